From an optimization exercise on the open Yosys and OpenROAD flow, aimed at small area, a short achievable clock period and few clock cycles per item; shortcuts taken in it are not production practice. Where RTL was checked, it was by simulation tests only, not by an equivalence proof against the original. The runs stand in the order in which they began. Some may have run side by side, so a run need not build on the results above it, and the first need not be the original design. Some runs may be left out. An edit can pass the tests and still lose a function that they never use. The RTL of runs 1 to 5, 8, 16 and 18 was laid out without a check of its function. Power figures rest on the tool's default switching activity, not on a simulated workload.

===== flow/design.v =====
module muldiv_sequencer #(
   parameter int WIDTH = 32
) (
   input  logic              clk,
   input  logic              rst,
   input  logic              op_valid,
   input  logic [1:0]        op_code,
   input  logic [WIDTH-1:0]  src_a,
   input  logic [WIDTH-1:0]  src_b,
   input  logic              flush,
   output logic              busy,
   output logic              res_valid,
   output logic [WIDTH-1:0]  res_hi,
   output logic [WIDTH-1:0]  res_lo
);
   localparam int N = 39;
   logic st_mul_q, st_pre_q, st_neg_q, st_aln_q, st_itr_q, st_fxr_q, st_fxq_q, st_done_q;
   logic st_mul_d, st_pre_d, st_neg_d, st_aln_d, st_itr_d, st_fxr_d, st_fxq_d, st_done_d;
   logic [31:0] h_q, h_d, l_q, l_d;
   logic [34:0] d_q, d_d;           
   logic [4:0]  w_q, w_d;           
   logic [4:0]  cnt_q, cnt_d;
   logic        sgn_q, sgn_d;       
   logic        na_q, na_d;         
   logic        nb_q, nb_d;         
   wire idle = ~(st_mul_q | st_pre_q | st_neg_q | st_aln_q | st_itr_q |
                 st_fxr_q | st_fxq_q | st_done_q);
   wire op_signed = ~op_code[0];
   wire accept    = idle & op_valid & ~flush;
   wire [35:0] bx  = {{4{op_signed & src_b[31]}}, src_b};
   wire [36:0] bxs = {bx, 1'b0};
   function automatic logic [4:0] win(input logic [36:0] v, input logic [3:0] j);
      logic [4:0] r;
      r = '0;
      for (int k = 0; k < 9; k++)
         if (j == k) r = v[4*k +: 5];
      win = r;
   endfunction
   logic [35:0] sfx;
   logic [3:0]  js;
   always_comb begin
      sfx[35] = 1'b1;
      for (int t = 34; t >= 0; t--) sfx[t] = sfx[t+1] & (bx[t] == bx[35]);
      js = 4'd8;
      for (int j = 7; j >= 0; j--)
         if (sfx[4*j+3]) js = j[3:0];
   end
   logic [2:0] dg1, dg0;
   wire        dsub = ~nb_q;                     
   wire        csub = ~(na_q ^ nb_q);            
   always_comb begin
      dg1 = 3'b000;
      dg0 = 3'b000;
      if (st_mul_q) begin
         dg1 = w_q[4:2];
         dg0 = w_q[2:0];
      end else if (st_aln_q) begin
         dg1 = dsub ? 3'b110 : 3'b001;           
      end else if (st_itr_q) begin
         if (cnt_q[0]) dg0 = dsub ? 3'b100 : 3'b011;    
         else          dg0 = dsub ? 3'b110 : 3'b001;    
      end else if (st_pre_q) begin
         dg0 = csub ? 3'b110 : 3'b001;
      end
   end
   function automatic logic [35:0] booth(input logic [2:0] t, input logic [34:0] a);
      logic zero, two;
      logic [34:0] y;
      zero  = (t == 3'b000) | (t == 3'b111);
      two   = (t == 3'b100) | (t == 3'b011);
      y     = zero ? 35'd0 : (two ? {a[33:0], 1'b0} : a);
      booth = {t[2], y ^ {35{t[2]}}};
   endfunction
   wire [35:0] bt1 = booth(dg1, d_q);
   wire [35:0] bt0 = booth(dg0, d_q);
   wire        n1  = bt1[35];
   wire        n0  = bt0[35];
   wire [N-1:0] i1 = {{2{bt1[34]}}, bt1[34:0], n1, n1};    
   wire [N-1:0] i2 = {{4{bt0[34]}}, bt0[34:0]};
   logic [N-1:0] i0;
   logic         cin;
   always_comb begin
      cin = 1'b0;
      if (st_mul_q)                 begin i0 = {6'd0, h_q[0], l_q, 3'b000, n1}; cin = n0; end
      else if (st_pre_q)            begin i0 = {{7{sgn_q & h_q[31]}}, h_q}; cin = n0; end
      else if (st_neg_q | st_fxr_q) begin i0 = ~{7'd0, h_q}; cin = 1'b1; end
      else if (st_fxq_q)            begin i0 = ~{7'd0, l_q}; cin = 1'b1; end
      else                          begin i0 = {7'd0, h_q}; cin = n1 | n0; end
   end
   wire [N-1:0] cs_s = i0 ^ i1 ^ i2;
   wire [N-1:0] cs_c = (i0 & i1) | (i0 & i2) | (i1 & i2);
   function automatic logic [N-1:0] add(input logic [N-1:0] a, input logic [N-1:0] b,
                                        input logic ci);
      logic [N:0] g, p, gg, pp;
      logic [N-1:0] s;
      g[0] = ci; p[0] = 1'b0;
      for (int i = 1; i <= N; i++) begin
         g[i] = a[i-1] & b[i-1];
         p[i] = a[i-1] ^ b[i-1];
      end
      gg = g; pp = p;
      for (int d = 1; d <= 32; d = d * 2)
         for (int i = 2*d - 1; i <= N; i = i + 2*d) begin
            gg[i] = gg[i] | (pp[i] & gg[i-d]);
            pp[i] = pp[i] & pp[i-d];
         end
      for (int d = 16; d >= 1; d = d / 2)
         for (int i = 3*d - 1; i <= N; i = i + 2*d) begin
            gg[i] = gg[i] | (pp[i] & gg[i-d]);
            pp[i] = pp[i] & pp[i-d];
         end
      for (int i = 0; i < N; i++) s[i] = p[i+1] ^ gg[i];
      add = s;
   endfunction
   wire [N-1:0] t  = add(cs_s, {cs_c[N-2:0], 1'b0}, cin);
   wire         q  = ~t[N-1];
   wire [26:0] pu  = h_q[27:1];
   wire        inc = ~t[38] & t[37];
   wire        dec = t[38];
   logic [26:0] pu_n;
   always_comb begin
      logic all1, all0;
      all1 = 1'b1; all0 = 1'b1;
      for (int i = 0; i < 27; i++) begin
         pu_n[i] = pu[i] ^ ((inc & all1) | (dec & all0));
         all1 = all1 & pu[i];
         all0 = all0 & ~pu[i];
      end
   end
   wire t_zero = (t == '0);
   wire fast   = na_q ? (~t[N-1] & ~t_zero) : t[N-1];
   wire fixq   = na_q ^ nb_q;
   always_comb begin
      st_mul_d = 1'b0; st_pre_d = 1'b0; st_neg_d = 1'b0; st_aln_d = 1'b0;
      st_itr_d = 1'b0; st_fxr_d = 1'b0; st_fxq_d = 1'b0; st_done_d = 1'b0;
      h_d = h_q; l_d = l_q; d_d = d_q; w_d = w_q; cnt_d = cnt_q;
      sgn_d = sgn_q; na_d = na_q; nb_d = nb_q;
      if (idle) begin
         sgn_d = op_signed;
         na_d  = op_signed & src_a[31];
         nb_d  = op_signed & src_b[31];
         l_d   = '0;
         if (op_code[1]) begin
            h_d      = src_a;
            d_d      = {{3{op_signed & src_b[31]}}, src_b};
            st_pre_d = accept;
         end else begin
            h_d      = '0;
            d_d      = {{3{op_signed & src_a[31]}}, src_a};
            w_d      = win(bxs, js);
            cnt_d    = {1'b0, js};
            st_mul_d = accept;
         end
      end
      if (st_mul_q) begin
         h_d   = {pu_n, t[36:32]};
         l_d   = t[31:0];
         w_d   = win(bxs, cnt_q[3:0] - 4'd1);
         cnt_d = cnt_q - 5'd1;
         if (cnt_q == 5'd0) st_done_d = 1'b1;
         else               st_mul_d  = 1'b1;
      end
      if (st_pre_q) begin
         cnt_d = 5'd1;
         if (fast)      st_done_d = 1'b1;
         else if (na_q) st_neg_d  = 1'b1;
         else           st_aln_d  = 1'b1;
      end
      if (st_neg_q) begin
         h_d      = t[31:0];
         st_aln_d = 1'b1;
      end
      if (st_aln_q) begin
         if (q && cnt_q != 5'd31) begin
            d_d      = {d_q[32:0], 2'b00};
            cnt_d    = cnt_q + 5'd2;
            st_aln_d = 1'b1;
         end else
            st_itr_d = 1'b1;
      end
      if (st_itr_q) begin
         if (q) h_d = t[31:0];
         l_d   = {l_q[30:0], q};
         if (!cnt_q[0]) d_d = {{2{d_q[34]}}, d_q[34:2]};
         cnt_d = cnt_q - 5'd1;
         if (cnt_q == 5'd0) begin
            if (na_q)      st_fxr_d  = 1'b1;
            else if (fixq) st_fxq_d  = 1'b1;
            else           st_done_d = 1'b1;
         end else st_itr_d = 1'b1;
      end
      if (st_fxr_q) begin
         h_d = t[31:0];
         if (fixq) st_fxq_d  = 1'b1;
         else      st_done_d = 1'b1;
      end
      if (st_fxq_q) begin
         l_d       = t[31:0];
         st_done_d = 1'b1;
      end
      if (flush) begin
         st_mul_d = 1'b0; st_pre_d = 1'b0; st_neg_d = 1'b0; st_aln_d = 1'b0;
         st_itr_d = 1'b0; st_fxr_d = 1'b0; st_fxq_d = 1'b0; st_done_d = 1'b0;
      end
   end
   always_ff @(posedge clk or posedge rst) begin
      if (rst) begin
         st_mul_q  <= 1'b0;
         st_pre_q  <= 1'b0;
         st_neg_q  <= 1'b0;
         st_aln_q  <= 1'b0;
         st_itr_q  <= 1'b0;
         st_fxr_q  <= 1'b0;
         st_fxq_q  <= 1'b0;
         st_done_q <= 1'b0;
      end else begin
         st_mul_q  <= st_mul_d;
         st_pre_q  <= st_pre_d;
         st_neg_q  <= st_neg_d;
         st_aln_q  <= st_aln_d;
         st_itr_q  <= st_itr_d;
         st_fxr_q  <= st_fxr_d;
         st_fxq_q  <= st_fxq_d;
         st_done_q <= st_done_d;
      end
   end
   always_ff @(posedge clk) begin
      h_q   <= h_d;
      l_q   <= l_d;
      d_q   <= d_d;
      w_q   <= w_d;
      cnt_q <= cnt_d;
      sgn_q <= sgn_d;
      na_q  <= na_d;
      nb_q  <= nb_d;
   end
   assign busy      = op_valid & ~flush & ~st_done_q;
   assign res_valid = st_done_q;
   assign res_hi    = h_q;
   assign res_lo    = l_q;
endmodule

===== flow/run.sh =====
#!/bin/bash
# synth_recipe.tcl (not shown) runs the flow's synth.tcl, then flattens the netlist and writes it again
# the make line also repeats each setting of config.mk as NAME=value (left out here)
make -C /OpenROAD-flow-scripts/flow DESIGN_CONFIG=/design/flow/config.mk WORK_HOME=/design/flow/orfs CLKGATE_MAP_FILE= SYNTH_SCRIPT=/design/flow/synth_recipe.tcl finish

===== flow/config.mk =====
export PLATFORM = sky130hd
export DESIGN_NAME = muldiv_sequencer
export DESIGN_NICKNAME = muldiv_sequencer
export VERILOG_FILES = /design/flow/design.v
export SDC_FILE = /design/flow/constraint.sdc
export NUM_CORES = 4
export LEC_CHECK = 0
export CAP_MARGIN = 20
export CORE_MARGIN = 2
export CORE_UTILIZATION = 40
export SLEW_MARGIN = 20

===== flow/constraint.sdc =====
create_clock -name core_clock -period 11.0 [get_ports {clk}]
set_input_delay 2.2000 -clock core_clock [delete_from_list [all_inputs] [get_ports {clk}]]
set_output_delay 2.2000 -clock core_clock [all_outputs]
set_load 0.01 [all_outputs]

==> results by group, run 1 <==
Status
  • Status: complete, no violations

Synth
  • Seq/Total Area, Yosys: between 20% and 30%
  • Top cells by area, synth: dfxtp_1 (10%), edfxtp_1 (9.2%), a21oi_1 (8.5%), fa_1 (8.3%), nand2_1 (6.5%)
  • EDFF count, synth: 42
  • Ys flop type: dfxtp_1
  • Post-synthesis average cell area: 7.230 sq um
  • Top cell type's share of synthesized area: 10.22%
  • Synth cell types: 73
  • Cell taking the most area after synthesis: dfxtp_1
  • Syn Inst Count: ~1,900
  • Syn Nets: 2,071
  • Most frequent cell after synthesis: nand2_1
  • Synth top cells by count: nand2_1 (237), a21oi_1 (232), nor2_1 (190)
  • Yosys reg bits: 120
  • Post-Syn Area: between 10,000 and 15,000 sq um
  • Yosys Warn Count: 1
  • Asr flop ratio synth: 6.667%

Floorplan
  • Row count: 67
  • I/O pins: 136
  • Die width: 189.2 um
  • Die Y: between 150 and 200 um
  • Core area: around 34,000 sq um
  • Total die area: 35,780 sq um
  • Initial Util: around two fifths

Worst setup path
  • CP most frequent cell: a21oi_1
  • Top delay family on crit path: compound AO/OA/AOI/OAI gates
  • CP bufs+invs: 2
  • Crit-path max FO: 34
  • Critical Path RT: 11.31 ns
  • Max stage delay cell, worst path: nor4_1
  • Endpoint type of the worst setup path: register
  • Startpoint types: register
  • WP data arrival: 9.09 ns
  • Critical path class: register to register
  • Slowest stage delay, CP: 0.85 ns

STA
  • Final max-slew violation count: 0
  • RSZ-0062 raised after global routing: false
  • Layout Skew: approximately 0.017 ns
  • Setup TNS: 0 ns
  • Min cycle time layout: 8.775 ns
  • Fin crit share: 79.77%
  • # setup viols final: 0
  • Slew @ Worst Pin: about 1.1 ns
  • Fmax: approximately 110 MHz
  • Fin. Hold Viols: 0
  • Slew HR: 24.38%

Layout
  • Antenna Cells: 0
  • P&R area growth vs syn: 14.86%
  • Share of cells above drive strength 1: 4.662%
  • Fill cells: 3,324
  • Area of the multi-input gates: 9861 sq um
  • FF/Latch Area: 2867 sq um
  • Fin nets: 2,070
  • Core Util, Final: 46.86%

Clock tree
  • CTS tree: built
  • CTS HTree Levels: 4
  • Setup Fix Bufs, Post-CTS: 0
  • Clock transition at path regs: ~0.07 ns
  • CTS Buffer Depth: 2
  • Clock sinks: 120
  • Hold_buf cts: 0
  • Root Driver: clkbuf_16
  • Later-pin clock latency in the skew report: between 0.4 and 0.5 ns
  • Resized cells post-CTS: 0
  • Num CTS Buffers: 17

Placed design
  • Routability cong.: 0.9716
  • DP Wirelength: 39.06 mm
  • IO Port Bufs: 135

Power and ir drop
  • Leak pwr: 6.412 nW
  • P_sw: 2.504 mW
  • VDD IR-drop max: 0.1278 mV
  • Register share of total power: 23.4%
  • Pwr/cell area: between 300 and 400 nW/um^2
  • Net Sw Frac: 52.88%
  • Clock power share: 12.1%
  • Logic pwr share: 64.5%
  • Int Power: 2.231 mW

Drt
  • Post-DRT Antenna Nets: 0
  • Drt pass-1 iters: 6
  • Remaining DRCs: 0
  • Routed vias: 14,270
  • Initial DRC count: about 1,500
  • WL/cell: 21.88 um
  • Vias per cell: 6.054
  • DRT Wirelength: roughly 52 mm

Global routing
  • Overflow after GRT: 0
  • Largest net degree at the start of global routing: 83
  • Vias in the first global route: 13,035
  • First-pass GRT wire length: 79.02 mm
  • Initial antenna violation count: 0
  • All-Layer GR Usage: 28.59%

Flow run
  • Max Cap Viol: 0

Hold path
  • Worst min path class: register to register
-- metrics by stage --
step	instances	area, sq um	total power, mW	setup slack, ns	hold WS (ns)
after floorplan	1897	13710	3.028	3.902	0.5037
after global placement	2325	15170	4.048	2.560	0.5761
after detailed placement	2325	15170	4.104	2.354	0.5776
after CTS	2357	15750	4.678	2.350	0.5908
after global routing	2357	15750	5.090	1.437	0.6515
final	2357	15750	4.735	2.225	0.5907
-- area by class of cell --
class	count	share of cell area [%]
Multi-Input combinational cell	1502	62.60
Inverter	96	2.288
Tap cell	448	3.558
Timing Repair Buffer	159	9.690
Clock inverter	14	0.9452
Clock buffer	18	2.724
Sequential cell	120	18.20
-- path summary, 6_finish.rpt --
check / from / to / slack [ns] / cells past startpoint
max: na_q / h_q[31] / 2.23 / 30
min: st_fxr_q / st_fxq_q / 0.59 / 2
max reg2reg: na_q / h_q[31] / 2.23 / 30
min reg2reg: st_fxr_q / st_fxq_q / 0.59 / 2
max in group asynchronous: rst / st_mul_q / 8.74 / 2
min in group asynchronous: rst / st_mul_q / 2.00 / 2
-- layer usage --
metal / wire [um] / vias up / GRT usage, % / part of all wire (%)
li1: - / 6685 / - / -
met1: 23180 / 6763 / 41.82 / 45
met2: 22260 / 739 / 42.45 / 43
met3: 4706 / 83 / 4.541 / 9.1
met4: 1433 / 0 / 9.886 / 2.8
met5: 0 / - / 0 / 0
-- kinds of logic (layout without fill, tap and decap cells) --
group | after synthesis | after routing | share of synthesized area, %
flip-flops | 120 | 120 | 20.87
AO/OA/AOI/OAI | 587 | 587 | 25.60
multiplexers | 80 | 80 | 5.875
AND/OR/NAND/NOR | 642 | 642 | 21.59
buffers and inverters | 275 | 287 | 7.654
adder cells (fa/ha/maj) | 104 | 104 | 12.61
XOR/XNOR | 89 | 89 | 5.802
-- worst reg2reg max path: cells and delay by family, from the launching register on --
kind | cells | cell delay (ns)
xor gates and xnor gates | 2 | 0.57
DFF | 1 | 0.41
AOI/OAI and AO/OA | 14 | 3.27
muxes | 1 | 0.20
and+or+nand+nor | 7 | 2.59
adders and majority gates | 4 | 1.42
buffers and inverters | 2 | 0.21
-- state kept, by name, summed over array words and instances (netlist names) --
| signal | flops |
|---|---|
| cnt_q | 5 |
| d_q | 35 |
| h_q | 32 |
| l_q | 32 |
| na_q | 1 |
| nb_q | 1 |
| sgn_q | 1 |
| st_aln_q | 1 |
| st_done_q | 1 |
| st_fxq_q | 1 |
| st_fxr_q | 1 |
| st_itr_q | 1 |
| st_mul_q | 1 |
| st_neg_q | 1 |
| st_pre_q | 1 |
| w_q | 5 |
-- placed cells by master, fill, tap and decap left out, drive strengths merged, types with 8 or more instances in the layout --
cell type	n
nand2	237
a21oi	232
nor2	191
o21ai	147
clkdlybuf4s50	134
inv	98
mux2i	76
nand3	70
dfxtp	70
xnor2	62
fa	57
a211oi	56
ha	47
a22oi	42
edfxtp	42
xor2	26
buf	25
and3	22
nand4	20
clkbuf	18
a21o	13
a22o	13
nor3	13
or4	12
o22ai	11
and2	10
nand2b	9
a221oi	9
a31oi	9
nor2b	8
a2111oi	8
o31ai	8
dfrtp	8
or2	8
-- power groups by stage --
stage / sequential [mW] / clock, mW / combinational (mW)
global route: 1.15 / 0.591 / 3.35
global placement: 1.10 / 0 / 2.95
CTS: 1.09 / 0.578 / 3.01
detailed placement: 1.10 / 0 / 3.00
finish: 1.11 / 0.571 / 3.06
floorplan: 0.825 / 0 / 2.20
==> run 2: changes to the inputs <==
--- a/flow/config.mk
+++ b/flow/config.mk
@@ -5,7 +5,9 @@
 export SDC_FILE = /design/flow/constraint.sdc
 export NUM_CORES = 4
 export LEC_CHECK = 0
+export ABC_CLOCK_PERIOD_IN_PS = 5000
 export CAP_MARGIN = 20
 export CORE_MARGIN = 2
 export CORE_UTILIZATION = 40
+export SETUP_SLACK_MARGIN = 5
 export SLEW_MARGIN = 20
==> run 2 against run 1 <==
  * Register-to-register slack improved by 1.9 ns
  * Non-clock buffer count is 115 higher
  * Combinational power is 32% higher
  * Design area is 17% higher
  * Critical path depth grew 4
  * Total power grew 21%
  * Critical endpoint is now st_done_q
  * Largest power group unchanged
==> results by group, run 2 <==
Global routing
  • All-Layer GR Usage: 31.39% (+2.8 points)
  • Busiest grt layer: met2
  • Met3 Use GR: 5.134% (+0.59 points)
  • Overflow after GRT: 0 (unchanged)
  • M1 GR Usage: 44.05% (+2.2 points)
  • Initial antenna violation count: 0 (unchanged)
  • Vias in the first global route: 14,061 (+7.9%)
  • Met2 global-route usage: 48.51% (+6.1 points)
  • First-pass GRT wire length: 86.24 mm (+9.1%)
  • Largest net degree at the start of global routing: 73 (-12%)

Power and ir drop
  • Post-route total power: 5.750 mW (+21%)
  • Pwr/cell area: 311.4 nW/um^2 (+3.6%)
  • VDD IR-drop max: 0.1510 mV (+18%)
  • Leak pwr: 7.405 nW (+15%)

Layout
  • Post-route insts no fill: 2,475 (+5.0%)
  • Most common cell after layout, fill and taps aside: nand2_1
  • Most frequent cells in the layout: nand2_1 (224), a21oi_1 (193), nor2_1 (176), clkdlybuf4s50_1 (134), o21ai_0 (98)
  • Max reg flops: 35 (unchanged)
  • Fin nets: 2,188 (+5.7%)
  • Share of cells above drive strength 1: 19.73% (+15 points)
  • Antenna Cells: 0 (unchanged)
  • Largest Register: d_q
  • P&R area growth vs syn: 34.63%
  • Largest registers: d_q (35), h_q (32), l_q (32)

Synth
  • Post-synthesis average cell area: 7.230 sq um (unchanged)
  • Top cell type's share of synthesized area: 10.22% (unchanged)
  • Synth top cells by count: nand2_1 (237), a21oi_1 (232), nor2_1 (190)
  • Top cells by area, synth: dfxtp_1 (10%), edfxtp_1 (9.2%), a21oi_1 (8.5%), fa_1 (8.3%), nand2_1 (6.5%)
  • Most frequent cell after synthesis: nand2_1
  • EDFF count, synth: 42 (unchanged)
  • Largest family of logic cells by synthesized area: compound AO/OA/AOI/OAI gates
  • Simple-gate share of the synthesized area: 21.59% (unchanged)
  • Multiplexer share of the synthesized area: 5.875% (unchanged)
  • Cell taking the most area after synthesis: dfxtp_1
  • Yosys reg bits: 120 (unchanged)
  • Yosys Warn Count: 1 (unchanged)
  • XOR/XNOR share of the synthesized area: 5.802% (unchanged)
  • Seq/Total Area, Yosys: 20.87% (unchanged)
  • Adder-Cell Fraction of Synth Area: 12.61% (unchanged)
  • Compound-Gate Fraction of Synth Area: 25.60% (unchanged)
  • Ys flop type: dfxtp_1
  • Synth cell types: 73 (unchanged)
  • Syn Inst Count: 1,897 (unchanged)
  • Asr flop ratio synth: 6.667% (unchanged)
  • Syn Nets: 2,071 (unchanged)
  • Post-Syn Area: 13,710 sq um (unchanged)

Status
  • Status: complete, no violations

STA
  • Fin. Hold Viols: 0 (unchanged)
  • Hold slack: 0.6098 ns (+0.01912 ns)
  • Fmax: 144.9 MHz (+27%)
  • Fin crit share: 62.75% (-17 points)
  • Worst setup margin: 4.097 ns (+1.872 ns)
  • Slew @ Worst Pin: 0.9068 ns (-0.2275 ns)
  • Final max-slew violation count: 0 (unchanged)
  • Setup TNS: 0 ns (unchanged)
  • RSZ-0062 raised after global routing: true
  • Min cycle time layout: 6.903 ns (-1.872 ns)
  • Layout Skew: 0.01111 ns (-0.006011 ns)
  • # setup viols final: 0 (unchanged)
  • Slew HR: 39.11% (+15 points)

Worst setup path
  • Endpoint type of the worst setup path: register
  • Crit-path max FO: 17 (-50%)
  • Worst reg2reg setup slack: 4.10 ns (+1.87 ns)
  • Slowest stage delay, CP: 0.50 ns (-0.35 ns)
  • Worst R2R Start: nb_q
  • Startpoint types: register
  • Worst r2r path cells: 34 (+13%)
  • Max stage delay cell, worst path: fa_1
  • Critical Path RT: 11.31 ns (about the same)
  • WP data arrival: 7.21 ns (-1.88 ns)
  • CP most frequent cell: buf_6
  • R2r endpoint: st_done_q
  • Critical path class: register to register

Placed design
  • Placed insts: 2,321 (-0.17%)
  • Routability cong.: 0.9453 (-2.7%)
  • IO Port Bufs: 135 (unchanged)
  • DP Wirelength: 39.69 mm (+1.6%)
  • DP Worst Slack: 2.780 ns (+0.4256 ns)

Floorplan
  • Row count: 67 (unchanged)
  • Initial Util: 40.80% (unchanged)
  • Total die area: 35,780 sq um (unchanged)
  • Core area: 33,620 sq um (unchanged)
  • Die Y: 189.2 um (unchanged)
  • Die width: 189.2 um (unchanged)
  • I/O pins: 136 (unchanged)

Clock tree
  • Later-pin clock latency in the skew report: 0.45 ns (about the same)
  • Clock transition at path regs: 0.07 ns (about the same)
  • CTS HTree Levels: 4 (unchanged)
  • Clock sinks: 120 (unchanged)
  • CTS tree: built
  • Num CTS Buffers: 17 (unchanged)
  • Root Driver: clkbuf_16
  • CTS Buffer Depth: 2 (unchanged)

Hold path
  • Hold path depth: 2 (unchanged)
  • WHS Endpoint: st_aln_q
  • Min-delay src: st_neg_q
  • Worst min path class: register to register

Drt
  • Remaining DRCs: 0 (unchanged)
  • Initial DRC count: 1,771 (+18%)
  • Routed vias: 15,408 (+8.0%)
  • DRT Wirelength: 59.32 mm (+15%)
  • Post-DRT Antenna Nets: 0 (unchanged)
  • WL/cell: 23.97 um (+9.5%)
  • Vias per cell: 6.225 (+2.8%)
  • Drt pass-1 iters: 6 (unchanged)

Flow run
  • Max Cap Viol: 0 (unchanged)
[run 2: through the flow]
| step | cell area, sq um | util (%) |
|---|---|---|
| global placement | 15390 | 45.78 |
| CTS | 17430 | 51.86 |
| detailed placement | 15390 | 45.78 |
| floorplan | 14020 | - |
| finish | 18460 | 54.93 |
| global route | 18460 | 54.93 |
[run 2: worst max-delay path, delay by kind of cell (launching register included)]
kind / cells / cell delay [ns]
flops: 1 / 0.48
xor+xnor: 1 / 0.27
simple gates: 8 / 1.32
compound gates: 12 / 2.31
buf+inv: 9 / 1.04
fa+ha+maj: 4 / 1.30
[run 2: what timing repair did]
item	CTS	global route
setup endpoints to repair	94	81
gates cloned	8	8
hold buffers	0	0
endpoints found under the hold margin	0	0
resized for setup	165	138
pin swaps	60	94
setup buffers	77	29
[run 2: how the worst max path moves through the flow]
stage                        start   endpoint  slack, ns
after floorplan               nb_q    h_q[31]       4.54
after global placement    st_pre_q    h_q[31]       2.99
after detailed placement  st_pre_q    h_q[31]       2.78
after CTS                     nb_q    h_q[31]       4.26
after global routing          nb_q    h_q[31]       3.92
final                         nb_q  st_done_q       4.10
[run 2: final cells by class]
| type | instances | area (sq um) |
|---|---|---|
| clock buffers | 18 | 439.2 |
| clock inverters | 14 | 140.1 |
| fillers | 3054 | 15150 |
| inverters | 96 | 361.6 |
| multi-input cells | 1505 | 11170 |
| flip-flops and latches | 120 | 2874 |
| well taps | 448 | 560.5 |
| repair buffers | 274 | 2917 |
[run 2: logic make-up (layout without fill, tap and decap cells)]
logic type | after synthesis | in the layout
flops | 120 | 120
xor+xnor | 89 | 89
compound gates | 587 | 587
simple gates | 642 | 645
fa+ha+maj | 104 | 104
buf+inv | 275 | 402
mux | 80 | 80
[run 2: metal layers]
metal  up-vias  share of wire (%)
li1       6945                  -
met1      7386                 41
met2       926                 45
met3       151                9.4
met4         0                4.3
met5         -                  0
[run 2: power by group]
part	internal [mW]	switching [mW]
clock network	0.323	0.256
logic	1.79	2.24
registers	0.668	0.477
==> run 3: changes to the inputs <==
--- a/flow/design.v
+++ b/flow/design.v
@@ -14,13 +14,20 @@
    output logic [WIDTH-1:0]  res_lo
 );
    localparam int N = 39;
+   localparam logic [4:0] W_ZERO  = 5'b00000;
+   localparam logic [4:0] W_ADD1  = 5'b00001;    
+   localparam logic [4:0] W_SUB1  = 5'b11110;    
+   localparam logic [4:0] W_ADD2  = 5'b00011;    
+   localparam logic [4:0] W_SUB2  = 5'b11100;    
+   localparam logic [4:0] W_ADD4  = 5'b00111;    
+   localparam logic [4:0] W_SUB4  = 5'b11000;    
    logic st_mul_q, st_pre_q, st_neg_q, st_aln_q, st_itr_q, st_fxr_q, st_fxq_q, st_done_q;
    logic st_mul_d, st_pre_d, st_neg_d, st_aln_d, st_itr_d, st_fxr_d, st_fxq_d, st_done_d;
    logic [31:0] h_q, h_d, l_q, l_d;
    logic [34:0] d_q, d_d;           
    logic [4:0]  w_q, w_d;           
    logic [4:0]  cnt_q, cnt_d;
-   logic        sgn_q, sgn_d;       
+   logic [1:0]  e_q, e_d;           
    logic        na_q, na_d;         
    logic        nb_q, nb_d;         
    wire idle = ~(st_mul_q | st_pre_q | st_neg_q | st_aln_q | st_itr_q |
@@ -45,48 +52,30 @@
       for (int j = 7; j >= 0; j--)
          if (sfx[4*j+3]) js = j[3:0];
    end
-   logic [2:0] dg1, dg0;
-   wire        dsub = ~nb_q;                     
-   wire        csub = ~(na_q ^ nb_q);            
-   always_comb begin
-      dg1 = 3'b000;
-      dg0 = 3'b000;
-      if (st_mul_q) begin
-         dg1 = w_q[4:2];
-         dg0 = w_q[2:0];
-      end else if (st_aln_q) begin
-         dg1 = dsub ? 3'b110 : 3'b001;           
-      end else if (st_itr_q) begin
-         if (cnt_q[0]) dg0 = dsub ? 3'b100 : 3'b011;    
-         else          dg0 = dsub ? 3'b110 : 3'b001;    
-      end else if (st_pre_q) begin
-         dg0 = csub ? 3'b110 : 3'b001;
-      end
-   end
    function automatic logic [35:0] booth(input logic [2:0] t, input logic [34:0] a);
-      logic zero, two;
+      logic zero, two, neg;
       logic [34:0] y;
       zero  = (t == 3'b000) | (t == 3'b111);
       two   = (t == 3'b100) | (t == 3'b011);
+      neg   = t[2] & ~zero;
       y     = zero ? 35'd0 : (two ? {a[33:0], 1'b0} : a);
-      booth = {t[2], y ^ {35{t[2]}}};
+      booth = {neg, y ^ {35{neg}}};
    endfunction
-   wire [35:0] bt1 = booth(dg1, d_q);
-   wire [35:0] bt0 = booth(dg0, d_q);
-   wire        n1  = bt1[35];
-   wire        n0  = bt0[35];
-   wire [N-1:0] i1 = {{2{bt1[34]}}, bt1[34:0], n1, n1};    
-   wire [N-1:0] i2 = {{4{bt0[34]}}, bt0[34:0]};
+   wire [35:0]  bt1 = booth(w_q[4:2], d_q);
+   wire [35:0]  bt0 = booth(w_q[2:0], d_q);
+   wire         n1  = bt1[35];
+   wire         n0  = bt0[35];
+   wire [N-1:0] i1  = {{2{bt1[34]}}, bt1[34:0], n1, n1};    
+   wire [N-1:0] i2  = {{4{bt0[34]}}, bt0[34:0]};
+   wire inv_h = st_neg_q | st_fxr_q | (st_pre_q & na_q);
    logic [N-1:0] i0;
-   logic         cin;
-   always_comb begin
-      cin = 1'b0;
-      if (st_mul_q)                 begin i0 = {6'd0, h_q[0], l_q, 3'b000, n1}; cin = n0; end
-      else if (st_pre_q)            begin i0 = {{7{sgn_q & h_q[31]}}, h_q}; cin = n0; end
-      else if (st_neg_q | st_fxr_q) begin i0 = ~{7'd0, h_q}; cin = 1'b1; end
-      else if (st_fxq_q)            begin i0 = ~{7'd0, l_q}; cin = 1'b1; end
-      else                          begin i0 = {7'd0, h_q}; cin = n1 | n0; end
-   end
+   always_comb begin
+      if (st_mul_q)      i0 = {6'd0, h_q[0], l_q, 4'b0000};
+      else if (st_fxq_q) i0 = {7'd0, ~l_q};
+      else if (inv_h)    i0 = {7'd0, ~h_q};
+      else               i0 = {7'd0, h_q};
+   end
+   wire cl = n1 | inv_h | st_fxq_q;
    wire [N-1:0] cs_s = i0 ^ i1 ^ i2;
    wire [N-1:0] cs_c = (i0 & i1) | (i0 & i2) | (i1 & i2);
    function automatic logic [N-1:0] add(input logic [N-1:0] a, input logic [N-1:0] b,
@@ -112,37 +101,36 @@
       for (int i = 0; i < N; i++) s[i] = p[i+1] ^ gg[i];
       add = s;
    endfunction
-   wire [N-1:0] t  = add(cs_s, {cs_c[N-2:0], 1'b0}, cin);
-   wire         q  = ~t[N-1];
-   wire [26:0] pu  = h_q[27:1];
-   wire        inc = ~t[38] & t[37];
-   wire        dec = t[38];
-   logic [26:0] pu_n;
-   always_comb begin
-      logic all1, all0;
+   wire [N-1:0] t    = add(cs_s, {cs_c[N-2:0], cl}, n0);
+   wire         q    = ~t[N-1];
+   wire         fast = t[N-1];                  
+   wire         fixq = na_q ^ nb_q;
+   logic [26:0] hu;
+   always_comb begin
+      logic all1, all0, inc, dec;
+      inc = ~e_q[1] & e_q[0];
+      dec = e_q[1];
       all1 = 1'b1; all0 = 1'b1;
       for (int i = 0; i < 27; i++) begin
-         pu_n[i] = pu[i] ^ ((inc & all1) | (dec & all0));
-         all1 = all1 & pu[i];
-         all0 = all0 & ~pu[i];
-      end
-   end
-   wire t_zero = (t == '0);
-   wire fast   = na_q ? (~t[N-1] & ~t_zero) : t[N-1];
-   wire fixq   = na_q ^ nb_q;
+         hu[i] = h_q[5+i] ^ ((inc & all1) | (dec & all0));
+         all1 = all1 & h_q[5+i];
+         all0 = all0 & ~h_q[5+i];
+      end
+   end
    always_comb begin
       st_mul_d = 1'b0; st_pre_d = 1'b0; st_neg_d = 1'b0; st_aln_d = 1'b0;
       st_itr_d = 1'b0; st_fxr_d = 1'b0; st_fxq_d = 1'b0; st_done_d = 1'b0;
-      h_d = h_q; l_d = l_q; d_d = d_q; w_d = w_q; cnt_d = cnt_q;
-      sgn_d = sgn_q; na_d = na_q; nb_d = nb_q;
+      h_d = h_q; l_d = l_q; d_d = d_q; w_d = w_q; cnt_d = cnt_q; e_d = e_q;
+      na_d = na_q; nb_d = nb_q;
       if (idle) begin
-         sgn_d = op_signed;
-         na_d  = op_signed & src_a[31];
-         nb_d  = op_signed & src_b[31];
-         l_d   = '0;
+         na_d = op_signed & src_a[31];
+         nb_d = op_signed & src_b[31];
+         l_d  = '0;
+         e_d  = 2'b00;
          if (op_code[1]) begin
             h_d      = src_a;
             d_d      = {{3{op_signed & src_b[31]}}, src_b};
+            w_d      = (op_signed & src_b[31]) ? W_ADD1 : W_SUB1;
             st_pre_d = accept;
          end else begin
             h_d      = '0;
@@ -153,8 +141,9 @@
          end
       end
       if (st_mul_q) begin
-         h_d   = {pu_n, t[36:32]};
+         h_d   = {hu[22:0], h_q[4:1], t[36:32]};
          l_d   = t[31:0];
+         e_d   = t[38:37];
          w_d   = win(bxs, cnt_q[3:0] - 4'd1);
          cnt_d = cnt_q - 5'd1;
          if (cnt_q == 5'd0) st_done_d = 1'b1;
@@ -162,12 +151,14 @@
       end
       if (st_pre_q) begin
          cnt_d = 5'd1;
+         w_d   = nb_q ? W_ADD4 : W_SUB4;
          if (fast)      st_done_d = 1'b1;
-         else if (na_q) st_neg_d  = 1'b1;
+         else if (na_q) begin st_neg_d = 1'b1; w_d = W_ZERO; end
          else           st_aln_d  = 1'b1;
       end
       if (st_neg_q) begin
          h_d      = t[31:0];
+         w_d      = nb_q ? W_ADD4 : W_SUB4;
          st_aln_d = 1'b1;
       end
       if (st_aln_q) begin
@@ -175,15 +166,20 @@
             d_d      = {d_q[32:0], 2'b00};
             cnt_d    = cnt_q + 5'd2;
             st_aln_d = 1'b1;
-         end else
+         end else begin
+            w_d      = nb_q ? W_ADD2 : W_SUB2;
             st_itr_d = 1'b1;
+         end
       end
       if (st_itr_q) begin
          if (q) h_d = t[31:0];
          l_d   = {l_q[30:0], q};
          if (!cnt_q[0]) d_d = {{2{d_q[34]}}, d_q[34:2]};
          cnt_d = cnt_q - 5'd1;
+         if (cnt_q[0]) w_d = nb_q ? W_ADD1 : W_SUB1;
+         else          w_d = nb_q ? W_ADD2 : W_SUB2;
          if (cnt_q == 5'd0) begin
+            w_d = W_ZERO;
             if (na_q)      st_fxr_d  = 1'b1;
             else if (fixq) st_fxq_d  = 1'b1;
             else           st_done_d = 1'b1;
@@ -230,12 +226,12 @@
       d_q   <= d_d;
       w_q   <= w_d;
       cnt_q <= cnt_d;
-      sgn_q <= sgn_d;
+      e_q   <= e_d;
       na_q  <= na_d;
       nb_q  <= nb_d;
    end
    assign busy      = op_valid & ~flush & ~st_done_q;
    assign res_valid = st_done_q;
-   assign res_hi    = h_q;
+   assign res_hi    = {hu, h_q[4:0]};
    assign res_lo    = l_q;
 endmodule
--- a/flow/config.mk
+++ b/flow/config.mk
@@ -5,7 +5,6 @@
 export SDC_FILE = /design/flow/constraint.sdc
 export NUM_CORES = 4
 export LEC_CHECK = 0
-export ABC_CLOCK_PERIOD_IN_PS = 5000
 export CAP_MARGIN = 20
 export CORE_MARGIN = 2
 export CORE_UTILIZATION = 40
==> run 3 against run 2 <==
  * Critical endpoint is now h_q[15]
  * Routed wire length down 16%
  * Design area shrank 14%
  * Utilization fell by 7.0 points
  * Hold slack got worse by 0.0037 ns
==> results by group, run 3 <==
Status
  • Status: complete, no violations

Drt
  • Remaining DRCs: 0 (unchanged)
  • Initial DRC count: 1,216 (-31%)
  • WL/cell: 22.07 um (-7.9%)
  • Vias per cell: 5.943 (-4.5%)
  • Drt pass-1 iters: 5 (-1)
  • Routed vias: 13,419 (-13%)
  • DRT Wirelength: 49.83 mm (-16%)
  • Post-DRT Antenna Nets: 0 (unchanged)

Placed design
  • Routability cong.: 0.9291 (-1.7%)
  • IO Port Bufs: 135 (unchanged)
  • Placed insts: 2,202 (-5.1%)
  • DP Wirelength: 36.00 mm (-9.3%)
  • Placed Area: 14,900 sq um (-3.2%)

Layout
  • Fin nets: 1,973 (-9.8%)
  • Share of cells above drive strength 1: 7.624% (-12 points)
  • Post-route insts no fill: 2,258 (-8.8%)
  • Largest registers: d_q (35), h_q (32), l_q (32)
  • Largest Register: d_q
  • Most frequent cells in the layout: nor2_1 (244), a21oi_1 (157), nand2_1 (145), clkdlybuf4s50_1 (134), xnor2_1 (118)
  • P&R area growth vs syn: 19.16%
  • Max reg flops: 35 (unchanged)
  • Most common cell after layout, fill and taps aside: nor2_1
  • Antenna Cells: 0 (unchanged)
  • Post-route cell area: 15,970 sq um (-14%)
  • Core Util, Final: 47.97% (-7.0 points)

Worst setup path
  • Max stage delay cell, worst path: fa_2
  • Startpoint types: register
  • Critical path class: register to register
  • Slowest stage delay, CP: 0.62 ns (+0.12 ns)
  • CP most frequent cell: a21oi_1
  • CP bufs+invs: 5 (-4)
  • WP data arrival: 6.20 ns (-1.01 ns)
  • Endpoint type of the worst setup path: register
  • Top delay family on crit path: compound AO/OA/AOI/OAI gates
  • Crit-path max FO: 17 (unchanged)
  • Critical Path RT: 11.30 ns (about the same)

Flow run
  • Max Cap Viol: 0 (unchanged)

STA
  • Fin crit share: 53.62% (-9.1 points)
  • Final max-slew violation count: 0 (unchanged)
  • Slew @ Worst Pin: 1.001 ns (+0.09467 ns)
  • # setup viols final: 0 (unchanged)
  • Layout Skew: 0.01330 ns (+0.002187 ns)
  • Slew HR: 33.23% (-5.9 points)
  • RSZ-0062 raised after global routing: true
  • Fmax: 169.5 MHz (+17%)
  • Fin. Hold Viols: 0 (unchanged)
  • Min cycle time layout: 5.898 ns (-1.005 ns)
  • Setup TNS: 0 ns (unchanged)

Synth
  • Ys flop type: dfxtp_1
  • Post-synthesis average cell area: 7.604 sq um (+5.2%)
  • Syn Nets: 1,938 (-6.4%)
  • Top cells by area, synth: dfxtp_1 (11%), fa_1 (8.5%), edfxtp_1 (8.5%), xnor2_1 (7.9%), nor2_1 (7.0%)
  • Post-Syn Area: 13,400 sq um (-2.3%)
  • Synth cell types: 78 (+6.8%)
  • Synth top cells by count: nor2_1 (251), a21oi_1 (161), nand2_1 (147)
  • Cell taking the most area after synthesis: dfxtp_1
  • Asr flop ratio synth: 6.612% (-0.055 points)
  • Most frequent cell after synthesis: nor2_1
  • Seq/Total Area, Yosys: 21.22% (+0.34 points)
  • Yosys Warn Count: 1 (unchanged)
  • Top cell type's share of synthesized area: 11.21% (+0.99 points)
  • Syn Inst Count: 1,762 (-7.1%)
  • Yosys reg bits: 121 (+0.83%)
  • EDFF count, synth: 38 (-9.5%)

Clock tree
  • Root Driver: clkbuf_16
  • CTS tree: built
  • CTS HTree Levels: 4 (unchanged)
  • Clock transition at path regs: 0.07 ns (about the same)
  • CTS Buffer Depth: 2 (unchanged)
  • Num CTS Buffers: 17 (unchanged)
  • Clock sinks: 121 (+0.83%)
  • Later-pin clock latency in the skew report: 0.45 ns (about the same)

Floorplan
  • I/O pins: 136 (unchanged)
  • Total die area: 34,970 sq um (-2.3%)
  • Die Y: 187.0 um (-1.1%)
  • Die width: 187.0 um (-1.1%)
  • Initial Util: 40.26% (-0.54 points)
  • Core area: 33,280 sq um (-1.0%)
  • Row count: 67 (unchanged)

Hold path
  • Worst min path class: register to register

Global routing
  • First-pass GRT wire length: 76.47 mm (-11%)
  • Overflow after GRT: 0 (unchanged)
  • Vias in the first global route: 12,571 (-11%)
  • Initial antenna violation count: 1 (+1)
  • Largest net degree at the start of global routing: 63 (-14%)
  • All-Layer GR Usage: 28.09% (-3.3 points)
-- run 3: worst paths after layout --
check                      startpoint  depth (start not counted)       end  slack (ns)
max                              na_q                         26   h_q[15]        5.10
max in group asynchronous         rst                          2  st_mul_q        8.75
min reg2reg                   d_q[18]                          2   d_q[16]        0.61
max reg2reg                      na_q                         26   h_q[15]        5.10
min in group asynchronous         rst                          2  st_itr_q        1.99
min                           d_q[18]                          2   d_q[16]        0.61
-- run 3: area by class of cell --
cell class	instances	area (sq um)
fillers	3264	17320
multi-input cells	1379	9789
flip-flops and latches	121	2854
repair buffers	178	1773
well taps	448	560.5
clock buffers	17	425.4
inverters	100	387.9
clock inverters	15	175.2
-- run 3: cell families (layout without fill, tap and decap cells) --
family / after synthesis / after routing / synth area share, %
DFF: 121 / 121 / 21.22
AOI/OAI and AO/OA: 511 / 512 / 24.63
buffers and inverters: 264 / 310 / 7.648
and+or+nand+nor: 528 / 529 / 17.53
muxes: 75 / 75 / 5.622
xor gates and xnor gates: 157 / 157 / 10.26
adders and majority gates: 106 / 106 / 13.09
-- run 3: stage by stage --
step           setup WS (ns)  hold WS, ns
4_1_cts                5.004       0.6070
5_1_grt                4.904       0.6343
6_report               5.102       0.6061
3_5_place_dp           3.165       0.5999
2_1_floorplan          5.031       0.5471
3_3_place_gp           3.435       0.5998
-- run 3: layer usage --
layer  share of wire, %  track usage (%)  wire length, um  up-vias
li1                   -                -                -     6269
met1                 45            39.79            22460     6431
met2                 44            42.61            21860      629
met3                7.7            4.597             3854       90
met4                3.3            11.11             1657        0
met5                  0                0                0        -
-- run 3: tightest hold or removal path, cell delays in order (launching register included) --
cell,delay (ns)
dfxtp_1,0.41
nand2_1,0.09
o21ai_0,0.07
-- run 3: what timing repair did --
item | in CTS | in global routing
setup buffers | 16 | 5
hold buffers | 0 | 0
resized for setup | 34 | 19
cloned | 3 | 0
pin swaps | 7 | 11
endpoints found under the setup margin | 100 | 45
Power of run 3 is not shown: default switching activity piles up to over one toggle a cycle in this logic, so the estimate is an artifact.
==> run 4: changes to the inputs <==
--- a/flow/design.v
+++ b/flow/design.v
@@ -25,7 +25,9 @@
    logic st_mul_d, st_pre_d, st_neg_d, st_aln_d, st_itr_d, st_fxr_d, st_fxq_d, st_done_d;
    logic [31:0] h_q, h_d, l_q, l_d;
    logic [34:0] d_q, d_d;           
-   logic [4:0]  w_q, w_d;           
+   logic [4:0]  w_d;                
+   logic [5:0]  bc_q;               
+   logic        s_mul_q, s_l_q, s_inv_q;    
    logic [4:0]  cnt_q, cnt_d;
    logic [1:0]  e_q, e_d;           
    logic        na_q, na_d;         
@@ -52,30 +54,30 @@
       for (int j = 7; j >= 0; j--)
          if (sfx[4*j+3]) js = j[3:0];
    end
-   function automatic logic [35:0] booth(input logic [2:0] t, input logic [34:0] a);
-      logic zero, two, neg;
+   function automatic logic [2:0] bdec(input logic [2:0] t);    
+      logic zero, two;
+      zero = (t == 3'b000) | (t == 3'b111);
+      two  = (t == 3'b100) | (t == 3'b011);
+      bdec = {t[2] & ~zero, two, ~zero & ~two};
+   endfunction
+   function automatic logic [35:0] booth(input logic [2:0] c, input logic [34:0] a);
       logic [34:0] y;
-      zero  = (t == 3'b000) | (t == 3'b111);
-      two   = (t == 3'b100) | (t == 3'b011);
-      neg   = t[2] & ~zero;
-      y     = zero ? 35'd0 : (two ? {a[33:0], 1'b0} : a);
-      booth = {neg, y ^ {35{neg}}};
-   endfunction
-   wire [35:0]  bt1 = booth(w_q[4:2], d_q);
-   wire [35:0]  bt0 = booth(w_q[2:0], d_q);
+      y     = ({35{c[0]}} & a) | ({35{c[1]}} & {a[33:0], 1'b0});
+      booth = {c[2], y ^ {35{c[2]}}};
+   endfunction
+   wire [35:0]  bt1 = booth(bc_q[5:3], d_q);
+   wire [35:0]  bt0 = booth(bc_q[2:0], d_q);
    wire         n1  = bt1[35];
    wire         n0  = bt0[35];
    wire [N-1:0] i1  = {{2{bt1[34]}}, bt1[34:0], n1, n1};    
    wire [N-1:0] i2  = {{4{bt0[34]}}, bt0[34:0]};
-   wire inv_h = st_neg_q | st_fxr_q | (st_pre_q & na_q);
    logic [N-1:0] i0;
    always_comb begin
-      if (st_mul_q)      i0 = {6'd0, h_q[0], l_q, 4'b0000};
-      else if (st_fxq_q) i0 = {7'd0, ~l_q};
-      else if (inv_h)    i0 = {7'd0, ~h_q};
-      else               i0 = {7'd0, h_q};
-   end
-   wire cl = n1 | inv_h | st_fxq_q;
+      if (s_mul_q)      i0 = {6'd0, h_q[0], l_q, 4'b0000};
+      else if (s_l_q)   i0 = {7'd0, ~l_q};
+      else              i0 = {7'd0, h_q ^ {32{s_inv_q}}};
+   end
+   wire cl = n1 | s_inv_q | s_l_q;
    wire [N-1:0] cs_s = i0 ^ i1 ^ i2;
    wire [N-1:0] cs_c = (i0 & i1) | (i0 & i2) | (i1 & i2);
    function automatic logic [N-1:0] add(input logic [N-1:0] a, input logic [N-1:0] b,
@@ -120,7 +122,7 @@
    always_comb begin
       st_mul_d = 1'b0; st_pre_d = 1'b0; st_neg_d = 1'b0; st_aln_d = 1'b0;
       st_itr_d = 1'b0; st_fxr_d = 1'b0; st_fxq_d = 1'b0; st_done_d = 1'b0;
-      h_d = h_q; l_d = l_q; d_d = d_q; w_d = w_q; cnt_d = cnt_q; e_d = e_q;
+      h_d = h_q; l_d = l_q; d_d = d_q; w_d = W_ZERO; cnt_d = cnt_q; e_d = e_q;
       na_d = na_q; nb_d = nb_q;
       if (idle) begin
          na_d = op_signed & src_a[31];
@@ -165,6 +167,7 @@
          if (q && cnt_q != 5'd31) begin
             d_d      = {d_q[32:0], 2'b00};
             cnt_d    = cnt_q + 5'd2;
+            w_d      = nb_q ? W_ADD4 : W_SUB4;
             st_aln_d = 1'b1;
          end else begin
             w_d      = nb_q ? W_ADD2 : W_SUB2;
@@ -198,6 +201,11 @@
          st_mul_d = 1'b0; st_pre_d = 1'b0; st_neg_d = 1'b0; st_aln_d = 1'b0;
          st_itr_d = 1'b0; st_fxr_d = 1'b0; st_fxq_d = 1'b0; st_done_d = 1'b0;
       end
+   end
+   always_ff @(posedge clk) begin
+      s_mul_q <= st_mul_d;
+      s_l_q   <= st_fxq_d;
+      s_inv_q <= st_neg_d | st_fxr_d | (st_pre_d & na_d);
    end
    always_ff @(posedge clk or posedge rst) begin
       if (rst) begin
@@ -224,7 +232,7 @@
       h_q   <= h_d;
       l_q   <= l_d;
       d_q   <= d_d;
-      w_q   <= w_d;
+      bc_q  <= {bdec(w_d[4:2]), bdec(w_d[2:0])};
       cnt_q <= cnt_d;
       e_q   <= e_d;
       na_q  <= na_d;
==> flow/flow/run.sh (new file) <==
#!/bin/bash
set -euo pipefail
bash standard.sh SETUP_SLACK_MARGIN=6.2 finish > make.log 2>&1
==> flow/standard.sh (new file) <==
#!/bin/bash
# synth_recipe.tcl (not shown) runs the flow's synth.tcl, then flattens the netlist and writes it again
# the make line also repeats each setting of config.mk as NAME=value (left out here)
make -C /OpenROAD-flow-scripts/flow DESIGN_CONFIG=/design/flow/config.mk WORK_HOME=/design/flow/orfs CLKGATE_MAP_FILE= SYNTH_SCRIPT=/design/flow/synth_recipe.tcl "${@:-finish}"
removed: flow/run.sh
==> run 4 against run 3 <==
  * Utilization increased by 8.4 points
  * Synthesized cell count decreased by 4.0%
  * Sequential cell count rose by 4
  * Critical path depth grew 4
  * Die area up 0.31%
  * Hold slack worse by 0.039 ns
  * Maximum frequency increased by 6.1%
  * Setup slack better by 0.34 ns
==> results by group, run 4 <==
Synth
  • Yosys Warn Count: 1 (unchanged)
  • Largest family of logic cells by synthesized area: compound AO/OA/AOI/OAI gates
  • Synth cell types: 84 (+7.7%)
  • Syn Inst Count: 1,692 (-4.0%)
  • Top cell type's share of synthesized area: 11.92% (+0.71 points)
  • Yosys reg bits: 125 (+3.3%)
  • Cell taking the most area after synthesis: dfxtp_1
  • Top cells by area, synth: dfxtp_1 (12%), fa_1 (8.5%), edfxtp_1 (8.3%), a21oi_1 (6.4%), xor2_1 (6.1%)
  • EDFF count, synth: 37 (-2.6%)
  • Post-synthesis average cell area: 7.943 sq um (+4.5%)
  • Ys flop type: dfxtp_1
  • Post-Syn Area: 13,440 sq um (+0.32%)
  • Simple-gate share of the synthesized area: 15.83% (-1.7 points)
  • Synth top cells by count: a21oi_1 (172), nand2_1 (146), nor2_1 (118)
  • Multiplexer share of the synthesized area: 4.357% (-1.3 points)
  • Seq/Total Area, Yosys: 21.67% (+0.45 points)
  • Asr flop ratio synth: 6.400% (-0.21 points)
  • XOR/XNOR share of the synthesized area: 10.30% (+0.033 points)
  • Syn Nets: 1,869 (-3.6%)
  • Most frequent cell after synthesis: a21oi_1
  • Adder-Cell Fraction of Synth Area: 13.14% (+0.052 points)
  • Compound-Gate Fraction of Synth Area: 26.41% (+1.8 points)

Worst setup path
  • Critical path class: register to register
  • Slowest stage delay, CP: 0.57 ns (-0.05 ns)
  • Worst reg2reg setup slack: 5.44 ns (+0.34 ns)
  • Crit-path max FO: 5 (-12)
  • Max stage delay cell, worst path: fa_1
  • Critical Path RT: 11.29 ns (about the same)
  • CP most frequent cell: a21oi_2
  • Startpoint types: register
  • WP data arrival: 5.85 ns (-0.35 ns)
  • Endpoint type of the worst setup path: register

Layout
  • Most frequent cells in the layout: nand2_1 (138), nor2_1 (110), clkdlybuf4s50_1 (107), a21oi_1 (106), inv_1 (96)
  • P&R area growth vs syn: 39.65%
  • Share of cells above drive strength 1: 26.36% (+19 points)
  • Largest Register: d_q
  • Antenna Cells: 0 (unchanged)
  • Most common cell after layout, fill and taps aside: nand2_1
  • Largest registers: d_q (35), h_q (32), l_q (32)
  • Fin nets: 2,038 (+3.3%)
  • Max reg flops: 35 (unchanged)

STA
  • Layout Skew: 0.01051 ns (-0.002792 ns)
  • Fmax: 179.9 MHz (+6.1%)
  • # setup viols final: 0 (unchanged)
  • Fin crit share: 50.52% (-3.1 points)
  • RSZ-0062 raised after global routing: true
  • Fin. Hold Viols: 0 (unchanged)
  • Slew HR: 22.67% (-11 points)
  • Min cycle time layout: 5.558 ns (-0.3408 ns)
  • Setup TNS: 0 ns (unchanged)
  • Final max-slew violation count: 0 (unchanged)
  • Slew @ Worst Pin: 1.160 ns (+0.1584 ns)

Clock tree
  • CTS Buffer Depth: 2 (unchanged)
  • CTS tree: built
  • Later-pin clock latency in the skew report: 0.44 ns (about the same)
  • Root Driver: clkbuf_16
  • Clock transition at path regs: 0.06 ns (about the same)
  • Num CTS Buffers: 17 (unchanged)
  • Clock sinks: 125 (+3.3%)
  • CTS HTree Levels: 4 (unchanged)

Global routing
  • Overflow after GRT: 0 (unchanged)
  • Vias in the first global route: 13,615 (+8.3%)
  • Initial antenna violation count: 1 (unchanged)
  • Largest net degree at the start of global routing: 95 (+51%)
  • First-pass GRT wire length: 82.43 mm (+7.8%)
  • All-Layer GR Usage: 30.32% (+2.2 points)

Placed design
  • Routability cong.: 0.9415 (+1.3%)
  • DP Wirelength: 35.66 mm (-0.94%)
  • IO Port Bufs: 135 (unchanged)

Drt
  • Post-DRT Antenna Nets: 0 (unchanged)
  • DRT Wirelength: 56.35 mm (+13%)
  • WL/cell: 24.27 um (+10%)
  • Drt pass-1 iters: 5 (unchanged)
  • Initial DRC count: 1,760 (+45%)
  • Routed vias: 14,443 (+7.6%)
  • Remaining DRCs: 0 (unchanged)
  • Vias per cell: 6.220 (+4.7%)

Floorplan
  • Initial Util: 40.38% (+0.13 points)
  • Die Y: 187.3 um (+0.16%)
  • Row count: 67 (unchanged)
  • Total die area: 35,080 sq um (+0.31%)
  • I/O pins: 136 (unchanged)
  • Core area: 33,280 sq um (unchanged)
  • Die width: 187.3 um (+0.16%)

Hold path
  • Worst min path class: register to register

Flow run
  • Max Cap Viol: 0 (unchanged)

Status
  • Status: complete, no violations
-- run 4: path summary, 6_finish.rpt --
check                         from        to  cells past startpoint
max                        s_inv_q   bc_q[3]                     30
min                        d_q[31]   d_q[29]                      2
max reg2reg                s_inv_q   bc_q[3]                     30
min reg2reg                d_q[31]   d_q[29]                      2
max in group asynchronous      rst  st_mul_q                      2
min in group asynchronous      rst  st_fxr_q                      2
-- run 4: routing by layer --
metal / global-route usage, % / share of wire (%) / vias to the layer above
met5: 0 / 0.032 / -
met4: 11.14 / 3.8 / 2
met3: 5.516 / 9.1 / 131
met2: 48.76 / 46 / 800
met1: 40.64 / 41 / 7110
li1: - / - / 6400
-- run 4: layout make-up --
type	instances	area [sq um]
inverter	104	394.1
fill	2926	14510
multi-input combinational	1316	10940
tap	448	560.5
clock buffer	20	446.7
clock inverter	12	168.9
timing repair buffer	297	3302
sequential	125	2954
-- run 4: worst max-delay path: cells and delay by family (launching register included) --
| family | cells | cell delay, ns |
|---|---|---|
| adders and majority gates | 3 | 1.19 |
| and+or+nand+nor | 4 | 0.31 |
| buffers and inverters | 7 | 0.87 |
| muxes | 1 | 0.18 |
| DFF | 1 | 0.38 |
| AOI/OAI and AO/OA | 12 | 1.97 |
| xor gates and xnor gates | 3 | 0.51 |
-- run 4: kinds of logic (layout without fill, tap and decap cells) --
logic type	Yosys count	after routing
AO/OA/AOI/OAI	555	555
AND/OR/NAND/NOR	438	438
buffers and inverters	251	433
XOR/XNOR	158	158
flip-flops	125	125
adder cells (fa/ha/maj)	107	107
multiplexers	58	58
-- run 4: metrics by stage --
step / util [%] / hold WS [ns] / setup slack (ns) / std cells / area (sq um)
after floorplan: - / 0.4678 / 6.026 / 1692 / 13710
after global placement: 44.90 / 0.4889 / 4.367 / 2143 / 14940
after detailed placement: 44.98 / 0.5017 / 4.235 / 2144 / 14970
after CTS: 53.07 / 0.5093 / 5.399 / 2273 / 17660
after global routing: 56.40 / 0.5871 / 5.224 / 2322 / 18770
final: 56.40 / 0.5669 / 5.442 / 2322 / 18770
-- run 4: timing repair --
action                                 4_1_cts  5_1_grt
endpoints found under the hold margin        0        0
pin swaps                                  102       82
hold buffers                                 0        0
setup buffers                               80       46
cloned                                      17        3
resized for setup                          340      165
setup endpoints to repair                  124      115
Power of run 4 is left out for the same reason.
==> run 5: changes to the inputs <==
==> flow/run.sh (new file) <==
#!/bin/bash
# synth_recipe.tcl (not shown) runs the flow's synth.tcl, then flattens the netlist and writes it again
# the make line also repeats each setting of config.mk as NAME=value (left out here)
make -C /OpenROAD-flow-scripts/flow DESIGN_CONFIG=/design/flow/config.mk WORK_HOME=/design/flow/orfs CLKGATE_MAP_FILE= SYNTH_SCRIPT=/design/flow/synth_recipe.tcl finish
removed: flow/flow/run.sh
removed: flow/standard.sh
==> run 5 against run 4 <==
  * Still clean
  * Clock-buffer cell count is 4 higher
  * Routed wire length is 15% lower
  * Register-to-register slack worse by 0.22 ns
==> results by group, run 5 <==
Status
  • Status: complete, no violations

Synth
  • Yosys reg bits: 125 (unchanged)
  • Synth top cells by count: a21oi_1 (172), nand2_1 (146), nor2_1 (118)
  • Most frequent cell after synthesis: a21oi_1
  • Yosys Warn Count: 1 (unchanged)
  • Synth cell types: 84 (unchanged)
  • Top cells by area, synth: dfxtp_1 (12%), fa_1 (8.5%), edfxtp_1 (8.3%), a21oi_1 (6.4%), xor2_1 (6.1%)
  • Cell taking the most area after synthesis: dfxtp_1
  • EDFF count, synth: 37 (unchanged)
  • Syn Inst Count: 1,692 (unchanged)
  • Post-Syn Area: 13,440 sq um (unchanged)
  • Seq/Total Area, Yosys: 21.67% (unchanged)
  • Post-synthesis average cell area: 7.943 sq um (unchanged)
  • Asr flop ratio synth: 6.400% (unchanged)
  • Syn Nets: 1,869 (unchanged)
  • Ys flop type: dfxtp_1
  • Top cell type's share of synthesized area: 11.92% (unchanged)

Layout
  • Post-route cell area: 15,710 sq um (-16%)
  • Most frequent cells in the layout: a21oi_1 (166), nand2_1 (146), clkdlybuf4s50_1 (132), nor2_1 (115), o21ai_0 (105)
  • Post-route insts no fill: 2,192 (-5.6%)
  • Max reg flops: 35 (unchanged)
  • Largest registers: d_q (35), h_q (32), l_q (32)
  • Antenna Cells: 0 (unchanged)
  • Most common cell after layout, fill and taps aside: a21oi_1
  • Fin nets: 1,908 (-6.4%)
  • Largest Register: d_q
  • Share of cells above drive strength 1: 6.651% (-20 points)
  • P&R area growth vs syn: 16.90%

Worst setup path
  • Max stage delay cell, worst path: clkdlybuf4s50_1
  • CP most frequent cell: clkdlybuf4s50_1
  • WP data arrival: 3.61 ns (-2.24 ns)
  • Endpoint type of the worst setup path: output port
  • Startpoint types: input port
  • Slowest stage delay, CP: 0.57 ns (about the same)
  • Critical Path RT: 8.80 ns (-2.49 ns)
  • Crit-path max FO: 8 (+3)
  • Critical path class: input port to output port
  • Cell Chain, Critical Path: clkdlybuf4s50_1 -> nor3b_1 -> clkdlybuf4s50_1

Clock tree
  • Hold_buf cts: 0 (unchanged)
  • Root Driver: clkbuf_16
  • Num CTS Buffers: 17 (unchanged)
  • Clock transition at path regs: 0.07 ns (about the same)
  • CTS tree: built
  • CTS HTree Levels: 4 (unchanged)
  • Clock sinks: 125 (unchanged)
  • CTS Buffer Depth: 2 (unchanged)
  • Later-pin clock latency in the skew report: 0.44 ns (about the same)

Placed design
  • DP Wirelength: 35.13 mm (-1.5%)
  • Routability cong.: 0.9454 (+0.41%)
  • IO Port Bufs: 135 (unchanged)
  • Placed insts: 2,145 (+0.047%)
  • DP Worst Slack: 3.573 ns (-0.6612 ns)
  • Placed Area: 14,800 sq um (-1.1%)

Global routing
  • Vias in the first global route: 12,271 (-9.9%)
  • Initial antenna violation count: 0 (-1)
  • First-pass GRT wire length: 73.49 mm (-11%)
  • Largest net degree at the start of global routing: 80 (-16%)
  • Overflow after GRT: 0 (unchanged)
  • All-Layer GR Usage: 26.88% (-3.4 points)

STA
  • Fmax: 172.1 MHz (-4.4%)
  • Layout Skew: 0.01530 ns (+0.004795 ns)
  • Setup TNS: 0 ns (unchanged)
  • Min cycle time layout: 5.812 ns (+0.2544 ns)
  • Final max-slew violation count: 0 (unchanged)
  • Slew @ Worst Pin: 1.025 ns (-0.1354 ns)
  • RSZ-0062 raised after global routing: true
  • Worst setup margin: 5.188 ns (-0.2544 ns)
  • Slew HR: 31.54% (+8.9 points)
  • # setup viols final: 0 (unchanged)
  • Fin. Hold Viols: 0 (unchanged)
  • Fin crit share: 52.84% (+2.3 points)

Hold path
  • Worst min path class: register to register

Flow run
  • Max Cap Viol: 0 (unchanged)

Drt
  • Post-DRT Antenna Nets: 0 (unchanged)
  • Remaining DRCs: 0 (unchanged)
  • Vias per cell: 6.011 (-3.4%)
  • Initial DRC count: 1,465 (-17%)
  • WL/cell: 21.97 um (-9.5%)
  • Routed vias: 13,177 (-8.8%)
  • DRT Wirelength: 48.15 mm (-15%)
  • Drt pass-1 iters: 5 (unchanged)

Floorplan
  • Core area: 33,280 sq um (unchanged)
  • Die Y: 187.3 um (unchanged)
  • Die width: 187.3 um (unchanged)
  • I/O pins: 136 (unchanged)
  • Initial Util: 40.38% (unchanged)
  • Total die area: 35,080 sq um (unchanged)
  • Row count: 67 (unchanged)
==> run 5: cell types whose count changed in the layout (fill, tap and decap cells not counted), moves of 17 or more <==
cell	change
buf_4	-62
a21oi_1	+60
a211oi_1	+58
a21oi_2	-52
a211oi_2	-47
o21ai_0	+47
o21ai_1	-36
buf_6	-31
clkdlybuf4s50_1	+25
buf_2	-20
buf_12	-19
buf_16	-17
==> run 5: through the flow <==
stage | hold WS, ns | utilization [%]
final | 0.5138 | 47.21
after global routing | 0.5409 | 47.21
after detailed placement | 0.5029 | 44.48
after floorplan | 0.4677 | -
after CTS | 0.5161 | 46.70
after global placement | 0.4878 | 44.48
==> run 5: repair_timing <==
| item | in CTS | in global routing |
|---|---|---|
| gates cloned | 0 | 2 |
| setup buffers | 9 | 3 |
| hold endpoints to repair | 0 | 0 |
| pin swaps | 3 | 3 |
| setup endpoints to repair | 87 | 31 |
| resized for setup | 18 | 18 |
==> run 5: final timing paths <==
kind	startpoint	to	slack [ns]	depth (start not counted)
worst max-delay path	flush	busy	5.19	3
worst min-delay path	na_q	st_neg_q	0.51	2
worst max register to register	s_inv_q	bc_q[1]	5.22	26
worst min register to register	na_q	st_neg_q	0.51	2
max in group asynchronous	rst	st_mul_q	8.76	2
min in group asynchronous	rst	st_itr_q	2.00	2
==> run 5: logic make-up after synthesis <==
kind of cell,count (synthesis),share of synthesized area (%)
AOI/OAI and AO/OA,555,26.41
xor gates and xnor gates,158,10.30
adders and majority gates,107,13.14
buffers and inverters,251,8.294
DFF,125,21.67
muxes,58,4.357
and+or+nand+nor,438,15.83
==> run 5: area by class of cell <==
class / count / area [sq um]
Clock buffer: 24 / 535.5
Fill cell: 3222 / 17570
Sequential cell: 125 / 2925
Timing Repair Buffer: 167 / 1698
Inverter: 104 / 390.4
Clock inverter: 8 / 50.05
Multi-Input combinational cell: 1316 / 9552
Tap cell: 448 / 560.5
==> run 5: per-layer routing <==
layer / GRT usage, % / routed length, um
met1: 37.98 / 21490
met2: 42.05 / 21490
met3: 3.902 / 3816
met4: 8.913 / 1358
met5: 0 / 0
==> run 5: worst max-delay path, delay by kind of cell <==
kind | cells | cell delay, ns
buffers and inverters | 2 | 1.14
AND/OR/NAND/NOR | 1 | 0.27
Power of run 5 is left out for the same reason.
==> run 6: changes to the inputs <==
--- a/flow/design.v
+++ b/flow/design.v
@@ -14,19 +14,18 @@
    output logic [WIDTH-1:0]  res_lo
 );
    localparam int N = 39;
-   localparam logic [4:0] W_ZERO  = 5'b00000;
-   localparam logic [4:0] W_ADD1  = 5'b00001;    
-   localparam logic [4:0] W_SUB1  = 5'b11110;    
-   localparam logic [4:0] W_ADD2  = 5'b00011;    
-   localparam logic [4:0] W_SUB2  = 5'b11100;    
-   localparam logic [4:0] W_ADD4  = 5'b00111;    
-   localparam logic [4:0] W_SUB4  = 5'b11000;    
+   localparam logic [5:0] B_ZERO  = 6'b000_000;
+   localparam logic [5:0] B_ADD1  = 6'b000_001;    
+   localparam logic [5:0] B_SUB1  = 6'b000_101;    
+   localparam logic [5:0] B_ADD2  = 6'b000_010;    
+   localparam logic [5:0] B_SUB2  = 6'b000_110;    
+   localparam logic [5:0] B_ADD4  = 6'b001_000;    
+   localparam logic [5:0] B_SUB4  = 6'b101_000;    
    logic st_mul_q, st_pre_q, st_neg_q, st_aln_q, st_itr_q, st_fxr_q, st_fxq_q, st_done_q;
    logic st_mul_d, st_pre_d, st_neg_d, st_aln_d, st_itr_d, st_fxr_d, st_fxq_d, st_done_d;
    logic [31:0] h_q, h_d, l_q, l_d;
    logic [34:0] d_q, d_d;           
-   logic [4:0]  w_d;                
-   logic [5:0]  bc_q;               
+   logic [5:0]  bc_q, bc_d;         
    logic        s_mul_q, s_l_q, s_inv_q;    
    logic [4:0]  cnt_q, cnt_d;
    logic [1:0]  e_q, e_d;           
@@ -36,30 +35,41 @@
                  st_fxr_q | st_fxq_q | st_done_q);
    wire op_signed = ~op_code[0];
    wire accept    = idle & op_valid & ~flush;
-   wire [35:0] bx  = {{4{op_signed & src_b[31]}}, src_b};
+   wire [35:0] bx  = {{4{op_signed & src_a[31]}}, src_a};
    wire [36:0] bxs = {bx, 1'b0};
-   function automatic logic [4:0] win(input logic [36:0] v, input logic [3:0] j);
-      logic [4:0] r;
-      r = '0;
-      for (int k = 0; k < 9; k++)
-         if (j == k) r = v[4*k +: 5];
-      win = r;
-   endfunction
-   logic [35:0] sfx;
-   logic [3:0]  js;
-   always_comb begin
-      sfx[35] = 1'b1;
-      for (int t = 34; t >= 0; t--) sfx[t] = sfx[t+1] & (bx[t] == bx[35]);
-      js = 4'd8;
-      for (int j = 7; j >= 0; j--)
-         if (sfx[4*j+3]) js = j[3:0];
-   end
    function automatic logic [2:0] bdec(input logic [2:0] t);    
       logic zero, two;
       zero = (t == 3'b000) | (t == 3'b111);
       two  = (t == 3'b100) | (t == 3'b011);
       bdec = {t[2] & ~zero, two, ~zero & ~two};
    endfunction
+   logic [5:0] dw [9];
+   always_comb
+      for (int k = 0; k < 9; k++)
+         dw[k] = {bdec(bxs[4*k+2 +: 3]), bdec(bxs[4*k +: 3])};
+   logic [35:0] sfx;
+   logic [8:0]  js_oh;
+   logic [3:0]  js;
+   logic [5:0]  dw_js;
+   always_comb begin
+      sfx[35] = 1'b1;
+      for (int t = 34; t >= 0; t--) sfx[t] = sfx[t+1] & (bx[t] == bx[35]);
+      js_oh[0] = sfx[3];
+      for (int j = 1; j < 8; j++) js_oh[j] = sfx[4*j+3] & ~sfx[4*j-1];
+      js_oh[8] = ~sfx[31];
+      js    = '0;
+      dw_js = '0;
+      for (int j = 0; j < 9; j++) begin
+         if (js_oh[j]) js = js | j[3:0];
+         dw_js = dw_js | ({6{js_oh[j]}} & dw[j]);
+      end
+   end
+   logic [5:0] dw_nx;
+   always_comb begin
+      dw_nx = '0;
+      for (int k = 0; k < 8; k++)
+         if (cnt_q[3:0] == k + 1) dw_nx = dw[k];
+   end
    function automatic logic [35:0] booth(input logic [2:0] c, input logic [34:0] a);
       logic [34:0] y;
       y     = ({35{c[0]}} & a) | ({35{c[1]}} & {a[33:0], 1'b0});
@@ -80,30 +90,7 @@
    wire cl = n1 | s_inv_q | s_l_q;
    wire [N-1:0] cs_s = i0 ^ i1 ^ i2;
    wire [N-1:0] cs_c = (i0 & i1) | (i0 & i2) | (i1 & i2);
-   function automatic logic [N-1:0] add(input logic [N-1:0] a, input logic [N-1:0] b,
-                                        input logic ci);
-      logic [N:0] g, p, gg, pp;
-      logic [N-1:0] s;
-      g[0] = ci; p[0] = 1'b0;
-      for (int i = 1; i <= N; i++) begin
-         g[i] = a[i-1] & b[i-1];
-         p[i] = a[i-1] ^ b[i-1];
-      end
-      gg = g; pp = p;
-      for (int d = 1; d <= 32; d = d * 2)
-         for (int i = 2*d - 1; i <= N; i = i + 2*d) begin
-            gg[i] = gg[i] | (pp[i] & gg[i-d]);
-            pp[i] = pp[i] & pp[i-d];
-         end
-      for (int d = 16; d >= 1; d = d / 2)
-         for (int i = 3*d - 1; i <= N; i = i + 2*d) begin
-            gg[i] = gg[i] | (pp[i] & gg[i-d]);
-            pp[i] = pp[i] & pp[i-d];
-         end
-      for (int i = 0; i < N; i++) s[i] = p[i+1] ^ gg[i];
-      add = s;
-   endfunction
-   wire [N-1:0] t    = add(cs_s, {cs_c[N-2:0], cl}, n0);
+   wire [N-1:0] t    = cs_s + {cs_c[N-2:0], cl} + {{(N-1){1'b0}}, n0};    
    wire         q    = ~t[N-1];
    wire         fast = t[N-1];                  
    wire         fixq = na_q ^ nb_q;
@@ -122,7 +109,7 @@
    always_comb begin
       st_mul_d = 1'b0; st_pre_d = 1'b0; st_neg_d = 1'b0; st_aln_d = 1'b0;
       st_itr_d = 1'b0; st_fxr_d = 1'b0; st_fxq_d = 1'b0; st_done_d = 1'b0;
-      h_d = h_q; l_d = l_q; d_d = d_q; w_d = W_ZERO; cnt_d = cnt_q; e_d = e_q;
+      h_d = h_q; l_d = l_q; d_d = d_q; bc_d = B_ZERO; cnt_d = cnt_q; e_d = e_q;
       na_d = na_q; nb_d = nb_q;
       if (idle) begin
          na_d = op_signed & src_a[31];
@@ -132,12 +119,12 @@
          if (op_code[1]) begin
             h_d      = src_a;
             d_d      = {{3{op_signed & src_b[31]}}, src_b};
-            w_d      = (op_signed & src_b[31]) ? W_ADD1 : W_SUB1;
+            bc_d     = (op_signed & src_b[31]) ? B_ADD1 : B_SUB1;
             st_pre_d = accept;
          end else begin
             h_d      = '0;
-            d_d      = {{3{op_signed & src_a[31]}}, src_a};
-            w_d      = win(bxs, js);
+            d_d      = {{3{op_signed & src_b[31]}}, src_b};
+            bc_d     = dw_js;
             cnt_d    = {1'b0, js};
             st_mul_d = accept;
          end
@@ -146,31 +133,31 @@
          h_d   = {hu[22:0], h_q[4:1], t[36:32]};
          l_d   = t[31:0];
          e_d   = t[38:37];
-         w_d   = win(bxs, cnt_q[3:0] - 4'd1);
+         bc_d  = dw_nx;
          cnt_d = cnt_q - 5'd1;
          if (cnt_q == 5'd0) st_done_d = 1'b1;
          else               st_mul_d  = 1'b1;
       end
       if (st_pre_q) begin
          cnt_d = 5'd1;
-         w_d   = nb_q ? W_ADD4 : W_SUB4;
+         bc_d  = nb_q ? B_ADD4 : B_SUB4;
          if (fast)      st_done_d = 1'b1;
-         else if (na_q) begin st_neg_d = 1'b1; w_d = W_ZERO; end
+         else if (na_q) begin st_neg_d = 1'b1; bc_d = B_ZERO; end
          else           st_aln_d  = 1'b1;
       end
       if (st_neg_q) begin
          h_d      = t[31:0];
-         w_d      = nb_q ? W_ADD4 : W_SUB4;
+         bc_d     = nb_q ? B_ADD4 : B_SUB4;
          st_aln_d = 1'b1;
       end
       if (st_aln_q) begin
          if (q && cnt_q != 5'd31) begin
             d_d      = {d_q[32:0], 2'b00};
             cnt_d    = cnt_q + 5'd2;
-            w_d      = nb_q ? W_ADD4 : W_SUB4;
+            bc_d     = nb_q ? B_ADD4 : B_SUB4;
             st_aln_d = 1'b1;
          end else begin
-            w_d      = nb_q ? W_ADD2 : W_SUB2;
+            bc_d     = nb_q ? B_ADD2 : B_SUB2;
             st_itr_d = 1'b1;
          end
       end
@@ -179,10 +166,10 @@
          l_d   = {l_q[30:0], q};
          if (!cnt_q[0]) d_d = {{2{d_q[34]}}, d_q[34:2]};
          cnt_d = cnt_q - 5'd1;
-         if (cnt_q[0]) w_d = nb_q ? W_ADD1 : W_SUB1;
-         else          w_d = nb_q ? W_ADD2 : W_SUB2;
+         if (cnt_q[0]) bc_d = nb_q ? B_ADD1 : B_SUB1;
+         else          bc_d = nb_q ? B_ADD2 : B_SUB2;
          if (cnt_q == 5'd0) begin
-            w_d = W_ZERO;
+            bc_d = B_ZERO;
             if (na_q)      st_fxr_d  = 1'b1;
             else if (fixq) st_fxq_d  = 1'b1;
             else           st_done_d = 1'b1;
@@ -232,7 +219,7 @@
       h_q   <= h_d;
       l_q   <= l_d;
       d_q   <= d_d;
-      bc_q  <= {bdec(w_d[4:2]), bdec(w_d[2:0])};
+      bc_q  <= bc_d;
       cnt_q <= cnt_d;
       e_q   <= e_d;
       na_q  <= na_d;
==> flow/flow/run.sh (new file) <==
#!/bin/bash
# The standard layout (standard.sh: unchanged synthesis and steps), except that the
# buffers placed on the ports are plain buf_2 cells rather than the placer's default choice.
set -euo pipefail
bash standard.sh "BUFFER_PORTS_ARGS=-buffer_cell sky130_fd_sc_hd__buf_2" finish > make.log 2>&1
==> flow/standard.sh (new file) <==
#!/bin/bash
# synth_recipe.tcl (not shown) runs the flow's synth.tcl, then flattens the netlist and writes it again
# the make line also repeats each setting of config.mk as NAME=value (left out here)
make -C /OpenROAD-flow-scripts/flow DESIGN_CONFIG=/design/flow/config.mk WORK_HOME=/design/flow/orfs CLKGATE_MAP_FILE= SYNTH_SCRIPT=/design/flow/synth_recipe.tcl "${@:-finish}"
removed: flow/run.sh
==> run 6 against run 5 <==
  * Critical endpoint is now d_q[23]
  * Maximum frequency up 3.2%
  * Highest routed layer unchanged
  * Hold slack better by 0.043 ns
  * Synthesized cell count increased by 3.3%
  * Cell count is 2.3% higher
  * Sequential cell count unchanged
==> results by group, run 6 <==
Synth
  • Asr flop ratio synth: 6.400% (unchanged)
  • Ys flop type: dfxtp_1
  • Adder-Cell Fraction of Synth Area: 10.41% (-2.7 points)
  • Compound-Gate Fraction of Synth Area: 26.60% (+0.19 points)
  • XOR/XNOR share of the synthesized area: 11.45% (+1.2 points)
  • Yosys Warn Count: 2 (+1)
  • Top cell type's share of synthesized area: 11.90% (-0.018 points)
  • Synth top cells by count: nand2_1 (248), a21oi_1 (114), nor2_1 (112)
  • Most frequent cell after synthesis: nand2_1
  • Largest family of logic cells by synthesized area: compound AO/OA/AOI/OAI gates
  • Post-Syn Area: 13,460 sq um (+0.15%)
  • Syn Nets: 1,905 (+1.9%)
  • Post-synthesis average cell area: 7.705 sq um (-3.0%)
  • Yosys reg bits: 125 (unchanged)
  • Synth cell types: 85 (+1.2%)
  • EDFF count, synth: 37 (unchanged)
  • Simple-gate share of the synthesized area: 18.27% (+2.4 points)
  • Top cells by area, synth: dfxtp_1 (12%), edfxtp_1 (8.3%), xnor2_1 (7.1%), nand2_1 (6.9%), fa_1 (5.9%)
  • Cell taking the most area after synthesis: dfxtp_1
  • Seq/Total Area, Yosys: 21.64% (-0.032 points)
  • Multiplexer share of the synthesized area: 4.620% (+0.26 points)
  • Syn Inst Count: 1,747 (+3.3%)

Drt
  • Detail Route met3 WL: 3.513 mm (-7.9%)
  • Remaining DRCs: 0 (unchanged)
  • Initial DRC count: 1,538 (+5.0%)
  • Met1 wire length: 21.40 mm (-0.41%)
  • Post-DRT Antenna Nets: 0 (unchanged)
  • Vias per cell: 6.015 (about the same)
  • Uppermost layer routed: met4
  • Routed vias: 13,492 (+2.4%)
  • Met2 wire len: 21.34 mm (-0.70%)
  • Drt pass-1 iters: 9 (+4)
  • WL/cell: 21.23 um (-3.4%)
  • DRT Wirelength: 47.61 mm (-1.1%)

Worst setup path
  • Cell Chain, Critical Path: buf_4 -> xor2_1 -> nor2_1 -> a211oi_1 -> a21oi_1 -> fa_1 -> inv_1 -> ha_1 -> a21oi_1 -> o21ai_0 -> a221oi_1 -> nand3_1 -> nor3_2 -> o21a_1 -> o211a_2 -> buf_6 -> mux2i_1 -> o21ai_0
  • Max stage delay cell, worst path: fa_1
  • CP bufs+invs: 3 (+1)
  • Critical Path RT: 11.29 ns (+2.49 ns)
  • R2r endpoint: d_q[23]
  • Worst reg2reg setup slack: 5.37 ns (+0.15 ns)
  • Top delay family on crit path: compound AO/OA/AOI/OAI gates
  • Critical path class: register to register
  • WP depth: 18 (+15)
  • Slowest stage delay, CP: 0.55 ns (-0.02 ns)
  • Endpoint type of the worst setup path: register
  • WP data arrival: 5.92 ns (+2.31 ns)
  • Startpoint types: register
  • Crit-path max FO: 38 (+30)
  • Worst r2r path cells: 18 (-31%)
  • Worst R2R Start: s_inv_q

Layout
  • Largest Register: d_q
  • Max reg flops: 35 (unchanged)
  • Fill cells: 3,478 (+7.9%)
  • Fin nets: 1,940 (+1.7%)
  • Most common cell after layout, fill and taps aside: nand2_1
  • Share of cells above drive strength 1: 12.48% (+5.8 points)
  • P&R area growth vs syn: 10.69%
  • Most frequent cells in the layout: nand2_1 (248), buf_2 (135), a21oi_1 (113), xnor2_1 (109)
  • Antenna Cells: 0 (unchanged)
  • Largest registers: d_q (35), h_q (32), l_q (32)

STA
  • Min cycle time layout: 5.631 ns (-0.1808 ns)
  • Fmax: 177.6 MHz (+3.2%)
  • RSZ-0062 raised after global routing: true
  • Fin. Hold Viols: 0 (unchanged)
  • Slew HR: 26.39% (-5.1 points)
  • Fin crit share: 51.19% (-1.6 points)
  • Slew @ Worst Pin: 1.104 ns (+0.07953 ns)
  • Worst setup margin: 5.369 ns (+0.1808 ns)
  • # setup viols final: 0 (unchanged)
  • Layout Skew: 0.01005 ns (-0.005248 ns)
  • Final max-slew violation count: 0 (unchanged)
  • Setup TNS: 0 ns (unchanged)

Floorplan
  • I/O pins: 136 (unchanged)
  • Row count: 67 (unchanged)
  • Die Y: 187.4 um (about the same)
  • Die width: 187.4 um (about the same)
  • Total die area: 35,130 sq um (+0.14%)
  • Initial Util: 40.34% (-0.041 points)
  • Core area: 33,360 sq um (+0.25%)

Placed design
  • DP Worst Slack: 5.330 ns (+1.756 ns)
  • DP Wirelength: 36.60 mm (+4.2%)
  • Routability cong.: 0.9554 (+1.1%)
  • IO Port Bufs: 135 (unchanged)

Hold path
  • Hold path depth: 2 (unchanged)
  • WHS Endpoint: d_q[18]
  • Min-delay src: d_q[20]
  • Worst min path class: register to register

Flow run
  • Max Cap Viol: 0 (unchanged)

Clock tree
  • CTS tree: built
  • Setup Fix Bufs, Post-CTS: 0 (-9)
  • Clock sinks: 125 (unchanged)
  • Clock transition at path regs: 0.06 ns (about the same)
  • Later-pin clock latency in the skew report: 0.43 ns (about the same)
  • Hold_buf cts: 0 (unchanged)
  • CTS HTree Levels: 4 (unchanged)
  • Num CTS Buffers: 17 (unchanged)
  • Root Driver: clkbuf_16
  • CTS Buffer Depth: 2 (unchanged)

Global routing
  • First-pass GRT wire length: 72.83 mm (-0.89%)
  • Initial antenna violation count: 0 (unchanged)
  • Largest net degree at the start of global routing: 71 (-11%)
  • All-Layer GR Usage: 26.52% (-0.36 points)
  • Vias in the first global route: 12,286 (+0.12%)
  • Overflow after GRT: 0 (unchanged)

Status
  • Status: complete, no violations
==> run 6: how the worst max path moves through the flow <==
| stage | from | end | slack (ns) |
|---|---|---|---|
| CTS | h_q[5] | res_hi[27] | 5.24 |
| floorplan | s_inv_q | d_q[34] | 6.01 |
| finish | s_inv_q | d_q[23] | 5.37 |
| global route | s_inv_q | d_q[23] | 4.98 |
| global placement | s_inv_q | d_q[34] | 5.40 |
| detailed placement | bc_q[1] | d_q[34] | 5.33 |
==> run 6: timing repair <==
item                                    in CTS  in global routing
endpoints found under the setup margin       0                 35
endpoints found under the hold margin        0                  0
resized for setup                            0                  2
==> run 6: kinds of logic (layout without fill, tap and decap cells) <==
family	Yosys count	after routing
AOI/OAI and AO/OA	527	527
DFF	125	125
adders and majority gates	88	88
buffers and inverters	236	284
muxes	62	62
and+or+nand+nor	533	533
xor gates and xnor gates	176	176
==> run 6: through the flow <==
stage / utilization, % / cell area [sq um] / hold WS [ns] / cells
after floorplan: - / 13460 / 0.4592 / 1747
after global placement: 42.87 / 14300 / 0.5262 / 2211
after detailed placement: 42.87 / 14300 / 0.5322 / 2211
after CTS: 44.63 / 14890 / 0.5465 / 2243
after global routing: 44.66 / 14900 / 0.5809 / 2243
final: 44.66 / 14900 / 0.5570 / 2243
==> run 6: per-layer routing <==
metal	vias up	track usage, %
met5	-	0
met4	0	8.025
met3	86	5.066
met2	580	41.22
met1	6478	37.22
li1	6348	-
==> run 6: cell type report <==
type	instances	area, sq um	share of cell area (%)
clock inverters	15	160.2	1.075
clock buffers	17	425.4	2.855
flip-flops and latches	125	2917	19.58
multi-input cells	1386	9635	64.67
inverters	95	356.6	2.393
repair buffers	157	844.6	5.668
well taps	448	560.5	3.762
==> run 6: tightest hold or removal path: stages, from the launching register on <==
cell and delay [ns]:
dfxtp_1 0.37, nand2_1 0.08, o21ai_0 0.06
Testbench counts for the RTL of run 6, summed over its fixed seeds: cycles 23,050, ops 2,400.
Power of run 6 is left out for the same reason.
==> run 7: changes to the inputs <==
==> flow/run.sh (new file) <==
#!/bin/bash
# synth_recipe.tcl (not shown) runs the flow's synth.tcl, then flattens the netlist and writes it again
# the make line also repeats each setting of config.mk as NAME=value (left out here)
make -C /OpenROAD-flow-scripts/flow DESIGN_CONFIG=/design/flow/config.mk WORK_HOME=/design/flow/orfs CLKGATE_MAP_FILE= SYNTH_SCRIPT=/design/flow/synth_recipe.tcl finish
removed: flow/flow/run.sh
removed: flow/standard.sh
==> run 7 against run 6 <==
  * Global-route usage rose by 0.99 points
  * Clock skew increased by 0.0066 ns
  * Hold slack gained 0.0054 ns
  * Maximum frequency shrank 2.7%
  * Register-to-register slack hardly changed
  * Cell count down 0.13%
  * Critical path depth shrank 10
  * Area after synthesis stayed put
  * Largest cell class unchanged
==> results by group, run 7 <==
Status
  • Status: complete, no violations

Worst setup path
  • Max stage delay cell, worst path: or4b_1
  • Cell Chain, Critical Path: or4b_1 -> nor4_4 -> nand2b_1 -> nor2_1 -> nand3_1 -> o21ai_0 -> xor2_1 -> clkdlybuf4s50_1
  • Startpoint types: register
  • Critical Path RT: 8.80 ns (-2.49 ns)
  • Slowest stage delay, CP: 0.64 ns (+0.09 ns)
  • WP data arrival: 3.59 ns (-2.33 ns)
  • Endpoint type of the worst setup path: output port
  • Crit-path max FO: 6 (-84%)
  • Critical path class: register to output port
  • Worst r2r path cells: 14 (-4)

Drt
  • Initial DRC count: 1,607 (+4.5%)
  • Routed vias: 13,515 (+0.17%)
  • WL/cell: 21.82 um (+2.8%)
  • Vias per cell: 6.033 (+0.30%)
  • Remaining DRCs: 0 (unchanged)
  • Post-DRT Antenna Nets: 0 (unchanged)
  • Drt pass-1 iters: 6 (-3)
  • DRT Wirelength: 48.89 mm (+2.7%)

Layout
  • Share of cells above drive strength 1: 4.911% (-7.6 points)
  • Fill cells: 3,454 (-0.69%)
  • Core Util, Final: 46.76% (+2.1 points)
  • Antenna Cells: 0 (unchanged)
  • P&R area growth vs syn: 15.90%
  • FF/Latch Area: 2920 sq um (+0.13%)
  • Most common cell after layout, fill and taps aside: nand2_1
  • Max reg flops: 35 (unchanged)
  • Largest Register: d_q
  • Most frequent cells in the layout: nand2_1 (248), clkdlybuf4s50_1 (135), a21oi_1 (113)
  • Fin nets: 1,937 (-0.15%)
  • Area of the multi-input gates: 9667 sq um (+0.32%)
  • Largest registers: d_q (35), h_q (32), l_q (32)

Synth
  • Seq/Total Area, Yosys: 21.64% (unchanged)
  • Top cells by area, synth: dfxtp_1 (12%), edfxtp_1 (8.3%), xnor2_1 (7.1%), nand2_1 (6.9%), fa_1 (5.9%)
  • Post-Syn Area: 13,460 sq um (unchanged)
  • Syn Nets: 1,905 (unchanged)
  • Post-synthesis average cell area: 7.705 sq um (unchanged)
  • Synth top cells by count: nand2_1 (248), a21oi_1 (114), nor2_1 (112)
  • Asr flop ratio synth: 6.400% (unchanged)
  • Ys flop type: dfxtp_1
  • Syn Inst Count: 1,747 (unchanged)
  • Top cell type's share of synthesized area: 11.90% (unchanged)
  • Synth cell types: 85 (unchanged)
  • Cell taking the most area after synthesis: dfxtp_1
  • EDFF count, synth: 37 (unchanged)
  • Yosys reg bits: 125 (unchanged)
  • Yosys Warn Count: 2 (unchanged)
  • Most frequent cell after synthesis: nand2_1

STA
  • Fmax: 172.7 MHz (-2.7%)
  • Setup TNS: 0 ns (unchanged)
  • Final max-slew violation count: 0 (unchanged)
  • Min cycle time layout: 5.790 ns (+0.1588 ns)
  • Layout Skew: 0.01662 ns (+0.006570 ns)
  • Slew HR: 24.92% (-1.5 points)
  • Fin crit share: 52.63% (+1.4 points)
  • Fin. Hold Viols: 0 (unchanged)
  • Slew @ Worst Pin: 1.112 ns (+0.008038 ns)
  • RSZ-0062 raised after global routing: false
  • # setup viols final: 0 (unchanged)

Clock tree
  • Clock sinks: 125 (unchanged)
  • CTS Buffer Depth: 2 (unchanged)
  • Clock transition at path regs: 0.07 ns (about the same)
  • Root Driver: clkbuf_16
  • CTS HTree Levels: 4 (unchanged)
  • Later-pin clock latency in the skew report: 0.44 ns (about the same)
  • CTS tree: built
  • Num CTS Buffers: 17 (unchanged)

Global routing
  • Vias in the first global route: 12,728 (+3.6%)
  • Largest net degree at the start of global routing: 71 (unchanged)
  • All-Layer GR Usage: 27.51% (+0.99 points)
  • Initial antenna violation count: 0 (unchanged)
  • First-pass GRT wire length: 75.85 mm (+4.1%)
  • Overflow after GRT: 0 (unchanged)

Floorplan
  • Row count: 67 (unchanged)
  • Initial Util: 40.34% (unchanged)
  • Core area: 33,360 sq um (unchanged)
  • I/O pins: 136 (unchanged)
  • Die width: 187.4 um (unchanged)
  • Die Y: 187.4 um (unchanged)
  • Total die area: 35,130 sq um (unchanged)

Placed design
  • Routability cong.: 0.9327 (-2.4%)
  • IO Port Bufs: 135 (unchanged)
  • DP Wirelength: 37.28 mm (+1.8%)

Hold path
  • Hold path depth: 2 (unchanged)
  • Worst min path class: register to register

Flow run
  • Max Cap Viol: 0 (unchanged)
run 7: final timing paths:
path | startpoint | end | slack (ns)
min in group asynchronous | rst | st_pre_q | 2.00
max in group asynchronous | rst | st_fxq_q | 8.77
worst max-delay path | h_q[5] | res_hi[27] | 5.21
worst max register to register | bc_q[5] | h_q[1] | 5.38
worst min-delay path | d_q[13] | d_q[11] | 0.56
worst min register to register | d_q[13] | d_q[11] | 0.56
run 7: final cells by class:
type	instances	area share (%)
clock buffers	19	2.911
clock inverters	13	0.9303
inverters	95	2.286
multi-input cells	1386	61.96
flip-flops and latches	125	18.72
well taps	448	3.593
repair buffers	154	9.600
run 7: through the flow:
| step | hold slack (ns) | setup slack (ns) | instance area, sq um | std cells |
|---|---|---|---|---|
| 6_report | 0.5624 | 5.210 | 15600 | 2240 |
| 3_5_place_dp | 0.5547 | 5.188 | 14960 | 2208 |
| 4_1_cts | 0.5645 | 5.046 | 15560 | 2240 |
| 2_1_floorplan | 0.4592 | 6.015 | 13460 | 1747 |
| 3_3_place_gp | 0.5446 | 5.250 | 14960 | 2208 |
| 5_1_grt | 0.5764 | 5.015 | 15600 | 2240 |
run 7: metal layers:
layer | part of all wire, % | vias to the layer above | global-route usage [%] | routed length (um)
met5 | 0 | - | 0 | 0
met4 | 2.7 | 0 | 8.298 | 1331
met3 | 7.2 | 78 | 4.259 | 3540
met2 | 45 | 575 | 42.51 | 22020
met1 | 45 | 6522 | 39.47 | 22000
li1 | - | 6340 | - | -
run 7: cells by family after synthesis:
kind of cell	Yosys count	synth area share, %
AO/OA/AOI/OAI	527	26.60
XOR/XNOR	176	11.45
adder cells (fa/ha/maj)	88	10.41
buffers and inverters	236	6.999
flip-flops	125	21.64
multiplexers	62	4.620
AND/OR/NAND/NOR	533	18.27
run 7: repair_timing:
| action | 4_1_cts | 5_1_grt |
|---|---|---|
| endpoints found under the setup margin | 3 | 45 |
| hold buffers | 0 | 0 |
| setup buffers | 0 | 0 |
| endpoints found under the hold margin | 0 | 0 |
| pin swaps | 0 | 1 |
| resized for setup | 1 | 6 |
run 7: worst max-delay path: cells and delay by family, from the launching register on:
kind / cells / cell delay, ns
compound gates: 1 / 0.22
xor+xnor: 1 / 0.32
flops: 1 / 0.39
simple gates: 5 / 1.60
buf+inv: 1 / 0.62
Power of run 7 is left out for the same reason.
==> run 8: changes to the inputs <==
--- a/flow/design.v
+++ b/flow/design.v
@@ -43,33 +43,23 @@
       two  = (t == 3'b100) | (t == 3'b011);
       bdec = {t[2] & ~zero, two, ~zero & ~two};
    endfunction
-   logic [5:0] dw [9];
-   always_comb
-      for (int k = 0; k < 9; k++)
-         dw[k] = {bdec(bxs[4*k+2 +: 3]), bdec(bxs[4*k +: 3])};
    logic [35:0] sfx;
-   logic [8:0]  js_oh;
    logic [3:0]  js;
-   logic [5:0]  dw_js;
    always_comb begin
       sfx[35] = 1'b1;
       for (int t = 34; t >= 0; t--) sfx[t] = sfx[t+1] & (bx[t] == bx[35]);
-      js_oh[0] = sfx[3];
-      for (int j = 1; j < 8; j++) js_oh[j] = sfx[4*j+3] & ~sfx[4*j-1];
-      js_oh[8] = ~sfx[31];
-      js    = '0;
-      dw_js = '0;
-      for (int j = 0; j < 9; j++) begin
-         if (js_oh[j]) js = js | j[3:0];
-         dw_js = dw_js | ({6{js_oh[j]}} & dw[j]);
-      end
-   end
-   logic [5:0] dw_nx;
-   always_comb begin
-      dw_nx = '0;
-      for (int k = 0; k < 8; k++)
-         if (cnt_q[3:0] == k + 1) dw_nx = dw[k];
-   end
+      js = 4'd8;
+      for (int j = 7; j >= 0; j--)
+         if (sfx[4*j+3]) js = j[3:0];
+   end
+   wire [3:0] widx = idle ? js : cnt_q[3:0] - 4'd1;
+   logic [4:0] wsel;
+   always_comb begin
+      wsel = '0;
+      for (int k = 0; k < 9; k++)
+         if (widx == k) wsel = bxs[4*k +: 5];
+   end
+   wire [5:0] dw_sel = {bdec(wsel[4:2]), bdec(wsel[2:0])};
    function automatic logic [35:0] booth(input logic [2:0] c, input logic [34:0] a);
       logic [34:0] y;
       y     = ({35{c[0]}} & a) | ({35{c[1]}} & {a[33:0], 1'b0});
@@ -124,7 +114,7 @@
          end else begin
             h_d      = '0;
             d_d      = {{3{op_signed & src_b[31]}}, src_b};
-            bc_d     = dw_js;
+            bc_d     = dw_sel;
             cnt_d    = {1'b0, js};
             st_mul_d = accept;
          end
@@ -133,7 +123,7 @@
          h_d   = {hu[22:0], h_q[4:1], t[36:32]};
          l_d   = t[31:0];
          e_d   = t[38:37];
-         bc_d  = dw_nx;
+         bc_d  = dw_sel;
          cnt_d = cnt_q - 5'd1;
          if (cnt_q == 5'd0) st_done_d = 1'b1;
          else               st_mul_d  = 1'b1;
==> flow/flow/run.sh (new file) <==
#!/bin/bash
# The standard layout (standard.sh: unchanged synthesis and steps), except that the
# buffers placed on the ports are plain buf_2 cells rather than the placer's default choice.
set -euo pipefail
bash standard.sh "BUFFER_PORTS_ARGS=-buffer_cell sky130_fd_sc_hd__buf_2" finish > make.log 2>&1
==> flow/standard.sh (new file) <==
#!/bin/bash
# synth_recipe.tcl (not shown) runs the flow's synth.tcl, then flattens the netlist and writes it again
# the make line also repeats each setting of config.mk as NAME=value (left out here)
make -C /OpenROAD-flow-scripts/flow DESIGN_CONFIG=/design/flow/config.mk WORK_HOME=/design/flow/orfs CLKGATE_MAP_FILE= SYNTH_SCRIPT=/design/flow/synth_recipe.tcl "${@:-finish}"
removed: flow/run.sh
==> run 8 against run 7 <==
  * Design area down 9.0%
  * Sequential share of layout area grew 1.9 points
  * Sequential cell count unchanged
  * Critical path depth up 4
  * Global-route usage fell by 2.1 points
  * First-iteration DRC count is 35% lower
  * Setup slack worse by 0.57 ns
  * Utilization decreased by 1.6 points
  * Clock-buffer cell count is 2 lower
  * Maximum frequency decreased by 8.9%
  * Still clean
  * Non-clock buffer count rose by 8
  * Routed wire length decreased by 12%
==> results by group, run 8 <==
Status
  • Status: complete, no violations

STA
  • Min cycle time layout: 6.358 ns (+0.5677 ns)
  • Final max-slew violation count: 0 (unchanged)
  • Fin crit share: 57.80% (+5.2 points)
  • Layout Skew: 0.01466 ns (-0.001963 ns)
  • Slew @ Worst Pin: 1.088 ns (-0.02391 ns)
  • Hold slack: 0.5398 ns (-0.02259 ns)
  • # setup viols final: 0 (unchanged)
  • Fin. Hold Viols: 0 (unchanged)
  • RSZ-0062 raised after global routing: true
  • Setup TNS: 0 ns (unchanged)
  • Slew HR: 26.43% (+1.5 points)
  • Fmax: 157.3 MHz (-8.9%)

Synth
  • Ys flop type: dfxtp_1
  • Post-synthesis average cell area: 7.682 sq um (-0.30%)
  • Asr flop ratio synth: 6.400% (unchanged)
  • Seq/Total Area, Yosys: 22.97% (+1.3 points)
  • Yosys Warn Count: 1 (-1)
  • EDFF count, synth: 37 (unchanged)
  • Cell taking the most area after synthesis: dfxtp_1
  • Syn Inst Count: 1,651 (-5.5%)
  • Syn Nets: 1,808 (-5.1%)
  • Synth cell types: 74 (-13%)
  • Top cells by area, synth: dfxtp_1 (13%), edfxtp_1 (8.8%), xnor2_1 (7.7%), fa_1 (6.3%), nand2_1 (5.9%)
  • Post-Syn Area: 12,680 sq um (-5.8%)
  • Top cell type's share of synthesized area: 12.63% (+0.73 points)
  • Synth top cells by count: nand2_1 (201), nor2_1 (144), a21oi_1 (124)
  • Most frequent cell after synthesis: nand2_1
  • Yosys reg bits: 125 (unchanged)

Worst setup path
  • Cell Chain, Critical Path: nor4b_4 -> nand4_2 -> or4_4 -> or4_4 -> or3_4 -> or4_4 -> or4_4 -> buf_4 -> nor2_2 -> a21oi_1 -> xnor2_1 -> buf_2
  • Max stage delay cell, worst path: or4_4
  • WP data arrival: 4.16 ns (+0.57 ns)
  • Worst reg2reg setup slack: 5.34 ns (-0.04 ns)
  • Endpoint type of the worst setup path: output port
  • CP most frequent cell: or4_4
  • CP endpoint: res_hi[29]
  • Startpoint types: register
  • Launch point of the worst path: h_q[6]
  • Worst R2R Start: s_inv_q
  • Slowest stage delay, CP: 0.51 ns (-0.13 ns)
  • Critical Path RT: 8.80 ns (about the same)
  • Worst r2r path cells: 17 (+3)
  • R2r endpoint: cnt_q[1]
  • Critical path class: register to output port
  • Crit-path max FO: 4 (-2)

Layout
  • Most frequent cells in the layout: nand2_1 (200), nor2_1 (141), buf_2 (135), a21oi_1 (124), xnor2_1 (110)
  • Most common cell after layout, fill and taps aside: nand2_1
  • Core Util, Final: 45.21% (-1.6 points)
  • Max reg flops: 35 (unchanged)
  • Share of cells above drive strength 1: 13.80% (+8.9 points)
  • Largest registers: d_q (35), h_q (32), l_q (32)
  • Fin nets: 1,861 (-3.9%)
  • Antenna Cells: 0 (unchanged)
  • Largest Register: d_q
  • P&R area growth vs syn: 11.90%

Global routing
  • All-Layer GR Usage: 25.41% (-2.1 points)
  • Initial antenna violation count: 0 (unchanged)
  • Vias in the first global route: 11,429 (-10%)
  • Overflow after GRT: 0 (unchanged)
  • First-pass GRT wire length: 66.37 mm (-12%)
  • Largest net degree at the start of global routing: 75 (+5.6%)

Clock tree
  • Num CTS Buffers: 17 (unchanged)
  • Later-pin clock latency in the skew report: 0.44 ns (about the same)
  • Clock sinks: 125 (unchanged)
  • CTS Buffer Depth: 2 (unchanged)
  • CTS tree: built
  • CTS HTree Levels: 4 (unchanged)
  • Hold_buf cts: 0 (unchanged)
  • Clock transition at path regs: 0.07 ns (about the same)
  • Root Driver: clkbuf_16

Floorplan
  • Core area: 31,390 sq um (-5.9%)
  • Row count: 65 (-3.0%)
  • Total die area: 33,150 sq um (-5.7%)
  • I/O pins: 136 (unchanged)
  • Die width: 182.1 um (-2.9%)
  • Initial Util: 40.40% (+0.055 points)
  • Die Y: 182.1 um (-2.9%)

Drt
  • Remaining DRCs: 0 (unchanged)
  • Drt pass-1 iters: 8 (+2)
  • Post-DRT Antenna Nets: 0 (unchanged)
  • Vias per cell: 5.904 (-2.2%)
  • Routed vias: 12,510 (-7.4%)
  • Initial DRC count: 1,047 (-35%)
  • WL/cell: 20.25 um (-7.2%)
  • DRT Wirelength: 42.92 mm (-12%)

Placed design
  • Routability cong.: 1.012 (+8.5%)
  • DP Wirelength: 32.32 mm (-13%)
  • IO Port Bufs: 135 (unchanged)

Hold path
  • Worst min path class: register to register

Flow run
  • Max Cap Viol: 0 (unchanged)
run 8: how the worst min path moves through the flow:
stage / slack [ns] / startpoint / depth (start not counted) / end
after floorplan: 0.48 / na_q / 2 / na_q
after detailed placement: 0.53 / d_q[33] / 2 / d_q[31]
after global routing: 0.59 / d_q[23] / 2 / d_q[21]
after global placement: 0.53 / d_q[33] / 2 / d_q[31]
final: 0.54 / d_q[33] / 2 / d_q[31]
after CTS: 0.54 / d_q[33] / 2 / d_q[31]
run 8: cells by family (layout without fill, tap and decap cells):
logic type      Yosys count  in the layout  share of synthesized area (%)
compound gates          485            485                          25.79
xor+xnor                166            166                          11.46
fa+ha+maj                87             87                          10.95
buf+inv                 224            290                          6.896
flops                   125            125                          22.97
mux                      28             28                          2.230
simple gates            536            536                          19.70
run 8: per-layer routing:
layer / vias up / track usage (%) / wire, um
li1: 5966 / - / -
met1: 5901 / 36.88 / 19710
met2: 579 / 38.05 / 18420
met3: 64 / 4.151 / 3594
met4: 0 / 8.968 / 1193
met5: - / 0 / 0
run 8: through the flow:
| step | worst slack [ns] | cells | area [sq um] |
|---|---|---|---|
| after floorplan | 5.220 | 1651 | 12680 |
| after global placement | 4.950 | 2077 | 13500 |
| after detailed placement | 4.832 | 2077 | 13500 |
| after CTS | 4.681 | 2116 | 14100 |
| after global routing | 4.559 | 2119 | 14190 |
| final | 4.642 | 2119 | 14190 |
run 8: cell type report:
class,instances,area [sq um]
clock buffers,17,425.4
clock inverters,15,110.1
fillers,3197,17200
inverters,96,364.1
multi-input cells,1302,8975
flip-flops and latches,125,2932
well taps,402,503.0
repair buffers,162,882.1
run 8: timing repair:
item,in CTS,in global routing
gates resized for setup,7,14
pin swaps,6,4
setup buffers,7,3
endpoints found under the hold margin,0,0
setup endpoints to repair,13,85
run 8: critical path: cells and delay by family (launching register included):
kind	cells	cell delay (ns)
compound gates	1	0.06
xor+xnor	1	0.15
buf+inv	2	0.32
flops	1	0.35
simple gates	8	2.83
Power of run 8 is left out for the same reason.
==> run 9: changes to the inputs <==
--- a/flow/design.v
+++ b/flow/design.v
@@ -43,22 +43,31 @@
       two  = (t == 3'b100) | (t == 3'b011);
       bdec = {t[2] & ~zero, two, ~zero & ~two};
    endfunction
-   logic [35:0] sfx;
+   logic [31:0] sa_sfx;              
+   logic [8:0]  js_oh;               
    logic [3:0]  js;
    always_comb begin
-      sfx[35] = 1'b1;
-      for (int t = 34; t >= 0; t--) sfx[t] = sfx[t+1] & (bx[t] == bx[35]);
-      js = 4'd8;
-      for (int j = 7; j >= 0; j--)
-         if (sfx[4*j+3]) js = j[3:0];
-   end
-   wire [3:0] widx = idle ? js : cnt_q[3:0] - 4'd1;
-   logic [4:0] wsel;
-   always_comb begin
-      wsel = '0;
-      for (int k = 0; k < 9; k++)
-         if (widx == k) wsel = bxs[4*k +: 5];
-   end
+      logic [8:0] oh;
+      sa_sfx[31] = 1'b1;
+      for (int t = 30; t >= 0; t--) sa_sfx[t] = sa_sfx[t+1] & (src_a[t] == src_a[31]);
+      oh[0] = sa_sfx[3];
+      for (int j = 1; j < 8; j++) oh[j] = sa_sfx[4*j+3] & ~sa_sfx[4*j-1];
+      oh[8] = ~sa_sfx[31];             
+      js_oh = (~op_signed & src_a[31]) ? 9'b1_0000_0000 : oh;
+      js = '0;
+      for (int j = 0; j < 9; j++)
+         if (js_oh[j]) js = js | j[3:0];
+   end
+   logic [4:0] w_idle, w_run;
+   always_comb begin
+      w_idle = '0;
+      w_run  = '0;
+      for (int k = 0; k < 9; k++) begin
+         w_idle = w_idle | ({5{js_oh[k]}} & bxs[4*k +: 5]);
+         if (cnt_q[3:0] == k + 1) w_run = bxs[4*k +: 5];
+      end
+   end
+   wire [4:0] wsel = idle ? w_idle : w_run;
    wire [5:0] dw_sel = {bdec(wsel[4:2]), bdec(wsel[2:0])};
    function automatic logic [35:0] booth(input logic [2:0] c, input logic [34:0] a);
       logic [34:0] y;
--- a/flow/config.mk
+++ b/flow/config.mk
@@ -5,6 +5,7 @@
 export SDC_FILE = /design/flow/constraint.sdc
 export NUM_CORES = 4
 export LEC_CHECK = 0
+export ABC_AREA = 1
 export CAP_MARGIN = 20
 export CORE_MARGIN = 2
 export CORE_UTILIZATION = 40
==> run 9 against run 8 <==
  * Still clean
  * Area after synthesis is 9.1% higher
  * Clock skew hardly changed
  * Critical path depth is 7 higher
  * Synthesized cell count is 31% higher
  * Sequential cell count stayed put
  * First-iteration DRC count is 27% higher
  * Maximum frequency is 15% higher
  * Utilization is 0.55 points lower
  * Clock-buffer cell count is 3 higher
  * Die area is 8.9% higher
==> results by group, run 9 <==
Synth
  • Cell taking the most area after synthesis: nand2_1
  • Ys flop type: dfxtp_1
  • Most frequent cell after synthesis: nand2_1
  • Seq/Total Area, Yosys: 21.06% (-1.9 points)
  • Syn Inst Count: 2,158 (+31%)
  • Yosys reg bits: 125 (unchanged)
  • EDFF count, synth: 37 (unchanged)
  • Top cells by area, synth: nand2_1 (12%), dfxtp_1 (12%), inv_1 (10%), edfxtp_1 (8.0%), o21ai_0 (7.1%)
  • Top cell type's share of synthesized area: 12.21% (-0.42 points)
  • Asr flop ratio synth: 6.400% (unchanged)
  • Post-Syn Area: 13,830 sq um (+9.1%)
  • Synth top cells by count: nand2_1 (450), inv_1 (370), o21ai_0 (197)
  • Syn Nets: 2,316 (+28%)
  • Synth cell types: 54 (-27%)
  • Post-synthesis average cell area: 6.410 sq um (-17%)
  • Yosys Warn Count: 1 (unchanged)

Global routing
  • Overflow after GRT: 0 (unchanged)
  • All-Layer GR Usage: 29.12% (+3.7 points)
  • Initial antenna violation count: 0 (unchanged)
  • Vias in the first global route: 13,831 (+21%)
  • First-pass GRT wire length: 79.92 mm (+20%)
  • Largest net degree at the start of global routing: 68 (-9.3%)

Worst setup path
  • Cell Chain, Critical Path: xnor2_1 -> o21ai_0 -> o21ai_0 -> fa_1 -> inv_1 -> ha_1 -> a21oi_1 -> o21ai_0 -> a21oi_1 -> nand2_1 -> nand2_1 -> nand3_1 -> nand2_1 -> nand2_4 -> nand2_2 -> nand3_2 -> inv_2 -> nand3_1 -> o21a_1
  • Slowest stage delay, CP: 0.95 ns (+0.44 ns)
  • Critical Path RT: 11.32 ns (+2.52 ns)
  • Endpoint type of the worst setup path: register
  • Max stage delay cell, worst path: dfxtp_2
  • Top delay family on crit path: compound AO/OA/AOI/OAI gates
  • Critical path class: register to register
  • CP bufs+invs: 2 (unchanged)
  • WP data arrival: 5.86 ns (+1.70 ns)
  • Crit-path max FO: 33 (+29)
  • Startpoint types: register

Floorplan
  • Total die area: 36,080 sq um (+8.9%)
  • Initial Util: 40.34% (-0.058 points)
  • I/O pins: 136 (unchanged)
  • Core area: 34,290 sq um (+9.2%)
  • Die Y: 190.0 um (+4.3%)
  • Die width: 190.0 um (+4.3%)
  • Row count: 68 (+4.6%)

Drt
  • Vias per cell: 5.461 (-7.5%)
  • Drt pass-1 iters: 6 (-2)
  • WL/cell: 19.51 um (-3.7%)
  • Remaining DRCs: 0 (unchanged)
  • DRT Wirelength: 52.61 mm (+23%)
  • Post-DRT Antenna Nets: 0 (unchanged)
  • Initial DRC count: 1,325 (+27%)
  • Routed vias: 14,724 (+18%)

STA
  • Fmax: 180.6 MHz (+15%)
  • Slew HR: 32.25% (+5.8 points)
  • Slew @ Worst Pin: 1.016 ns (-0.07196 ns)
  • Setup TNS: 0 ns (unchanged)
  • Fin crit share: 50.34% (-7.5 points)
  • Fin. Hold Viols: 0 (unchanged)
  • Min cycle time layout: 5.537 ns (-0.8205 ns)
  • # setup viols final: 0 (unchanged)
  • Final max-slew violation count: 0 (unchanged)
  • Layout Skew: 0.01429 ns (-0.0003659 ns)
  • RSZ-0062 raised after global routing: false

Layout
  • Fill cells: 3,685 (+15%)
  • Most frequent cells in the layout: nand2_1 (450), inv_1 (369), o21ai_0 (197), nor2_1 (146), buf_2 (135)
  • Antenna Cells: 0 (unchanged)
  • Largest Register: d_q
  • Share of cells above drive strength 1: 9.192% (-4.6 points)
  • Fin nets: 2,386 (+28%)
  • Max reg flops: 35 (unchanged)
  • Largest registers: d_q (35), h_q (32), l_q (32)
  • Most common cell after layout, fill and taps aside: nand2_1
  • P&R area growth vs syn: 10.70%

Clock tree
  • Hold_buf cts: 0 (unchanged)
  • Later-pin clock latency in the skew report: 0.44 ns (about the same)
  • Clock transition at path regs: 0.06 ns (about the same)
  • Clock sinks: 125 (unchanged)
  • Num CTS Buffers: 17 (unchanged)
  • CTS tree: built
  • CTS HTree Levels: 4 (unchanged)
  • CTS Buffer Depth: 2 (unchanged)
  • Root Driver: clkbuf_16

Flow run
  • Max Cap Viol: 0 (unchanged)

Placed design
  • IO Port Bufs: 135 (unchanged)
  • Routability cong.: 1.007 (-0.48%)
  • DP Wirelength: 42.90 mm (+33%)

Status
  • Status: complete, no violations

Hold path
  • Worst min path class: register to register
## run 9: cell type report
cell class	count	area [sq um]	area share [%]
tap	455	569.3	3.718
inverter	383	1453	9.487
sequential	125	2915	19.04
clock buffer	20	479.2	3.130
clock inverter	12	96.34	0.6292
timing repair buffer	144	743.2	4.854
multi-input combinational	1557	9056	59.14
## run 9: worst paths after layout
kind	from	to	slack, ns	cells past startpoint
max in group asynchronous	rst	st_fxq_q	9.03	2
min in group asynchronous	rst	st_done_q	1.72	2
worst max register to register	s_inv_q	h_q[4]	5.46	19
worst max-delay path	s_inv_q	h_q[4]	5.46	19
worst min-delay path	na_q	st_neg_q	0.53	2
worst min register to register	na_q	st_neg_q	0.53	2
## run 9: kinds of logic (layout without fill, tap and decap cells)
| family | count (synthesis) | count (layout) | synth area share, % |
|---|---|---|---|
| AOI/OAI and AO/OA | 548 | 548 | 22.38 |
| xor gates and xnor gates | 146 | 146 | 9.245 |
| adders and majority gates | 88 | 88 | 10.13 |
| buffers and inverters | 476 | 559 | 13.52 |
| and+or+nand+nor | 772 | 772 | 23.45 |
| muxes | 3 | 3 | 0.2171 |
| DFF | 125 | 125 | 21.06 |
## run 9: metrics by stage
stage / utilization, % / setup WS, ns / cells / hold slack [ns] / cell area [sq um]
3_5_place_dp: 42.94 / 5.320 / 2664 / 0.5041 / 14720
6_report: 44.66 / 5.463 / 2696 / 0.5265 / 15310
4_1_cts: 44.61 / 5.309 / 2696 / 0.5221 / 15300
2_1_floorplan: - / 6.317 / 2158 / 0.4635 / 13830
5_1_grt: 44.66 / 5.005 / 2696 / 0.5578 / 15310
3_3_place_gp: 42.94 / 5.394 / 2664 / 0.5120 / 14720
## run 9: layer usage
layer / GRT usage [%] / up-vias / part of all wire, %
met4: 12.34 / 0 / 4.1
met5: 0 / - / 0
met2: 48.98 / 590 / 47
li1: - / 7216 / -
met3: 4.372 / 93 / 6.9
met1: 37.19 / 6825 / 42
## run 9: worst register-to-register path: cells and delay by family (launching register included)
family,cells,cell delay [ns]
adders and majority gates,2,0.90
AOI/OAI and AO/OA,6,1.49
buffers and inverters,2,0.61
xor gates and xnor gates,1,0.20
DFF,1,0.95
and+or+nand+nor,8,1.29
## run 9: what timing repair did
action | in CTS | in global routing
setup endpoints to repair | 0 | 18
resized for setup | 0 | 4
setup buffers | 0 | 0
Testbench counts for the RTL of run 9, summed over its fixed seeds: cycles 23,050, ops 2,400.
Power of run 9 is left out for the same reason.
==> run 10: changes to the inputs <==
--- a/flow/config.mk
+++ b/flow/config.mk
@@ -5,7 +5,6 @@
 export SDC_FILE = /design/flow/constraint.sdc
 export NUM_CORES = 4
 export LEC_CHECK = 0
-export ABC_AREA = 1
 export CAP_MARGIN = 20
 export CORE_MARGIN = 2
 export CORE_UTILIZATION = 40
==> run 10 against run 9 <==
  * Sequential cell count did not move
  * Area after synthesis fell by 5.7%
  * Clock skew rose by 0.0042 ns
  * Sequential share of layout area rose by 1.1 points
  * Routed wire length fell by 11%
  * First-iteration DRC count rose by 2.6%
  * Register-to-register slack got worse by 0.23 ns
  * Utilization rose by 0.33 points
==> results by group, run 10 <==
Worst setup path
  • Slowest stage delay, CP: 0.61 ns (-0.34 ns)
  • Critical Path RT: 8.80 ns (-2.52 ns)
  • Endpoint type of the worst setup path: output port
  • Worst r2r path cells: 16 (-3)
  • Startpoint types: register
  • R2r endpoint: d_q[4]
  • Max stage delay cell, worst path: or4b_4
  • Cell Chain, Critical Path: or4b_4 -> nor4b_2 -> and3_1 -> nand3_1 -> or4_1 -> nor3_1 -> mux2i_1 -> xnor2_1 -> buf_2
  • Worst reg2reg setup slack: 5.23 ns (-0.23 ns)
  • Crit-path max FO: 6 (-82%)
  • Critical path class: register to output port
  • WP data arrival: 3.57 ns (-2.29 ns)
  • Worst R2R Start: s_inv_q

Synth
  • Post-synthesis average cell area: 7.865 sq um (+23%)
  • Ys flop type: dfxtp_1
  • Syn Nets: 1,817 (-22%)
  • XOR/XNOR share of the synthesized area: 10.81% (+1.6 points)
  • EDFF count, synth: 37 (unchanged)
  • Top cell type's share of synthesized area: 12.27% (+0.063 points)
  • Yosys reg bits: 125 (unchanged)
  • Syn Inst Count: 1,659 (-23%)
  • Compound-Gate Fraction of Synth Area: 26.66% (+4.3 points)
  • Multiplexer share of the synthesized area: 3.126% (+2.9 points)
  • Post-Syn Area: 13,050 sq um (-5.7%)
  • Asr flop ratio synth: 6.400% (unchanged)
  • Cell taking the most area after synthesis: dfxtp_1
  • Synth top cells by count: nand2_1 (126), nor2_1 (125), clkbuf_1 (109)
  • Adder-Cell Fraction of Synth Area: 10.74% (+0.61 points)
  • Most frequent cell after synthesis: nand2_1
  • Seq/Total Area, Yosys: 22.32% (+1.3 points)
  • Synth cell types: 81 (+50%)
  • Top cells by area, synth: dfxtp_1 (12%), edfxtp_1 (8.5%), xnor2_1 (7.0%), fa_1 (6.1%), ha_1 (4.6%)
  • Largest family of logic cells by synthesized area: compound AO/OA/AOI/OAI gates
  • Simple-gate share of the synthesized area: 19.44% (-4.0 points)
  • Yosys Warn Count: 1 (unchanged)

Clock tree
  • CTS tree: built
  • CTS Buffer Depth: 2 (unchanged)
  • Clock transition at path regs: 0.07 ns (about the same)
  • Setup Fix Bufs, Post-CTS: 0 (unchanged)
  • Root Driver: clkbuf_16
  • CTS HTree Levels: 4 (unchanged)
  • Clock sinks: 125 (unchanged)
  • Num CTS Buffers: 17 (unchanged)
  • Later-pin clock latency in the skew report: 0.43 ns (about the same)

Floorplan
  • Initial Util: 40.41% (+0.068 points)
  • Core area: 32,290 sq um (-5.8%)
  • Row count: 66 (-2.9%)
  • Die Y: 184.6 um (-2.8%)
  • Total die area: 34,080 sq um (-5.6%)
  • Die width: 184.6 um (-2.8%)
  • I/O pins: 136 (unchanged)

Hold path
  • Worst min path class: register to register
  • Hold path depth: 2 (unchanged)
  • Min-delay src: na_q
  • WHS Endpoint: na_q

Layout
  • P&R area growth vs syn: 11.33%
  • Fin nets: 1,853 (-22%)
  • Most frequent cells in the layout: buf_2 (135), nand2_1 (126), nor2_1 (123), xnor2_1 (104), a21oi_1 (100)
  • Max reg flops: 35 (unchanged)
  • Fill cells: 3,237 (-12%)
  • Largest Register: d_q
  • Most common cell after layout, fill and taps aside: buf_2
  • Area of the multi-input gates: 9268 sq um (+2.3%)
  • Core Util, Final: 44.99% (+0.33 points)
  • Share of cells above drive strength 1: 12.47% (+3.3 points)
  • FF/Latch Area: 2920 sq um (+0.17%)
  • Largest registers: d_q (35), h_q (32), l_q (32)

STA
  • RSZ-0062 raised after global routing: true
  • Worst setup margin: 5.233 ns (-0.2301 ns)
  • Slew HR: 30.58% (-1.7 points)
  • # setup viols final: 0 (unchanged)
  • Min cycle time layout: 5.767 ns (+0.2301 ns)
  • Fin crit share: 52.43% (+2.1 points)
  • Fmax: 173.4 MHz (-4.0%)
  • Setup TNS: 0 ns (unchanged)
  • Slew @ Worst Pin: 1.040 ns (+0.02383 ns)
  • Fin. Hold Viols: 0 (unchanged)
  • Layout Skew: 0.01846 ns (+0.004171 ns)
  • Final max-slew violation count: 0 (unchanged)

Drt
  • Post-DRT Antenna Nets: 0 (unchanged)
  • Routed vias: 13,038 (-11%)
  • WL/cell: 21.84 um (+12%)
  • Remaining DRCs: 0 (unchanged)
  • Initial DRC count: 1,359 (+2.6%)
  • DRT Wirelength: 46.98 mm (-11%)
  • Vias per cell: 6.061 (+11%)
  • Drt pass-1 iters: 8 (+2)

Status
  • Status: complete, no violations

Placed design
  • DP Wirelength: 35.69 mm (-17%)
  • Routability cong.: 0.9302 (-7.6%)
  • DP Worst Slack: 4.931 ns (-0.3887 ns)
  • IO Port Bufs: 135 (unchanged)

Global routing
  • All-Layer GR Usage: 27.05% (-2.1 points)
  • First-pass GRT wire length: 70.28 mm (-12%)
  • Largest net degree at the start of global routing: 70 (+2.9%)
  • Vias in the first global route: 11,669 (-16%)
  • Overflow after GRT: 0 (unchanged)
  • Initial antenna violation count: 2 (+2)

Flow run
  • Max Cap Viol: 0 (unchanged)
-- run 10: repair_timing --
action / CTS / global route
endpoints found under the hold margin: 0 / 0
hold buffers: 0 / 0
pin swaps: 0 / 1
cloned: 0 / 1
resized for setup: 2 / 2
endpoints found under the setup margin: 3 / 7
-- run 10: how the worst max path moves through the flow --
stage / cells after the start / endpoint / start
6_report: 9 / res_hi[31] / h_q[5]
5_1_grt: 16 / d_q[21] / s_inv_q
3_5_place_dp: 15 / h_q[2] / s_inv_q
3_3_place_gp: 15 / h_q[2] / s_inv_q
2_1_floorplan: 19 / h_q[18] / s_inv_q
4_1_cts: 9 / res_hi[31] / h_q[5]
-- run 10: worst max-delay path, delay by kind of cell, from the launching register on --
kind	cells	cell delay, ns
mux	1	0.14
buf+inv	1	0.18
simple gates	6	2.19
flops	1	0.38
xor+xnor	1	0.24
-- run 10: logic make-up (layout without fill, tap and decap cells) --
family / count (synthesis) / after routing
adder cells (fa/ha/maj): 88 / 88
AO/OA/AOI/OAI: 500 / 501
buffers and inverters: 228 / 276
XOR/XNOR: 161 / 161
AND/OR/NAND/NOR: 518 / 518
flip-flops: 125 / 125
other: 0 / 1
multiplexers: 39 / 39
-- run 10: per-layer routing --
| layer | vias to the layer above | global-route usage [%] | routed length (um) |
|---|---|---|---|
| li1 | 6130 | - | - |
| met1 | 6253 | 38.90 | 21380 |
| met2 | 589 | 41.01 | 20570 |
| met3 | 66 | 4.248 | 3782 |
| met4 | 0 | 9.152 | 1249 |
| met5 | - | 0 | 0 |
-- run 10: layout make-up --
type                            instances  share of cell area [%]
Antenna cell                            1                 0.01723
Clock buffer                           22                   3.488
Clock inverter                         10                  0.8527
Inverter                               91                   2.351
Multi-Input combinational cell       1307                   63.80
Sequential cell                       125                   20.10
Tap cell                              442                   3.807
Timing Repair Buffer                  153                   5.581
-- run 10: per-stage QoR --
stage	hold slack, ns	cell area, sq um	instances
after floorplan	0.4592	13050	1659
after global routing	0.5826	14520	2150
after detailed placement	0.5000	13870	2117
final	0.5452	14530	2151
after global placement	0.4927	13870	2117
after CTS	0.5179	14510	2149
Power of run 10 is left out for the same reason.
==> run 11: changes to the inputs <==
==> flow/flow/run.sh (replaced) <==
#!/bin/bash
# The standard layout (standard.sh: unchanged synthesis and steps), except that the
# buffers placed on the ports are plain buf_2 cells rather than the placer's default choice,
# and the timing repair aims 5.5 ns below the clock period.
set -euo pipefail
bash standard.sh "BUFFER_PORTS_ARGS=-buffer_cell sky130_fd_sc_hd__buf_2" SETUP_SLACK_MARGIN=5.5 finish > make.log 2>&1
==> run 11 against run 10 <==
  * Still clean on timing, DRC and antenna
  * Setup slack gained 0.32 ns
  * Synthesized cell count unchanged
  * Cell count grew 0.23%
  * Register-to-register slack better by 0.43 ns
  * Via count up 0.83%
  * Non-clock buffer count grew 5
  * Maximum frequency grew 5.8%
  * Critical path type unchanged
  * Highest routed layer unchanged
==> results by group, run 11 <==
STA
  • Slew HR: 30.77% (+0.18 points)
  • Min cycle time layout: 5.450 ns (-0.3175 ns)
  • Fin. Hold Viols: 0 (unchanged)
  • Layout Skew: 0.02036 ns (+0.001898 ns)
  • RSZ-0062 raised after global routing: true
  • Slew @ Worst Pin: 1.037 ns (-0.002754 ns)
  • Fmax: 183.5 MHz (+5.8%)
  • # setup viols final: 0 (unchanged)
  • Setup TNS: 0 ns (unchanged)
  • Worst setup margin: 5.550 ns (+0.3175 ns)
  • Final max-slew violation count: 0 (unchanged)
  • Fin crit share: 49.54% (-2.9 points)

Synth
  • Syn Inst Count: 1,659 (unchanged)
  • Synth cell types: 81 (unchanged)
  • Adder-Cell Fraction of Synth Area: 10.74% (unchanged)
  • Yosys Warn Count: 1 (unchanged)
  • Syn Nets: 1,817 (unchanged)
  • Top cells by area, synth: dfxtp_1 (12%), edfxtp_1 (8.5%), xnor2_1 (7.0%), fa_1 (6.1%), ha_1 (4.6%)
  • Post-Syn Area: 13,050 sq um (unchanged)
  • Largest family of logic cells by synthesized area: compound AO/OA/AOI/OAI gates
  • Simple-gate share of the synthesized area: 19.44% (unchanged)
  • Compound-Gate Fraction of Synth Area: 26.66% (unchanged)
  • Cell taking the most area after synthesis: dfxtp_1
  • Top cell type's share of synthesized area: 12.27% (unchanged)
  • Synth top cells by count: nand2_1 (126), nor2_1 (125), clkbuf_1 (109)
  • Ys flop type: dfxtp_1
  • Asr flop ratio synth: 6.400% (unchanged)
  • Most frequent cell after synthesis: nand2_1
  • Seq/Total Area, Yosys: 22.32% (unchanged)
  • Post-synthesis average cell area: 7.865 sq um (unchanged)
  • Yosys reg bits: 125 (unchanged)
  • EDFF count, synth: 37 (unchanged)
  • Multiplexer share of the synthesized area: 3.126% (unchanged)
  • XOR/XNOR share of the synthesized area: 10.81% (unchanged)

Global routing
  • All-Layer GR Usage: 27.55% (+0.49 points)
  • Initial antenna violation count: 2 (unchanged)
  • First-pass GRT wire length: 71.39 mm (+1.6%)
  • Overflow after GRT: 0 (unchanged)
  • Largest net degree at the start of global routing: 70 (unchanged)
  • Vias in the first global route: 11,797 (+1.1%)

Drt
  • Remaining DRCs: 0 (unchanged)
  • Post-DRT Antenna Nets: 0 (unchanged)
  • Initial DRC count: 1,441 (+6.0%)
  • WL/cell: 22.03 um (+0.86%)
  • DRT Wirelength: 47.50 mm (+1.1%)
  • Vias per cell: 6.097 (+0.59%)
  • Routed vias: 13,146 (+0.83%)
  • Drt pass-1 iters: 7 (-1)

Layout
  • Max reg flops: 35 (unchanged)
  • Most frequent cells in the layout: buf_2 (135), nand2_1 (126), nor2_1 (122), xnor2_1 (104), a21oi_1 (100)
  • Largest registers: d_q (35), h_q (32), l_q (32)
  • Most common cell after layout, fill and taps aside: buf_2
  • Fill cells: 3,222 (-0.46%)
  • Largest Register: d_q
  • Post-route insts no fill: 2,156 (+0.23%)
  • P&R area growth vs syn: 12.50%
  • Share of cells above drive strength 1: 13.25% (+0.78 points)
  • Core Util, Final: 45.46% (+0.47 points)
  • Fin nets: 1,858 (+0.27%)

Placed design
  • IO Port Bufs: 135 (unchanged)
  • DP Worst Slack: 4.931 ns (unchanged)
  • Routability cong.: 0.9302 (unchanged)
  • DP Wirelength: 35.69 mm (unchanged)
  • Placed insts: 2,117 (unchanged)

Floorplan
  • Initial Util: 40.41% (unchanged)
  • Core area: 32,290 sq um (unchanged)
  • I/O pins: 136 (unchanged)
  • Die width: 184.6 um (unchanged)
  • Row count: 66 (unchanged)
  • Die Y: 184.6 um (unchanged)
  • Total die area: 34,080 sq um (unchanged)

Clock tree
  • Num CTS Buffers: 17 (unchanged)
  • CTS tree: built
  • Clock transition at path regs: 0.07 ns (about the same)
  • Later-pin clock latency in the skew report: 0.43 ns (about the same)
  • CTS Buffer Depth: 2 (unchanged)
  • CTS HTree Levels: 4 (unchanged)
  • Clock sinks: 125 (unchanged)
  • Root Driver: clkbuf_16
  • Hold_buf cts: 0 (unchanged)

Status
  • Status: complete, no violations

Worst setup path
  • Endpoint type of the worst setup path: output port
  • Crit-path max FO: 7 (+1)
  • Critical Path RT: 8.80 ns (about the same)
  • WP data arrival: 3.25 ns (-0.32 ns)
  • Startpoint types: register
  • Critical path class: register to output port

Hold path
  • Worst min path class: register to register

Flow run
  • Max Cap Viol: 0 (unchanged)
## run 11: cell types whose count changed in the layout (fill, tap and decap cells not counted), moves of 2 or more
| cell | before | now |
|---|---|---|
| dfxtp_4 | 1 | 3 |
| dfxtp_1 | 76 | 73 |
| buf_6 | 0 | 3 |
| a2111oi_1 | 0 | 2 |
| nor4b_4 | 0 | 2 |
| a2111oi_0 | 33 | 31 |
| nor4b_2 | 2 | 0 |
## run 11: worst paths after layout
| path | start | endpoint | slack, ns | depth (start not counted) |
|---|---|---|---|---|
| max reg2reg | bc_q[2] | h_q[2] | 5.66 | 14 |
| max in group asynchronous | rst | st_fxr_q | 9.05 | 2 |
| min in group asynchronous | rst | st_pre_q | 1.71 | 2 |
| min | na_q | na_q | 0.54 | 2 |
| max | h_q[6] | res_hi[31] | 5.55 | 9 |
| min reg2reg | na_q | na_q | 0.54 | 2 |
## run 11: stage by stage
step,instance area [sq um],hold slack (ns)
global route,14680,0.5826
floorplan,13050,0.4592
detailed placement,13870,0.5000
finish,14680,0.5368
CTS,14610,0.5179
global placement,13870,0.4927
## run 11: logic make-up (layout without fill, tap and decap cells)
logic type	Yosys count	after routing
buf+inv	228	281
flops	125	125
other cells	0	1
compound gates	500	501
mux	39	39
simple gates	518	518
xor+xnor	161	161
fa+ha+maj	88	88
## run 11: what timing repair did
item,CTS,global route
setup buffers,2,3
endpoints found under the setup margin,77,76
pin swaps,5,7
gates resized for setup,13,14
gates cloned,1,0
## run 11: critical path, stage by stage (launching register included)
cell	delay, ns
dfxtp_2	0.36
or4b_4	0.59
nor4b_4	0.31
and3_4	0.28
nand3_2	0.12
or4_4	0.48
nor3_4	0.15
mux2i_1	0.11
xnor2_1	0.24
buf_2	0.18
## run 11: layout make-up
cell class / count / area (sq um) / area share [%]
antenna: 1 / 2.502 / 0.01705
clock buffer: 22 / 506.7 / 3.452
clock inverter: 10 / 123.9 / 0.8438
inverter: 91 / 341.6 / 2.327
multi-input combinational: 1307 / 9343 / 63.65
sequential: 125 / 2929 / 19.95
tap: 442 / 553.0 / 3.767
timing repair buffer: 158 / 879.6 / 5.992
## run 11: per-layer routing
layer | GRT usage, % | routed length, um | vias up | share of wire (%)
li1 | - | - | 6139 | -
met1 | 39.83 | 21640 | 6351 | 46
met2 | 41.58 | 20840 | 582 | 44
met4 | 9.408 | 1404 | 0 | 3.0
met5 | 0 | 0 | - | 0
met3 | 4.149 | 3610 | 74 | 7.6
Power of run 11 is left out for the same reason.
==> run 12: changes to the inputs <==
==> flow/flow/run.sh (replaced) <==
#!/bin/bash
# The standard layout (standard.sh: unchanged synthesis and steps), except that the
# buffers placed on the ports are plain buf_2 cells rather than the placer's default choice,
# and the timing repair aims 6.0 ns below the clock period.
set -euo pipefail
bash standard.sh "BUFFER_PORTS_ARGS=-buffer_cell sky130_fd_sc_hd__buf_2" SETUP_SLACK_MARGIN=6.0 finish > make.log 2>&1
==> run 12 against run 11 <==
  * First-iteration DRC count decreased by 1.0%
  * Utilization increased by 1.6 points
  * Critical path depth unchanged
  * Maximum frequency increased by 2.0%
  * Die area unchanged
  * Synthesized cell count is the same
  * Critical path type unchanged
  * Still clean on timing, DRC and antenna
  * Hold slack got worse by 0.016 ns
  * Setup slack better by 0.11 ns
  * Non-clock buffer count rose by 26
  * Clock-buffer cell count down 2
==> results by group, run 12 <==
Synth
  • Yosys Warn Count: 1 (unchanged)
  • Most frequent cell after synthesis: nand2_1
  • Post-synthesis average cell area: 7.865 sq um (unchanged)
  • Syn Nets: 1,817 (unchanged)
  • Asr flop ratio synth: 6.400% (unchanged)
  • Top cell type's share of synthesized area: 12.27% (unchanged)
  • Post-Syn Area: 13,050 sq um (unchanged)
  • Synth top cells by count: nand2_1 (126), nor2_1 (125), clkbuf_1 (109)
  • Cell taking the most area after synthesis: dfxtp_1
  • Top cells by area, synth: dfxtp_1 (12%), edfxtp_1 (8.5%), xnor2_1 (7.0%), fa_1 (6.1%), ha_1 (4.6%)
  • Ys flop type: dfxtp_1
  • Synth cell types: 81 (unchanged)
  • Seq/Total Area, Yosys: 22.32% (unchanged)
  • Syn Inst Count: 1,659 (unchanged)
  • EDFF count, synth: 37 (unchanged)
  • Yosys reg bits: 125 (unchanged)

Global routing
  • Initial antenna violation count: 0 (-2)
  • First-pass GRT wire length: 72.13 mm (+1.0%)
  • Largest net degree at the start of global routing: 70 (unchanged)
  • Vias in the first global route: 12,253 (+3.9%)
  • All-Layer GR Usage: 27.62% (+0.076 points)
  • Overflow after GRT: 0 (unchanged)

STA
  • Fmax: 187.2 MHz (+2.0%)
  • Layout Skew: 0.01281 ns (-0.007552 ns)
  • # setup viols final: 0 (unchanged)
  • Fin. Hold Viols: 0 (unchanged)
  • Min cycle time layout: 5.341 ns (-0.1083 ns)
  • Final max-slew violation count: 0 (unchanged)
  • Fin crit share: 48.56% (-0.98 points)
  • Setup TNS: 0 ns (unchanged)
  • RSZ-0062 raised after global routing: true
  • Slew @ Worst Pin: 1.046 ns (+0.008599 ns)
  • Slew HR: 29.38% (-1.4 points)

Drt
  • Drt pass-1 iters: 7 (unchanged)
  • DRT Wirelength: 47.86 mm (+0.77%)
  • Initial DRC count: 1,426 (-1.0%)
  • Vias per cell: 6.123 (+0.42%)
  • Remaining DRCs: 0 (unchanged)
  • WL/cell: 21.95 um (-0.34%)
  • Routed vias: 13,348 (+1.5%)
  • Post-DRT Antenna Nets: 0 (unchanged)

Layout
  • Max reg flops: 35 (unchanged)
  • Most frequent cells in the layout: buf_2 (135), nand2_1 (125), nor2_1 (122), xnor2_1 (102), a21oi_1 (96)
  • P&R area growth vs syn: 16.50%
  • Largest Register: d_q
  • Largest registers: d_q (35), h_q (32), l_q (32)
  • Most common cell after layout, fill and taps aside: buf_2
  • Fill cells: 3,253 (+0.96%)
  • Antenna Cells: 0 (-1)
  • Fin nets: 1,883 (+1.3%)
  • Share of cells above drive strength 1: 17.09% (+3.8 points)

Status
  • Status: complete, no violations

Clock tree
  • Clock transition at path regs: 0.06 ns (about the same)
  • Num CTS Buffers: 17 (unchanged)
  • Root Driver: clkbuf_16
  • CTS HTree Levels: 4 (unchanged)
  • CTS Buffer Depth: 2 (unchanged)
  • Clock sinks: 125 (unchanged)
  • Later-pin clock latency in the skew report: 0.43 ns (about the same)
  • CTS tree: built

Worst setup path
  • Critical path class: register to output port
  • Max stage delay cell, worst path: or4b_4
  • Slowest stage delay, CP: 0.56 ns (-0.03 ns)
  • Worst R2R Start: h_q[14]
  • Endpoint type of the worst setup path: output port
  • WP data arrival: 3.14 ns (-0.11 ns)
  • Cell Chain, Critical Path: or4b_4 -> nor4b_4 -> and3_4 -> nand3_4 -> or4_4 -> nor3_4 -> mux2i_1 -> xnor2_1 -> buf_2
  • Critical Path RT: 8.80 ns (about the same)
  • Startpoint types: register
  • Launch point of the worst path: h_q[6]
  • Crit-path max FO: 3 (-4)

Hold path
  • Worst min path class: register to register
  • Min-delay src: na_q

Floorplan
  • Row count: 66 (unchanged)
  • Core area: 32,290 sq um (unchanged)
  • Initial Util: 40.41% (unchanged)
  • I/O pins: 136 (unchanged)
  • Die width: 184.6 um (unchanged)
  • Die Y: 184.6 um (unchanged)
  • Total die area: 34,080 sq um (unchanged)

Flow run
  • Max Cap Viol: 0 (unchanged)

Placed design
  • Routability cong.: 0.9236 (-0.71%)
  • DP Wirelength: 35.59 mm (-0.28%)
  • IO Port Bufs: 135 (unchanged)
## run 12: cell counts after synthesis
Identical to the previous run, type by type.
## run 12: critical path, delay by kind of cell, from the launching register on
family	cells	cell delay, ns
simple gates	6	1.78
buf+inv	1	0.19
flops	1	0.34
xor+xnor	1	0.27
mux	1	0.12
## run 12: path summary, 6_finish.rpt
kind | to | slack [ns] | depth (start not counted)
min reg2reg | na_q | 0.52 | 2
max | res_hi[31] | 5.66 | 9
min in group asynchronous | st_mul_q | 1.71 | 2
max in group asynchronous | st_fxq_q | 9.04 | 2
max reg2reg | h_q[2] | 6.08 | 16
min | na_q | 0.52 | 2
## run 12: per-stage QoR
| stage | hold slack, ns | setup WS (ns) | utilization [%] | cell area, sq um | std cells |
|---|---|---|---|---|---|
| 2_1_floorplan | 0.4592 | 6.040 | - | 13050 | 1659 |
| 3_3_place_gp | 0.4859 | 5.113 | 43.06 | 13900 | 2121 |
| 3_5_place_dp | 0.4986 | 5.042 | 43.06 | 13900 | 2121 |
| 4_1_cts | 0.5177 | 5.648 | 45.98 | 14850 | 2168 |
| 5_1_grt | 0.5405 | 5.637 | 47.08 | 15200 | 2180 |
| 6_report | 0.5203 | 5.659 | 47.08 | 15200 | 2180 |
## run 12: cell families after synthesis
family                     synth area share (%)
buffers and inverters                     6.904
muxes                                     3.126
DFF                                       22.32
and+or+nand+nor                           19.44
adders and majority gates                 10.74
AOI/OAI and AO/OA                         26.66
xor gates and xnor gates                  10.81
## run 12: what timing repair did
item / in CTS / in global routing
hold buffers: 0 / 0
setup endpoints to repair: 110 / 91
gates resized for setup: 44 / 67
pin swaps: 11 / 13
setup buffers: 15 / 12
## run 12: layer usage
layer | track usage, % | wire, um
met1 | 38.84 | 21440
met2 | 42.59 | 21380
met3 | 4.110 | 3458
met4 | 10.50 | 1586
met5 | 0 | 0
## run 12: final cells by class
type	count	area [sq um]	area share, %
Multi-Input combinational cell	1306	9609	63.22
Inverter	91	341.6	2.247
Timing Repair Buffer	184	1134	7.457
Clock buffer	20	467.9	3.078
Clock inverter	12	156.4	1.029
Sequential cell	125	2939	19.33
Tap cell	442	553.0	3.638
Power of run 12 is left out for the same reason.
==> run 13: changes to the inputs <==
--- a/flow/config.mk
+++ b/flow/config.mk
@@ -5,8 +5,8 @@
 export SDC_FILE = /design/flow/constraint.sdc
 export NUM_CORES = 4
 export LEC_CHECK = 0
-export CAP_MARGIN = 20
+export CAP_MARGIN = 5
 export CORE_MARGIN = 2
 export CORE_UTILIZATION = 40
 export SETUP_SLACK_MARGIN = 5
-export SLEW_MARGIN = 20
+export SLEW_MARGIN = 5
==> run 13 against run 12 <==
  * Still clean on timing, DRC and antenna
  * Synthesized cell count did not move
  * Sequential cell count did not move
  * Utilization did not move
  * Register-to-register slack barely moved
  * Setup slack did not move
  * Hold slack did not move
  * Area after synthesis did not move
  * Cell count did not move
  * Via count did not move
  * Routed wire length did not move
  * Critical endpoint unchanged
  * Largest cell class unchanged
==> results by group, run 13 <==
Status
  • Status: complete, no violations

Drt
  • Drt pass-1 iters: 7 (unchanged)
  • Post-DRT Antenna Nets: 0 (unchanged)
  • WL/cell: 21.95 um (unchanged)
  • Vias per cell: 6.123 (unchanged)
  • Remaining DRCs: 0 (unchanged)
  • Initial DRC count: 1,426 (unchanged)
  • Routed vias: 13,348 (unchanged)
  • DRT Wirelength: 47.86 mm (unchanged)

Clock tree
  • Later-pin clock latency in the skew report: 0.43 ns (about the same)
  • CTS Buffer Depth: 2 (unchanged)
  • CTS tree: built
  • Root Driver: clkbuf_16
  • Clock sinks: 125 (unchanged)
  • Num CTS Buffers: 17 (unchanged)
  • Clock transition at path regs: 0.06 ns (about the same)
  • CTS HTree Levels: 4 (unchanged)

Layout
  • Fin nets: 1,883 (unchanged)
  • Largest registers: d_q (35), h_q (32), l_q (32)
  • Most frequent cells in the layout: buf_2 (135), nand2_1 (125), nor2_1 (122), xnor2_1 (102), a21oi_1 (96)
  • Antenna Cells: 0 (unchanged)
  • Area of the multi-input gates: 9609 sq um (unchanged)
  • Most common cell after layout, fill and taps aside: buf_2
  • Largest Register: d_q
  • P&R area growth vs syn: 16.50% (unchanged)
  • Core Util, Final: 47.08% (unchanged)
  • Max reg flops: 35 (unchanged)
  • FF/Latch Area: 2939 sq um (unchanged)
  • Share of cells above drive strength 1: 17.09% (unchanged)
  • Fill cells: 3,253 (unchanged)
  • Post-route cell area: 15,200 sq um (unchanged)

Worst setup path
  • Startpoint types: register
  • Critical Path RT: 8.80 ns (about the same)
  • Cell Chain, Critical Path: or4b_4 -> nor4b_4 -> and3_4 -> nand3_4 -> or4_4 -> nor3_4 -> mux2i_1 -> xnor2_1 -> buf_2
  • Max stage delay cell, worst path: or4b_4
  • WP data arrival: 3.14 ns (about the same)
  • Slowest stage delay, CP: 0.56 ns (about the same)
  • Endpoint type of the worst setup path: output port
  • Worst R2R Start: h_q[14]
  • Crit-path max FO: 3 (unchanged)
  • Launch point of the worst path: h_q[6]
  • Critical path class: register to output port

Synth
  • Top cell type's share of synthesized area: 12.27% (unchanged)
  • Synth cell types: 81 (unchanged)
  • EDFF count, synth: 37 (unchanged)
  • Post-synthesis average cell area: 7.865 sq um (unchanged)
  • Seq/Total Area, Yosys: 22.32% (unchanged)
  • Syn Nets: 1,817 (unchanged)
  • Syn Inst Count: 1,659 (unchanged)
  • Top cells by area, synth: dfxtp_1 (12%), edfxtp_1 (8.5%), xnor2_1 (7.0%), fa_1 (6.1%), ha_1 (4.6%)
  • Asr flop ratio synth: 6.400% (unchanged)
  • Ys flop type: dfxtp_1
  • Most frequent cell after synthesis: nand2_1
  • Synth top cells by count: nand2_1 (126), nor2_1 (125), clkbuf_1 (109)
  • Post-Syn Area: 13,050 sq um (unchanged)
  • Yosys Warn Count: 1 (unchanged)
  • Yosys reg bits: 125 (unchanged)
  • Cell taking the most area after synthesis: dfxtp_1

Hold path
  • Worst min path class: register to register
  • Min-delay src: na_q

Floorplan
  • Die width: 184.6 um (unchanged)
  • I/O pins: 136 (unchanged)
  • Row count: 66 (unchanged)
  • Initial Util: 40.41% (unchanged)
  • Die Y: 184.6 um (unchanged)
  • Total die area: 34,080 sq um (unchanged)
  • Core area: 32,290 sq um (unchanged)

Global routing
  • M1 GR Usage: 38.84% (unchanged)
  • First-pass GRT wire length: 72.13 mm (unchanged)
  • Overflow after GRT: 0 (unchanged)
  • All-Layer GR Usage: 27.62% (unchanged)
  • Initial antenna violation count: 0 (unchanged)
  • Met3 Use GR: 4.110% (unchanged)
  • Busiest grt layer: met2
  • Largest net degree at the start of global routing: 70 (unchanged)
  • Vias in the first global route: 12,253 (unchanged)
  • Met2 global-route usage: 42.59% (unchanged)

STA
  • Setup TNS: 0 ns (unchanged)
  • Layout Skew: 0.01281 ns (unchanged)
  • Hold slack: 0.5203 ns (unchanged)
  • # setup viols final: 0 (unchanged)
  • Fin crit share: 48.56% (unchanged)
  • Fmax: 187.2 MHz (unchanged)
  • Min cycle time layout: 5.341 ns (unchanged)
  • Final max-slew violation count: 0 (unchanged)
  • Slew @ Worst Pin: 1.046 ns (unchanged)
  • RSZ-0062 raised after global routing: true
  • Fin. Hold Viols: 0 (unchanged)
  • Slew HR: 29.38% (unchanged)

Placed design
  • Placed Area: 13,900 sq um (unchanged)
  • DP Wirelength: 35.59 mm (unchanged)
  • IO Port Bufs: 135 (unchanged)
  • Routability cong.: 0.9236 (unchanged)

Flow run
  • Max Cap Viol: 0 (unchanged)
-- run 13: metrics by stage --
step                setup WS [ns]  instances
global placement            5.113       2121
detailed placement          5.042       2121
CTS                         5.648       2168
global route                5.637       2180
floorplan                   6.040       1659
finish                      5.659       2180
-- run 13: layout make-up --
| type | instances | area share, % |
|---|---|---|
| multi-input cells | 1306 | 63.22 |
| clock inverters | 12 | 1.029 |
| repair buffers | 184 | 7.457 |
| clock buffers | 20 | 3.078 |
| inverters | 91 | 2.247 |
| well taps | 442 | 3.638 |
| flip-flops and latches | 125 | 19.33 |
-- run 13: timing repair --
action	4_1_cts	5_1_grt
hold buffers	0	0
setup buffers	15	12
setup endpoints to repair	110	91
pin swaps	11	13
gates resized for setup	44	67
-- run 13: cell families after synthesis --
logic type	after synthesis	share of synthesized area [%]
multiplexers	39	3.126
flip-flops	125	22.32
AO/OA/AOI/OAI	500	26.66
AND/OR/NAND/NOR	518	19.44
buffers and inverters	228	6.904
adder cells (fa/ha/maj)	88	10.74
XOR/XNOR	161	10.81
-- run 13: worst paths after layout --
kind,to,slack [ns],cells past startpoint
hold reg to reg,na_q,0.52,2
setup reg to reg,h_q[2],6.08,16
hold / removal,na_q,0.52,2
max in group asynchronous,st_fxq_q,9.04,2
min in group asynchronous,st_mul_q,1.71,2
setup / recovery,res_hi[31],5.66,9
-- run 13: per-layer routing --
metal | part of all wire [%] | up-vias
met5 | 0 | -
met4 | 3.3 | 0
met3 | 7.2 | 78
met2 | 45 | 575
met1 | 45 | 6502
li1 | - | 6193
-- run 13: worst max-delay path, delay by kind of cell (launching register included) --
family / cells / cell delay (ns)
multiplexers: 1 / 0.12
XOR/XNOR: 1 / 0.27
flip-flops: 1 / 0.34
buffers and inverters: 1 / 0.19
AND/OR/NAND/NOR: 6 / 1.78
Power of run 13 is left out for the same reason.
==> run 14: changes to the inputs <==
--- a/flow/config.mk
+++ b/flow/config.mk
@@ -5,8 +5,9 @@
 export SDC_FILE = /design/flow/constraint.sdc
 export NUM_CORES = 4
 export LEC_CHECK = 0
-export CAP_MARGIN = 5
+export CAP_MARGIN = 20
 export CORE_MARGIN = 2
-export CORE_UTILIZATION = 40
+export CORE_UTILIZATION = 50
+export PLACE_DENSITY = 0.65
 export SETUP_SLACK_MARGIN = 5
-export SLEW_MARGIN = 5
+export SLEW_MARGIN = 20
==> run 14 against run 13 <==
  * Hold slack gained 0.0041 ns
  * Design area grew 1.7%
  * Critical path depth is the same
  * Setup slack gained 0.17 ns
  * Non-clock buffer count grew 16
  * Global-route usage grew 6.6 points
  * Clock-buffer cell count is the same
  * Critical path type unchanged
==> results by group, run 14 <==
Clock tree
  • Hold_buf cts: 0 (unchanged)
  • CTS HTree Levels: 4 (unchanged)
  • Clock transition at path regs: 0.07 ns (about the same)
  • CTS Buffer Depth: 2 (unchanged)
  • Clock sinks: 125 (unchanged)
  • Root Driver: clkbuf_16
  • CTS tree: built
  • Num CTS Buffers: 17 (unchanged)
  • Later-pin clock latency in the skew report: 0.44 ns (about the same)

Synth
  • Most frequent cell after synthesis: nand2_1
  • EDFF count, synth: 37 (unchanged)
  • Top cell type's share of synthesized area: 12.27% (unchanged)
  • Multiplexer share of the synthesized area: 3.126% (unchanged)
  • Yosys reg bits: 125 (unchanged)
  • Adder-Cell Fraction of Synth Area: 10.74% (unchanged)
  • Seq/Total Area, Yosys: 22.32% (unchanged)
  • Largest family of logic cells by synthesized area: compound AO/OA/AOI/OAI gates
  • Syn Nets: 1,817 (unchanged)
  • Cell taking the most area after synthesis: dfxtp_1
  • Asr flop ratio synth: 6.400% (unchanged)
  • Synth top cells by count: nand2_1 (126), nor2_1 (125), clkbuf_1 (109)
  • Post-Syn Area: 13,050 sq um (unchanged)
  • Compound-Gate Fraction of Synth Area: 26.66% (unchanged)
  • Simple-gate share of the synthesized area: 19.44% (unchanged)
  • XOR/XNOR share of the synthesized area: 10.81% (unchanged)
  • Ys flop type: dfxtp_1
  • Synth cell types: 81 (unchanged)
  • Syn Inst Count: 1,659 (unchanged)
  • Top cells by area, synth: dfxtp_1 (12%), edfxtp_1 (8.5%), xnor2_1 (7.0%), fa_1 (6.1%), ha_1 (4.6%)
  • Post-synthesis average cell area: 7.865 sq um (unchanged)
  • Yosys Warn Count: 1 (unchanged)

STA
  • Slew @ Worst Pin: 1.186 ns (+0.1398 ns)
  • Fin. Hold Viols: 0 (unchanged)
  • Setup TNS: 0 ns (unchanged)
  • # setup viols final: 0 (unchanged)
  • RSZ-0062 raised after global routing: true
  • Fmax: 193.3 MHz (+3.2%)
  • Min cycle time layout: 5.175 ns (-0.1668 ns)
  • Final max-slew violation count: 0 (unchanged)
  • Layout Skew: 0.01913 ns (+0.006316 ns)
  • Fin crit share: 47.04% (-1.5 points)
  • Slew HR: 19.94% (-9.4 points)

Worst setup path
  • Critical path class: register to output port
  • Endpoint type of the worst setup path: output port
  • Startpoint types: register
  • Crit-path max FO: 4 (+1)
  • CP most frequent cell: or3_4
  • Max stage delay cell, worst path: or4b_4
  • Cell Chain, Critical Path: or4b_4 -> buf_6 -> nor3_4 -> nand2_2 -> or3_4 -> or3_4 -> o32ai_2 -> xnor2_1 -> buf_2
  • Critical Path RT: 8.80 ns (about the same)
  • Slowest stage delay, CP: 0.58 ns (+0.02 ns)
  • WP data arrival: 2.97 ns (-0.17 ns)

Drt
  • Vias per cell: 6.619 (+8.1%)
  • Post-DRT Antenna Nets: 0 (unchanged)
  • DRT Wirelength: 49.34 mm (+3.1%)
  • Initial DRC count: 1,816 (+27%)
  • WL/cell: 23.56 um (+7.3%)
  • Routed vias: 13,860 (+3.8%)
  • Remaining DRCs: 0 (unchanged)
  • Drt pass-1 iters: 7 (unchanged)

Layout
  • P&R area growth vs syn: 18.47%
  • Most frequent cells in the layout: buf_2 (135), nand2_1 (125), nor2_1 (122), xnor2_1 (101), a21oi_1 (95)
  • Largest Register: d_q
  • Fin nets: 1,904 (+1.1%)
  • Most common cell after layout, fill and taps aside: buf_2
  • Antenna Cells: 0 (unchanged)
  • Largest registers: d_q (35), h_q (32), l_q (32)
  • Max reg flops: 35 (unchanged)
  • Core Util, Final: 59.83% (+13 points)
  • Share of cells above drive strength 1: 18.76% (+1.7 points)

Status
  • Status: complete, no violations

Floorplan
  • Total die area: 27,400 sq um (-20%)
  • Row count: 59 (-11%)
  • Initial Util: 50.50% (+10 points)
  • Die width: 165.5 um (-10%)
  • I/O pins: 136 (unchanged)
  • Die Y: 165.5 um (-10%)
  • Core area: 25,840 sq um (-20%)

Placed design
  • IO Port Bufs: 135 (unchanged)
  • Routability cong.: 0.9952 (+7.8%)
  • DP Wirelength: 34.12 mm (-4.1%)

Hold path
  • Worst min path class: register to register

Global routing
  • All-Layer GR Usage: 34.22% (+6.6 points)
  • Initial antenna violation count: 0 (unchanged)
  • First-pass GRT wire length: 71.20 mm (-1.3%)
  • Vias in the first global route: 12,175 (-0.64%)
  • Largest net degree at the start of global routing: 70 (unchanged)
  • Overflow after GRT: 0 (unchanged)

Flow run
  • Max Cap Viol: 0 (unchanged)
-- run 14: what timing repair did --
item,4_1_cts,5_1_grt
setup endpoints to repair,109,98
pin swaps,10,22
gates cloned,4,5
setup buffers,25,17
gates resized for setup,44,102
-- run 14: cells by family after synthesis --
| group | after synthesis |
|---|---|
| fa+ha+maj | 88 |
| xor+xnor | 161 |
| flops | 125 |
| compound gates | 500 |
| buf+inv | 228 |
| simple gates | 518 |
| mux | 39 |
-- run 14: critical path, delay by kind of cell, from the launching register on --
kind	cells	cell delay, ns
buf+inv	2	0.31
flops	1	0.34
xor+xnor	1	0.16
compound gates	1	0.23
simple gates	5	1.50
-- run 14: final timing paths --
kind / from / cells past startpoint / slack, ns / to
worst max register to register: s_inv_q / 21 / 6.05 / d_q[25]
min in group asynchronous: rst / 2 / 1.71 / st_done_q
worst max-delay path: h_q[6] / 9 / 5.83 / res_hi[18]
worst min register to register: na_q / 2 / 0.52 / na_q
max in group asynchronous: rst / 2 / 9.03 / st_mul_q
worst min-delay path: na_q / 2 / 0.52 / na_q
-- run 14: metal layers --
layer	up-vias	global-route usage, %	routed length (um)
met2	798	51.72	21990
met1	6693	48.87	20840
li1	6263	-	-
met5	-	0	0
met3	106	5.045	4660
met4	0	13.79	1844
-- run 14: final cells by class --
class                      count  area (sq um)
multi-input combinational   1311          9778
clock buffer                  20         457.9
fill                        2396         10380
tap                          335         419.2
timing repair buffer         200          1354
sequential                   125          2948
inverter                      91         341.6
clock inverter                12         158.9
-- run 14: per-stage QoR --
stage                     setup WS, ns  cell area [sq um]  hold slack (ns)  std cells
final                            5.825              15460           0.5244       2094
after global routing             5.740              15460           0.5847       2094
after CTS                        5.752              14800           0.5420       2072
after detailed placement         4.877              13750           0.5278       2011
after global placement           5.031              13750           0.4962       2011
after floorplan                  6.040              13050           0.4592       1659
Power of run 14 is left out for the same reason.
==> run 15: changes to the inputs <==
--- a/flow/config.mk
+++ b/flow/config.mk
@@ -7,7 +7,7 @@
 export LEC_CHECK = 0
 export CAP_MARGIN = 20
 export CORE_MARGIN = 2
-export CORE_UTILIZATION = 50
-export PLACE_DENSITY = 0.65
+export CORE_UTILIZATION = 40
+export CTS_BUF_LIST = sky130_fd_sc_hd__clkbuf_4 sky130_fd_sc_hd__clkbuf_8
 export SETUP_SLACK_MARGIN = 5
 export SLEW_MARGIN = 20
==> run 15 against run 14 <==
  * Still clean on timing, DRC and antenna
  * Cell count up 4.3%
  * Synthesized cell count unchanged
  * Via count down 3.8%
  * Maximum frequency down 2.8%
  * Critical path depth unchanged
  * Routed wire length down 2.7%
  * Sequential cell count unchanged
  * Non-clock buffer count down 12
  * Sequential share of layout area up 0.36 points
  * Critical endpoint is now res_hi[31]
==> results by group, run 15 <==
Status
  • Status: complete, no violations

Synth
  • Cell taking the most area after synthesis: dfxtp_1
  • Syn Nets: 1,817 (unchanged)
  • EDFF count, synth: 37 (unchanged)
  • Synth cell types: 81 (unchanged)
  • Top cells by area, synth: dfxtp_1 (12%), edfxtp_1 (8.5%), xnor2_1 (7.0%), fa_1 (6.1%), ha_1 (4.6%)
  • Yosys Warn Count: 1 (unchanged)
  • Seq/Total Area, Yosys: 22.32% (unchanged)
  • Yosys reg bits: 125 (unchanged)
  • Ys flop type: dfxtp_1
  • Top cell type's share of synthesized area: 12.27% (unchanged)
  • Synth top cells by count: nand2_1 (126), nor2_1 (125), clkbuf_1 (109)
  • Most frequent cell after synthesis: nand2_1
  • Asr flop ratio synth: 6.400% (unchanged)
  • Post-Syn Area: 13,050 sq um (unchanged)
  • Post-synthesis average cell area: 7.865 sq um (unchanged)
  • Syn Inst Count: 1,659 (unchanged)

Drt
  • DRT Wirelength: 48.01 mm (-2.7%)
  • Routed vias: 13,331 (-3.8%)
  • WL/cell: 21.98 um (-6.7%)
  • Vias per cell: 6.104 (-7.8%)
  • Drt pass-1 iters: 7 (unchanged)
  • Initial DRC count: 1,457 (-20%)
  • Post-DRT Antenna Nets: 0 (unchanged)
  • Remaining DRCs: 0 (unchanged)

Layout
  • Fill cells: 3,276 (+37%)
  • P&R area growth vs syn: 15.94%
  • Share of cells above drive strength 1: 17.74% (-1.0 points)
  • Antenna Cells: 0 (unchanged)
  • Most common cell after layout, fill and taps aside: buf_2
  • Largest Register: d_q
  • Fin nets: 1,887 (-0.89%)
  • Max reg flops: 35 (unchanged)
  • Most frequent cells in the layout: buf_2 (135), nand2_1 (124), nor2_1 (122), xnor2_1 (102), a21oi_1 (96)
  • Largest registers: d_q (35), h_q (32), l_q (32)

Floorplan
  • Initial Util: 40.41% (-10 points)
  • Die width: 184.6 um (+12%)
  • Total die area: 34,080 sq um (+24%)
  • Die Y: 184.6 um (+12%)
  • Row count: 66 (+12%)
  • Core area: 32,290 sq um (+25%)
  • I/O pins: 136 (unchanged)

Global routing
  • First-pass GRT wire length: 72.44 mm (+1.7%)
  • Initial antenna violation count: 0 (unchanged)
  • All-Layer GR Usage: 27.64% (-6.6 points)
  • Overflow after GRT: 0 (unchanged)
  • Vias in the first global route: 12,292 (+0.96%)
  • Largest net degree at the start of global routing: 70 (unchanged)

Clock tree
  • Root Driver: clkbuf_8
  • Clock sinks: 125 (unchanged)
  • CTS tree: built
  • Later-pin clock latency in the skew report: 0.46 ns (+0.02 ns)
  • Num CTS Buffers: 17 (unchanged)
  • CTS Buffer Depth: 2 (unchanged)
  • Hold_buf cts: 0 (unchanged)
  • Clock transition at path regs: 0.09 ns (+0.02 ns)
  • CTS HTree Levels: 4 (unchanged)

STA
  • Slew @ Worst Pin: 1.061 ns (-0.1244 ns)
  • Min cycle time layout: 5.325 ns (+0.1509 ns)
  • Slew HR: 28.34% (+8.4 points)
  • Setup TNS: 0 ns (unchanged)
  • Layout Skew: 0.02319 ns (+0.004063 ns)
  • Fin. Hold Viols: 0 (unchanged)
  • Fin crit share: 48.41% (+1.4 points)
  • # setup viols final: 0 (unchanged)
  • Final max-slew violation count: 0 (unchanged)
  • Fmax: 187.8 MHz (-2.8%)
  • RSZ-0062 raised after global routing: true

Worst setup path
  • Critical Path RT: 8.80 ns (about the same)
  • Critical path class: register to output port
  • WP data arrival: 3.13 ns (+0.16 ns)
  • Endpoint type of the worst setup path: output port
  • Startpoint types: register
  • Crit-path max FO: 4 (unchanged)

Placed design
  • DP Wirelength: 35.59 mm (+4.3%)
  • Routability cong.: 0.9236 (-7.2%)
  • IO Port Bufs: 135 (unchanged)

Flow run
  • Max Cap Viol: 0 (unchanged)

Hold path
  • Worst min path class: register to register
[run 15: cell counts after synthesis]
Identical to the previous run, type by type.
[run 15: area by class of cell]
| type | instances | area, sq um | area share, % |
|---|---|---|---|
| Multi-Input combinational cell | 1306 | 9683 | 64.01 |
| Sequential cell | 125 | 2939 | 19.43 |
| Timing Repair Buffer | 188 | 1169 | 7.725 |
| Tap cell | 442 | 553.0 | 3.656 |
| Inverter | 91 | 341.6 | 2.258 |
| Clock buffer | 19 | 255.2 | 1.687 |
| Clock inverter | 13 | 186.4 | 1.232 |
[run 15: cell families after synthesis]
family,synth area share [%]
AOI/OAI and AO/OA,26.66
xor gates and xnor gates,10.81
adders and majority gates,10.74
buffers and inverters,6.904
DFF,22.32
muxes,3.126
and+or+nand+nor,19.44
[run 15: through the flow]
| step | hold slack [ns] | util (%) | instances | instance area [sq um] | setup WS, ns |
|---|---|---|---|---|---|
| 4_1_cts | 0.5228 | 45.52 | 2170 | 14700 | 5.620 |
| 3_5_place_dp | 0.4986 | 43.06 | 2121 | 13900 | 5.042 |
| 3_3_place_gp | 0.4859 | 43.06 | 2121 | 13900 | 5.113 |
| 6_report | 0.5243 | 46.85 | 2184 | 15130 | 5.675 |
| 2_1_floorplan | 0.4592 | - | 1659 | 13050 | 6.040 |
| 5_1_grt | 0.5463 | 46.85 | 2184 | 15130 | 5.594 |
[run 15: final timing paths]
| path | slack [ns] | to | start | depth (start not counted) |
|---|---|---|---|---|
| hold reg to reg | 0.52 | na_q | na_q | 2 |
| min in group asynchronous | 1.68 | st_mul_q | rst | 2 |
| setup / recovery | 5.67 | res_hi[31] | e_q[1] | 9 |
| max in group asynchronous | 9.06 | st_fxq_q | rst | 2 |
| setup reg to reg | 6.08 | h_q[2] | bc_q[0] | 16 |
| hold / removal | 0.52 | na_q | na_q | 2 |
[run 15: timing repair]
action                                  CTS  global route
endpoints found under the setup margin  110            93
pin swaps                                13            13
gates resized for setup                  49            91
setup buffers                            17            14
[run 15: per-layer routing]
layer	part of all wire, %	GRT usage, %	up-vias	wire, um
met5	0	0	-	0
met4	2.8	9.024	0	1328
met3	7.0	4.288	71	3369
met2	45	43.25	587	21600
met1	45	38.79	6474	21700
li1	-	-	6199	-
[run 15: critical path, stage by stage, from the launching register on]
cell	delay, ns
edfxtp_1	0.40
or4b_4	0.51
nor4b_4	0.27
and3_4	0.26
nand3_4	0.08
or4_4	0.47
nor3_4	0.15
mux2i_1	0.12
xnor2_1	0.25
buf_2	0.18
Power of run 15 is left out for the same reason.
==> run 16: changes to the inputs <==
--- a/flow/design.v
+++ b/flow/design.v
@@ -24,7 +24,7 @@
    logic st_mul_q, st_pre_q, st_neg_q, st_aln_q, st_itr_q, st_fxr_q, st_fxq_q, st_done_q;
    logic st_mul_d, st_pre_d, st_neg_d, st_aln_d, st_itr_d, st_fxr_d, st_fxq_d, st_done_d;
    logic [31:0] h_q, h_d, l_q, l_d;
-   logic [34:0] d_q, d_d;           
+   logic [32:0] d_q, d_d;           
    logic [5:0]  bc_q, bc_d;         
    logic        s_mul_q, s_l_q, s_inv_q;    
    logic [4:0]  cnt_q, cnt_d;
@@ -43,36 +43,38 @@
       two  = (t == 3'b100) | (t == 3'b011);
       bdec = {t[2] & ~zero, two, ~zero & ~two};
    endfunction
-   logic [31:0] sa_sfx;              
+   logic [30:0] eqs;                 
+   logic [7:0]  top_eq;              
    logic [8:0]  js_oh;               
    logic [3:0]  js;
    always_comb begin
       logic [8:0] oh;
-      sa_sfx[31] = 1'b1;
-      for (int t = 30; t >= 0; t--) sa_sfx[t] = sa_sfx[t+1] & (src_a[t] == src_a[31]);
-      oh[0] = sa_sfx[3];
-      for (int j = 1; j < 8; j++) oh[j] = sa_sfx[4*j+3] & ~sa_sfx[4*j-1];
-      oh[8] = ~sa_sfx[31];             
+      eqs = ~(src_a[30:0] ^ {31{src_a[31]}});
+      for (int j = 0; j < 8; j++) top_eq[j] = &(eqs | ((31'd1 << (4*j+3)) - 31'd1));
+      oh[0] = top_eq[0];
+      for (int j = 1; j < 8; j++) oh[j] = top_eq[j] & ~top_eq[j-1];
+      oh[8] = 1'b0;                    
       js_oh = (~op_signed & src_a[31]) ? 9'b1_0000_0000 : oh;
       js = '0;
       for (int j = 0; j < 9; j++)
          if (js_oh[j]) js = js | j[3:0];
    end
-   logic [4:0] w_idle, w_run;
-   always_comb begin
-      w_idle = '0;
-      w_run  = '0;
+   logic [5:0] dw_idle;
+   logic [4:0] w_run;
+   always_comb begin
+      dw_idle = '0;
+      w_run   = '0;
       for (int k = 0; k < 9; k++) begin
-         w_idle = w_idle | ({5{js_oh[k]}} & bxs[4*k +: 5]);
+         dw_idle = dw_idle | ({6{js_oh[k]}} & {bdec(bxs[4*k+2 +: 3]), bdec(bxs[4*k +: 3])});
          if (cnt_q[3:0] == k + 1) w_run = bxs[4*k +: 5];
       end
    end
-   wire [4:0] wsel = idle ? w_idle : w_run;
-   wire [5:0] dw_sel = {bdec(wsel[4:2]), bdec(wsel[2:0])};
-   function automatic logic [35:0] booth(input logic [2:0] c, input logic [34:0] a);
-      logic [34:0] y;
-      y     = ({35{c[0]}} & a) | ({35{c[1]}} & {a[33:0], 1'b0});
-      booth = {c[2], y ^ {35{c[2]}}};
+   wire [5:0] dw_run = {bdec(w_run[4:2]), bdec(w_run[2:0])};
+   function automatic logic [35:0] booth(input logic [2:0] c, input logic [32:0] a);
+      logic [33:0] y;
+      y     = ({34{c[0]}} & {a[32], a}) | ({34{c[1]}} & {a, 1'b0});
+      y     = y ^ {34{c[2]}};
+      booth = {c[2], y[33], y};
    endfunction
    wire [35:0]  bt1 = booth(bc_q[5:3], d_q);
    wire [35:0]  bt0 = booth(bc_q[2:0], d_q);
@@ -117,13 +119,13 @@
          e_d  = 2'b00;
          if (op_code[1]) begin
             h_d      = src_a;
-            d_d      = {{3{op_signed & src_b[31]}}, src_b};
+            d_d      = {op_signed & src_b[31], src_b};
             bc_d     = (op_signed & src_b[31]) ? B_ADD1 : B_SUB1;
             st_pre_d = accept;
          end else begin
             h_d      = '0;
-            d_d      = {{3{op_signed & src_b[31]}}, src_b};
-            bc_d     = dw_sel;
+            d_d      = {op_signed & src_b[31], src_b};
+            bc_d     = dw_idle;
             cnt_d    = {1'b0, js};
             st_mul_d = accept;
          end
@@ -132,7 +134,7 @@
          h_d   = {hu[22:0], h_q[4:1], t[36:32]};
          l_d   = t[31:0];
          e_d   = t[38:37];
-         bc_d  = dw_sel;
+         bc_d  = dw_run;
          cnt_d = cnt_q - 5'd1;
          if (cnt_q == 5'd0) st_done_d = 1'b1;
          else               st_mul_d  = 1'b1;
@@ -151,7 +153,7 @@
       end
       if (st_aln_q) begin
          if (q && cnt_q != 5'd31) begin
-            d_d      = {d_q[32:0], 2'b00};
+            d_d      = {d_q[30:0], 2'b00};
             cnt_d    = cnt_q + 5'd2;
             bc_d     = nb_q ? B_ADD4 : B_SUB4;
             st_aln_d = 1'b1;
@@ -163,7 +165,7 @@
       if (st_itr_q) begin
          if (q) h_d = t[31:0];
          l_d   = {l_q[30:0], q};
-         if (!cnt_q[0]) d_d = {{2{d_q[34]}}, d_q[34:2]};
+         if (!cnt_q[0]) d_d = {{2{d_q[32]}}, d_q[32:2]};
          cnt_d = cnt_q - 5'd1;
          if (cnt_q[0]) bc_d = nb_q ? B_ADD1 : B_SUB1;
          else          bc_d = nb_q ? B_ADD2 : B_SUB2;
--- a/flow/config.mk
+++ b/flow/config.mk
@@ -8,6 +8,5 @@
 export CAP_MARGIN = 20
 export CORE_MARGIN = 2
 export CORE_UTILIZATION = 40
-export CTS_BUF_LIST = sky130_fd_sc_hd__clkbuf_4 sky130_fd_sc_hd__clkbuf_8
 export SETUP_SLACK_MARGIN = 5
 export SLEW_MARGIN = 20
==> run 16 against run 15 <==
  * Still clean
  * Maximum frequency decreased by 2.1%
  * First-iteration DRC count decreased by 3.1%
  * Via count increased by 3.5%
  * Hold slack improved by 0.028 ns
  * Routed wire length increased by 2.1%
  * Clock-buffer cell count increased by 2
  * Sequential cell count decreased by 2
==> results by group, run 16 <==
Status
  • Status: complete, no violations

Drt
  • WL/cell: 21.61 um (-1.7%)
  • Remaining DRCs: 0 (unchanged)
  • DRT Wirelength: 49.02 mm (+2.1%)
  • Post-DRT Antenna Nets: 0 (unchanged)
  • Drt pass-1 iters: 10 (+3)
  • Initial DRC count: 1,412 (-3.1%)
  • Routed vias: 13,804 (+3.5%)
  • Vias per cell: 6.086 (-0.29%)

Worst setup path
  • Crit-path max FO: 3 (-1)
  • Launch point of the worst path: h_q[20]
  • Critical path class: register to output port
  • Startpoint types: register
  • R2r endpoint: l_q[28]
  • CP endpoint: res_hi[31]
  • Critical Path RT: 8.80 ns (about the same)
  • Worst reg2reg setup slack: 6.24 ns (+0.16 ns)
  • Endpoint type of the worst setup path: output port
  • Worst R2R Start: bc_q[5]
  • Worst r2r path cells: 14 (-2)
  • WP data arrival: 3.24 ns (+0.11 ns)

Clock tree
  • CTS HTree Levels: 4 (unchanged)
  • Num CTS Buffers: 17 (unchanged)
  • CTS tree: built
  • Root Driver: clkbuf_16
  • Clock sinks: 123 (-1.6%)
  • Later-pin clock latency in the skew report: 0.44 ns (-0.02 ns)
  • Clock transition at path regs: 0.07 ns (-0.02 ns)
  • Hold_buf cts: 0 (unchanged)
  • CTS Buffer Depth: 2 (unchanged)

Synth
  • Cell taking the most area after synthesis: dfxtp_1
  • Top cell type's share of synthesized area: 11.69% (-0.58 points)
  • Top cells by area, synth: dfxtp_1 (12%), edfxtp_1 (8.3%), xnor2_1 (7.0%), nand2_1 (6.6%), fa_1 (6.0%)
  • EDFF count, synth: 37 (unchanged)
  • Post-Syn Area: 13,350 sq um (+2.3%)
  • Seq/Total Area, Yosys: 21.51% (-0.81 points)
  • Synth cell types: 83 (+2.5%)
  • Yosys Warn Count: 1 (unchanged)
  • Compound-Gate Fraction of Synth Area: 25.88% (-0.78 points)
  • Yosys reg bits: 123 (-1.6%)
  • Simple-gate share of the synthesized area: 20.94% (+1.5 points)
  • Largest family of logic cells by synthesized area: compound AO/OA/AOI/OAI gates
  • Multiplexer share of the synthesized area: 3.214% (+0.088 points)
  • Post-synthesis average cell area: 7.640 sq um (-2.9%)
  • XOR/XNOR share of the synthesized area: 10.76% (-0.051 points)
  • Adder-Cell Fraction of Synth Area: 10.40% (-0.34 points)
  • Most frequent cell after synthesis: nand2_1
  • Asr flop ratio synth: 6.504% (+0.10 points)
  • Syn Inst Count: 1,748 (+5.4%)
  • Ys flop type: dfxtp_1
  • Synth top cells by count: nand2_1 (234), nor2_1 (144), clkbuf_1 (117)
  • Syn Nets: 1,905 (+4.8%)

Floorplan
  • Total die area: 34,860 sq um (+2.3%)
  • Row count: 66 (unchanged)
  • I/O pins: 136 (unchanged)
  • Die width: 186.7 um (+1.1%)
  • Core area: 32,700 sq um (+1.3%)
  • Die Y: 186.7 um (+1.1%)
  • Initial Util: 40.84% (+0.43 points)

STA
  • RSZ-0062 raised after global routing: true
  • # setup viols final: 0 (unchanged)
  • Final max-slew violation count: 0 (unchanged)
  • Fin. Hold Viols: 0 (unchanged)
  • Slew HR: 30.92% (+2.6 points)
  • Fin crit share: 49.44% (+1.0 points)
  • Slew @ Worst Pin: 1.032 ns (-0.02904 ns)
  • Min cycle time layout: 5.438 ns (+0.1126 ns)
  • Layout Skew: 0.01029 ns (-0.01291 ns)
  • Fmax: 183.9 MHz (-2.1%)
  • Setup TNS: 0 ns (unchanged)

Layout
  • Max reg flops: 33 (-5.7%)
  • Most common cell after layout, fill and taps aside: nand2_1
  • Most frequent cells in the layout: nand2_1 (233), nor2_1 (139), buf_2 (135), xnor2_1 (102), inv_1 (97)
  • Share of cells above drive strength 1: 15.55% (-2.2 points)
  • Largest registers: d_q (33), h_q (32), l_q (32)
  • FF/Latch Area: 2912 sq um (-0.94%)
  • Area of the multi-input gates: 9677 sq um (about the same)
  • Fill cells: 3,293 (+0.52%)
  • Fin nets: 1,970 (+4.4%)
  • P&R area growth vs syn: 15.11%
  • Largest Register: d_q
  • Antenna Cells: 0 (unchanged)

Placed design
  • DP Wirelength: 36.23 mm (+1.8%)
  • Routability cong.: 0.9211 (-0.27%)
  • IO Port Bufs: 135 (unchanged)

Global routing
  • Largest net degree at the start of global routing: 66 (-5.7%)
  • All-Layer GR Usage: 27.48% (-0.15 points)
  • First-pass GRT wire length: 75.50 mm (+4.2%)
  • Overflow after GRT: 0 (unchanged)
  • Initial antenna violation count: 0 (unchanged)
  • Vias in the first global route: 12,951 (+5.4%)

Flow run
  • Max Cap Viol: 0 (unchanged)

Hold path
  • Worst min path class: register to register
[run 16: cell count changes in the layout (fill, tap and decap cells not counted), moves of 15 or more]
cell,previous run,this run
clkbuf_16,0,22
o31ai_1,5,35
nor2_1,122,139
a2111oi_2,18,0
and2_1,42,6
nand2_1,124,233
a2111oi_1,15,0
and3_1,11,40
clkbuf_8,18,0
nor3_1,75,25
a21o_1,26,10
[run 16: how the worst min path moves through the flow]
stage          slack (ns)  startpoint  cells past startpoint      end
2_1_floorplan        0.48     d_q[31]                      2  d_q[29]
3_3_place_gp         0.54     d_q[16]                      2  d_q[14]
3_5_place_dp         0.54     d_q[10]                      2   d_q[8]
4_1_cts              0.55     d_q[10]                      2   d_q[8]
5_1_grt              0.58     d_q[31]                      2  d_q[29]
6_report             0.55     d_q[20]                      2  d_q[18]
[run 16: layout make-up]
type / instances / share of cell area (%)
clock inverter: 11 / 0.6023
timing repair buffer: 192 / 8.237
clock buffer: 21 / 3.280
multi-input combinational: 1381 / 62.95
sequential: 123 / 18.94
inverter: 98 / 2.393
tap: 442 / 3.598
[run 16: worst max-delay path, cell delays in order, from the launching register on]
cell and delay, ns:
dfxtp_4 0.34, or4_4 0.54, or4_4 0.45, or4_4 0.50, or4_4 0.46, nor3_2 0.12, a31oi_1 0.07, xnor2_1 0.17
buf_2 0.15
[run 16: layer usage]
metal	routed length (um)	share of wire [%]	vias to the layer above	track usage, %
met2	23830	49	601	47.04
met5	0	0	-	0
met4	1464	3.0	0	9.005
li1	-	-	6432	-
met3	3409	7.0	93	3.762
met1	20320	41	6678	35.67
[run 16: cells by family after synthesis]
logic type               after synthesis
XOR/XNOR                             164
AND/OR/NAND/NOR                      590
adder cells (fa/ha/maj)               87
AO/OA/AOI/OAI                        499
buffers and inverters                244
flip-flops                           123
multiplexers                          41
[run 16: timing repair]
item	in CTS	in global routing
setup endpoints to repair	103	101
resized for setup	27	34
pin swaps	13	10
setup buffers	21	14
gates cloned	1	2
[run 16: metrics by stage]
stage               cell area, sq um  util, %  setup slack (ns)  instances  hold WS (ns)
floorplan                      13350        -             6.104       1748        0.4834
CTS                            15070    46.07             5.564       2252        0.5519
finish                         15370    47.01             5.562       2268        0.5521
global placement               14160    43.30             5.484       2197        0.5371
global route                   15370    47.01             5.477       2268        0.5812
detailed placement             14180    43.35             5.322       2198        0.5426
Power of run 16 is left out for the same reason.
==> run 17: changes to the inputs <==
==> flow/design.v: back to that of run 9 <==
--- a/flow/config.mk
+++ b/flow/config.mk
@@ -8,5 +8,8 @@
 export CAP_MARGIN = 20
 export CORE_MARGIN = 2
 export CORE_UTILIZATION = 40
+export CTS_BUF_LIST = sky130_fd_sc_hd__clkbuf_4 sky130_fd_sc_hd__clkbuf_8
+export CTS_CLUSTER_DIAMETER = 150
+export CTS_CLUSTER_SIZE = 40
 export SETUP_SLACK_MARGIN = 5
 export SLEW_MARGIN = 20
==> run 17 against run 16 <==
  * Synthesized cell count is 5.1% lower
  * Maximum frequency is 2.1% higher
  * Die area is 2.2% lower
  * Area after synthesis is 2.3% lower
  * First-iteration DRC count is 3.2% higher
  * Sequential cell count is 2 higher
  * Utilization is 0.16 points lower
  * Highest routed layer unchanged
==> results by group, run 17 <==
Status
  • Status: complete, no violations

Clock tree
  • Hold_buf cts: 0 (unchanged)
  • CTS HTree Levels: 4 (unchanged)
  • Num CTS Buffers: 17 (unchanged)
  • Clock sinks: 125 (+1.6%)
  • Later-pin clock latency in the skew report: 0.46 ns (+0.02 ns)
  • CTS tree: built
  • Clock transition at path regs: 0.09 ns (+0.02 ns)
  • CTS Buffer Depth: 2 (unchanged)
  • Root Driver: clkbuf_8

Synth
  • Most frequent cell after synthesis: nand2_1
  • Top cell type's share of synthesized area: 12.27% (+0.58 points)
  • Post-synthesis average cell area: 7.865 sq um (+2.9%)
  • Post-Syn Area: 13,050 sq um (-2.3%)
  • Yosys Warn Count: 1 (unchanged)
  • Seq/Total Area, Yosys: 22.32% (+0.81 points)
  • Top cells by area, synth: dfxtp_1 (12%), edfxtp_1 (8.5%), xnor2_1 (7.0%), fa_1 (6.1%), ha_1 (4.6%)
  • Yosys reg bits: 125 (+1.6%)
  • Ys flop type: dfxtp_1
  • Synth top cells by count: nand2_1 (126), nor2_1 (125), clkbuf_1 (109)
  • Asr flop ratio synth: 6.400% (-0.10 points)
  • Syn Nets: 1,817 (-4.6%)
  • Cell taking the most area after synthesis: dfxtp_1
  • Synth cell types: 81 (-2.4%)
  • EDFF count, synth: 37 (unchanged)
  • Syn Inst Count: 1,659 (-5.1%)

Layout
  • Core Util, Final: 46.85% (-0.16 points)
  • Share of cells above drive strength 1: 17.74% (+2.2 points)
  • Fin nets: 1,887 (-4.2%)
  • Largest Register: d_q
  • Antenna Cells: 0 (unchanged)
  • Largest registers: d_q (35), h_q (32), l_q (32)
  • Max reg flops: 35 (+6.1%)
  • Most frequent cells in the layout: buf_2 (135), nand2_1 (124), nor2_1 (122), xnor2_1 (102), a21oi_1 (96)
  • P&R area growth vs syn: 15.94%
  • Most common cell after layout, fill and taps aside: buf_2

Drt
  • Post-DRT Antenna Nets: 0 (unchanged)
  • Vias per cell: 6.104 (+0.29%)
  • Drt pass-1 iters: 7 (-3)
  • Remaining DRCs: 0 (unchanged)
  • Initial DRC count: 1,457 (+3.2%)
  • DRT Wirelength: 48.01 mm (-2.1%)
  • WL/cell: 21.98 um (+1.7%)
  • Routed vias: 13,331 (-3.4%)

Placed design
  • DP Wirelength: 35.59 mm (-1.8%)
  • DP Worst Slack: 5.042 ns (-0.2803 ns)
  • IO Port Bufs: 135 (unchanged)
  • Routability cong.: 0.9236 (+0.27%)

Worst setup path
  • Endpoint type of the worst setup path: output port
  • Max stage delay cell, worst path: or4b_4
  • Launch point of the worst path: e_q[1]
  • Startpoint types: register
  • Critical Path RT: 8.80 ns (about the same)
  • Cell Chain, Critical Path: or4b_4 -> nor4b_4 -> and3_4 -> nand3_4 -> or4_4 -> nor3_4 -> mux2i_1 -> xnor2_1 -> buf_2
  • WP data arrival: 3.13 ns (-0.11 ns)
  • Crit-path max FO: 4 (+1)
  • R2r endpoint: h_q[2]
  • CP endpoint: res_hi[31]
  • Worst r2r path cells: 16 (+2)
  • Slowest stage delay, CP: 0.51 ns (-0.03 ns)
  • Worst reg2reg setup slack: 6.08 ns (-0.16 ns)
  • Critical path class: register to output port
  • Worst R2R Start: bc_q[0]

STA
  • Slew @ Worst Pin: 1.061 ns (+0.02904 ns)
  • Slew HR: 28.34% (-2.6 points)
  • Layout Skew: 0.02319 ns (+0.01291 ns)
  • RSZ-0062 raised after global routing: true
  • Fmax: 187.8 MHz (+2.1%)
  • Worst setup margin: 5.675 ns (+0.1126 ns)
  • Final max-slew violation count: 0 (unchanged)
  • Min cycle time layout: 5.325 ns (-0.1126 ns)
  • Fin crit share: 48.41% (-1.0 points)
  • # setup viols final: 0 (unchanged)
  • Setup TNS: 0 ns (unchanged)
  • Fin. Hold Viols: 0 (unchanged)

Hold path
  • Worst min path class: register to register

Floorplan
  • I/O pins: 136 (unchanged)
  • Total die area: 34,080 sq um (-2.2%)
  • Initial Util: 40.41% (-0.43 points)
  • Core area: 32,290 sq um (-1.3%)
  • Die width: 184.6 um (-1.1%)
  • Die Y: 184.6 um (-1.1%)
  • Row count: 66 (unchanged)

Global routing
  • All-Layer GR Usage: 27.64% (+0.15 points)
  • Largest net degree at the start of global routing: 70 (+6.1%)
  • Initial antenna violation count: 0 (unchanged)
  • First-pass GRT wire length: 72.44 mm (-4.0%)
  • Overflow after GRT: 0 (unchanged)
  • Vias in the first global route: 12,292 (-5.1%)

Flow run
  • Max Cap Viol: 0 (unchanged)
-- run 17: cell count changes in the layout (fill, tap and decap cells not counted), sizes merged, moves of 19 or more --
cell | before | now
o31ai | 35 | 7
a2111oi | 3 | 33
nor2 | 144 | 125
nand2 | 234 | 127
and3 | 40 | 15
and2 | 6 | 42
nor3 | 27 | 79
-- run 17: per-stage QoR --
step	instance area (sq um)	hold slack (ns)	instances
5_1_grt	15130	0.5463	2184
3_5_place_dp	13900	0.4986	2121
6_report	15130	0.5243	2184
4_1_cts	14700	0.5228	2170
2_1_floorplan	13050	0.4592	1659
3_3_place_gp	13900	0.4859	2121
-- run 17: worst max-delay path, delay by kind of cell, from the launching register on --
family | cells | cell delay [ns]
flip-flops | 1 | 0.40
XOR/XNOR | 1 | 0.25
buffers and inverters | 1 | 0.18
AND/OR/NAND/NOR | 6 | 1.74
multiplexers | 1 | 0.12
-- run 17: worst min-delay path by stage --
stage	endpoint	slack (ns)	start	cells after the start
finish	na_q	0.52	na_q	2
global route	na_q	0.55	na_q	2
CTS	na_q	0.52	na_q	2
detailed placement	na_q	0.50	na_q	2
global placement	na_q	0.49	na_q	2
floorplan	na_q	0.46	na_q	2
-- run 17: routing by layer --
| layer | share of wire (%) | vias up | wire [um] | track usage, % |
|---|---|---|---|---|
| li1 | - | 6199 | - | - |
| met1 | 45 | 6474 | 21700 | 38.79 |
| met2 | 45 | 587 | 21600 | 43.25 |
| met3 | 7.0 | 71 | 3369 | 4.288 |
| met4 | 2.8 | 0 | 1328 | 9.024 |
| met5 | 0 | - | 0 | 0 |
-- run 17: final cells by class --
type / count / area (sq um)
clock buffers: 19 / 255.2
clock inverters: 13 / 186.4
fillers: 3276 / 17160
inverters: 91 / 341.6
multi-input cells: 1306 / 9683
flip-flops and latches: 125 / 2939
well taps: 442 / 553.0
repair buffers: 188 / 1169
-- run 17: cells by family (layout without fill, tap and decap cells) --
kind of cell / after synthesis / count (layout) / share of synthesized area, %
xor gates and xnor gates: 161 / 161 / 10.81
adders and majority gates: 88 / 88 / 10.74
DFF: 125 / 125 / 22.32
and+or+nand+nor: 518 / 518 / 19.44
buffers and inverters: 228 / 311 / 6.904
muxes: 39 / 39 / 3.126
AOI/OAI and AO/OA: 500 / 500 / 26.66
-- run 17: timing repair --
action,CTS,global route
endpoints found under the hold margin,0,0
pin swaps,13,13
resized for setup,49,91
cloned,0,0
setup buffers,17,14
endpoints found under the setup margin,110,93
Testbench counts for the RTL of run 17, summed over its fixed seeds: cycles 23,050, ops 2,400.
Power of run 17 is left out for the same reason.
==> run 18: changes to the inputs <==
--- a/flow/design.v
+++ b/flow/design.v
@@ -24,7 +24,7 @@
    logic st_mul_q, st_pre_q, st_neg_q, st_aln_q, st_itr_q, st_fxr_q, st_fxq_q, st_done_q;
    logic st_mul_d, st_pre_d, st_neg_d, st_aln_d, st_itr_d, st_fxr_d, st_fxq_d, st_done_d;
    logic [31:0] h_q, h_d, l_q, l_d;
-   logic [34:0] d_q, d_d;           
+   logic [32:0] d_q, d_d;           
    logic [5:0]  bc_q, bc_d;         
    logic        s_mul_q, s_l_q, s_inv_q;    
    logic [4:0]  cnt_q, cnt_d;
@@ -69,10 +69,11 @@
    end
    wire [4:0] wsel = idle ? w_idle : w_run;
    wire [5:0] dw_sel = {bdec(wsel[4:2]), bdec(wsel[2:0])};
-   function automatic logic [35:0] booth(input logic [2:0] c, input logic [34:0] a);
-      logic [34:0] y;
-      y     = ({35{c[0]}} & a) | ({35{c[1]}} & {a[33:0], 1'b0});
-      booth = {c[2], y ^ {35{c[2]}}};
+   function automatic logic [35:0] booth(input logic [2:0] c, input logic [32:0] a);
+      logic [33:0] y;
+      y     = ({34{c[0]}} & {a[32], a}) | ({34{c[1]}} & {a, 1'b0});
+      y     = y ^ {34{c[2]}};
+      booth = {c[2], y[33], y};
    endfunction
    wire [35:0]  bt1 = booth(bc_q[5:3], d_q);
    wire [35:0]  bt0 = booth(bc_q[2:0], d_q);
@@ -117,12 +118,12 @@
          e_d  = 2'b00;
          if (op_code[1]) begin
             h_d      = src_a;
-            d_d      = {{3{op_signed & src_b[31]}}, src_b};
+            d_d      = {op_signed & src_b[31], src_b};
             bc_d     = (op_signed & src_b[31]) ? B_ADD1 : B_SUB1;
             st_pre_d = accept;
          end else begin
             h_d      = '0;
-            d_d      = {{3{op_signed & src_b[31]}}, src_b};
+            d_d      = {op_signed & src_b[31], src_b};
             bc_d     = dw_sel;
             cnt_d    = {1'b0, js};
             st_mul_d = accept;
@@ -151,7 +152,7 @@
       end
       if (st_aln_q) begin
          if (q && cnt_q != 5'd31) begin
-            d_d      = {d_q[32:0], 2'b00};
+            d_d      = {d_q[30:0], 2'b00};
             cnt_d    = cnt_q + 5'd2;
             bc_d     = nb_q ? B_ADD4 : B_SUB4;
             st_aln_d = 1'b1;
@@ -163,7 +164,7 @@
       if (st_itr_q) begin
          if (q) h_d = t[31:0];
          l_d   = {l_q[30:0], q};
-         if (!cnt_q[0]) d_d = {{2{d_q[34]}}, d_q[34:2]};
+         if (!cnt_q[0]) d_d = {{2{d_q[32]}}, d_q[32:2]};
          cnt_d = cnt_q - 5'd1;
          if (cnt_q[0]) bc_d = nb_q ? B_ADD1 : B_SUB1;
          else          bc_d = nb_q ? B_ADD2 : B_SUB2;
--- a/flow/config.mk
+++ b/flow/config.mk
@@ -9,7 +9,5 @@
 export CORE_MARGIN = 2
 export CORE_UTILIZATION = 40
 export CTS_BUF_LIST = sky130_fd_sc_hd__clkbuf_4 sky130_fd_sc_hd__clkbuf_8
-export CTS_CLUSTER_DIAMETER = 150
-export CTS_CLUSTER_SIZE = 40
 export SETUP_SLACK_MARGIN = 5
 export SLEW_MARGIN = 20
==> run 18 against run 17 <==
  * Still clean
  * Critical path depth grew 1
  * Register-to-register slack gained 0.04 ns
  * Die area shrank 0.62%
  * Design area shrank 1.1%
  * Sequential cell count shrank 2
  * Maximum frequency shrank 8.2%
  * Largest cell class unchanged
  * Utilization grew 0.31 points
  * Synthesized cell count grew 0.78%
  * Cell count shrank 0.87%
  * Area after synthesis shrank 0.63%
  * Sequential share of layout area shrank 0.083 points
==> results by group, run 18 <==
Drt
  • Initial DRC count: 1,347 (-7.5%)
  • Drt pass-1 iters: 9 (+2)
  • WL/cell: 22.15 um (+0.75%)
  • DRT Wirelength: 47.95 mm (-0.12%)
  • Vias per cell: 6.137 (+0.54%)
  • Routed vias: 13,287 (-0.33%)
  • Remaining DRCs: 0 (unchanged)
  • Post-DRT Antenna Nets: 0 (unchanged)

STA
  • Layout Skew: 0.02307 ns (-0.0001165 ns)
  • Final max-slew violation count: 0 (unchanged)
  • Slew HR: 39.33% (+11 points)
  • Fmax: 172.5 MHz (-8.2%)
  • Fin. Hold Viols: 0 (unchanged)
  • RSZ-0062 raised after global routing: true
  • Setup TNS: 0 ns (unchanged)
  • # setup viols final: 0 (unchanged)
  • Worst setup margin: 5.202 ns (-0.4728 ns)
  • Slew @ Worst Pin: 0.9068 ns (-0.1546 ns)
  • Fin crit share: 52.71% (+4.3 points)
  • Min cycle time layout: 5.798 ns (+0.4728 ns)

Worst setup path
  • R2r endpoint: bc_q[5]
  • WP data arrival: 3.60 ns (+0.47 ns)
  • Top delay family on crit path: simple AND/OR/NAND/NOR gates
  • CP bufs+invs: 1 (unchanged)
  • Slowest stage delay, CP: 0.58 ns (+0.07 ns)
  • Worst reg2reg setup slack: 6.12 ns (+0.04 ns)
  • Endpoint type of the worst setup path: output port
  • Startpoint types: register
  • Crit-path max FO: 3 (-1)
  • Critical Path RT: 8.80 ns (about the same)
  • Cell Chain, Critical Path: or4b_4 -> nor4b_4 -> nand3_2 -> or4b_4 -> nor3_4 -> nand2b_1 -> nand2b_4 -> o32ai_4 -> xor2_2 -> buf_2
  • CP endpoint: res_hi[31]
  • CP most frequent cell: or4b_4
  • WP depth: 10 (+1)
  • Critical path class: register to output port
  • Max stage delay cell, worst path: or4b_4
  • Launch point of the worst path: e_q[1]
  • Worst R2R Start: s_inv_q
  • Worst r2r path cells: 17 (+1)

Synth
  • Yosys reg bits: 123 (-1.6%)
  • Syn Nets: 1,830 (+0.72%)
  • Cell taking the most area after synthesis: dfxtp_1
  • Synth cell types: 87 (+7.4%)
  • Most frequent cell after synthesis: nand2_1
  • Post-synthesis average cell area: 7.754 sq um (-1.4%)
  • Yosys Warn Count: 1 (unchanged)
  • Seq/Total Area, Yosys: 22.16% (-0.17 points)
  • Synth top cells by count: nand2_1 (219), nor2_1 (127), xnor2_1 (105)
  • Asr flop ratio synth: 6.504% (+0.10 points)
  • Ys flop type: dfxtp_1
  • Post-Syn Area: 12,960 sq um (-0.63%)
  • Syn Inst Count: 1,672 (+0.78%)
  • EDFF count, synth: 37 (unchanged)
  • Top cells by area, synth: dfxtp_1 (12%), edfxtp_1 (8.6%), xnor2_1 (7.1%), nand2_1 (6.3%), fa_1 (6.2%)
  • Top cell type's share of synthesized area: 12.04% (-0.23 points)

Placed design
  • Placed Area: 13,850 sq um (-0.40%)
  • Routability cong.: 0.9880 (+7.0%)
  • DP Worst Slack: 5.191 ns (+0.1493 ns)
  • DP Wirelength: 35.54 mm (-0.13%)
  • IO Port Bufs: 135 (unchanged)

Global routing
  • First-pass GRT wire length: 71.77 mm (-0.93%)
  • Initial antenna violation count: 1 (+1)
  • Largest net degree at the start of global routing: 74 (+5.7%)
  • Vias in the first global route: 12,085 (-1.7%)
  • Overflow after GRT: 0 (unchanged)
  • All-Layer GR Usage: 27.65% (about the same)

Layout
  • Most frequent cells in the layout: nand2_1 (217), buf_2 (135), nor2_1 (124), xnor2_1 (99), a21oi_1 (93)
  • Most common cell after layout, fill and taps aside: nand2_1
  • Largest registers: d_q (33), h_q (32), l_q (32)
  • Largest Register: d_q
  • Fin nets: 1,908 (+1.1%)
  • P&R area growth vs syn: 15.38%
  • Max reg flops: 33 (-5.7%)
  • Post-route cell area: 14,960 sq um (-1.1%)
  • Share of cells above drive strength 1: 17.24% (-0.49 points)
  • Antenna Cells: 0 (unchanged)

Clock tree
  • Clock transition at path regs: 0.08 ns (about the same)
  • Hold_buf cts: 0 (unchanged)
  • Later-pin clock latency in the skew report: 0.49 ns (+0.03 ns)
  • Clock sinks: 123 (-1.6%)
  • Root Driver: clkbuf_8
  • CTS tree: built
  • CTS Buffer Depth: 2 (unchanged)
  • CTS HTree Levels: 4 (unchanged)
  • Num CTS Buffers: 17 (unchanged)

Status
  • Status: complete, no violations

Flow run
  • Max Cap Viol: 0 (unchanged)

Floorplan
  • Die Y: 184.0 um (-0.31%)
  • Row count: 65 (-1.5%)
  • I/O pins: 136 (unchanged)
  • Total die area: 33,870 sq um (-0.62%)
  • Core area: 31,720 sq um (-1.8%)
  • Die width: 184.0 um (-0.31%)
  • Initial Util: 40.88% (+0.47 points)

Hold path
  • Min-delay src: d_q[27]
  • Worst min path class: register to register
-- run 18: worst min-delay path: stages (launching register included) --
cell	delay, ns
dfxtp_1	0.37
nand2_1	0.08
o31ai_1	0.06
-- run 18: routing by layer --
metal  vias up  share of wire [%]  global-route usage [%]
met3        92                7.4                   5.725
met1      6453                 42                   36.32
met5         -                  0                       0
li1       6148                  -                       -
met2       594                 47                   45.01
met4         0                3.3                   9.696
-- run 18: worst min path at each step --
stage	to	slack, ns	cells after the start
2_1_floorplan	d_q[29]	0.48	2
3_3_place_gp	d_q[29]	0.53	2
3_5_place_dp	d_q[23]	0.54	2
4_1_cts	d_q[25]	0.55	2
5_1_grt	d_q[25]	0.58	2
6_report	d_q[25]	0.55	2
-- run 18: final cells by class --
| cell class | count | area (sq um) |
|---|---|---|
| multi-input cells | 1331 | 9630 |
| flip-flops and latches | 123 | 2894 |
| clock buffers | 20 | 256.5 |
| fillers | 3207 | 16760 |
| inverters | 93 | 352.8 |
| repair buffers | 184 | 1175 |
| well taps | 402 | 503.0 |
| clock inverters | 12 | 147.6 |
-- run 18: timing repair --
action | 4_1_cts | 5_1_grt
gates cloned | 0 | 2
resized for setup | 36 | 58
setup buffers | 13 | 15
setup endpoints to repair | 105 | 93
pin swaps | 5 | 10
-- run 18: cells by family (layout without fill, tap and decap cells) --
| family | count (synthesis) | count (layout) | share of synthesized area, % |
|---|---|---|---|
| adders and majority gates | 88 | 88 | 10.81 |
| DFF | 123 | 123 | 22.16 |
| and+or+nand+nor | 578 | 578 | 21.57 |
| muxes | 40 | 40 | 3.252 |
| AOI/OAI and AO/OA | 464 | 464 | 24.82 |
| buffers and inverters | 218 | 309 | 6.514 |
| xor gates and xnor gates | 161 | 161 | 10.88 |
-- run 18: stage by stage --
step | util (%) | hold WS (ns) | std cells
6_report | 47.16 | 0.5463 | 2165
5_1_grt | 47.16 | 0.5822 | 2165
4_1_cts | 45.86 | 0.5463 | 2148
3_5_place_dp | 43.65 | 0.5400 | 2103
3_3_place_gp | 43.65 | 0.5250 | 2103
2_1_floorplan | - | 0.4834 | 1672
Power of run 18 is left out for the same reason.
==> run 19: changes to the inputs <==
--- a/flow/design.v
+++ b/flow/design.v
@@ -24,7 +24,7 @@
    logic st_mul_q, st_pre_q, st_neg_q, st_aln_q, st_itr_q, st_fxr_q, st_fxq_q, st_done_q;
    logic st_mul_d, st_pre_d, st_neg_d, st_aln_d, st_itr_d, st_fxr_d, st_fxq_d, st_done_d;
    logic [31:0] h_q, h_d, l_q, l_d;
-   logic [32:0] d_q, d_d;           
+   logic [34:0] d_q, d_d;           
    logic [5:0]  bc_q, bc_d;         
    logic        s_mul_q, s_l_q, s_inv_q;    
    logic [4:0]  cnt_q, cnt_d;
@@ -69,11 +69,10 @@
    end
    wire [4:0] wsel = idle ? w_idle : w_run;
    wire [5:0] dw_sel = {bdec(wsel[4:2]), bdec(wsel[2:0])};
-   function automatic logic [35:0] booth(input logic [2:0] c, input logic [32:0] a);
-      logic [33:0] y;
-      y     = ({34{c[0]}} & {a[32], a}) | ({34{c[1]}} & {a, 1'b0});
-      y     = y ^ {34{c[2]}};
-      booth = {c[2], y[33], y};
+   function automatic logic [35:0] booth(input logic [2:0] c, input logic [34:0] a);
+      logic [34:0] y;
+      y     = ({35{c[0]}} & a) | ({35{c[1]}} & {a[33:0], 1'b0});
+      booth = {c[2], y ^ {35{c[2]}}};
    endfunction
    wire [35:0]  bt1 = booth(bc_q[5:3], d_q);
    wire [35:0]  bt0 = booth(bc_q[2:0], d_q);
@@ -118,12 +117,12 @@
          e_d  = 2'b00;
          if (op_code[1]) begin
             h_d      = src_a;
-            d_d      = {op_signed & src_b[31], src_b};
+            d_d      = {{3{op_signed & src_b[31]}}, src_b};
             bc_d     = (op_signed & src_b[31]) ? B_ADD1 : B_SUB1;
             st_pre_d = accept;
          end else begin
             h_d      = '0;
-            d_d      = {op_signed & src_b[31], src_b};
+            d_d      = {{3{op_signed & src_b[31]}}, src_b};
             bc_d     = dw_sel;
             cnt_d    = {1'b0, js};
             st_mul_d = accept;
@@ -152,7 +151,7 @@
       end
       if (st_aln_q) begin
          if (q && cnt_q != 5'd31) begin
-            d_d      = {d_q[30:0], 2'b00};
+            d_d      = {d_q[32:0], 2'b00};
             cnt_d    = cnt_q + 5'd2;
             bc_d     = nb_q ? B_ADD4 : B_SUB4;
             st_aln_d = 1'b1;
@@ -164,7 +163,7 @@
       if (st_itr_q) begin
          if (q) h_d = t[31:0];
          l_d   = {l_q[30:0], q};
-         if (!cnt_q[0]) d_d = {{2{d_q[32]}}, d_q[32:2]};
+         if (!cnt_q[0]) d_d = {{2{d_q[34]}}, d_q[34:2]};
          cnt_d = cnt_q - 5'd1;
          if (cnt_q[0]) bc_d = nb_q ? B_ADD1 : B_SUB1;
          else          bc_d = nb_q ? B_ADD2 : B_SUB2;
==> flow/flow/run.sh (replaced) <==
#!/bin/bash
# The standard layout (standard.sh: unchanged synthesis and steps), except that the
# buffers placed on the ports are plain buf_1 cells rather than the placer's default choice,
# and the timing repair aims 6.0 ns below the clock period.
set -euo pipefail
bash standard.sh "BUFFER_PORTS_ARGS=-buffer_cell sky130_fd_sc_hd__buf_1" SETUP_SLACK_MARGIN=6.0 finish > make.log 2>&1
==> run 19 against run 18 <==
  * Sequential cell count rose by 2
  * Global-route usage fell by 0.072 points
  * Via count rose by 1.7%
  * Setup slack improved by 0.40 ns
  * Clock skew fell by 0.0081 ns
  * Utilization fell by 0.17 points
  * Sequential share of layout area rose by 0.082 points
  * Cell count rose by 1.1%
  * Clock-buffer cell count fell by 3
  * Routed wire length rose by 1.8%
  * Highest routed layer unchanged
  * Still clean on timing, DRC and antenna
  * Critical endpoint unchanged
==> results by group, run 19 <==
Status
  • Status: complete, no violations

Clock tree
  • CTS tree: built
  • Root Driver: clkbuf_8
  • Clock transition at path regs: 0.09 ns (about the same)
  • CTS HTree Levels: 4 (unchanged)
  • Hold_buf cts: 0 (unchanged)
  • Clock sinks: 125 (+1.6%)
  • Later-pin clock latency in the skew report: 0.48 ns (about the same)
  • CTS Buffer Depth: 2 (unchanged)
  • Num CTS Buffers: 17 (unchanged)

Synth
  • Yosys reg bits: 125 (+1.6%)
  • Top cell type's share of synthesized area: 12.27% (+0.23 points)
  • Synth cell types: 81 (-6.9%)
  • Top cells by area, synth: dfxtp_1 (12%), edfxtp_1 (8.5%), xnor2_1 (7.0%), fa_1 (6.1%), ha_1 (4.6%)
  • Post-synthesis average cell area: 7.865 sq um (+1.4%)
  • Seq/Total Area, Yosys: 22.32% (+0.17 points)
  • Syn Inst Count: 1,659 (-0.78%)
  • Syn Nets: 1,817 (-0.71%)
  • Cell taking the most area after synthesis: dfxtp_1
  • Ys flop type: dfxtp_1
  • Most frequent cell after synthesis: nand2_1
  • Synth top cells by count: nand2_1 (126), nor2_1 (125), clkbuf_1 (109)
  • Asr flop ratio synth: 6.400% (-0.10 points)
  • Yosys Warn Count: 1 (unchanged)
  • EDFF count, synth: 37 (unchanged)
  • Post-Syn Area: 13,050 sq um (+0.64%)

STA
  • RSZ-0062 raised after global routing: true
  • Fmax: 185.3 MHz (+7.4%)
  • Fin. Hold Viols: 0 (unchanged)
  • Setup TNS: 0 ns (unchanged)
  • Slew @ Worst Pin: 1.049 ns (+0.1424 ns)
  • # setup viols final: 0 (unchanged)
  • Fin crit share: 49.06% (-3.7 points)
  • Min cycle time layout: 5.397 ns (-0.4016 ns)
  • Slew HR: 29.17% (-10 points)
  • Layout Skew: 0.01494 ns (-0.008136 ns)
  • Final max-slew violation count: 0 (unchanged)
  • Worst setup margin: 5.603 ns (+0.4016 ns)

Worst setup path
  • Critical path class: register to output port
  • Top delay family on crit path: simple AND/OR/NAND/NOR gates
  • WP data arrival: 3.20 ns (-0.40 ns)
  • Slowest stage delay, CP: 0.57 ns (about the same)
  • CP bufs+invs: 1 (unchanged)
  • Critical Path RT: 8.80 ns (about the same)
  • Cell Chain, Critical Path: or4b_4 -> nor4b_4 -> and3_4 -> nand3_4 -> or4_4 -> nor3_4 -> mux2i_1 -> xnor2_1 -> buf_2
  • Max stage delay cell, worst path: or4b_4
  • Crit-path max FO: 4 (+1)
  • Endpoint type of the worst setup path: output port
  • Startpoint types: register

Layout
  • Post-route cell area: 15,170 sq um (+1.4%)
  • Most common cell after layout, fill and taps aside: nand2_1
  • P&R area growth vs syn: 16.29%
  • Max reg flops: 35 (+6.1%)
  • Most frequent cells in the layout: nand2_1 (125), nor2_1 (121), buf_1 (117), xnor2_1 (99), a21oi_1 (94)
  • Largest registers: d_q (35), h_q (32), l_q (32)
  • Largest Register: d_q
  • Share of cells above drive strength 1: 12.76% (-4.5 points)
  • Fin nets: 1,892 (-0.84%)
  • Post-route insts no fill: 2,189 (+1.1%)
  • Antenna Cells: 0 (unchanged)

Drt
  • Initial DRC count: 1,602 (+19%)
  • DRT Wirelength: 48.79 mm (+1.8%)
  • Post-DRT Antenna Nets: 0 (unchanged)
  • Remaining DRCs: 0 (unchanged)
  • Vias per cell: 6.171 (+0.56%)
  • Routed vias: 13,509 (+1.7%)
  • WL/cell: 22.29 um (+0.65%)
  • Drt pass-1 iters: 6 (-3)

Global routing
  • All-Layer GR Usage: 27.58% (-0.072 points)
  • Largest net degree at the start of global routing: 70 (-5.4%)
  • First-pass GRT wire length: 72.02 mm (+0.35%)
  • Overflow after GRT: 0 (unchanged)
  • Initial antenna violation count: 0 (-1)
  • Vias in the first global route: 12,171 (+0.71%)

Placed design
  • DP Worst Slack: 5.086 ns (-0.1047 ns)
  • DP Wirelength: 35.44 mm (-0.28%)
  • Routability cong.: 0.9552 (-3.3%)
  • Placed Area: 13,730 sq um (-0.87%)
  • IO Port Bufs: 135 (unchanged)
  • Placed insts: 2,120 (+0.81%)

Floorplan
  • Total die area: 34,080 sq um (+0.62%)
  • Die width: 184.6 um (+0.31%)
  • Row count: 66 (+1.5%)
  • Initial Util: 40.41% (-0.47 points)
  • Core area: 32,290 sq um (+1.8%)
  • Die Y: 184.6 um (+0.31%)
  • I/O pins: 136 (unchanged)

Flow run
  • Max Cap Viol: 0 (unchanged)

Hold path
  • Worst min path class: register to register
-- run 19: final timing paths --
path	startpoint	end	slack, ns	cells after the start
min	na_q	na_q	0.54	2
max in group asynchronous	rst	st_aln_q	9.13	2
max reg2reg	s_inv_q	d_q[12]	6.00	20
min reg2reg	na_q	na_q	0.54	2
max	h_q[5]	res_hi[31]	5.60	9
min in group asynchronous	rst	st_fxr_q	1.64	2
-- run 19: logic make-up after synthesis --
kind of cell | synth area share [%]
simple gates | 19.44
compound gates | 26.66
xor+xnor | 10.81
mux | 3.126
flops | 22.32
buf+inv | 6.904
fa+ha+maj | 10.74
-- run 19: through the flow --
step | util (%) | hold WS (ns)
after floorplan | - | 0.4592
after global placement | 42.51 | 0.4910
after detailed placement | 42.51 | 0.5004
after CTS | 45.33 | 0.5228
after global routing | 46.99 | 0.5350
final | 46.99 | 0.5359
-- run 19: routing by layer --
| layer | vias up | GRT usage, % | share of wire [%] |
|---|---|---|---|
| li1 | 6196 | - | - |
| met1 | 6655 | 39.26 | 45 |
| met2 | 581 | 42.78 | 45 |
| met3 | 77 | 3.655 | 7.3 |
| met4 | 0 | 9.408 | 3.0 |
| met5 | - | 0 | 0 |
-- run 19: timing repair --
| action | in CTS | in global routing |
|---|---|---|
| pin swaps | 11 | 10 |
| setup buffers | 20 | 14 |
| cloned | 1 | 2 |
| resized for setup | 83 | 110 |
| endpoints found under the setup margin | 110 | 100 |
| hold endpoints to repair | 0 | 0 |
-- run 19: final cells by class --
| class | instances | area (sq um) |
|---|---|---|
| inverters | 91 | 341.6 |
| clock inverters | 15 | 148.9 |
| clock buffers | 17 | 234.0 |
| repair buffers | 193 | 1137 |
| fillers | 3207 | 17120 |
| multi-input cells | 1306 | 9811 |
| well taps | 442 | 553.0 |
| flip-flops and latches | 125 | 2948 |
-- run 19: worst register-to-register path: cells and delay by family, from the launching register on --
kind | cells | cell delay [ns]
and+or+nand+nor | 4 | 0.78
DFF | 1 | 0.39
xor gates and xnor gates | 1 | 0.30
buffers and inverters | 6 | 0.89
adders and majority gates | 2 | 0.85
AOI/OAI and AO/OA | 7 | 1.67
Testbench counts for the RTL of run 19, summed over its fixed seeds: cycles 23,050, ops 2,400.
Power of run 19 is left out for the same reason.
==> run 20: changes to the inputs <==
==> flow/flow/run.sh (replaced) <==
#!/bin/bash
# The standard layout (standard.sh: unchanged synthesis and steps), except that the
# buffers placed on the ports are plain buf_2 cells rather than the placer's default choice,
# and the timing repair aims 6.0 ns below the clock period.
set -euo pipefail
bash standard.sh "BUFFER_PORTS_ARGS=-buffer_cell sky130_fd_sc_hd__buf_2" SETUP_SLACK_MARGIN=6.0 finish > make.log 2>&1
--- a/flow/config.mk
+++ b/flow/config.mk
@@ -9,5 +9,6 @@
 export CORE_MARGIN = 2
 export CORE_UTILIZATION = 40
 export CTS_BUF_LIST = sky130_fd_sc_hd__clkbuf_4 sky130_fd_sc_hd__clkbuf_8
+export PLACE_DENSITY = 0.75
 export SETUP_SLACK_MARGIN = 5
 export SLEW_MARGIN = 20
==> run 20 against run 19 <==
  * Still clean
  * Synthesized cell count unchanged
  * Non-clock buffer count grew 4
  * First-iteration DRC count increased by 27%
  * Register-to-register slack better by 0.12 ns
  * Clock skew hardly changed
  * Hold slack worse by 0.018 ns
  * Sequential cell count did not move
  * Utilization is 0.21 points higher
  * Maximum frequency grew 0.20%
==> results by group, run 20 <==
Status
  • Status: complete, no violations

Floorplan
  • Core area: 32,290 sq um (unchanged)
  • Total die area: 34,080 sq um (unchanged)
  • Row count: 66 (unchanged)
  • Die width: 184.6 um (unchanged)
  • Die Y: 184.6 um (unchanged)
  • Initial Util: 40.41% (unchanged)
  • I/O pins: 136 (unchanged)

Global routing
  • Met2 global-route usage: 43.17% (+0.39 points)
  • Busiest grt layer: met2
  • Largest net degree at the start of global routing: 70 (unchanged)
  • Met3 Use GR: 3.576% (-0.079 points)
  • Initial antenna violation count: 1 (+1)
  • M1 GR Usage: 37.97% (-1.3 points)
  • Overflow after GRT: 0 (unchanged)
  • All-Layer GR Usage: 27.53% (-0.050 points)
  • First-pass GRT wire length: 72.48 mm (+0.65%)
  • Vias in the first global route: 12,596 (+3.5%)

Drt
  • Routed vias: 13,892 (+2.8%)
  • Post-DRT Antenna Nets: 0 (unchanged)
  • DRT Wirelength: 49.03 mm (+0.50%)
  • Remaining DRCs: 0 (unchanged)
  • Drt pass-1 iters: 11 (+5)
  • Initial DRC count: 2,034 (+27%)
  • Vias per cell: 6.323 (+2.5%)
  • WL/cell: 22.32 um (+0.13%)

Layout
  • Post-route cell area: 15,240 sq um (+0.45%)
  • Most common cell after layout, fill and taps aside: buf_2
  • Fill cells: 3,114 (-2.9%)
  • FF/Latch Area: 2938 sq um (-0.34%)
  • Area of the multi-input gates: 9791 sq um (-0.20%)
  • Fin nets: 1,899 (+0.37%)
  • Share of cells above drive strength 1: 18.93% (+6.2 points)
  • Max reg flops: 35 (unchanged)
  • Largest registers: d_q (35), h_q (32), l_q (32)
  • Largest Register: d_q
  • Most frequent cells in the layout: buf_2 (135), nand2_1 (125), nor2_1 (121), xnor2_1 (99), a21oi_1 (94)
  • P&R area growth vs syn: 16.81%

Worst setup path
  • Crit-path max FO: 3 (-1)
  • R2r endpoint: cnt_q[3]
  • Slowest stage delay, CP: 0.56 ns (about the same)
  • Worst reg2reg setup slack: 6.12 ns (+0.12 ns)
  • Max stage delay cell, worst path: or4b_4
  • Worst r2r path cells: 17 (-15%)
  • CP bufs+invs: 1 (unchanged)
  • Critical path class: register to output port
  • WP data arrival: 3.19 ns (about the same)
  • Cell Chain, Critical Path: or4b_4 -> nor4b_4 -> and3_4 -> nand3_4 -> or4_4 -> nor3_4 -> mux2i_1 -> xnor2_1 -> buf_2
  • Endpoint type of the worst setup path: output port
  • Critical Path RT: 8.80 ns (about the same)
  • Worst R2R Start: s_l_q
  • Startpoint types: register
  • Top delay family on crit path: simple AND/OR/NAND/NOR gates
  • Launch point of the worst path: h_q[6]

STA
  • Fin crit share: 48.96% (-0.096 points)
  • Final max-slew violation count: 0 (unchanged)
  • Fin. Hold Viols: 0 (unchanged)
  • Min cycle time layout: 5.386 ns (-0.01052 ns)
  • Worst setup margin: 5.614 ns (+0.01052 ns)
  • Fmax: 185.7 MHz (+0.20%)
  • RSZ-0062 raised after global routing: true
  • # setup viols final: 0 (unchanged)
  • Setup TNS: 0 ns (unchanged)
  • Slew HR: 11.60% (-18 points)
  • Slew @ Worst Pin: 1.318 ns (+0.2687 ns)
  • Layout Skew: 0.01488 ns (-0.00006150 ns)

Placed design
  • Placed Area: 13,890 sq um (+1.2%)
  • DP Worst Slack: 4.914 ns (-0.1725 ns)
  • DP Wirelength: 34.84 mm (-1.7%)
  • IO Port Bufs: 135 (unchanged)
  • Routability cong.: 0.9887 (+3.5%)

Synth
  • Syn Nets: 1,817 (unchanged)
  • Yosys reg bits: 125 (unchanged)
  • Synth top cells by count: nand2_1 (126), nor2_1 (125), clkbuf_1 (109)
  • Post-Syn Area: 13,050 sq um (unchanged)
  • Ys flop type: dfxtp_1
  • Asr flop ratio synth: 6.400% (unchanged)
  • Syn Inst Count: 1,659 (unchanged)
  • Top cells by area, synth: dfxtp_1 (12%), edfxtp_1 (8.5%), xnor2_1 (7.0%), fa_1 (6.1%), ha_1 (4.6%)
  • EDFF count, synth: 37 (unchanged)
  • Largest family of logic cells by synthesized area: compound AO/OA/AOI/OAI gates
  • Cell taking the most area after synthesis: dfxtp_1
  • Adder-Cell Fraction of Synth Area: 10.74% (unchanged)
  • Most frequent cell after synthesis: nand2_1
  • Seq/Total Area, Yosys: 22.32% (unchanged)
  • Top cell type's share of synthesized area: 12.27% (unchanged)
  • Synth cell types: 81 (unchanged)
  • Multiplexer share of the synthesized area: 3.126% (unchanged)
  • Post-synthesis average cell area: 7.865 sq um (unchanged)
  • Yosys Warn Count: 1 (unchanged)
  • Simple-gate share of the synthesized area: 19.44% (unchanged)
  • XOR/XNOR share of the synthesized area: 10.81% (unchanged)
  • Compound-Gate Fraction of Synth Area: 26.66% (unchanged)

Clock tree
  • Clock transition at path regs: 0.09 ns (about the same)
  • CTS HTree Levels: 4 (unchanged)
  • Num CTS Buffers: 17 (unchanged)
  • CTS tree: built
  • Later-pin clock latency in the skew report: 0.47 ns (about the same)
  • Root Driver: clkbuf_8
  • CTS Buffer Depth: 2 (unchanged)
  • Clock sinks: 125 (unchanged)
  • Hold_buf cts: 0 (unchanged)

Hold path
  • WHS Endpoint: na_q
  • Hold path depth: 2 (unchanged)
  • Worst min path class: register to register
  • Min-delay src: na_q

Flow run
  • Max Cap Viol: 0 (unchanged)
## run 20: area by class of cell
class	instances	share of cell area [%]
clock buffers	21	1.773
well taps	442	3.629
flip-flops and latches	125	19.28
multi-input cells	1309	64.24
diodes	1	0.01642
repair buffers	197	8.209
clock inverters	11	0.6157
inverters	91	2.241
## run 20: logic make-up (layout without fill, tap and decap cells)
family                     count (synthesis)  after routing
adders and majority gates                 88             88
buffers and inverters                    228            320
DFF                                      125            125
xor gates and xnor gates                 161            161
muxes                                     39             39
other                                      0              1
AOI/OAI and AO/OA                        500            503
and+or+nand+nor                          518            518
## run 20: worst min-delay path: cells and delay by family, from the launching register on
family | cells | cell delay (ns)
compound gates | 1 | 0.10
flops | 1 | 0.33
simple gates | 1 | 0.04
## run 20: what timing repair did
| item | CTS | global route |
|---|---|---|
| gates cloned | 3 | 2 |
| gates resized for setup | 48 | 99 |
| setup endpoints to repair | 105 | 101 |
| setup buffers | 19 | 21 |
| pin swaps | 10 | 14 |
## run 20: worst max-delay path by stage
stage	end	slack, ns	depth (start not counted)
6_report	res_hi[31]	5.61	9
2_1_floorplan	h_q[18]	6.04	19
3_5_place_dp	h_q[2]	4.91	15
5_1_grt	res_hi[31]	5.53	9
3_3_place_gp	h_q[2]	4.99	15
4_1_cts	res_hi[31]	5.61	9
## run 20: routing by layer
metal	up-vias	wire (um)	part of all wire (%)
met1	6709	20200	41
met3	121	4574	9.3
li1	6215	-	-
met2	845	22210	45
met4	2	2037	4.2
met5	-	11	0.022
## run 20: stage by stage
step | util (%) | instances | hold WS (ns)
detailed placement | 43.01 | 2119 | 0.5046
floorplan | - | 1659 | 0.4592
finish | 47.20 | 2197 | 0.5180
global placement | 43.01 | 2119 | 0.4974
global route | 47.19 | 2196 | 0.5434
CTS | 45.33 | 2173 | 0.5234
Power of run 20 is left out for the same reason.
==> run 21: changes to the inputs <==
==> flow/flow/run.sh (replaced) <==
#!/bin/bash
# The standard layout (standard.sh: unchanged synthesis and steps), except that the
# buffers placed on the ports are plain buf_2 cells rather than the placer's default choice,
# and the timing repair aims 6.3 ns below the clock period.
set -euo pipefail
bash standard.sh "BUFFER_PORTS_ARGS=-buffer_cell sky130_fd_sc_hd__buf_2" SETUP_SLACK_MARGIN=6.3 finish > make.log 2>&1
--- a/flow/config.mk
+++ b/flow/config.mk
@@ -9,6 +9,5 @@
 export CORE_MARGIN = 2
 export CORE_UTILIZATION = 40
 export CTS_BUF_LIST = sky130_fd_sc_hd__clkbuf_4 sky130_fd_sc_hd__clkbuf_8
-export PLACE_DENSITY = 0.75
 export SETUP_SLACK_MARGIN = 5
 export SLEW_MARGIN = 20
==> run 21 against run 20 <==
  * Utilization up 5.8 points
  * Global-route usage up 1.6 points
  * Cell count up 2.9%
  * Synthesized cell count unchanged
  * Critical endpoint unchanged
  * Non-clock buffer count up 62
  * Die area unchanged
  * Setup slack worse by 0.012 ns
  * Highest routed layer is now met4
  * Critical path type unchanged
  * Maximum frequency down 0.22%
  * Critical path depth unchanged
  * Routed wire length up 8.8%
  * Still clean on timing, DRC and antenna
  * Via count up 1.8%
  * First-iteration DRC count down 13%
==> results by group, run 21 <==
Layout
  • Core Util, Final: 53.00% (+5.8 points)
  • Most common cell after layout, fill and taps aside: buf_2
  • Max reg flops: 35 (unchanged)
  • P&R area growth vs syn: 31.16%
  • Most frequent cells in the layout: buf_2 (133), nor2_1 (119), nand2_1 (117), xnor2_1 (94), a21oi_1 (86)
  • Area of the multi-input gates: 10,800 sq um (+10%)
  • Share of cells above drive strength 1: 26.77% (+7.8 points)
  • FF/Latch Area: 2939 sq um (about the same)
  • Largest Register: d_q
  • Largest registers: d_q (35), h_q (32), l_q (32)
  • Post-route insts no fill: 2,261 (+2.9%)
  • Fin nets: 1,964 (+3.4%)
  • Antenna Cells: 0 (-1)
  • Fill cells: 2,983 (-4.2%)

Hold path
  • Min-delay src: na_q
  • Worst min path class: register to register

Synth
  • Top cell type's share of synthesized area: 12.27% (unchanged)
  • Synth cell types: 81 (unchanged)
  • Most frequent cell after synthesis: nand2_1
  • Post-synthesis average cell area: 7.865 sq um (unchanged)
  • Yosys Warn Count: 1 (unchanged)
  • Syn Inst Count: 1,659 (unchanged)
  • Top cells by area, synth: dfxtp_1 (12%), edfxtp_1 (8.5%), xnor2_1 (7.0%), fa_1 (6.1%), ha_1 (4.6%)
  • Syn Nets: 1,817 (unchanged)
  • Yosys reg bits: 125 (unchanged)
  • Ys flop type: dfxtp_1
  • Post-Syn Area: 13,050 sq um (unchanged)
  • Cell taking the most area after synthesis: dfxtp_1
  • Seq/Total Area, Yosys: 22.32% (unchanged)
  • Asr flop ratio synth: 6.400% (unchanged)
  • Synth top cells by count: nand2_1 (126), nor2_1 (125), clkbuf_1 (109)
  • EDFF count, synth: 37 (unchanged)

STA
  • Layout Skew: 0.02422 ns (+0.009348 ns)
  • Setup TNS: 0 ns (unchanged)
  • Fin crit share: 49.07% (+0.11 points)
  • Slew @ Worst Pin: 1.254 ns (-0.06341 ns)
  • Fin. Hold Viols: 0 (unchanged)
  • Fmax: 185.2 MHz (-0.22%)
  • Min cycle time layout: 5.398 ns (+0.01201 ns)
  • Slew HR: 16.37% (+4.8 points)
  • Final max-slew violation count: 0 (unchanged)
  • # setup viols final: 0 (unchanged)
  • RSZ-0062 raised after global routing: true

Placed design
  • Placed insts: 2,118 (-0.047%)
  • IO Port Bufs: 135 (unchanged)
  • DP Wirelength: 35.36 mm (+1.5%)
  • Routability cong.: 0.9301 (-5.9%)

Global routing
  • Overflow after GRT: 0 (unchanged)
  • First-pass GRT wire length: 75.73 mm (+4.5%)
  • Vias in the first global route: 12,440 (-1.2%)
  • Initial antenna violation count: 0 (-1)
  • Largest net degree at the start of global routing: 70 (unchanged)
  • All-Layer GR Usage: 29.16% (+1.6 points)

Clock tree
  • Num CTS Buffers: 17 (unchanged)
  • CTS HTree Levels: 4 (unchanged)
  • CTS tree: built
  • Root Driver: clkbuf_8
  • Hold_buf cts: 0 (unchanged)
  • Later-pin clock latency in the skew report: 0.46 ns (about the same)
  • Clock sinks: 125 (unchanged)
  • Clock transition at path regs: 0.10 ns (about the same)
  • CTS Buffer Depth: 2 (unchanged)

Drt
  • Remaining DRCs: 0 (unchanged)
  • Vias per cell: 6.253 (-1.1%)
  • WL/cell: 23.59 um (+5.7%)
  • DRT Wirelength: 53.33 mm (+8.8%)
  • Post-DRT Antenna Nets: 0 (unchanged)
  • Initial DRC count: 1,776 (-13%)
  • Drt pass-1 iters: 10 (-1)
  • Routed vias: 14,137 (+1.8%)

Floorplan
  • Initial Util: 40.41% (unchanged)
  • I/O pins: 136 (unchanged)
  • Core area: 32,290 sq um (unchanged)
  • Row count: 66 (unchanged)
  • Die width: 184.6 um (unchanged)
  • Total die area: 34,080 sq um (unchanged)
  • Die Y: 184.6 um (unchanged)

Status
  • Status: complete, no violations

Worst setup path
  • Critical Path RT: 8.80 ns (about the same)
  • Critical path class: register to output port
  • CP bufs+invs: 1 (unchanged)
  • Worst R2R Start: s_inv_q
  • Cell Chain, Critical Path: or4b_4 -> nor4b_4 -> and3_4 -> nand3_4 -> or4_4 -> nor3_4 -> mux2i_2 -> xnor2_1 -> buf_2
  • Endpoint type of the worst setup path: output port
  • Top delay family on crit path: simple AND/OR/NAND/NOR gates
  • Max stage delay cell, worst path: or4b_4
  • WP data arrival: 3.20 ns (about the same)
  • Crit-path max FO: 3 (unchanged)
  • Startpoint types: register
  • Slowest stage delay, CP: 0.52 ns (-0.04 ns)
  • Launch point of the worst path: e_q[1]

Flow run
  • Max Cap Viol: 0 (unchanged)
run 21: cell counts after synthesis:
No cell type changed its count.
run 21: cell type report:
type	instances	area share, %
flip-flops and latches	125	17.17
multi-input cells	1312	63.12
inverters	91	1.996
clock inverters	13	1.111
clock buffers	19	1.492
repair buffers	259	11.87
well taps	442	3.232
run 21: metrics by stage:
step	setup WS (ns)	hold WS (ns)	cell area [sq um]
final	5.602	0.5054	17110
after global routing	5.559	0.5582	17110
after CTS	5.601	0.5100	15440
after detailed placement	4.923	0.4889	13910
after global placement	4.984	0.4863	13910
after floorplan	6.249	0.4592	13120
run 21: logic make-up (layout without fill, tap and decap cells):
group	count (synthesis)	after routing	synth area share [%]
and+or+nand+nor	518	519	19.44
AOI/OAI and AO/OA	500	505	26.66
buffers and inverters	228	382	6.904
xor gates and xnor gates	161	161	10.81
DFF	125	125	22.32
adders and majority gates	88	88	10.74
muxes	39	39	3.126
run 21: final timing paths:
check,depth (start not counted),end,slack (ns)
min reg2reg,2,na_q,0.51
max in group asynchronous,2,st_fxq_q,9.09
max reg2reg,23,d_q[26],6.17
min,2,na_q,0.51
max,9,res_hi[31],5.60
min in group asynchronous,2,st_mul_q,1.67
run 21: repair_timing:
item	in CTS	in global routing
pin swaps	37	109
setup buffers	46	46
gates resized for setup	149	184
setup endpoints to repair	121	109
gates cloned	6	13
run 21: tightest hold or removal path, delay by kind of cell, from the launching register on:
kind / cells / cell delay (ns)
AO/OA/AOI/OAI: 1 / 0.09
flip-flops: 1 / 0.33
AND/OR/NAND/NOR: 1 / 0.04
run 21: routing by layer:
| metal | GRT usage [%] | up-vias | wire length (um) |
|---|---|---|---|
| li1 | - | 6366 | - |
| met1 | 41.90 | 6892 | 23320 |
| met2 | 45.05 | 777 | 24010 |
| met3 | 3.873 | 102 | 4330 |
| met4 | 9.248 | 0 | 1663 |
| met5 | 0 | - | 0 |
Power of run 21 is left out for the same reason.
==> run 22: changes to the inputs <==
--- a/flow/design.v
+++ b/flow/design.v
@@ -24,7 +24,7 @@
    logic st_mul_q, st_pre_q, st_neg_q, st_aln_q, st_itr_q, st_fxr_q, st_fxq_q, st_done_q;
    logic st_mul_d, st_pre_d, st_neg_d, st_aln_d, st_itr_d, st_fxr_d, st_fxq_d, st_done_d;
    logic [31:0] h_q, h_d, l_q, l_d;
-   logic [34:0] d_q, d_d;           
+   logic [32:0] d_q, d_d;           
    logic [5:0]  bc_q, bc_d;         
    logic        s_mul_q, s_l_q, s_inv_q;    
    logic [4:0]  cnt_q, cnt_d;
@@ -43,36 +43,40 @@
       two  = (t == 3'b100) | (t == 3'b011);
       bdec = {t[2] & ~zero, two, ~zero & ~two};
    endfunction
-   logic [31:0] sa_sfx;              
+   logic [7:0]  top_eq;              
    logic [8:0]  js_oh;               
    logic [3:0]  js;
    always_comb begin
       logic [8:0] oh;
-      sa_sfx[31] = 1'b1;
-      for (int t = 30; t >= 0; t--) sa_sfx[t] = sa_sfx[t+1] & (src_a[t] == src_a[31]);
-      oh[0] = sa_sfx[3];
-      for (int j = 1; j < 8; j++) oh[j] = sa_sfx[4*j+3] & ~sa_sfx[4*j-1];
-      oh[8] = ~sa_sfx[31];             
+      logic [30:0] below;
+      for (int j = 0; j < 8; j++) begin
+         below = (31'd1 << (4*j+3)) - 31'd1;         
+         top_eq[j] = src_a[31] ? &(src_a[30:0] | below) : ~|(src_a[30:0] & ~below);
+      end
+      oh[0] = top_eq[0];
+      for (int j = 1; j < 8; j++) oh[j] = top_eq[j] & ~top_eq[j-1];
+      oh[8] = 1'b0;                    
       js_oh = (~op_signed & src_a[31]) ? 9'b1_0000_0000 : oh;
       js = '0;
       for (int j = 0; j < 9; j++)
          if (js_oh[j]) js = js | j[3:0];
    end
-   logic [4:0] w_idle, w_run;
-   always_comb begin
-      w_idle = '0;
-      w_run  = '0;
+   logic [5:0] dw_idle;
+   logic [4:0] w_run;
+   always_comb begin
+      dw_idle = '0;
+      w_run   = '0;
       for (int k = 0; k < 9; k++) begin
-         w_idle = w_idle | ({5{js_oh[k]}} & bxs[4*k +: 5]);
+         dw_idle = dw_idle | ({6{js_oh[k]}} & {bdec(bxs[4*k+2 +: 3]), bdec(bxs[4*k +: 3])});
          if (cnt_q[3:0] == k + 1) w_run = bxs[4*k +: 5];
       end
    end
-   wire [4:0] wsel = idle ? w_idle : w_run;
-   wire [5:0] dw_sel = {bdec(wsel[4:2]), bdec(wsel[2:0])};
-   function automatic logic [35:0] booth(input logic [2:0] c, input logic [34:0] a);
-      logic [34:0] y;
-      y     = ({35{c[0]}} & a) | ({35{c[1]}} & {a[33:0], 1'b0});
-      booth = {c[2], y ^ {35{c[2]}}};
+   wire [5:0] dw_run = {bdec(w_run[4:2]), bdec(w_run[2:0])};
+   function automatic logic [35:0] booth(input logic [2:0] c, input logic [32:0] a);
+      logic [33:0] y;
+      y     = ({34{c[0]}} & {a[32], a}) | ({34{c[1]}} & {a, 1'b0});
+      y     = y ^ {34{c[2]}};
+      booth = {c[2], y[33], y};
    endfunction
    wire [35:0]  bt1 = booth(bc_q[5:3], d_q);
    wire [35:0]  bt0 = booth(bc_q[2:0], d_q);
@@ -117,13 +121,13 @@
          e_d  = 2'b00;
          if (op_code[1]) begin
             h_d      = src_a;
-            d_d      = {{3{op_signed & src_b[31]}}, src_b};
+            d_d      = {op_signed & src_b[31], src_b};
             bc_d     = (op_signed & src_b[31]) ? B_ADD1 : B_SUB1;
             st_pre_d = accept;
          end else begin
             h_d      = '0;
-            d_d      = {{3{op_signed & src_b[31]}}, src_b};
-            bc_d     = dw_sel;
+            d_d      = {op_signed & src_b[31], src_b};
+            bc_d     = dw_idle;
             cnt_d    = {1'b0, js};
             st_mul_d = accept;
          end
@@ -132,7 +136,7 @@
          h_d   = {hu[22:0], h_q[4:1], t[36:32]};
          l_d   = t[31:0];
          e_d   = t[38:37];
-         bc_d  = dw_sel;
+         bc_d  = dw_run;
          cnt_d = cnt_q - 5'd1;
          if (cnt_q == 5'd0) st_done_d = 1'b1;
          else               st_mul_d  = 1'b1;
@@ -151,7 +155,7 @@
       end
       if (st_aln_q) begin
          if (q && cnt_q != 5'd31) begin
-            d_d      = {d_q[32:0], 2'b00};
+            d_d      = {d_q[30:0], 2'b00};
             cnt_d    = cnt_q + 5'd2;
             bc_d     = nb_q ? B_ADD4 : B_SUB4;
             st_aln_d = 1'b1;
@@ -163,7 +167,7 @@
       if (st_itr_q) begin
          if (q) h_d = t[31:0];
          l_d   = {l_q[30:0], q};
-         if (!cnt_q[0]) d_d = {{2{d_q[34]}}, d_q[34:2]};
+         if (!cnt_q[0]) d_d = {{2{d_q[32]}}, d_q[32:2]};
          cnt_d = cnt_q - 5'd1;
          if (cnt_q[0]) bc_d = nb_q ? B_ADD1 : B_SUB1;
          else          bc_d = nb_q ? B_ADD2 : B_SUB2;
==> flow/flow/run.sh (replaced) <==
#!/bin/bash
# The standard layout (standard.sh: unchanged synthesis and steps), except that the
# buffers placed on the ports are plain buf_2 cells rather than the placer's default choice,
# and the timing repair aims 6.0 ns below the clock period.
set -euo pipefail
bash standard.sh "BUFFER_PORTS_ARGS=-buffer_cell sky130_fd_sc_hd__buf_2" SETUP_SLACK_MARGIN=6.0 finish > make.log 2>&1
==> run 22 against run 21 <==
  * Via count fell by 0.37%
  * Still clean
  * Cell count rose by 1.5%
  * Design area fell by 11%
  * Sequential share of layout area rose by 1.8 points
  * Critical path depth did not move
  * Area after synthesis rose by 4.7%
  * Setup slack improved by 0.25 ns
  * First-iteration DRC count fell by 4.5%
  * Clock skew fell by 0.0082 ns
  * Die area rose by 4.6%
==> results by group, run 22 <==
Layout
  • Post-route insts no fill: 2,295 (+1.5%)
  • Antenna Cells: 0 (unchanged)
  • Most frequent cells in the layout: nand2_1 (235), nor2_1 (145), buf_2 (135), xnor2_1 (104), a21oi_1 (102)
  • Post-route cell area: 15,290 sq um (-11%)
  • Share of cells above drive strength 1: 15.48% (-11 points)
  • Largest Register: d_q
  • Largest registers: d_q (33), h_q (32), l_q (32)
  • Max reg flops: 33 (-5.7%)
  • P&R area growth vs syn: 11.98%
  • Fin nets: 1,991 (+1.4%)
  • Most common cell after layout, fill and taps aside: nand2_1
  • Fill cells: 3,420 (+15%)

Drt
  • Initial DRC count: 1,696 (-4.5%)
  • Remaining DRCs: 0 (unchanged)
  • Post-DRT Antenna Nets: 0 (unchanged)
  • WL/cell: 22.28 um (-5.5%)
  • Routed vias: 14,084 (-0.37%)
  • Drt pass-1 iters: 10 (unchanged)
  • DRT Wirelength: 51.14 mm (-4.1%)
  • Vias per cell: 6.137 (-1.9%)

Worst setup path
  • Worst r2r path cells: 14 (-39%)
  • Cell Chain, Critical Path: nor4b_4 -> nand4bb_4 -> or3_4 -> or4_4 -> nor3_2 -> nand2_1 -> o21ai_2 -> xor2_1 -> buf_2
  • WP data arrival: 2.95 ns (-0.25 ns)
  • Worst R2R Start: s_l_q
  • Max stage delay cell, worst path: or4_4
  • Startpoint types: register
  • Slowest stage delay, CP: 0.48 ns (-0.04 ns)
  • Launch point of the worst path: e_q[1]
  • Critical path class: register to output port
  • Crit-path max FO: 5 (+2)
  • Endpoint type of the worst setup path: output port
  • Critical Path RT: 8.80 ns (about the same)

STA
  • Fin crit share: 46.81% (-2.3 points)
  • Slew @ Worst Pin: 0.8729 ns (-0.3815 ns)
  • Setup TNS: 0 ns (unchanged)
  • Fin. Hold Viols: 0 (unchanged)
  • RSZ-0062 raised after global routing: true
  • Fmax: 194.2 MHz (+4.8%)
  • Min cycle time layout: 5.149 ns (-0.2495 ns)
  • Final max-slew violation count: 0 (unchanged)
  • Slew HR: 41.27% (+25 points)
  • # setup viols final: 0 (unchanged)
  • Layout Skew: 0.01603 ns (-0.008199 ns)

Synth
  • Most frequent cell after synthesis: nand2_1
  • Top cell type's share of synthesized area: 11.43% (-0.84 points)
  • Post-Syn Area: 13,660 sq um (+4.7%)
  • Yosys reg bits: 123 (-1.6%)
  • Yosys Warn Count: 1 (unchanged)
  • Ys flop type: dfxtp_1
  • Post-synthesis average cell area: 7.642 sq um (-2.8%)
  • Synth cell types: 92 (+14%)
  • Cell taking the most area after synthesis: dfxtp_1
  • Seq/Total Area, Yosys: 21.04% (-1.3 points)
  • Syn Nets: 1,944 (+7.0%)
  • Synth top cells by count: nand2_1 (236), nor2_1 (149), clkbuf_1 (121)
  • Asr flop ratio synth: 6.504% (+0.10 points)
  • EDFF count, synth: 37 (unchanged)
  • Top cells by area, synth: dfxtp_1 (11%), edfxtp_1 (8.1%), xnor2_1 (6.9%), nand2_1 (6.5%), fa_1 (5.9%)
  • Syn Inst Count: 1,787 (+7.7%)

Clock tree
  • Hold_buf cts: 0 (unchanged)
  • CTS Buffer Depth: 2 (unchanged)
  • Later-pin clock latency in the skew report: 0.46 ns (about the same)
  • Root Driver: clkbuf_8
  • CTS tree: built
  • Clock sinks: 123 (-1.6%)
  • Num CTS Buffers: 17 (unchanged)
  • Clock transition at path regs: 0.08 ns (-0.02 ns)
  • CTS HTree Levels: 4 (unchanged)

Global routing
  • Initial antenna violation count: 0 (unchanged)
  • Largest net degree at the start of global routing: 75 (+7.1%)
  • First-pass GRT wire length: 77.20 mm (+1.9%)
  • Overflow after GRT: 0 (unchanged)
  • Vias in the first global route: 12,881 (+3.5%)
  • All-Layer GR Usage: 27.85% (-1.3 points)

Hold path
  • Min-delay src: d_q[18]
  • Worst min path class: register to register
  • Hold path depth: 2 (unchanged)

Floorplan
  • Initial Util: 40.62% (+0.21 points)
  • Row count: 67 (+1.5%)
  • Die Y: 188.8 um (+2.3%)
  • I/O pins: 136 (unchanged)
  • Core area: 33,620 sq um (+4.1%)
  • Total die area: 35,630 sq um (+4.6%)
  • Die width: 188.8 um (+2.3%)

Placed design
  • DP Wirelength: 38.78 mm (+9.7%)
  • Placed insts: 2,235 (+5.5%)
  • IO Port Bufs: 135 (unchanged)
  • Routability cong.: 0.9740 (+4.7%)
  • Placed Area: 14,380 sq um (+3.4%)

Status
  • Status: complete, no violations

Flow run
  • Max Cap Viol: 0 (unchanged)
==> run 22: area by class of cell <==
class	count	area, sq um	area share (%)
Sequential cell	123	2897	18.94
Multi-Input combinational cell	1413	9961	65.14
Clock buffer	23	285.3	1.865
Timing Repair Buffer	180	1096	7.167
Clock inverter	9	121.4	0.7936
Inverter	99	371.6	2.430
Tap cell	448	560.5	3.666
==> run 22: metrics by stage <==
stage	hold slack, ns	worst slack [ns]	util, %
2_1_floorplan	0.4834	6.019	-
3_3_place_gp	0.5315	5.442	42.78
3_5_place_dp	0.5383	5.303	42.78
4_1_cts	0.5484	5.845	44.72
5_1_grt	0.5852	5.735	45.49
6_report	0.5450	5.851	45.49
==> run 22: final timing paths <==
kind	to	slack (ns)
worst max-delay path	res_hi[31]	5.85
worst min-delay path	d_q[16]	0.54
worst max register to register	h_q[10]	6.11
worst min register to register	d_q[16]	0.54
max in group asynchronous	st_mul_q	9.07
min in group asynchronous	st_done_q	1.67
==> run 22: repair_timing <==
item                       in CTS  in global routing
pin swaps                       6                  5
gates cloned                    0                  2
setup endpoints to repair     108                 69
gates resized for setup        32                 23
setup buffers                  15                 11
==> run 22: critical path: cells and delay by family, from the launching register on <==
family / cells / cell delay (ns)
buffers and inverters: 1 / 0.15
xor gates and xnor gates: 1 / 0.15
DFF: 1 / 0.43
and+or+nand+nor: 6 / 1.61
AOI/OAI and AO/OA: 1 / 0.13
==> run 22: routing by layer <==
metal | GRT usage, % | part of all wire [%] | vias up
met2 | 43.99 | 45 | 740
li1 | - | - | 6527
met4 | 7.121 | 2.2 | 0
met1 | 40.20 | 44 | 6750
met5 | 0 | 0 | -
met3 | 3.297 | 8.5 | 67
==> run 22: kinds of logic (layout without fill, tap and decap cells) <==
kind of cell    count (synthesis)  in the layout  share of synthesized area, %
simple gates                  602            602                         20.91
fa+ha+maj                      87             87                         10.17
buf+inv                       251            311                         7.596
flops                         123            123                         21.04
mux                            36             36                         2.685
compound gates                511            511                         26.14
xor+xnor                      177            177                         11.46
Testbench counts for the RTL of run 22, summed over its fixed seeds: cycles 23,050, ops 2,400.
Power of run 22 is left out for the same reason.
==> run 23: changes to the inputs <==
--- a/flow/config.mk
+++ b/flow/config.mk
@@ -9,5 +9,6 @@
 export CORE_MARGIN = 2
 export CORE_UTILIZATION = 40
 export CTS_BUF_LIST = sky130_fd_sc_hd__clkbuf_4 sky130_fd_sc_hd__clkbuf_8
+export PLACE_DENSITY = 0.75
 export SETUP_SLACK_MARGIN = 5
 export SLEW_MARGIN = 20
==> run 23 against run 22 <==
  * Non-clock buffer count up 12
  * Clock skew up 0.0071 ns
  * Critical path type unchanged
  * Sequential share of layout area down 0.19 points
  * Critical path depth decreased by 1
==> results by group, run 23 <==
Worst setup path
  • Slowest stage delay, CP: 0.47 ns (about the same)
  • CP bufs+invs: 2 (+1)
  • Max stage delay cell, worst path: or4_4
  • WP data arrival: 3.04 ns (+0.09 ns)
  • Top delay family on crit path: simple AND/OR/NAND/NOR gates
  • Cell Chain, Critical Path: nor4b_4 -> nand4bb_2 -> or3_4 -> or4_4 -> buf_4 -> o41ai_4 -> xnor2_2 -> buf_2
  • Worst reg2reg setup slack: 6.12 ns (about the same)
  • Critical path class: register to output port
  • Worst R2R Start: s_inv_q
  • Crit-path max FO: 4 (-1)
  • R2r endpoint: d_q[22]
  • Critical Path RT: 8.80 ns (about the same)
  • Endpoint type of the worst setup path: output port
  • Startpoint types: register
  • Worst r2r path cells: 17 (+3)

STA
  • Fmax: 190.8 MHz (-1.8%)
  • Layout Skew: 0.02308 ns (+0.007052 ns)
  • Fin. Hold Viols: 0 (unchanged)
  • Fin crit share: 47.64% (+0.84 points)
  • Slew HR: 34.29% (-7.0 points)
  • Setup TNS: 0 ns (unchanged)
  • # setup viols final: 0 (unchanged)
  • Final max-slew violation count: 0 (unchanged)
  • Slew @ Worst Pin: 0.9767 ns (+0.1037 ns)
  • Min cycle time layout: 5.241 ns (+0.09197 ns)
  • RSZ-0062 raised after global routing: true

Synth
  • Post-Syn Area: 13,660 sq um (unchanged)
  • Synth cell types: 92 (unchanged)
  • Cell taking the most area after synthesis: dfxtp_1
  • Syn Inst Count: 1,787 (unchanged)
  • Synth top cells by count: nand2_1 (236), nor2_1 (149), clkbuf_1 (121)
  • Top cells by area, synth: dfxtp_1 (11%), edfxtp_1 (8.1%), xnor2_1 (6.9%), nand2_1 (6.5%), fa_1 (5.9%)
  • Ys flop type: dfxtp_1
  • Top cell type's share of synthesized area: 11.43% (unchanged)
  • Most frequent cell after synthesis: nand2_1
  • Syn Nets: 1,944 (unchanged)
  • Seq/Total Area, Yosys: 21.04% (unchanged)
  • Yosys reg bits: 123 (unchanged)
  • Asr flop ratio synth: 6.504% (unchanged)
  • Post-synthesis average cell area: 7.642 sq um (unchanged)
  • EDFF count, synth: 37 (unchanged)
  • Yosys Warn Count: 1 (unchanged)

Layout
  • Most frequent cells in the layout: nand2_1 (235), nor2_1 (145), buf_2 (135), xnor2_1 (105), a21oi_1 (101)
  • Post-route cell area: 15,470 sq um (+1.2%)
  • P&R area growth vs syn: 13.28%
  • Largest Register: d_q
  • Largest registers: d_q (33), h_q (32), l_q (32)
  • Share of cells above drive strength 1: 16.08% (+0.60 points)
  • Area of the multi-input gates: 9978 sq um (+0.18%)
  • Core Util, Final: 46.02% (+0.52 points)
  • FF/Latch Area: 2900 sq um (+0.13%)
  • Fin nets: 2,003 (+0.60%)
  • Antenna Cells: 0 (unchanged)
  • Fill cells: 3,282 (-4.0%)
  • Max reg flops: 33 (unchanged)
  • Most common cell after layout, fill and taps aside: nand2_1

Global routing
  • Met3 Use GR: 5.047% (+1.8 points)
  • First-pass GRT wire length: 76.80 mm (-0.52%)
  • Met2 global-route usage: 41.88% (-2.1 points)
  • Largest net degree at the start of global routing: 75 (unchanged)
  • Busiest grt layer: met2
  • Vias in the first global route: 13,228 (+2.7%)
  • Overflow after GRT: 0 (unchanged)
  • All-Layer GR Usage: 27.47% (-0.38 points)
  • M1 GR Usage: 38.41% (-1.8 points)
  • Initial antenna violation count: 0 (unchanged)

Clock tree
  • Clock sinks: 123 (unchanged)
  • Clock transition at path regs: 0.09 ns (about the same)
  • CTS Buffer Depth: 2 (unchanged)
  • Later-pin clock latency in the skew report: 0.48 ns (+0.02 ns)
  • Root Driver: clkbuf_8
  • Num CTS Buffers: 17 (unchanged)
  • CTS tree: built
  • CTS HTree Levels: 4 (unchanged)

Floorplan
  • Total die area: 35,630 sq um (unchanged)
  • Core area: 33,620 sq um (unchanged)
  • Die Y: 188.8 um (unchanged)
  • Row count: 67 (unchanged)
  • I/O pins: 136 (unchanged)
  • Initial Util: 40.62% (unchanged)
  • Die width: 188.8 um (unchanged)

Drt
  • Remaining DRCs: 0 (unchanged)
  • Routed vias: 14,440 (+2.5%)
  • Post-DRT Antenna Nets: 0 (unchanged)
  • Drt pass-1 iters: 8 (-2)
  • WL/cell: 22.31 um (+0.12%)
  • Vias per cell: 6.259 (+2.0%)
  • Initial DRC count: 2,178 (+28%)
  • DRT Wirelength: 51.47 mm (+0.64%)

Placed design
  • Placed Area: 14,380 sq um (about the same)
  • DP Wirelength: 38.17 mm (-1.6%)
  • IO Port Bufs: 135 (unchanged)
  • Routability cong.: 0.9665 (-0.77%)

Hold path
  • Worst min path class: register to register
  • WHS Endpoint: d_q[18]
  • Hold path depth: 2 (unchanged)
  • Min-delay src: d_q[20]

Status
  • Status: complete, no violations

Flow run
  • Max Cap Viol: 0 (unchanged)
==> run 23: cell counts after synthesis <==
Identical to the previous run, type by type.
==> run 23: worst max-delay path by stage <==
stage / start / to / slack (ns) / cells past startpoint
final: e_q[1] / res_hi[29] / 5.76 / 8
after global routing: e_q[1] / res_hi[31] / 5.72 / 9
after CTS: h_q[5] / res_hi[31] / 5.76 / 9
after detailed placement: s_inv_q / d_q[32] / 5.23 / 15
after global placement: s_inv_q / bc_q[5] / 5.40 / 14
after floorplan: s_inv_q / bc_q[5] / 6.02 / 17
==> run 23: timing repair <==
item / 4_1_cts / 5_1_grt
setup endpoints to repair: 101 / 71
pin swaps: 9 / 11
gates cloned: 0 / 4
setup buffers: 21 / 15
hold endpoints to repair: 0 / 0
gates resized for setup: 31 / 37
hold buffers: 0 / 0
==> run 23: worst min-delay path, stage by stage, from the launching register on <==
cell and delay (ns):
dfxtp_1 0.38, nand2_1 0.08, o31ai_1 0.06
==> run 23: cells by family (layout without fill, tap and decap cells) <==
| logic type | count (synthesis) | after routing | synth area share (%) |
|---|---|---|---|
| AO/OA/AOI/OAI | 511 | 511 | 26.14 |
| XOR/XNOR | 177 | 177 | 11.46 |
| adder cells (fa/ha/maj) | 87 | 87 | 10.17 |
| buffers and inverters | 251 | 323 | 7.596 |
| flip-flops | 123 | 123 | 21.04 |
| multiplexers | 36 | 36 | 2.685 |
| AND/OR/NAND/NOR | 602 | 602 | 20.91 |
==> run 23: cell type report <==
| type | instances | share of cell area, % |
|---|---|---|
| clock buffers | 17 | 1.513 |
| clock inverters | 15 | 1.213 |
| inverters | 99 | 2.427 |
| multi-input cells | 1413 | 64.51 |
| flip-flops and latches | 123 | 18.75 |
| well taps | 448 | 3.624 |
| repair buffers | 192 | 7.967 |
==> run 23: stage by stage <==
stage	hold slack (ns)	cells	setup WS [ns]
final	0.5587	2307	5.759
after global routing	0.5749	2307	5.722
after CTS	0.5553	2288	5.761
after detailed placement	0.5382	2235	5.227
after global placement	0.5303	2235	5.398
after floorplan	0.4834	1787	6.019
==> run 23: layer usage <==
metal | routed length (um) | vias to the layer above
met5 | 0 | -
met4 | 1935 | 0
met3 | 4786 | 132
met2 | 22690 | 825
met1 | 22050 | 6945
li1 | - | 6538
Power of run 23 is left out for the same reason.
==> run 24: changes to the inputs <==
==> flow/flow/run.sh (replaced) <==
#!/bin/bash
# The standard layout (standard.sh: unchanged synthesis and steps), except that the
# buffers placed on the ports are plain buf_2 cells rather than the placer's default choice,
# and the timing repair aims 5.8 ns below the clock period.
set -euo pipefail
bash standard.sh "BUFFER_PORTS_ARGS=-buffer_cell sky130_fd_sc_hd__buf_2" SETUP_SLACK_MARGIN=5.8 finish > make.log 2>&1
--- a/flow/config.mk
+++ b/flow/config.mk
@@ -9,6 +9,5 @@
 export CORE_MARGIN = 2
 export CORE_UTILIZATION = 40
 export CTS_BUF_LIST = sky130_fd_sc_hd__clkbuf_4 sky130_fd_sc_hd__clkbuf_8
-export PLACE_DENSITY = 0.75
 export SETUP_SLACK_MARGIN = 5
 export SLEW_MARGIN = 20
==> run 24 against run 23 <==
  * Via count down 3.4%
  * Sequential cell count unchanged
  * Clock-buffer cell count rose by 2
  * Utilization is 1.2 points lower
  * Maximum frequency increased by 2.3%
  * Critical path depth down 1
  * Sequential share of layout area up 0.41 points
  * Cell count fell by 0.82%
  * Largest cell class unchanged
==> results by group, run 24 <==
Synth
  • Top cells by area, synth: dfxtp_1 (11%), edfxtp_1 (8.1%), xnor2_1 (6.9%), nand2_1 (6.5%), fa_1 (5.9%)
  • Yosys reg bits: 123 (unchanged)
  • Ys flop type: dfxtp_1
  • XOR/XNOR share of the synthesized area: 11.46% (unchanged)
  • Adder-Cell Fraction of Synth Area: 10.17% (unchanged)
  • Synth top cells by count: nand2_1 (236), nor2_1 (149), clkbuf_1 (121)
  • Simple-gate share of the synthesized area: 20.91% (unchanged)
  • Cell taking the most area after synthesis: dfxtp_1
  • Yosys Warn Count: 1 (unchanged)
  • Multiplexer share of the synthesized area: 2.685% (unchanged)
  • Synth cell types: 92 (unchanged)
  • Syn Inst Count: 1,787 (unchanged)
  • Syn Nets: 1,944 (unchanged)
  • Asr flop ratio synth: 6.504% (unchanged)
  • Post-Syn Area: 13,660 sq um (unchanged)
  • Post-synthesis average cell area: 7.642 sq um (unchanged)
  • EDFF count, synth: 37 (unchanged)
  • Seq/Total Area, Yosys: 21.04% (unchanged)
  • Most frequent cell after synthesis: nand2_1
  • Top cell type's share of synthesized area: 11.43% (unchanged)
  • Largest family of logic cells by synthesized area: compound AO/OA/AOI/OAI gates
  • Compound-Gate Fraction of Synth Area: 26.14% (unchanged)

Clock tree
  • CTS Buffer Depth: 2 (unchanged)
  • Later-pin clock latency in the skew report: 0.48 ns (about the same)
  • Clock sinks: 123 (unchanged)
  • Hold_buf cts: 0 (unchanged)
  • Clock transition at path regs: 0.09 ns (about the same)
  • CTS tree: built
  • Num CTS Buffers: 17 (unchanged)
  • CTS HTree Levels: 4 (unchanged)
  • Root Driver: clkbuf_8

Layout
  • Fin nets: 1,984 (-0.95%)
  • P&R area growth vs syn: 10.42%
  • Share of cells above drive strength 1: 14.18% (-1.9 points)
  • Most frequent cells in the layout: nand2_1 (236), nor2_1 (145), buf_2 (135), xnor2_1 (106), a21oi_1 (102)
  • Max reg flops: 33 (unchanged)
  • Largest registers: d_q (33), h_q (32), l_q (32)
  • Most common cell after layout, fill and taps aside: nand2_1
  • Largest Register: d_q
  • Antenna Cells: 0 (unchanged)

STA
  • Slew HR: 24.63% (-9.7 points)
  • Fmax: 195.3 MHz (+2.3%)
  • Layout Skew: 0.01875 ns (-0.004332 ns)
  • # setup viols final: 0 (unchanged)
  • Fin crit share: 46.55% (-1.1 points)
  • RSZ-0062 raised after global routing: true
  • Final max-slew violation count: 0 (unchanged)
  • Min cycle time layout: 5.120 ns (-0.1202 ns)
  • Slew @ Worst Pin: 1.102 ns (+0.1254 ns)
  • Setup TNS: 0 ns (unchanged)
  • Fin. Hold Viols: 0 (unchanged)

Global routing
  • All-Layer GR Usage: 27.83% (+0.36 points)
  • First-pass GRT wire length: 76.51 mm (-0.39%)
  • Largest net degree at the start of global routing: 75 (unchanged)
  • Busiest grt layer: met2
  • Initial antenna violation count: 1 (+1)
  • M1 GR Usage: 39.35% (+0.94 points)
  • Overflow after GRT: 0 (unchanged)
  • Vias in the first global route: 12,778 (-3.4%)
  • Met3 Use GR: 5.346% (+0.30 points)
  • Met2 global-route usage: 42.60% (+0.72 points)

Drt
  • Drt pass-1 iters: 12 (+4)
  • Initial DRC count: 1,705 (-22%)
  • Post-DRT Antenna Nets: 0 (unchanged)
  • DRT Wirelength: 50.94 mm (-1.0%)
  • WL/cell: 22.26 um (-0.20%)
  • Routed vias: 13,942 (-3.4%)
  • Remaining DRCs: 0 (unchanged)
  • Vias per cell: 6.094 (-2.6%)

Floorplan
  • Initial Util: 40.62% (unchanged)
  • Die Y: 188.8 um (unchanged)
  • Die width: 188.8 um (unchanged)
  • Core area: 33,620 sq um (unchanged)
  • Total die area: 35,630 sq um (unchanged)
  • I/O pins: 136 (unchanged)
  • Row count: 67 (unchanged)

Worst setup path
  • WP data arrival: 2.92 ns (-0.12 ns)
  • Critical Path RT: 8.80 ns (about the same)
  • Worst reg2reg setup slack: 5.93 ns (-0.19 ns)
  • Startpoint types: register
  • Crit-path max FO: 5 (+1)
  • Critical path class: register to output port
  • Endpoint type of the worst setup path: output port

Placed design
  • Routability cong.: 0.9379 (-3.0%)
  • DP Wirelength: 39.01 mm (+2.2%)
  • IO Port Bufs: 135 (unchanged)

Flow run
  • Max Cap Viol: 0 (unchanged)

Status
  • Status: complete, no violations

Hold path
  • Worst min path class: register to register
## run 24: cell counts after synthesis
Identical to the previous run, type by type.
## run 24: stage by stage
stage          std cells  hold WS, ns  util [%]  worst slack, ns  area (sq um)
2_1_floorplan       1787       0.4834         -            5.864         13660
3_3_place_gp        2236       0.5191     42.81            5.359         14390
3_5_place_dp        2236       0.5411     42.81            5.256         14390
4_1_cts             2272       0.5516     44.26            5.801         14880
5_1_grt             2288       0.5925     44.85            5.727         15080
6_report            2288       0.5456     44.85            5.880         15080
## run 24: layer usage
metal	up-vias	wire length (um)
met2	631	22400
met5	-	0
met4	0	1462
met1	6708	22880
li1	6519	-
met3	84	4204
## run 24: layout make-up
cell class	count	area, sq um
Sequential cell	123	2889
Multi-Input combinational cell	1413	9837
Clock buffer	19	255.2
Clock inverter	13	143.9
Tap cell	448	560.5
Timing Repair Buffer	173	1021
Inverter	99	371.6
Fill cell	3443	18540
## run 24: worst paths after layout
check / to / startpoint / cells past startpoint
hold / removal: d_q[29] / d_q[31] / 2
setup / recovery: res_hi[29] / e_q[1] / 7
max in group asynchronous: st_mul_q / rst / 2
setup reg to reg: l_q[28] / s_inv_q / 17
hold reg to reg: d_q[29] / d_q[31] / 2
min in group asynchronous: st_itr_q / rst / 2
## run 24: what timing repair did
| item | CTS | global route |
|---|---|---|
| pin swaps | 3 | 3 |
| resized for setup | 13 | 17 |
| endpoints found under the setup margin | 94 | 81 |
| setup buffers | 4 | 16 |
## run 24: worst max-delay path: stages, from the launching register on
cell and delay, ns:
edfxtp_1 0.41, nor4b_4 0.33, nand4bb_4 0.16, or3_4 0.37, or4_4 0.48, o41ai_1 0.36
xnor2_1 0.17, buf_2 0.15
## run 24: cells by family after synthesis
kind of cell,count (synthesis)
adder cells (fa/ha/maj),87
AO/OA/AOI/OAI,511
multiplexers,36
buffers and inverters,251
AND/OR/NAND/NOR,602
flip-flops,123
XOR/XNOR,177
Power of run 24 is left out for the same reason.

-- afterwards: timing with drivers on the ports --
How much do the figures lean on ideal ports? The routed layouts below were timed once more, with nothing changed but the port constraints. Step 1 sets driving cells, clkbuf_16 on the clock port and buf_2 on the other inputs (assumed; they add their load-dependent delay and slew). Step 2 times the ports against the registers' clock, not the clock port: input delays grow and output delays shrink by t, the midpoint of the rising clock arrivals with the driver on. Three values: ideal ports, drivers, drivers and shift; two values: the first two.
run	t (ns)	setup slack, ns	latest minus earliest clock arrival (ns)
run 1	0.489	2.225 / 2.225 / 2.225	0.017 / 0.017
run 2	0.495	4.097 / 4.097 / 4.097	0.011 / 0.011
run 3	0.491	5.102 / 5.078 / 5.034	0.014 / 0.014
run 4	0.485	5.442 / 5.410 / 5.442	0.010 / 0.011
run 5	0.487	5.188 / 5.166 / 4.934	0.016 / 0.016
run 6	0.482	5.369 / 5.325 / 5.369	0.010 / 0.010
run 7	0.489	5.210 / 5.155 / 5.101	0.017 / 0.017
run 8	0.487	4.642 / 4.591 / 4.849	0.014 / 0.014
run 9	0.486	5.463 / 5.463 / 5.463	0.014 / 0.015
run 10	0.475	5.233 / 5.182 / 5.235	0.019 / 0.019
run 11	0.472	5.550 / 5.501 / 5.490	0.020 / 0.021
run 12	0.475	5.659 / 5.610 / 5.653	0.013 / 0.013
run 13	0.475	5.659 / 5.610 / 5.653	0.013 / 0.013
run 14	0.477	5.825 / 5.776 / 5.656	0.019 / 0.019
run 15	0.499	5.675 / 5.627 / 5.606	0.023 / 0.024
run 16	0.488	5.562 / 5.507 / 5.816	0.010 / 0.010
run 17	0.499	5.675 / 5.627 / 5.606	0.023 / 0.024
run 18	0.532	5.202 / 5.154 / 5.612	0.023 / 0.023
run 19	0.524	5.603 / 5.554 / 5.729	0.015 / 0.015
run 20	0.512	5.614 / 5.564 / 5.638	0.015 / 0.015
run 21	0.502	5.602 / 5.552 / 5.932	0.024 / 0.024
run 22	0.497	5.851 / 5.808 / 5.744	0.016 / 0.016
run 23	0.514	5.759 / 5.713 / 5.655	0.024 / 0.023
run 24	0.514	5.880 / 5.835 / 5.752	0.019 / 0.019
After both steps every run listed still meets setup and hold. For run 5, which loses most, drivers alone change the setup slack by -0.022 ns; drivers and shift together by -0.254 ns.
